Background: an optimization exercise with open tools, aiming at small area. Do not read the settings as production practice.
Where RTL was checked, it was by simulation tests only, not by an equivalence proof against the original.
Runs are listed by start time; runs that overlapped did not see each other's results, and the first one shown may already differ from the original design.
Some runs may be left out. An edit can pass the tests and still lose a function that they never use.
The RTL of runs 2 and 9 was laid out without a check of its function.
No activity file was given, so power comes from the tool's default toggle rates.

<file path="run.sh">
#!/bin/bash
# synth_recipe.tcl (not shown) runs the flow's synth.tcl, then flattens the netlist and writes it again
# the make line also repeats each setting of config.mk as NAME=value (left out here)
make -C /OpenROAD-flow-scripts/flow DESIGN_CONFIG=/design/flow/config.mk WORK_HOME=/design/flow/orfs CLKGATE_MAP_FILE= SYNTH_SCRIPT=/design/flow/synth_recipe.tcl finish
</file>
<file path="config.mk">
export PLATFORM = sky130hd
export DESIGN_NAME = qpu_exu
export DESIGN_NICKNAME = qpu_exu
export VERILOG_FILES = /design/flow/design.v
export SDC_FILE = /design/flow/constraint.sdc
export NUM_CORES = 4
export LEC_CHECK = 0
export CAP_MARGIN = 20
export CORE_MARGIN = 2
export CORE_UTILIZATION = 40
export SLEW_MARGIN = 20
</file>
<file path="constraint.sdc">
create_clock -name core_clock -period 9.0 [get_ports {clk}]
set_input_delay 1.8000 -clock core_clock [delete_from_list [all_inputs] [get_ports {clk}]]
set_output_delay 1.8000 -clock core_clock [all_outputs]
set_load 0.01 [all_outputs]
</file>
<file path="design.v">
`default_nettype none
package qpu_pkg;
  localparam int XLEN        = 32;
  localparam int INSTR_WIDTH = 32;
  localparam int RFIDX_WIDTH = 4;
  localparam int IMM_WIDTH   = 16;
  localparam int TIME_WIDTH  = 20;
  localparam int QUBIT_NUM   = 8;
  localparam int RF_NUM = 2 ** RFIDX_WIDTH;
  typedef logic [INSTR_WIDTH-1:0] instr_t;
  typedef logic [XLEN-1:0]        data_t;
  typedef logic [RFIDX_WIDTH-1:0] rfidx_t;
  typedef logic [TIME_WIDTH-1:0]  time_t;
  typedef logic [QUBIT_NUM-1:0]   qubits_t;
  typedef enum logic [3:0] {
    OP_NOP     = 4'd0,
    OP_ADD     = 4'd1,
    OP_ADDI    = 4'd2,
    OP_QWAIT   = 4'd3,
    OP_MEASURE = 4'd4,
    OP_FMR     = 4'd5
  } opcode_e;
endpackage
`default_nettype wire
`timescale 1ns/1ns
`default_nettype none
import qpu_pkg::*;
module qpu_exu
(
  input  logic    clk,
  input  logic    i_arst_n,
  input  logic    i_instr_valid,
  output logic    o_instr_ready,
  input  qpu_pkg::instr_t  i_instr,
  output logic    o_tiq_valid,
  input  logic    i_tiq_ready,
  output qpu_pkg::time_t   o_tiq_time,
  output logic    o_evq_valid,
  input  logic    i_evq_ready,
  output qpu_pkg::time_t   o_evq_time,
  output qpu_pkg::qubits_t o_evq_qubits,
  input  logic    i_mcu_valid,
  input  qpu_pkg::qubits_t i_mcu_result,
  output logic    o_wb_valid,
  output qpu_pkg::rfidx_t  o_wb_rdidx,
  output qpu_pkg::data_t   o_wb_data
);
  logic [3:0]  op;
  logic [3:0]  rd, rs1, rs2;
  logic [15:0] imm;
  assign op  = i_instr[31:28];
  assign rd  = i_instr[27:24];
  assign rs1 = i_instr[23:20];
  assign rs2 = i_instr[19:16];
  assign imm = i_instr[15:0];
  logic is_add, is_addi, is_qwait, is_meas, is_fmr, is_wb;
  assign is_add   = (op == 4'd1);
  assign is_addi  = (op == 4'd2);
  assign is_qwait = (op == 4'd3);
  assign is_meas  = (op == 4'd4);
  assign is_fmr   = (op == 4'd5);
  assign is_wb    = is_add | is_addi | is_fmr;
  logic a_rf, a_time, b_rf, b_imm, b_sext, b_fmr;
  assign a_rf   = !op[2] && !(op[1] && op[0]);                  
  assign a_time = (op[1] && op[0]) || (op[2] && !op[0]);        
  assign b_rf   = !op[2] && !op[1] && op[0];                    
  assign b_imm  = !op[2] && op[1];                              
  assign b_sext = !op[2] && op[1] && !op[0];                    
  assign b_fmr  = op[2] && op[0];                               
  qpu_pkg::data_t regs [1:15];
  logic [15:1]    rf_vld;
  qpu_pkg::time_t time_q;
  logic           time_vld;
  qpu_pkg::qubits_t meas_q;
  qpu_pkg::qubits_t oitf_mem [4];
  logic [3:0] oitf_vld;
  logic [1:0] wr_ptr, rd_ptr;
  qpu_pkg::qubits_t pending;
  always_comb
  begin
    pending = '0;
    for (int i = 0; i < 4; i++)
      if (oitf_vld[i])
        pending = pending | oitf_mem[i];
  end
  logic fmr_stall, meas_stall, qwait_stall, issue;
  assign fmr_stall   = is_fmr && pending[imm[2:0]];
  assign meas_stall  = is_meas && ((&oitf_vld) || (o_evq_valid && !i_evq_ready));
  assign qwait_stall = is_qwait && o_tiq_valid && !i_tiq_ready;
  assign o_instr_ready = !(fmr_stall || meas_stall || qwait_stall);
  assign issue = i_instr_valid && o_instr_ready;
  logic [15:1] sel_a, sel_b;
  always_comb
  begin
    for (int i = 1; i < 16; i++)
    begin
      sel_a[i] = a_rf && rf_vld[i] && (rs1 == 4'(i));
      sel_b[i] = b_rf && rf_vld[i] && (rs2 == 4'(i));
    end
  end
  qpu_pkg::data_t opa, opb, sum;
  always_comb
  begin
    opa = '0;
    opb = '0;
    for (int i = 1; i < 16; i++)
    begin
      opa = opa | ({32{sel_a[i]}} & regs[i]);
      opb = opb | ({32{sel_b[i]}} & regs[i]);
    end
    opa[19:0] = opa[19:0] | ({20{a_time && time_vld}} & time_q);
    opb[15:0] = opb[15:0] | ({16{b_imm}} & imm);
    opb[31:16] = opb[31:16] | {16{b_sext && imm[15]}};
    opb[0] = opb[0] | (b_fmr && meas_q[imm[2:0]]);
  end
  assign sum = opa + opb;
  logic rf_we;
  assign rf_we = issue && is_wb;
  always_ff @(posedge clk)
  begin
    for (int i = 1; i < 16; i++)
      if (rf_we && (rd == 4'(i)))
        regs[i] <= sum;
  end
  always_ff @(posedge clk or negedge i_arst_n)
  begin
    if (!i_arst_n)
    begin
      rf_vld   <= '0;
      time_vld <= 1'b0;
    end
    else
    begin
      for (int i = 1; i < 16; i++)
        if (rf_we && (rd == 4'(i)))
          rf_vld[i] <= 1'b1;
      if (issue && is_qwait)
        time_vld <= 1'b1;
    end
  end
  always_ff @(posedge clk)
  begin
    if (issue && is_qwait)
      time_q <= sum[19:0];
  end
  assign o_tiq_time = time_q;
  logic oitf_push, oitf_pop;
  assign oitf_push = issue && is_meas;
  assign oitf_pop  = i_mcu_valid;
  always_ff @(posedge clk or negedge i_arst_n)
  begin
    if (!i_arst_n)
    begin
      oitf_vld <= '0;
      wr_ptr   <= '0;
      rd_ptr   <= '0;
      meas_q   <= '0;
    end
    else
    begin
      if (oitf_push)
      begin
        oitf_vld[wr_ptr] <= 1'b1;
        wr_ptr <= wr_ptr + 2'd1;
      end
      if (oitf_pop)
      begin
        oitf_vld[rd_ptr] <= 1'b0;
        rd_ptr <= rd_ptr + 2'd1;
        meas_q <= (meas_q & ~oitf_mem[rd_ptr]) | (i_mcu_result & oitf_mem[rd_ptr]);
      end
    end
  end
  always_ff @(posedge clk)
  begin
    if (oitf_push)
      oitf_mem[wr_ptr] <= imm[7:0];
  end
  always_ff @(posedge clk or negedge i_arst_n)
  begin
    if (!i_arst_n)
    begin
      o_tiq_valid <= 1'b0;
      o_evq_valid <= 1'b0;
      o_wb_valid  <= 1'b0;
    end
    else
    begin
      if (issue && is_qwait)
        o_tiq_valid <= 1'b1;
      else if (i_tiq_ready)
        o_tiq_valid <= 1'b0;
      if (oitf_push)
        o_evq_valid <= 1'b1;
      else if (i_evq_ready)
        o_evq_valid <= 1'b0;
      o_wb_valid <= rf_we;
    end
  end
  always_ff @(posedge clk)
  begin
    if (oitf_push)
    begin
      o_evq_time   <= sum[19:0];
      o_evq_qubits <= imm[7:0];
    end
    o_wb_rdidx <= rd;
    o_wb_data  <= sum;
  end
endmodule
`default_nettype wire
</file>
==> impl_metrics.tcl, run 1 <==
set metrics [dict create \
    critPathTopFamily "simple AND/OR/NAND/NOR gates" \
    drt-vias-per-instance 7.06 \
    max-clock-path-buffers 3 \
    number_of_synthesized_flops_with_an_enable_pin 560 \
    cp_data_required_time_ps 9110 \
    worst-path-stages 18 \
    cp-end-kind "flop" \
    worst_setup_hold_path_clk_slew_ps 60 \
    synth-warning-count 2 \
    fp.coreArea_mm2 0.0668 \
    io_buffer_count 133 \
    grt_setup_unrepaired "no" \
    antennaDiodeCount 0 \
    grt_antenna_before_repair 0 \
    detailed_place_hpwl_mm 54.6 \
    globalplace.congestion 0.948 \
    ys_types 67 \
    cellPowerDensity_mw_per_mm2 220 \
    core.rowCount 95 \
    worstRegToRegCells 12 \
    wire_per_inst_um 33.5 \
    relSlewSlack 0.216 \
    grt_start_max_net_pins 39 \
    drtIter0Drc 4029 \
    drv_slew 0 \
    p_leak_nw 10.8 \
    yosys_most_used_dff "sky130_fd_sc_hd__edfxtp_1" \
    post_route_cells_drive_above_1_share 0.139 \
    cell_area_synth_mm2 0.0269 \
    clock_skew_ps 41.9 \
    tritoncts.num_buffers 70 \
    ctsHtreeMaxLevel 3 \
    reg2reg_slack_ps 3620 \
    post_cts_resize_count 0 \
    horizontal_extent_of_the_die_um 263 \
    hold_class "reg -> reg" \
    timing.max_cap.violations 0 \
    clock_tree_root_buffer_cell "sky130_fd_sc_hd__clkbuf_16" \
    yosysSeqAreaShare 0.685 \
    peakVddDrop_mv 0.153 \
    detailroute.via_count 20246 \
    cts_tree "built" \
    synth.avg_cell_area_um2 15.1 \
    final_global_route_overflow_total 0 \
    timing_hold_violations_final 0 \
    final.period_utilization 0.834 \
    starting_density_of_the_core 0.402 \
    cells_along_the_critical_path "clkdlybuf4s50_1 -> or3b_4 -> or3_1 -> nor3_4 -> buf_4 -> buf_4 -> a22o_1 -> a221oi_1 -> nand4_1 -> ha_1 -> a21o_1 -> a211oi_1 -> o211ai_1 -> a31oi_1 -> o22ai_1 -> a211oi_1 -> or4_1 -> nand4_1" \
    first_pass_grt_wire_length_mm 138 \
    critical_path.max_stage_delay_ps 800 \
    cp_max_fo 20 \
    floorplan.die_area_mm2 0.0693 \
    design.portCount 134 \
    crit_buf_inv 3 \
    global_route_total_usage_across_every_layer 0.271 \
    synthCells 1778 \
    min_period_ps 7500 \
    run_status "finished clean" \
    layout.nets 2026 \
    cts_hold_buf 0 \
    placement.setup.worst_slack_ps 1060 \
    synthesis.nets 1866 \
    wl_mm 96.1 \
    worstSkewPairLatency_ps 620 \
    firstDrtPassIters 9 \
    number_of_global_route_vias_before_repair 19935 \
    achievable-frequency_mhz 133 \
    route.detailed.drc 0 \
    postSynthRegisterBits 631 \
    smallest_setup_slack_after_layout_ps 1500 \
    tritoncts_num_sinks 631 \
    die-height_um 263 \
    detail-route-antenna-nets 0 \
    cts_setup_buffers 0 \
    startpoint_type "input port" \
    setup_violations 0 \
    timing_worst_slew_pin_value_ps 1180 \
    timing.critical_path.slowest_stage_cell "sky130_fd_sc_hd__clkdlybuf4s50_1" \
    whs_path_depth 1 \
    layout-area-overhead-vs-synth_pct 19.7 \
    setup-tns-final_ps 0 \
    criticalPathCategory "in -> reg" \
    crit_arrival_ps 7610 \
    asyncSetResetFlopFracSynth 0.0555 \
]
-- state kept, by name, indices dropped and copies added, names as in the netlist, named ones only --
| register | flops |
|---|---|
| o_tiq_valid | 1 |
| time_q | 20 |
| o_wb_data | 32 |
| rd_ptr | 2 |
| o_evq_valid | 1 |
| time_vld | 1 |
| regs | 480 |
| o_evq_time | 20 |
| o_wb_rdidx | 4 |
| oitf_mem | 32 |
| o_wb_valid | 1 |
| wr_ptr | 2 |
| o_evq_qubits | 8 |
| rf_vld | 15 |
| oitf_vld | 4 |
-- Yosys cell counts (all sizes together) (13+ instances only) --
cell type | number | area share
nand3 | 13 | 0.0024
a22oi | 76 | 0.021
nand4 | 74 | 0.017
edfxtp | 560 | 0.63
o21ai | 18 | 0.0034
a222oi | 13 | 0.0048
and3 | 28 | 0.0065
nor2b | 13 | 0.0030
buf | 29 | 0.0052
a21o | 15 | 0.0042
a221oi | 211 | 0.069
dfxtp | 36 | 0.027
o21bai | 17 | 0.0047
dfrtp | 35 | 0.033
ha | 41 | 0.019
nand2 | 58 | 0.0081
nor2 | 38 | 0.0053
a22o | 198 | 0.065
clkbuf | 104 | 0.015
xnor2 | 19 | 0.0062
inv | 21 | 0.0029
a21oi | 29 | 0.0055
-- placed cells by master, fill, tap and decap left out, types with 8 or more instances in the layout --
cell                              instances
sky130_fd_sc_hd__nand3b_1                 8
sky130_fd_sc_hd__edfxtp_1               560
sky130_fd_sc_hd__o21bai_1                17
sky130_fd_sc_hd__xnor2_1                 15
sky130_fd_sc_hd__nand2b_1                10
sky130_fd_sc_hd__ha_1                    41
sky130_fd_sc_hd__and3_1                  21
sky130_fd_sc_hd__clkbuf_1                16
sky130_fd_sc_hd__a22oi_1                 76
sky130_fd_sc_hd__nand4_1                 74
sky130_fd_sc_hd__clkbuf_8                 8
sky130_fd_sc_hd__nand2_1                 58
sky130_fd_sc_hd__a22o_1                 198
sky130_fd_sc_hd__a21o_1                  15
sky130_fd_sc_hd__o21ai_0                 16
sky130_fd_sc_hd__a211oi_1                 8
sky130_fd_sc_hd__a21oi_1                 27
sky130_fd_sc_hd__mux2_2                  10
sky130_fd_sc_hd__clkdlybuf4s50_1        132
sky130_fd_sc_hd__nor2_1                  22
sky130_fd_sc_hd__dfxtp_1                 36
sky130_fd_sc_hd__nor2b_1                 11
sky130_fd_sc_hd__clkbuf_16               72
sky130_fd_sc_hd__mux4_2                  12
sky130_fd_sc_hd__inv_1                   21
sky130_fd_sc_hd__bufinv_16               10
sky130_fd_sc_hd__a221oi_1               211
sky130_fd_sc_hd__nor2_4                  15
sky130_fd_sc_hd__dfrtp_1                 35
sky130_fd_sc_hd__a222oi_1                13
sky130_fd_sc_hd__buf_4                   87
sky130_fd_sc_hd__nand3_1                 13
sky130_fd_sc_hd__nor3_2                   8
-- metal layers --
| metal | wire [µm] | vias to the layer above | GRT usage |
|---|---|---|---|
| met4 | 5310 | 0 | 0.129 |
| met1 | 36300 | 9888 | 0.370 |
| met2 | 40400 | 1993 | 0.397 |
| met5 | 0 | - | 0 |
| li1 | - | 7887 | - |
| met3 | 14100 | 478 | 0.0831 |
-- worst paths after layout --
path | startpoint | end
setup / recovery | i_instr[28] | regs[1][31]
hold / removal | time_vld | time_vld
setup reg to reg | rf_vld[9] | regs[4][25]
hold reg to reg | time_vld | time_vld
max in group asynchronous | i_arst_n | rf_vld[15]
min in group asynchronous | i_arst_n | asynchronous set/reset pin
-- layout make-up --
cell class              instances  area, µm²
clock buffers                  96       1970
clock inverters                31        455
fillers                      5626      34600
inverters                      21       78.8
multi-input cells             993       8170
flip-flops and latches        631      18400
well taps                     873       1090
repair buffers                221       2000
-- through the flow --
stage	instance area [µm²]	hold WS, ps	power [W]	std cells	utilization
after floorplan	26900	426	0.00383	1778	-
after global placement	29700	452	0.00410	2738	0.444
after detailed placement	29700	457	0.00411	2739	0.445
after CTS	32100	472	0.00710	2866	0.481
after global routing	32200	509	0.00728	2866	0.482
final	32200	467	0.00707	2866	0.482
-- cell families after synthesis --
kind of cell	synth area share
AND/OR/NAND/NOR	0.0594
AO/OA/AOI/OAI	0.189
multiplexers	0.0146
adder cells (fa/ha/maj)	0.0198
flip-flops	0.685
XOR/XNOR	0.00912
buffers and inverters	0.0226
-- power breakdown --
group,internal (W),total [W],leakage [nW],switching (W)
sequential,0.00336,0.00344,5.84,0.0000820
combinational,0.000261,0.000617,3.79,0.000356
clock,0.00183,0.00301,1.17,0.00118
total,0.00546,0.00707,10.8,0.00162
==> run 2, diff against run 1 <==
--- a/design.v
+++ b/design.v
@@ -22,4 +22,79 @@
   } opcode_e;
 endpackage
+`default_nettype wire
+`timescale 1ns/1ns
+`default_nettype none
+module qpu_exu_alu
+#(
+  parameter int NB = 5,
+  parameter logic [8*NB-1:0] BND = {8'd26, 8'd20, 8'd14, 8'd7, 8'd0}
+)
+(
+  input  logic [31:0] i_a,
+  input  logic [31:0] i_b,
+  output logic [31:0] o_sum
+);
+  logic [NB:0] bc;
+  assign bc[0] = 1'b0;
+  for (genvar k = 0; k < NB; k++)
+  begin : g_blk
+    localparam int LO = int'(BND[8*k +: 8]);
+    localparam int HI = (k == NB-1) ? 32 : int'(BND[8*(k+1) +: 8]);
+    localparam int W  = HI - LO;
+    logic [W:0]   c0;    
+    logic [W-1:0] s0;    
+    logic [W:0]   pa;    
+    always_comb
+    begin
+      c0[0] = 1'b0;
+      pa[0] = 1'b1;
+      for (int i = 0; i < W; i++)
+      begin
+        s0[i]   = i_a[LO+i] ^ i_b[LO+i] ^ c0[i];
+        c0[i+1] = (i_a[LO+i] & i_b[LO+i]) | (c0[i] & (i_a[LO+i] ^ i_b[LO+i]));
+        pa[i+1] = pa[i] & s0[i];
+        o_sum[LO+i] = s0[i] ^ (bc[k] & pa[i]);
+      end
+    end
+    assign bc[k+1] = c0[W] | (bc[k] & pa[W]);
+  end
+endmodule
+`default_nettype wire
+`timescale 1ns/1ns
+`default_nettype none
+module qpu_exu_aoi222
+(
+  input  logic s0, d0,
+  input  logic s1, d1,
+  input  logic s2, d2,
+  output logic y
+);
+  assign y = !((s0 && d0) || (s1 && d1) || (s2 && d2));
+endmodule
+module qpu_exu_hold
+(
+  input  logic en,
+  input  logic en_n,
+  input  logic w,
+  input  logic q,
+  output logic d
+);
+  assign d = (en && w) || (en_n && q);
+endmodule
+module qpu_exu_holdv
+#(
+  parameter int W = 1
+)
+(
+  input  logic         en,
+  input  logic [W-1:0] w,
+  input  logic [W-1:0] q,
+  output logic [W-1:0] d
+);
+  for (genvar b = 0; b < W; b++)
+  begin : g_bit
+    qpu_exu_hold u_hold (.en (en), .en_n (!en), .w (w[b]), .q (q[b]), .d (d[b]));
+  end
+endmodule
 `default_nettype wire
 `timescale 1ns/1ns
@@ -99,13 +174,31 @@
     end
   end
+  logic [4:0] ya [32];
+  logic [4:0] yb [32];
+  for (genvar b = 0; b < 32; b++)
+  begin : g_rd
+    for (genvar g = 0; g < 5; g++)
+    begin : g_grp
+      qpu_exu_aoi222 u_a (
+        .s0 (sel_a[3*g+1]), .d0 (regs[3*g+1][b]),
+        .s1 (sel_a[3*g+2]), .d1 (regs[3*g+2][b]),
+        .s2 (sel_a[3*g+3]), .d2 (regs[3*g+3][b]),
+        .y  (ya[b][g])
+      );
+      qpu_exu_aoi222 u_b (
+        .s0 (sel_b[3*g+1]), .d0 (regs[3*g+1][b]),
+        .s1 (sel_b[3*g+2]), .d1 (regs[3*g+2][b]),
+        .s2 (sel_b[3*g+3]), .d2 (regs[3*g+3][b]),
+        .y  (yb[b][g])
+      );
+    end
+  end
   qpu_pkg::data_t opa, opb, sum;
   always_comb
   begin
-    opa = '0;
-    opb = '0;
-    for (int i = 1; i < 16; i++)
-    begin
-      opa = opa | ({32{sel_a[i]}} & regs[i]);
-      opb = opb | ({32{sel_b[i]}} & regs[i]);
+    for (int b = 0; b < 32; b++)
+    begin
+      opa[b] = !(&ya[b]);
+      opb[b] = !(&yb[b]);
     end
     opa[19:0] = opa[19:0] | ({20{a_time && time_vld}} & time_q);
@@ -114,12 +207,29 @@
     opb[0] = opb[0] | (b_fmr && meas_q[imm[2:0]]);
   end
-  assign sum = opa + opb;
+  qpu_exu_alu u_add (.i_a(opa), .i_b(opb), .o_sum(sum));
   logic rf_we;
   assign rf_we = issue && is_wb;
+  logic [15:1] rf_wen;
+  always_comb
+    for (int i = 1; i < 16; i++)
+      rf_wen[i] = rf_we && (rd == 4'(i));
+  qpu_pkg::data_t regs_d [1:15];
+  for (genvar i = 1; i < 16; i++)
+  begin : g_rf
+    for (genvar b = 0; b < 32; b++)
+    begin : g_bit
+      qpu_exu_hold u_hold (
+        .en   (rf_wen[i]),
+        .en_n (!rf_wen[i]),
+        .w    (sum[b]),
+        .q    (regs[i][b]),
+        .d    (regs_d[i][b])
+      );
+    end
+  end
   always_ff @(posedge clk)
   begin
     for (int i = 1; i < 16; i++)
-      if (rf_we && (rd == 4'(i)))
-        regs[i] <= sum;
+      regs[i] <= regs_d[i];
   end
   always_ff @(posedge clk or negedge i_arst_n)
@@ -139,9 +249,12 @@
     end
   end
+  logic issue_qwait;
+  assign issue_qwait = issue && is_qwait;
+  qpu_pkg::time_t time_d;
+  qpu_exu_holdv #(.W(20)) u_time_hold (
+    .en (issue_qwait), .w (sum[19:0]), .q (time_q), .d (time_d)
+  );
   always_ff @(posedge clk)
-  begin
-    if (issue && is_qwait)
-      time_q <= sum[19:0];
-  end
+    time_q <= time_d;
   assign o_tiq_time = time_q;
   logic oitf_push, oitf_pop;
@@ -172,9 +285,21 @@
     end
   end
-  always_ff @(posedge clk)
-  begin
-    if (oitf_push)
-      oitf_mem[wr_ptr] <= imm[7:0];
-  end
+  for (genvar e = 0; e < 4; e++)
+  begin : g_oitf
+    qpu_pkg::qubits_t mem_d;
+    qpu_exu_holdv #(.W(8)) u_hold (
+      .en (oitf_push && (wr_ptr == 2'(e))), .w (imm[7:0]), .q (oitf_mem[e]), .d (mem_d)
+    );
+    always_ff @(posedge clk)
+      oitf_mem[e] <= mem_d;
+  end
+  qpu_pkg::time_t   evq_time_d;
+  qpu_pkg::qubits_t evq_qubits_d;
+  qpu_exu_holdv #(.W(20)) u_evq_time_hold (
+    .en (oitf_push), .w (sum[19:0]), .q (o_evq_time), .d (evq_time_d)
+  );
+  qpu_exu_holdv #(.W(8)) u_evq_qubits_hold (
+    .en (oitf_push), .w (imm[7:0]), .q (o_evq_qubits), .d (evq_qubits_d)
+  );
   always_ff @(posedge clk or negedge i_arst_n)
   begin
@@ -200,9 +325,6 @@
   always_ff @(posedge clk)
   begin
-    if (oitf_push)
-    begin
-      o_evq_time   <= sum[19:0];
-      o_evq_qubits <= imm[7:0];
-    end
+    o_evq_time   <= evq_time_d;
+    o_evq_qubits <= evq_qubits_d;
     o_wb_rdidx <= rd;
     o_wb_data  <= sum;
--- a/config.mk
+++ b/config.mk
@@ -10,2 +10,4 @@
 export CORE_UTILIZATION = 40
 export SLEW_MARGIN = 20
+export SYNTH_HIERARCHICAL = 1
+export SYNTH_MINIMUM_KEEP_SIZE = 0
==> impl_metrics.tcl, run 2 <==
set metrics [dict create \
    synth_top_area_cell "sky130_fd_sc_hd__dfxtp_1" \
    crit_buf_inv 4 \
    ctsHtreeMaxLevel 3 \
    drt-vias-per-instance 7.28 \
    achievable-frequency_mhz 121 \
    postSynthRegisterBits 631 \
    worst_setup_hold_path_clk_slew_ps 60 \
    timing.max_cap.violations 0 \
    design.portCount 134 \
    cells_along_the_critical_path "clkdlybuf4s50_1 -> nand2b_1 -> or2_2 -> or3_1 -> nor4b_4 -> a222oi_1 -> and3_1 -> nand4_1 -> ha_1 -> inv_1 -> fa_1 -> fa_1 -> fa_1 -> fa_1 -> fa_1 -> fa_1 -> nor2_1 -> a31oi_4 -> o31ai_4 -> buf_4 -> nand3_1 -> xor2_1 -> buf_4 -> a22o_1" \
    asyncSetResetFlopFracSynth 0.0555 \
    floorplan.die_area_mm2 0.0649 \
    sw_frac_of_total 0.250 \
    layout_common_cells "sky130_fd_sc_hd__dfxtp_1 (596), sky130_fd_sc_hd__a22o_1 (560), sky130_fd_sc_hd__a222oi_1 (336)" \
    cts_hold_buf 0 \
    hold_class "reg -> reg" \
    switching_power_w 0.00175 \
    detailroute.via_count 24482 \
    tritoncts_num_sinks 631 \
    netlist.area_leader.share 0.475 \
    synth_comb_area_leader "compound AO/OA/AOI/OAI gates" \
    wl_mm 112 \
    worst-path-stages 24 \
    synth-compound-area-share 0.345 \
    synthTopCellsByArea "sky130_fd_sc_hd__dfxtp_1 (47%), sky130_fd_sc_hd__a22o_1 (20%), sky130_fd_sc_hd__a222oi_1 (13%)" \
    horizontal_extent_of_the_die_um 255 \
    core.rowCount 91 \
    whs_path_depth 1 \
    cellPowerDensity_mw_per_mm2 223 \
    peakVddDrop_mv 0.167 \
    critical_path.max_stage_delay_ps 520 \
    cts_tree "built" \
    layout.filler_cells 5540 \
    number_of_global_route_vias_before_repair 23850 \
    synthMostInstantiatedCell "sky130_fd_sc_hd__dfxtp_1" \
    fp.coreArea_mm2 0.0619 \
    cts_setup_buffers 0 \
    p_leak_nw 11.7 \
    global_route_total_usage_across_every_layer 0.334 \
    placement.setup.worst_slack_ps 158 \
    cp_max_fo 16 \
    regMostFlops "regs" \
    setup_violations 0 \
    worstRegToRegCells 21 \
    number_of_flip_flops_under_the_largest_register_name 480 \
    synth_top_cells_by_count "sky130_fd_sc_hd__dfxtp_1 (596), sky130_fd_sc_hd__a22o_1 (560), sky130_fd_sc_hd__a222oi_1 (336)" \
    synthesis.nets 2223 \
    layout.nets 2565 \
    smallest_setup_slack_after_layout_ps 760 \
    synth-warning-count 15 \
    clock_skew_ps 38.3 \
    grt_setup_unrepaired "no" \
    synthCells 2127 \
    synth.avg_cell_area_um2 11.8 \
    criticalPathCategory "in -> reg" \
    final.period_utilization 0.916 \
    clock_tree_root_buffer_cell "sky130_fd_sc_hd__clkbuf_16" \
    globalplace.congestion 0.936 \
    setup-tns-final_ps 0 \
    cell_area_synth_mm2 0.0251 \
    tritoncts.num_buffers 71 \
    layout-area-overhead-vs-synth_pct 25.1 \
    number_of_synthesized_flops_with_an_enable_pin 0 \
    timing_hold_violations_final 0 \
    min_period_ps 8240 \
    post_route_cells_drive_above_1_share 0.137 \
    synth_xor_xnor_area_share 0.00801 \
    antennaDiodeCount 0 \
    cp-end-kind "flop" \
    die-height_um 255 \
    synth.mux.area_fraction 0.00667 \
    timing_worst_slew_pin_value_ps 1170 \
    p_int_w 0.00525 \
    power.sequential.fraction 0.454 \
    first_pass_grt_wire_length_mm 160 \
    grt_antenna_before_repair 0 \
    cp_data_required_time_ps 9510 \
    post_layout_nonfiller_instances 3361 \
    yosys_most_used_dff "sky130_fd_sc_hd__dfxtp_1" \
    detail-route-antenna-nets 0 \
    crit_arrival_ps 8750 \
    yosysSeqAreaShare 0.509 \
    drv_slew 0 \
    synth_fa_ha_area_frac 0.0326 \
    worstSkewPairLatency_ps 640 \
    ys_types 60 \
    post-route-util 0.508 \
    post_cts_resize_count 0 \
    detailed_place_hpwl_mm 66.2 \
    starting_density_of_the_core 0.406 \
    io_buffer_count 133 \
    final_global_route_overflow_total 0 \
    timing.critical_path.slowest_stage_cell "sky130_fd_sc_hd__fa_1" \
    route.detailed.drc 0 \
    run_status "finished clean" \
    clock_power_share 0.445 \
    max-clock-path-buffers 3 \
    critPathTopFamily "adder cells" \
    wire_per_inst_um 33.2 \
    firstDrtPassIters 10 \
    most_used_cell_along_the_critical_path "sky130_fd_sc_hd__fa_1" \
    grt_start_max_net_pins 51 \
    drtIter0Drc 5246 \
    reg_top3 "regs: 480 flops, o_wb_data: 32 flops, oitf_mem: 32 flops" \
    power.combinational.fraction 0.101 \
    relSlewSlack 0.218 \
    synth_simple_gate_area_frac 0.0804 \
    mostFrequentLayoutCell "sky130_fd_sc_hd__dfxtp_1" \
    startpoint_type "input port" \
    placedCellCount 3233 \
]
==> run 2: kinds of logic (layout without fill, tap and decap cells) <==
kind of cell	count (synthesis)	after routing
buffers and inverters	110	507
flip-flops	631	631
multiplexers	13	13
AO/OA/AOI/OAI	949	949
XOR/XNOR	23	23
AND/OR/NAND/NOR	351	351
adder cells (fa/ha/maj)	50	50
==> run 2: stage by stage <==
stage	total power [W]	instance area [µm²]	hold slack, ps
3_5_place_dp	0.00392	28900	452
6_report	0.00700	31400	466
2_1_floorplan	0.00357	25200	436
4_1_cts	0.00700	31400	471
5_1_grt	0.00719	31400	483
3_3_place_gp	0.00390	28900	453
==> run 2: worst paths after layout <==
| path | to | slack (ps) | from |
|---|---|---|---|
| max reg2reg | regs[14][26] | 2520 | rf_vld[1] |
| max | regs[7][30] | 760 | i_instr[29] |
| min | o_evq_time[14] | 470 | o_evq_time[14] |
| min reg2reg | o_evq_time[14] | 470 | o_evq_time[14] |
| max in group asynchronous | asynchronous set/reset pin | 7150 | i_arst_n |
| min in group asynchronous | wr_ptr[0] | 1290 | i_arst_n |
==> run 2: area by class of cell <==
class | instances | area (µm²) | share of cell area
multi-input cells | 1386 | 12100 | 0.384
well taps | 837 | 1050 | 0.0333
clock inverters | 22 | 334 | 0.0106
flip-flops and latches | 631 | 12800 | 0.407
clock buffers | 106 | 2190 | 0.0695
inverters | 79 | 297 | 0.00943
repair buffers | 300 | 2710 | 0.0860
==> run 2: routing by layer <==
layer | track usage | vias up | part of all wire
met5 | 0 | - | 0
met4 | 0.207 | 0 | 0.069
li1 | - | 9973 | -
met2 | 0.511 | 2082 | 0.44
met3 | 0.0862 | 493 | 0.14
met1 | 0.420 | 11934 | 0.36
==> run 2: power by group through the flow <==
stage	Combinational, W	Sequential, W	Clock (W)
after floorplan	0.000378	0.00319	0
after global placement	0.000679	0.00322	0
after detailed placement	0.000693	0.00323	0
after CTS	0.000696	0.00317	0.00313
after global routing	0.000752	0.00320	0.00324
final	0.000704	0.00318	0.00312
==> run 2: modules after synthesis, one instance, submodules excluded, excerpt <==
module	flip-flops and latches	cells inside	times used
qpu_exu_hold	0	1	560
qpu_exu	631	1096	1
qpu_exu_aoi222	0	1	320
qpu_exu_alu	0	144	1
==> run 3, diff against run 2 <==
--- a/design.v
+++ b/design.v
@@ -25,4 +25,25 @@
 `timescale 1ns/1ns
 `default_nettype none
+module qpu_exu_fa
+(
+  input  logic a,
+  input  logic b,
+  input  logic ci,
+  output logic s,
+  output logic co
+);
+  assign s  = a ^ b ^ ci;
+  assign co = (a & b) | (ci & (a ^ b));
+endmodule
+module qpu_exu_ha
+(
+  input  logic a,
+  input  logic b,
+  output logic s,
+  output logic co
+);
+  assign s  = a ^ b;
+  assign co = a & b;
+endmodule
 module qpu_exu_alu
 #(
@@ -44,18 +65,24 @@
     logic [W:0]   c0;    
     logic [W-1:0] s0;    
-    logic [W:0]   pa;    
-    always_comb
-    begin
-      c0[0] = 1'b0;
-      pa[0] = 1'b1;
-      for (int i = 0; i < W; i++)
-      begin
-        s0[i]   = i_a[LO+i] ^ i_b[LO+i] ^ c0[i];
-        c0[i+1] = (i_a[LO+i] & i_b[LO+i]) | (c0[i] & (i_a[LO+i] ^ i_b[LO+i]));
-        pa[i+1] = pa[i] & s0[i];
-        o_sum[LO+i] = s0[i] ^ (bc[k] & pa[i]);
+    logic [W:0]   t;     
+    qpu_exu_ha u_ha0 (.a (i_a[LO]), .b (i_b[LO]), .s (s0[0]), .co (c0[1]));
+    for (genvar i = 1; i < W; i++)
+    begin : g_fa
+      qpu_exu_fa u_fa (.a (i_a[LO+i]), .b (i_b[LO+i]), .ci (c0[i]), .s (s0[i]), .co (c0[i+1]));
+    end
+    if (k == 0)
+    begin : g_first
+      assign o_sum[HI-1:LO] = s0;
+      assign bc[k+1] = c0[W];
+    end
+    else
+    begin : g_inc
+      assign t[0] = bc[k];
+      for (genvar i = 0; i < W; i++)
+      begin : g_ha
+        qpu_exu_ha u_ha (.a (s0[i]), .b (t[i]), .s (o_sum[LO+i]), .co (t[i+1]));
       end
+      assign bc[k+1] = c0[W] | (bc[k] & (&s0));
     end
-    assign bc[k+1] = c0[W] | (bc[k] & pa[W]);
   end
 endmodule
@@ -150,5 +177,8 @@
   qpu_pkg::qubits_t oitf_mem [4];
   logic [3:0] oitf_vld;
-  logic [1:0] wr_ptr, rd_ptr;
+  logic [3:0] wr_oh;      
+  logic       oitf_full;
+  logic [3:0] head_oh;
+  qpu_pkg::qubits_t head_mask, last_mask;
   qpu_pkg::qubits_t pending;
   always_comb
@@ -161,5 +191,5 @@
   logic fmr_stall, meas_stall, qwait_stall, issue;
   assign fmr_stall   = is_fmr && pending[imm[2:0]];
-  assign meas_stall  = is_meas && ((&oitf_vld) || (o_evq_valid && !i_evq_ready));
+  assign meas_stall  = is_meas && (oitf_full || (o_evq_valid && !i_evq_ready));
   assign qwait_stall = is_qwait && o_tiq_valid && !i_tiq_ready;
   assign o_instr_ready = !(fmr_stall || meas_stall || qwait_stall);
@@ -261,4 +291,17 @@
   assign oitf_push = issue && is_meas;
   assign oitf_pop  = i_mcu_valid;
+  assign oitf_full = &oitf_vld;
+  always_comb
+  begin
+    for (int e = 0; e < 4; e++)
+      head_oh[e] = oitf_full ? wr_oh[e] : (oitf_vld[e] && !oitf_vld[(e+3)%4]);
+    head_mask = '0;
+    last_mask = '0;
+    for (int e = 0; e < 4; e++)
+    begin
+      head_mask = head_mask | ({8{head_oh[e]}} & oitf_mem[e]);
+      last_mask = last_mask | ({8{wr_oh[(e+1)%4]}} & oitf_mem[e]);
+    end
+  end
   always_ff @(posedge clk or negedge i_arst_n)
   begin
@@ -266,21 +309,15 @@
     begin
       oitf_vld <= '0;
-      wr_ptr   <= '0;
-      rd_ptr   <= '0;
+      wr_oh    <= 4'b0001;
       meas_q   <= '0;
     end
     else
     begin
+      for (int e = 0; e < 4; e++)
+        oitf_vld[e] <= (oitf_push && wr_oh[e]) || (oitf_vld[e] && !(oitf_pop && head_oh[e]));
       if (oitf_push)
-      begin
-        oitf_vld[wr_ptr] <= 1'b1;
-        wr_ptr <= wr_ptr + 2'd1;
-      end
+        wr_oh <= {wr_oh[2:0], wr_oh[3]};
       if (oitf_pop)
-      begin
-        oitf_vld[rd_ptr] <= 1'b0;
-        rd_ptr <= rd_ptr + 2'd1;
-        meas_q <= (meas_q & ~oitf_mem[rd_ptr]) | (i_mcu_result & oitf_mem[rd_ptr]);
-      end
+        meas_q <= (meas_q & ~head_mask) | (i_mcu_result & head_mask);
     end
   end
@@ -289,17 +326,14 @@
     qpu_pkg::qubits_t mem_d;
     qpu_exu_holdv #(.W(8)) u_hold (
-      .en (oitf_push && (wr_ptr == 2'(e))), .w (imm[7:0]), .q (oitf_mem[e]), .d (mem_d)
+      .en (oitf_push && wr_oh[e]), .w (imm[7:0]), .q (oitf_mem[e]), .d (mem_d)
     );
     always_ff @(posedge clk)
       oitf_mem[e] <= mem_d;
   end
+  assign o_evq_qubits = last_mask;
   qpu_pkg::time_t   evq_time_d;
-  qpu_pkg::qubits_t evq_qubits_d;
   qpu_exu_holdv #(.W(20)) u_evq_time_hold (
     .en (oitf_push), .w (sum[19:0]), .q (o_evq_time), .d (evq_time_d)
   );
-  qpu_exu_holdv #(.W(8)) u_evq_qubits_hold (
-    .en (oitf_push), .w (imm[7:0]), .q (o_evq_qubits), .d (evq_qubits_d)
-  );
   always_ff @(posedge clk or negedge i_arst_n)
   begin
@@ -326,5 +360,4 @@
   begin
     o_evq_time   <= evq_time_d;
-    o_evq_qubits <= evq_qubits_d;
     o_wb_rdidx <= rd;
     o_wb_data  <= sum;
==> flow/run.sh (new file) <==
#!/bin/bash
# Standard ORFS layout with smaller port buffers and a leaner clock tree.
set -euo pipefail
bash standard.sh \
  BUFFER_PORTS_ARGS="-buffer_cell sky130_fd_sc_hd__buf_1" \
  CTS_ARGS="-sink_clustering_enable -repair_clock_nets -dont_use_dummy_load -buf_list sky130_fd_sc_hd__clkbuf_16 -sink_clustering_size 24 -sink_clustering_max_diameter 70" \
  finish > standard.log 2>&1
==> standard.sh (new file) <==
#!/bin/bash
# synth_recipe.tcl (not shown) runs the flow's synth.tcl, then flattens the netlist and writes it again
# the make line also repeats each setting of config.mk as NAME=value (left out here)
make -C /OpenROAD-flow-scripts/flow DESIGN_CONFIG=/design/flow/config.mk WORK_HOME=/design/flow/orfs CLKGATE_MAP_FILE= SYNTH_SCRIPT=/design/flow/synth_recipe.tcl "${@:-finish}"
--- a/config.mk
+++ b/config.mk
@@ -6,8 +6,8 @@
 export NUM_CORES = 4
 export LEC_CHECK = 0
-export CAP_MARGIN = 20
+export CAP_MARGIN = 10
 export CORE_MARGIN = 2
 export CORE_UTILIZATION = 40
-export SLEW_MARGIN = 20
+export SLEW_MARGIN = 10
 export SYNTH_HIERARCHICAL = 1
 export SYNTH_MINIMUM_KEEP_SIZE = 0
removed: run.sh
==> impl_metrics.tcl, run 3 <==
set metrics [dict create \
    run_status "finished clean" \
    layout.filler_cells 5470 \
    crit_buf_inv 1 \
    number_of_synthesized_flops_with_an_enable_pin 0 \
    timing.critical_path.slowest_stage_cell "sky130_fd_sc_hd__ha_1" \
    multiInputGateArea_mm2 0.0119 \
    tritoncts.num_buffers 39 \
    layout_common_cells "sky130_fd_sc_hd__dfxtp_1 (588), sky130_fd_sc_hd__a22o_1 (574), sky130_fd_sc_hd__a222oi_1 (320)" \
    timing.max_cap.violations 0 \
    setup_violations 0 \
    number_of_flip_flops_under_the_largest_register_name 480 \
    criticalPathCategory "in -> reg" \
    globalRouteMet3Util 0.0645 \
    mostFrequentLayoutCell "sky130_fd_sc_hd__dfxtp_1" \
    max-clock-path-buffers 3 \
    drt-vias-per-instance 7.56 \
    cts_hold_buf 0 \
    grt_start_max_net_pins 36 \
    asyncSetResetFlopFracSynth 0.0562 \
    critPathTopFamily "adder cells" \
    layout-area-overhead-vs-synth_pct 13.2 \
    wl_mm 104 \
    clock_skew_ps 53.0 \
    critical_path.max_stage_delay_ps 610 \
    min_period_ps 8240 \
    synthTopCellsByArea "sky130_fd_sc_hd__dfxtp_1 (48%), sky130_fd_sc_hd__a22o_1 (21%), sky130_fd_sc_hd__a222oi_1 (13%)" \
    io_buffer_count 133 \
    first_pass_grt_wire_length_mm 150 \
    peakVddDrop_mv 0.144 \
    timing_hold_violations_final 0 \
    ctsHtreeMaxLevel 2 \
    final.period_utilization 0.916 \
    worst_setup_hold_path_clk_slew_ps 70 \
    wire_per_inst_um 34.2 \
    gr-max-usage-layer "met2" \
    fp.coreArea_mm2 0.0605 \
    globalplace.congestion 0.942 \
    crit_arrival_ps 8760 \
    global_route_total_usage_across_every_layer 0.315 \
    synthMostInstantiatedCell "sky130_fd_sc_hd__dfxtp_1" \
    layout.nets 2354 \
    horizontal_extent_of_the_die_um 251 \
    final_global_route_overflow_total 0 \
    cp_max_fo 16 \
    cts_tree "built" \
    synth_top_area_cell "sky130_fd_sc_hd__dfxtp_1" \
    cell_area_synth_mm2 0.0245 \
    synth-warning-count 14 \
    yosysSeqAreaShare 0.516 \
    synthesis.nets 2119 \
    synth.avg_cell_area_um2 12.1 \
    cts_setup_buffers 0 \
    post_route_cells_drive_above_1_share 0.0912 \
    route.detailed.drc 0 \
    cellPowerDensity_mw_per_mm2 182 \
    firstDrtPassIters 13 \
    hold_class "reg -> reg" \
    yosys_most_used_dff "sky130_fd_sc_hd__dfxtp_1" \
    drv_slew 0 \
    antennaDiodeCount 0 \
    finalPower_w 0.00505 \
    core.rowCount 90 \
    detailed_place_hpwl_mm 62.4 \
    achievable-frequency_mhz 121 \
    worstReg2RegStart "rf_vld[1]" \
    detailroute.via_count 22909 \
    drtIter0Drc 4570 \
    postSynthRegisterBits 623 \
    netlist.area_leader.share 0.481 \
    setup-tns-final_ps 0 \
    post_cts_resize_count 0 \
    ys_types 60 \
    most_used_cell_along_the_critical_path "sky130_fd_sc_hd__ha_1" \
    holdCritStartpoint "time_vld" \
    cp-end-kind "flop" \
    relSlewSlack 0.176 \
    design.portCount 134 \
    tritoncts_num_sinks 623 \
    grt_antenna_before_repair 1 \
    final-seq-area_mm2 0.0126 \
    worstSkewPairLatency_ps 600 \
    reg2reg_slack_ps 2250 \
    setup.worst_path.start "i_instr[29]" \
    grt_setup_unrepaired "no" \
    floorplan.die_area_mm2 0.0632 \
    regMostFlops "regs" \
    die-height_um 251 \
    clock_tree_root_buffer_cell "sky130_fd_sc_hd__clkbuf_16" \
    starting_density_of_the_core 0.405 \
    cp_data_required_time_ps 9520 \
    synth_top_cells_by_count "sky130_fd_sc_hd__dfxtp_1 (588), sky130_fd_sc_hd__a22o_1 (574), sky130_fd_sc_hd__a222oi_1 (320)" \
    number_of_global_route_vias_before_repair 22457 \
    synthCells 2016 \
    reg_top3 "regs: 480 flops, o_wb_data: 32 flops, oitf_mem: 32 flops" \
    detail-route-antenna-nets 0 \
    timing_worst_slew_pin_value_ps 1230 \
    startpoint_type "input port" \
    p_leak_nw 10.3 \
    use_met2 0.485 \
    met1_usage 0.413 \
]
[run 3: cell count changes after synthesis, sizes merged, moves of 12 or more]
cell	delta
a21o	+12
a222oi	-16
a22o	+14
a22oi	+26
inv	-65
or2	+12
xnor2	-14
[run 3: final timing paths]
| check | end | depth (start not counted) |
|---|---|---|
| min reg2reg | time_vld | 1 |
| min | time_vld | 1 |
| max in group asynchronous | rf_vld[13] | 1 |
| max reg2reg | regs[12][25] | 21 |
| min in group asynchronous | rf_vld[11] | 1 |
| max | regs[12][25] | 26 |
[run 3: kinds of logic (layout without fill, tap and decap cells)]
family	after synthesis	in the layout	share of synthesized area
adder cells (fa/ha/maj)	57	57	0.0374
flip-flops	623	623	0.516
buffers and inverters	35	268	0.00649
AO/OA/AOI/OAI	970	970	0.360
AND/OR/NAND/NOR	319	319	0.0735
multiplexers	12	12	0.00633
[run 3: Yosys stat by module (local to each module, per instance), excerpt]
module,times used,area [µm²],flops+latches,cells inside
qpu_exu_alu,1,83.8,0,14
qpu_exu_ha,30,12.5,0,1
qpu_exu_aoi222,320,10.0,0,1
qpu_exu_fa,27,20.0,0,1
qpu_exu,1,15400,623,1067
qpu_exu_hold,552,8.76,0,1
[run 3: layer usage]
layer	share of wire	wire, µm
met3	0.12	12400
met2	0.43	44900
met1	0.39	39900
met4	0.061	6320
met5	0.00053	55
[run 3: area by class of cell]
class                   instances  area share
clock buffers                  39      0.0352
inverters                      14     0.00190
multi-input cells            1358       0.428
flip-flops and latches        623       0.456
well taps                     782      0.0353
repair buffers                215      0.0439
[run 3: worst reg2reg max path, cell delays in order, from the launching register on]
cell	delay, ps
sky130_fd_sc_hd__dfrtp_1	400
sky130_fd_sc_hd__and4b_2	410
sky130_fd_sc_hd__a222oi_1	420
sky130_fd_sc_hd__and3_1	280
sky130_fd_sc_hd__nand4_1	110
sky130_fd_sc_hd__ha_1	230
sky130_fd_sc_hd__fa_1	380
sky130_fd_sc_hd__fa_1	410
sky130_fd_sc_hd__fa_1	400
sky130_fd_sc_hd__fa_1	440
sky130_fd_sc_hd__fa_1	410
sky130_fd_sc_hd__fa_1	490
sky130_fd_sc_hd__nand4_1	150
sky130_fd_sc_hd__o21bai_2	180
sky130_fd_sc_hd__a21o_2	240
sky130_fd_sc_hd__ha_1	180
sky130_fd_sc_hd__ha_1	190
sky130_fd_sc_hd__ha_1	190
sky130_fd_sc_hd__ha_1	180
sky130_fd_sc_hd__ha_1	180
sky130_fd_sc_hd__ha_1	610
sky130_fd_sc_hd__a22o_1	240
[run 3: report_power, final]
group	total, W	switching [W]	leakage [nW]	internal (W)
Sequential	0.00298	0.0000965	5.23	0.00289
Combinational	0.000351	0.000219	4.60	0.000133
Clock	0.00171	0.000940	0.481	0.000772
[run 3: metrics by stage]
stage / worst slack [ps] / hold slack, ps / area, µm² / std cells / utilization
floorplan: 871 / 431 / 24500 / 2016 / -
global placement: 341 / 443 / 26700 / 2992 / 0.442
detailed placement: 264 / 447 / 26700 / 2992 / 0.442
CTS: 831 / 462 / 27700 / 3031 / 0.458
global route: 561 / 478 / 27700 / 3031 / 0.458
finish: 755 / 462 / 27700 / 3031 / 0.458
==> run 4, diff against run 3 <==
==> flow/run.sh (replaced) <==
#!/bin/bash
# Standard ORFS layout with smaller port buffers and a leaner clock tree.
set -euo pipefail
bash standard.sh \
  BUFFER_PORTS_ARGS="-buffer_cell sky130_fd_sc_hd__buf_1" \
  CTS_ARGS="-sink_clustering_enable -repair_clock_nets -dont_use_dummy_load -buf_list sky130_fd_sc_hd__clkbuf_16 -sink_clustering_size 30 -sink_clustering_max_diameter 60" \
  finish > standard.log 2>&1
--- a/config.mk
+++ b/config.mk
@@ -6,8 +6,8 @@
 export NUM_CORES = 4
 export LEC_CHECK = 0
-export CAP_MARGIN = 10
+export CAP_MARGIN = 20
 export CORE_MARGIN = 2
 export CORE_UTILIZATION = 40
-export SLEW_MARGIN = 10
+export SLEW_MARGIN = 20
 export SYNTH_HIERARCHICAL = 1
 export SYNTH_MINIMUM_KEEP_SIZE = 0
==> impl_metrics.tcl, run 4 <==
set metrics [dict create \
    min_period_ps 8330 \
    postSynthRegisterBits 623 \
    grt_start_max_net_pins 36 \
    max-clock-path-buffers 3 \
    timing.max_cap.violations 0 \
    wl_mm 103 \
    synth-warning-count 14 \
    synthesis.nets 2119 \
    ctsHtreeMaxLevel 2 \
    number_of_flip_flops_under_the_largest_register_name 480 \
    die-height_um 251 \
    relSlewSlack 0.204 \
    synth_top_cells_by_count "sky130_fd_sc_hd__dfxtp_1 (588), sky130_fd_sc_hd__a22o_1 (574), sky130_fd_sc_hd__a222oi_1 (320)" \
    cts_setup_buffers 0 \
    asyncSetResetFlopFracSynth 0.0562 \
    tritoncts_num_sinks 623 \
    worstReg2RegStart "rf_vld[1]" \
    mostFrequentLayoutCell "sky130_fd_sc_hd__dfxtp_1" \
    power.sequential.fraction 0.577 \
    synth.avg_cell_area_um2 12.1 \
    netlist.area_leader.share 0.481 \
    core.rowCount 90 \
    number_of_synthesized_flops_with_an_enable_pin 0 \
    final.period_utilization 0.926 \
    starting_density_of_the_core 0.405 \
    cp-end-kind "flop" \
    clock_tree_root_buffer_cell "sky130_fd_sc_hd__clkbuf_16" \
    timing_hold_violations_final 0 \
    layout.filler_cells 5477 \
    synthMostInstantiatedCell "sky130_fd_sc_hd__dfxtp_1" \
    setup.worst_path.start "i_instr[29]" \
    ys_types 60 \
    layout-area-overhead-vs-synth_pct 13.8 \
    wire_per_inst_um 34.1 \
    antennaDiodeCount 0 \
    worstRegToRegCells 21 \
    cp_max_fo 16 \
    synth_top_area_cell "sky130_fd_sc_hd__dfxtp_1" \
    power.combinational.fraction 0.068 \
    drtIter0Drc 4642 \
    design.portCount 134 \
    yosysSeqAreaShare 0.516 \
    achievable-frequency_mhz 120 \
    cts_hold_buf 0 \
    detail-route-antenna-nets 0 \
    detailed_place_hpwl_mm 62.4 \
    floorplan.die_area_mm2 0.0632 \
    worst_setup_hold_path_clk_slew_ps 70 \
    run_status "finished clean" \
    route.detailed.drc 0 \
    globalplace.congestion 0.942 \
    cp_data_required_time_ps 9520 \
    fp.coreArea_mm2 0.0605 \
    switching_power_w 0.00128 \
    grt_setup_unrepaired "no" \
    timing.hold.worst_endpoint "o_evq_time[9]" \
    number_of_global_route_vias_before_repair 22404 \
    detailroute.via_count 22893 \
    post_route_cells_drive_above_1_share 0.0936 \
    synthCells 2016 \
    synthTopCellsByArea "sky130_fd_sc_hd__dfxtp_1 (48%), sky130_fd_sc_hd__a22o_1 (21%), sky130_fd_sc_hd__a222oi_1 (13%)" \
    regMostFlops "regs" \
    cellPowerDensity_mw_per_mm2 185 \
    rr_endpoint "regs[5][25]" \
    first_pass_grt_wire_length_mm 150 \
    clock_power_share 0.355 \
    criticalPathCategory "in -> reg" \
    io_buffer_count 133 \
    cell_area_synth_mm2 0.0245 \
    tritoncts.num_buffers 44 \
    p_leak_nw 10.4 \
    reg_top3 "regs: 480 flops, o_wb_data: 32 flops, oitf_mem: 32 flops" \
    layout.nets 2360 \
    layout_common_cells "sky130_fd_sc_hd__dfxtp_1 (588), sky130_fd_sc_hd__a22o_1 (574), sky130_fd_sc_hd__a222oi_1 (320)" \
    post-route-util 0.461 \
    hold_class "reg -> reg" \
    clock_skew_ps 62.5 \
    final_global_route_overflow_total 0 \
    drv_slew 0 \
    holdCritStartpoint "o_evq_time[9]" \
    sw_frac_of_total 0.249 \
    setup-tns-final_ps 0 \
    cts_tree "built" \
    p_int_w 0.00388 \
    peakVddDrop_mv 0.131 \
    worstSkewPairLatency_ps 620 \
    global_route_total_usage_across_every_layer 0.315 \
    startpoint_type "input port" \
    setup_violations 0 \
    firstDrtPassIters 13 \
    whs_path_depth 1 \
    horizontal_extent_of_the_die_um 251 \
    timing_worst_slew_pin_value_ps 1190 \
    drt-vias-per-instance 7.54 \
    yosys_most_used_dff "sky130_fd_sc_hd__dfxtp_1" \
    crit_arrival_ps 8860 \
    reg2reg_slack_ps 2130 \
    post_cts_resize_count 0 \
    grt_antenna_before_repair 2 \
]
-- run 4: cell counts after synthesis --
Identical to the previous run, type by type.
-- run 4: worst max-delay path, cell delays in order --
cell and delay (ps):
sky130_fd_sc_hd__buf_1 180, sky130_fd_sc_hd__nand2b_1 180, sky130_fd_sc_hd__or2_2 200, sky130_fd_sc_hd__or3_1 280
sky130_fd_sc_hd__nor2_4 80, sky130_fd_sc_hd__a222oi_1 540, sky130_fd_sc_hd__nand2_1 130, sky130_fd_sc_hd__a211oi_1 210
sky130_fd_sc_hd__o21ai_0 120, sky130_fd_sc_hd__ha_1 200, sky130_fd_sc_hd__fa_1 380, sky130_fd_sc_hd__fa_1 420
sky130_fd_sc_hd__fa_1 410, sky130_fd_sc_hd__fa_1 440, sky130_fd_sc_hd__fa_1 400, sky130_fd_sc_hd__fa_1 480
sky130_fd_sc_hd__nand4_1 150, sky130_fd_sc_hd__o21bai_2 190, sky130_fd_sc_hd__a21o_2 240, sky130_fd_sc_hd__ha_1 180
sky130_fd_sc_hd__ha_1 190, sky130_fd_sc_hd__ha_1 190, sky130_fd_sc_hd__ha_1 180, sky130_fd_sc_hd__ha_1 180
sky130_fd_sc_hd__ha_1 630, sky130_fd_sc_hd__a22o_1 240
-- run 4: final cells by class --
cell class                      instances  area, µm²  share of cell area
Inverter                               14       52.6             0.00189
Sequential cell                       623      12600               0.454
Tap cell                              782        978              0.0351
Timing Repair Buffer                  216       1230              0.0442
Multi-Input combinational cell       1358      11900               0.425
Clock buffer                           44       1100              0.0395
-- run 4: cells by family (layout without fill, tap and decap cells) --
kind of cell    Yosys count  count (layout)  share of synthesized area
mux                      12              12                    0.00633
simple gates            319             319                     0.0735
buf+inv                  35             274                    0.00649
fa+ha+maj                57              57                     0.0374
flops                   623             623                      0.516
compound gates          970             970                      0.360
-- run 4: routing by layer --
layer / global-route usage / share of wire / wire [µm] / up-vias
met5: 0 / 0 / 0 / -
li1: - / - / - / 9408
met4: 0.177 / 0.062 / 6400 / 0
met1: 0.414 / 0.38 / 39500 / 11256
met2: 0.480 / 0.43 / 44800 / 1831
met3: 0.0680 / 0.12 / 12800 / 398
-- run 4: worst max-delay path by stage --
stage	to	slack [ps]	depth (start not counted)
6_report	regs[5][25]	670	26
3_3_place_gp	regs[2][25]	340	26
3_5_place_dp	regs[12][25]	240	26
4_1_cts	regs[12][25]	830	26
2_1_floorplan	regs[2][25]	870	25
5_1_grt	regs[10][31]	510	26
-- run 4: stage by stage --
stage          std cells  instance area (µm²)  hold slack [ps]  total power, W  worst slack (ps)
6_report            3037                27900              471         0.00517               667
3_5_place_dp        2993                26800              455         0.00339               239
3_3_place_gp        2992                26700              443         0.00337               341
5_1_grt             3037                27900              486         0.00532               513
2_1_floorplan       2016                24500              431         0.00322               871
4_1_cts             3037                27900              473         0.00518               830
-- run 4: Yosys stat by module, one instance, submodules excluded, excerpt --
module | cells | times used | area, µm²
qpu_exu_aoi222 | 1 | 320 | 10.0
qpu_exu_fa | 1 | 27 | 20.0
qpu_exu_alu | 14 | 1 | 83.8
qpu_exu | 1067 | 1 | 15400
qpu_exu_hold | 1 | 552 | 8.76
qpu_exu_ha | 1 | 30 | 12.5
-- run 4: power by group through the flow --
| stage | Sequential, W | Clock [W] | Combinational (W) |
|---|---|---|---|
| 2_1_floorplan | 0.00303 | 0 | 0.000192 |
| 3_3_place_gp | 0.00303 | 0 | 0.000340 |
| 3_5_place_dp | 0.00304 | 0 | 0.000347 |
| 4_1_cts | 0.00298 | 0.00185 | 0.000349 |
| 5_1_grt | 0.00299 | 0.00195 | 0.000378 |
| 6_report | 0.00298 | 0.00183 | 0.000352 |
==> run 5, diff against run 4 <==
==> flow/run.sh (replaced) <==
#!/bin/bash
# Standard ORFS layout with smaller port buffers and a leaner clock tree.
set -euo pipefail
bash standard.sh \
  BUFFER_PORTS_ARGS="-buffer_cell sky130_fd_sc_hd__buf_1" \
  CTS_ARGS="-sink_clustering_enable -repair_clock_nets -dont_use_dummy_load -buf_list sky130_fd_sc_hd__clkbuf_16 -sink_clustering_size 30 -sink_clustering_max_diameter 90" \
  finish > standard.log 2>&1
--- a/config.mk
+++ b/config.mk
@@ -6,8 +6,8 @@
 export NUM_CORES = 4
 export LEC_CHECK = 0
-export CAP_MARGIN = 20
+export CAP_MARGIN = 10
 export CORE_MARGIN = 2
 export CORE_UTILIZATION = 40
-export SLEW_MARGIN = 20
+export SLEW_MARGIN = 10
 export SYNTH_HIERARCHICAL = 1
 export SYNTH_MINIMUM_KEEP_SIZE = 0
==> impl_metrics.tcl, run 5 <==
set metrics [dict create \
    cp_data_required_time_ps 9580 \
    fp.coreArea_mm2 0.0605 \
    firstDrtPassIters 13 \
    layout_common_cells "sky130_fd_sc_hd__dfxtp_1 (588), sky130_fd_sc_hd__a22o_1 (574), sky130_fd_sc_hd__a222oi_1 (320)" \
    run_status "finished clean" \
    cellPowerDensity_mw_per_mm2 175 \
    starting_density_of_the_core 0.405 \
    detail-route-antenna-nets 0 \
    netlist.area_leader.share 0.481 \
    smallest_setup_slack_after_layout_ps 805 \
    synth-warning-count 14 \
    global_route_total_usage_across_every_layer 0.312 \
    wl_mm 103 \
    met2_wirelength_mm 44.8 \
    core.rowCount 90 \
    placedInstanceArea_mm2 0.0267 \
    p_leak_nw 10.2 \
    synthMostInstantiatedCell "sky130_fd_sc_hd__dfxtp_1" \
    grt_start_max_net_pins 36 \
    grt_antenna_before_repair 1 \
    worstSkewPairLatency_ps 640 \
    layout-area-overhead-vs-synth_pct 12.2 \
    peakVddDrop_mv 0.148 \
    final.period_utilization 0.911 \
    drtIter0Drc 4358 \
    ys_types 60 \
    finalPower_w 0.00481 \
    asyncSetResetFlopFracSynth 0.0562 \
    clock_tree_root_buffer_cell "sky130_fd_sc_hd__clkbuf_16" \
    yosysSeqAreaShare 0.516 \
    cts_tree "built" \
    globalplace.congestion 0.942 \
    synthCells 2016 \
    synth_top_area_cell "sky130_fd_sc_hd__dfxtp_1" \
    post_cts_resize_count 0 \
    first_pass_grt_wire_length_mm 150 \
    number_of_synthesized_flops_with_an_enable_pin 0 \
    criticalPathCategory "in -> reg" \
    crit_arrival_ps 8780 \
    routedLengthMet1_mm 39.8 \
    drt-vias-per-instance 7.56 \
    mostFrequentLayoutCell "sky130_fd_sc_hd__dfxtp_1" \
    setup-tns-final_ps 0 \
    detailed_place_hpwl_mm 62.4 \
    cp_max_fo 16 \
    min_period_ps 8190 \
    tritoncts_num_sinks 623 \
    layout.nets 2344 \
    timing_hold_violations_final 0 \
    cts_setup_buffers 0 \
    die-height_um 251 \
    floorplan.die_area_mm2 0.0632 \
    max-clock-path-buffers 3 \
    horizontal_extent_of_the_die_um 251 \
    grt_setup_unrepaired "no" \
    regMostFlops "regs" \
    clock_skew_ps 47.5 \
    reg_top3 "regs: 480 flops, o_wb_data: 32 flops, oitf_mem: 32 flops" \
    cp-end-kind "flop" \
    synthesis.nets 2119 \
    synthTopCellsByArea "sky130_fd_sc_hd__dfxtp_1 (48%), sky130_fd_sc_hd__a22o_1 (21%), sky130_fd_sc_hd__a222oi_1 (13%)" \
    worst_setup_hold_path_clk_slew_ps 100 \
    relSlewSlack 0.170 \
    wire_per_inst_um 34.1 \
    final_area_mm2 0.0275 \
    number_of_flip_flops_under_the_largest_register_name 480 \
    number_of_global_route_vias_before_repair 22354 \
    synth_top_cells_by_count "sky130_fd_sc_hd__dfxtp_1 (588), sky130_fd_sc_hd__a22o_1 (574), sky130_fd_sc_hd__a222oi_1 (320)" \
    highest_layer "met4" \
    ctsHtreeMaxLevel 1 \
    drv_slew 0 \
    post-route-util 0.454 \
    startpoint_type "input port" \
    synth.avg_cell_area_um2 12.1 \
    cell_area_synth_mm2 0.0245 \
    setup_violations 0 \
    antennaDiodeCount 0 \
    placement.setup.worst_slack_ps 264 \
    post_route_cells_drive_above_1_share 0.0871 \
    final_global_route_overflow_total 0 \
    tritoncts.num_buffers 29 \
    achievable-frequency_mhz 122 \
    design.portCount 134 \
    io_buffer_count 133 \
    postSynthRegisterBits 623 \
    timing.max_cap.violations 0 \
    route.detailed.drc 0 \
    cts_hold_buf 0 \
    routed-wl-met3_mm 12.4 \
    timing_worst_slew_pin_value_ps 1240 \
    hold_class "reg -> reg" \
    detailroute.via_count 22841 \
    yosys_most_used_dff "sky130_fd_sc_hd__dfxtp_1" \
]
run 5: modules after synthesis (local to each module, per instance), excerpt:
module	cells inside	times used	area [µm²]
qpu_exu	1067	1	15400
qpu_exu_alu	14	1	83.8
qpu_exu_fa	1	27	20.0
qpu_exu_ha	1	30	12.5
qpu_exu_aoi222	1	320	10.0
qpu_exu_hold	1	552	8.76
run 5: cell type report:
| type | instances | area [µm²] |
|---|---|---|
| repair buffers | 215 | 1220 |
| multi-input cells | 1358 | 11900 |
| flip-flops and latches | 623 | 12600 |
| clock buffers | 29 | 726 |
| inverters | 14 | 52.6 |
| fillers | 5479 | 33000 |
| well taps | 782 | 978 |
run 5: cell families after synthesis:
group | synth area share
compound gates | 0.360
flops | 0.516
simple gates | 0.0735
fa+ha+maj | 0.0374
buf+inv | 0.00649
mux | 0.00633
run 5: worst max-delay path, cell delays in order:
cell	delay (ps)
sky130_fd_sc_hd__buf_1	160
sky130_fd_sc_hd__nand2b_1	170
sky130_fd_sc_hd__or2_2	200
sky130_fd_sc_hd__or3_1	290
sky130_fd_sc_hd__nor2_4	80
sky130_fd_sc_hd__a222oi_1	540
sky130_fd_sc_hd__nand2_1	130
sky130_fd_sc_hd__a211oi_1	210
sky130_fd_sc_hd__o21ai_0	120
sky130_fd_sc_hd__ha_1	200
sky130_fd_sc_hd__fa_1	380
sky130_fd_sc_hd__fa_1	410
sky130_fd_sc_hd__fa_1	400
sky130_fd_sc_hd__fa_1	440
sky130_fd_sc_hd__fa_1	410
sky130_fd_sc_hd__fa_1	470
sky130_fd_sc_hd__nand4_1	140
sky130_fd_sc_hd__o21bai_2	180
sky130_fd_sc_hd__a21o_2	240
sky130_fd_sc_hd__ha_1	200
sky130_fd_sc_hd__ha_1	210
sky130_fd_sc_hd__ha_1	200
sky130_fd_sc_hd__ha_1	180
sky130_fd_sc_hd__ha_1	180
sky130_fd_sc_hd__ha_1	610
sky130_fd_sc_hd__a22o_1	240
run 5: through the flow:
stage | hold WS [ps] | cells
after floorplan | 431 | 2016
after global placement | 443 | 2992
after detailed placement | 447 | 2992
after CTS | 467 | 3021
after global routing | 483 | 3021
final | 467 | 3021
run 5: worst paths after layout:
kind | start | slack (ps) | cells after the start | endpoint
max | i_instr[29] | 810 | 26 | regs[12][25]
min | time_vld | 470 | 1 | time_vld
max reg2reg | rf_vld[1] | 2240 | 21 | regs[12][25]
min reg2reg | time_vld | 470 | 1 | time_vld
max in group asynchronous | i_arst_n | 7110 | 1 | rf_vld[12]
min in group asynchronous | i_arst_n | 1300 | 1 | asynchronous set/reset pin
run 5: per-layer routing:
metal,global-route usage,vias to the layer above
li1,-,9377
met1,0.412,11273
met2,0.483,1817
met3,0.0643,374
met4,0.163,0
met5,0,-
run 5: where the power goes:
| part | switching, W | total [W] | internal (W) |
|---|---|---|---|
| registers | 0.0000966 | 0.00298 | 0.00289 |
| clock network | 0.000899 | 0.00147 | 0.000576 |
| logic | 0.000219 | 0.000351 | 0.000133 |
| total | 0.00121 | 0.00481 | 0.00359 |
==> run 6, diff against run 5 <==
--- a/design.v
+++ b/design.v
@@ -49,5 +49,5 @@
 #(
   parameter int NB = 5,
-  parameter logic [8*NB-1:0] BND = {8'd26, 8'd20, 8'd14, 8'd7, 8'd0}
+  parameter logic [8*NB+7:0] BND = {8'd32, 8'd26, 8'd20, 8'd14, 8'd7, 8'd0}
 )
 (
@@ -61,9 +61,8 @@
   begin : g_blk
     localparam int LO = int'(BND[8*k +: 8]);
-    localparam int HI = (k == NB-1) ? 32 : int'(BND[8*(k+1) +: 8]);
+    localparam int HI = int'(BND[8*(k+1) +: 8]);
     localparam int W  = HI - LO;
-    logic [W:0]   c0;    
+    logic [W:1]   c0;    
     logic [W-1:0] s0;    
-    logic [W:0]   t;     
     qpu_exu_ha u_ha0 (.a (i_a[LO]), .b (i_b[LO]), .s (s0[0]), .co (c0[1]));
     for (genvar i = 1; i < W; i++)
@@ -78,9 +77,11 @@
     else
     begin : g_inc
+      logic [W-1:0] t;   
       assign t[0] = bc[k];
-      for (genvar i = 0; i < W; i++)
+      for (genvar i = 0; i < W-1; i++)
       begin : g_ha
         qpu_exu_ha u_ha (.a (s0[i]), .b (t[i]), .s (o_sum[LO+i]), .co (t[i+1]));
       end
+      assign o_sum[HI-1] = s0[W-1] ^ t[W-1];
       assign bc[k+1] = c0[W] | (bc[k] & (&s0));
     end
==> flow/run.sh (replaced) <==
#!/bin/bash
# Standard ORFS layout with smaller port buffers and a leaner clock tree.
set -euo pipefail
bash standard.sh \
  BUFFER_PORTS_ARGS="-buffer_cell sky130_fd_sc_hd__buf_1" \
  CTS_ARGS="-sink_clustering_enable -repair_clock_nets -dont_use_dummy_load -buf_list sky130_fd_sc_hd__clkbuf_16 -sink_clustering_size 24 -sink_clustering_max_diameter 70" \
  finish > standard.log 2>&1
--- a/config.mk
+++ b/config.mk
@@ -8,5 +8,5 @@
 export CAP_MARGIN = 10
 export CORE_MARGIN = 2
-export CORE_UTILIZATION = 40
+export CORE_UTILIZATION = 55
 export SLEW_MARGIN = 10
 export SYNTH_HIERARCHICAL = 1
==> impl_metrics.tcl, run 6 <==
set metrics [dict create \
    floorplan.die_area_mm2 0.0462 \
    clock_tree_root_buffer_cell "sky130_fd_sc_hd__clkbuf_16" \
    setup_violations 0 \
    number_of_flip_flops_under_the_largest_register_name 480 \
    drt-vias-per-instance 8.24 \
    grt_setup_unrepaired "no" \
    starting_density_of_the_core 0.556 \
    layout.filler_cells 3640 \
    worstRegToRegCells 20 \
    grt_start_max_net_pins 36 \
    startpoint_type "input port" \
    crit_arrival_ps 8710 \
    drtIter0Drc 5177 \
    global_route_total_usage_across_every_layer 0.428 \
    min_period_ps 8180 \
    mostFrequentLayoutCell "sky130_fd_sc_hd__dfxtp_1" \
    synthTopCellsByArea "sky130_fd_sc_hd__dfxtp_1 (48%), sky130_fd_sc_hd__a22o_1 (21%), sky130_fd_sc_hd__a222oi_1 (13%)" \
    setup-tns-final_ps 0 \
    setup.worst_path.start "i_instr[30]" \
    post_cts_resize_count 0 \
    synth.avg_cell_area_um2 12.1 \
    grt_antenna_before_repair 0 \
    wire_per_inst_um 36.2 \
    hold_class "reg -> reg" \
    ctsHtreeMaxLevel 2 \
    regMostFlops "regs" \
    core.rowCount 77 \
    rr_endpoint "regs[10][30]" \
    multiInputGateArea_mm2 0.0118 \
    route.detailed.drc 0 \
    netlist.area_leader.share 0.481 \
    cells_along_the_critical_path "buf_1 -> a21o_1 -> nor2_1 -> and3_1 -> buf_4 -> a222oi_1 -> and3_1 -> nand4_1 -> fa_1 -> fa_1 -> fa_1 -> fa_1 -> fa_1 -> fa_1 -> nand4_1 -> o21bai_2 -> a31o_1 -> ha_1 -> ha_1 -> ha_1 -> ha_1 -> ha_1 -> a22o_1" \
    fp.coreArea_mm2 0.0440 \
    synth-warning-count 14 \
    detailed_place_hpwl_mm 62.5 \
    final_global_route_overflow_total 0 \
    die-height_um 215 \
    first_pass_grt_wire_length_mm 148 \
    worstReg2RegStart "rf_vld[7]" \
    reg2reg_slack_ps 2270 \
    critical_path.endpoint "regs[10][30]" \
    timing.critical_path.slowest_stage_cell "sky130_fd_sc_hd__ha_1" \
    run_status "finished clean" \
    worst_setup_hold_path_clk_slew_ps 80 \
    detailroute.via_count 23496 \
    cp-end-kind "flop" \
    reg_top3 "regs: 480 flops, o_wb_data: 32 flops, oitf_mem: 32 flops" \
    layout.nets 2358 \
    clock_skew_ps 41.6 \
    yosysSeqAreaShare 0.517 \
    tritoncts.num_buffers 37 \
    layout-area-overhead-vs-synth_pct 11.9 \
    design.portCount 134 \
    timing_hold_violations_final 0 \
    cts_tree "built" \
    number_of_synthesized_flops_with_an_enable_pin 0 \
    achievable-frequency_mhz 122 \
    number_of_global_route_vias_before_repair 22403 \
    worstSkewPairLatency_ps 600 \
    yosys_most_used_dff "sky130_fd_sc_hd__dfxtp_1" \
    critical_path.max_stage_delay_ps 610 \
    firstDrtPassIters 11 \
    horizontal_extent_of_the_die_um 215 \
    drv_slew 0 \
    relSlewSlack 0.159 \
    synthesis.nets 2115 \
    cellPowerDensity_mw_per_mm2 182 \
    cts_hold_buf 0 \
    cp_data_required_time_ps 9530 \
    asyncSetResetFlopFracSynth 0.0562 \
    synth_top_cells_by_count "sky130_fd_sc_hd__dfxtp_1 (588), sky130_fd_sc_hd__a22o_1 (574), sky130_fd_sc_hd__a222oi_1 (320)" \
    peakVddDrop_mv 0.160 \
    wl_mm 103 \
    criticalPathCategory "in -> reg" \
    fin_hold_ws_ps 472 \
    post_route_cells_drive_above_1_share 0.0886 \
    io_buffer_count 133 \
    timing.max_cap.violations 0 \
    final.period_utilization 0.908 \
    final-seq-area_mm2 0.0126 \
    detail-route-antenna-nets 0 \
    tritoncts_num_sinks 623 \
    ys_types 61 \
    most_used_cell_along_the_critical_path "sky130_fd_sc_hd__fa_1" \
    synth_top_area_cell "sky130_fd_sc_hd__dfxtp_1" \
    cp_max_fo 16 \
    synthMostInstantiatedCell "sky130_fd_sc_hd__dfxtp_1" \
    globalplace.congestion 0.931 \
    cts_setup_buffers 0 \
    layout_common_cells "sky130_fd_sc_hd__dfxtp_1 (588), sky130_fd_sc_hd__a22o_1 (574), sky130_fd_sc_hd__a222oi_1 (320)" \
    p_leak_nw 10.3 \
    synthCells 2016 \
    timing_worst_slew_pin_value_ps 1260 \
    postSynthRegisterBits 623 \
    max-clock-path-buffers 3 \
    cell_area_synth_mm2 0.0245 \
]
run 6: cell types whose count changed after synthesis, sizes merged:
cell | previous run | this run
ha | 30 | 26
xor2 | 0 | 4
run 6: worst min path at each step:
stage              startpoint  slack, ps  cells past startpoint             end
4_1_cts              time_vld        470                      1        time_vld
5_1_grt              time_vld        480                      1        time_vld
3_5_place_dp         time_vld        450                      1        time_vld
3_3_place_gp         time_vld        450                      1        time_vld
6_report       o_evq_time[11]        470                      1  o_evq_time[11]
2_1_floorplan        time_vld        430                      1        time_vld
run 6: metrics by stage:
stage / instance area [µm²] / setup WS [ps] / power [W] / utilization / std cells
4_1_cts: 27400 / 1070 / 0.00498 / 0.622 / 2849
5_1_grt: 27400 / 730 / 0.00512 / 0.622 / 2849
2_1_floorplan: 24500 / 717 / 0.00322 / - / 2016
3_3_place_gp: 26500 / 584 / 0.00338 / 0.601 / 2812
6_report: 27400 / 824 / 0.00499 / 0.622 / 2850
3_5_place_dp: 26500 / 453 / 0.00339 / 0.601 / 2812
run 6: critical path, delay by kind of cell:
family | cells | cell delay [ps]
compound gates | 5 | 1260
fa+ha+maj | 11 | 3930
buf+inv | 2 | 610
simple gates | 5 | 1070
run 6: Yosys stat by module, one instance, submodules excluded, a selection:
module / copies in the design / cells inside / flip-flops and latches / cell area [µm²]
qpu_exu_ha: 26 / 1 / 0 / 12.5
qpu_exu_fa: 27 / 1 / 0 / 20.0
qpu_exu: 1 / 1067 / 623 / 15400
qpu_exu_aoi222: 320 / 1 / 0 / 10.0
qpu_exu_hold: 552 / 1 / 0 / 8.76
qpu_exu_alu: 1 / 18 / 0 / 119
run 6: logic make-up after synthesis:
| group | Yosys count | synth area share |
|---|---|---|
| AOI/OAI and AO/OA | 970 | 0.360 |
| DFF | 623 | 0.517 |
| and+or+nand+nor | 319 | 0.0735 |
| adders and majority gates | 53 | 0.0354 |
| buffers and inverters | 35 | 0.00649 |
| muxes | 12 | 0.00634 |
| xor gates and xnor gates | 4 | 0.00143 |
run 6: layout make-up:
class,instances,area share
clock buffer,37,0.0338
antenna,1,0.0000913
multi-input combinational,1358,0.431
tap,592,0.0270
inverter,14,0.00192
timing repair buffer,225,0.0439
sequential,623,0.462
run 6: routing by layer:
metal | GRT usage | wire length, µm | up-vias
met1 | 0.556 | 37600 | 11410
met2 | 0.639 | 43800 | 2125
met4 | 0.278 | 7870 | 0
li1 | - | - | 9417
met3 | 0.101 | 13900 | 544
met5 | 0 | 0 | -
run 6: report_power, final:
group          switching [W]  internal (W)
Sequential          0.000100       0.00288
Clock               0.000915      0.000734
Combinational       0.000222      0.000134
Total                0.00124       0.00375
==> run 7, diff against run 6 <==
==> flow/run.sh (replaced) <==
#!/bin/bash
# Standard ORFS layout with smaller port buffers and a leaner clock tree.
set -euo pipefail
bash standard.sh \
  BUFFER_PORTS_ARGS="-buffer_cell sky130_fd_sc_hd__buf_1" \
  CTS_ARGS="-sink_clustering_enable -repair_clock_nets -dont_use_dummy_load -buf_list sky130_fd_sc_hd__clkbuf_16 -sink_clustering_size 30 -sink_clustering_max_diameter 80" \
  finish > standard.log 2>&1
--- a/config.mk
+++ b/config.mk
@@ -9,4 +9,5 @@
 export CORE_MARGIN = 2
 export CORE_UTILIZATION = 55
+export GPL_TIMING_DRIVEN = 0
 export SLEW_MARGIN = 10
 export SYNTH_HIERARCHICAL = 1
==> impl_metrics.tcl, run 7 <==
set metrics [dict create \
    detail-route-antenna-nets 0 \
    die-height_um 215 \
    p_int_w 0.00372 \
    detailroute.via_count 23315 \
    clock_skew_ps 37.5 \
    placement.setup.worst_slack_ps -586 \
    synth_top_cells_by_count "sky130_fd_sc_hd__dfxtp_1 (588), sky130_fd_sc_hd__a22o_1 (574), sky130_fd_sc_hd__a222oi_1 (320)" \
    timing.max_cap.violations 0 \
    setup_violations 0 \
    cp_max_fo 21 \
    layout-area-overhead-vs-synth_pct 14.4 \
    worstReg2RegStart "rf_vld[7]" \
    synthesis.nets 2115 \
    setup.worst_path.start "i_instr[28]" \
    worstSkewPairLatency_ps 600 \
    criticalPathCategory "in -> reg" \
    drtIter0Drc 4749 \
    worstRegToRegCells 23 \
    routed-wl-met3_mm 13.3 \
    run_status "finished clean" \
    holdCritStartpoint "o_evq_time[12]" \
    timing_hold_violations_final 0 \
    core.rowCount 77 \
    synth_top_area_cell "sky130_fd_sc_hd__dfxtp_1" \
    grt_start_max_net_pins 35 \
    netlist.area_leader.share 0.481 \
    io_buffer_count 133 \
    starting_density_of_the_core 0.556 \
    regMostFlops "regs" \
    reg_top3 "regs: 480 flops, o_wb_data: 32 flops, oitf_mem: 32 flops" \
    mostFrequentLayoutCell "sky130_fd_sc_hd__dfxtp_1" \
    clock_power_share 0.325 \
    yosysSeqAreaShare 0.517 \
    number_of_global_route_vias_before_repair 22395 \
    achievable-frequency_mhz 114 \
    synthTopCellsByArea "sky130_fd_sc_hd__dfxtp_1 (48%), sky130_fd_sc_hd__a22o_1 (21%), sky130_fd_sc_hd__a222oi_1 (13%)" \
    clock_tree_root_buffer_cell "sky130_fd_sc_hd__clkbuf_16" \
    asyncSetResetFlopFracSynth 0.0562 \
    synthMostInstantiatedCell "sky130_fd_sc_hd__dfxtp_1" \
    tritoncts_num_sinks 623 \
    met2_wirelength_mm 43.4 \
    power.sequential.fraction 0.604 \
    final.period_utilization 0.974 \
    relSlewSlack 0.162 \
    detailed_place_hpwl_mm 61.5 \
    layout_common_cells "sky130_fd_sc_hd__dfxtp_1 (588), sky130_fd_sc_hd__a22o_1 (574), sky130_fd_sc_hd__a222oi_1 (320)" \
    route.detailed.drc 0 \
    number_of_flip_flops_under_the_largest_register_name 480 \
    final_area_mm2 0.0280 \
    p_leak_nw 10.3 \
    highest_layer "met4" \
    design.portCount 134 \
    floorplan.die_area_mm2 0.0462 \
    yosys_most_used_dff "sky130_fd_sc_hd__dfxtp_1" \
    sw_frac_of_total 0.247 \
    synthCells 2016 \
    routedLengthMet1_mm 36.4 \
    hold_class "reg -> reg" \
    whs_path_depth 1 \
    ctsHtreeMaxLevel 2 \
    postSynthRegisterBits 623 \
    synth-warning-count 14 \
    post_route_cells_drive_above_1_share 0.0843 \
    min_period_ps 8770 \
    peakVddDrop_mv 0.163 \
    grt_setup_unrepaired "no" \
    cts_hold_buf 0 \
    layout.nets 2342 \
    tritoncts.num_buffers 35 \
    final-seq-area_mm2 0.0126 \
    post_cts_resize_count 1 \
    number_of_synthesized_flops_with_an_enable_pin 0 \
    placedInstanceArea_mm2 0.0271 \
    power.combinational.fraction 0.071 \
    crit_arrival_ps 9290 \
    cts_setup_buffers 0 \
    cellPowerDensity_mw_per_mm2 176 \
    worst_setup_hold_path_clk_slew_ps 80 \
    wl_mm 101 \
    firstDrtPassIters 11 \
    grt_antenna_before_repair 0 \
    ys_types 61 \
    cp_data_required_time_ps 9520 \
    cts_tree "built" \
    cell_area_synth_mm2 0.0245 \
    wire_per_inst_um 35.5 \
    fp.coreArea_mm2 0.0440 \
    max-clock-path-buffers 3 \
    horizontal_extent_of_the_die_um 215 \
    smallest_setup_slack_after_layout_ps 230 \
    first_pass_grt_wire_length_mm 146 \
    final_global_route_overflow_total 0 \
    switching_power_w 0.00122 \
    layout.filler_cells 3479 \
    startpoint_type "input port" \
    multiInputGateArea_mm2 0.0119 \
    drv_slew 0 \
    drt-vias-per-instance 8.23 \
    global_route_total_usage_across_every_layer 0.418 \
    cp-end-kind "flop" \
    globalplace.congestion 0.918 \
    synth.avg_cell_area_um2 12.1 \
    timing_worst_slew_pin_value_ps 1260 \
]
run 7: cell count changes in the layout (fill, tap and decap cells not counted), sizes merged:
cell	delta
clkbuf	+8
buf	-24
run 7: area by class of cell:
type | count | area share
Sequential cell | 623 | 0.452
Inverter | 14 | 0.00188
Buffer | 21 | 0.00380
Multi-Input combinational cell | 1358 | 0.424
Clock buffer | 35 | 0.0313
Tap cell | 592 | 0.0265
Antenna cell | 1 | 0.0000894
Timing Repair Buffer | 190 | 0.0603
run 7: final timing paths:
check,slack [ps],to
max in group asynchronous,7510,wr_oh[0]
min reg2reg,470,o_evq_time[12]
min in group asynchronous,990,rf_vld[3]
min,470,o_evq_time[12]
max reg2reg,1790,regs[1][25]
max,230,regs[1][25]
run 7: cells by family (layout without fill, tap and decap cells):
family,after synthesis,in the layout,share of synthesized area
other cells,0,1,0
flops,623,623,0.517
compound gates,970,970,0.360
simple gates,319,319,0.0735
fa+ha+maj,53,53,0.0354
mux,12,12,0.00634
xor+xnor,4,4,0.00143
buf+inv,35,260,0.00649
run 7: per-module statistics from Yosys, one instance, submodules excluded, a selection:
module | cell area [µm²] | copies in the design | flops+latches
qpu_exu | 15400 | 1 | 623
qpu_exu_alu | 119 | 1 | 0
qpu_exu_fa | 20.0 | 27 | 0
qpu_exu_ha | 12.5 | 26 | 0
qpu_exu_aoi222 | 10.0 | 320 | 0
qpu_exu_hold | 8.76 | 552 | 0
run 7: through the flow:
step                      cells  setup TNS (ps)  total power (W)  hold WS, ps   util
after floorplan            2016               0          0.00322          431      -
after global placement     2741         -784360          0.00335          443  0.584
after detailed placement   2798          -20550          0.00338          451  0.615
after CTS                  2833               0          0.00493          477  0.635
after global routing       2833               0          0.00507          494  0.636
final                      2834               0          0.00494          473  0.636
run 7: power by group through the flow:
stage,registers (W),logic [W],clock network (W)
after CTS,0.00297,0.000343,0.00161
after global placement,0.00303,0.000321,0
after floorplan,0.00303,0.000191,0
after global routing,0.00299,0.000372,0.00170
after detailed placement,0.00304,0.000342,0
final,0.00298,0.000352,0.00160
run 7: critical path, cell delays in order:
cell and delay [ps]:
sky130_fd_sc_hd__buf_1 90, sky130_fd_sc_hd__buf_2 190, sky130_fd_sc_hd__nand2b_1 130, sky130_fd_sc_hd__or2_2 200, sky130_fd_sc_hd__nor3b_1 120, sky130_fd_sc_hd__and3_2 390
sky130_fd_sc_hd__buf_12 250, sky130_fd_sc_hd__a222oi_1 410, sky130_fd_sc_hd__nand3_1 180, sky130_fd_sc_hd__a211oi_1 190, sky130_fd_sc_hd__o21ai_0 130, sky130_fd_sc_hd__ha_1 220
sky130_fd_sc_hd__fa_1 430, sky130_fd_sc_hd__fa_1 420, sky130_fd_sc_hd__fa_1 420, sky130_fd_sc_hd__fa_1 430, sky130_fd_sc_hd__fa_1 400, sky130_fd_sc_hd__fa_1 470
sky130_fd_sc_hd__nand4_1 150, sky130_fd_sc_hd__o21bai_2 190, sky130_fd_sc_hd__a21o_2 270, sky130_fd_sc_hd__ha_1 190, sky130_fd_sc_hd__ha_1 190, sky130_fd_sc_hd__ha_1 190
sky130_fd_sc_hd__ha_1 190, sky130_fd_sc_hd__ha_1 210, sky130_fd_sc_hd__xor2_2 580, sky130_fd_sc_hd__a22o_1 260
run 7: per-layer routing:
layer	GRT usage	vias to the layer above
met3	0.111	525
li1	-	9379
met2	0.641	1971
met1	0.526	11440
met5	0	-
met4	0.261	0
==> run 8, diff against run 7 <==
--- a/config.mk
+++ b/config.mk
@@ -8,6 +8,5 @@
 export CAP_MARGIN = 10
 export CORE_MARGIN = 2
-export CORE_UTILIZATION = 55
-export GPL_TIMING_DRIVEN = 0
+export CORE_UTILIZATION = 40
 export SLEW_MARGIN = 10
 export SYNTH_HIERARCHICAL = 1
==> impl_metrics.tcl, run 8 <==
set metrics [dict create \
    reg2reg_slack_ps 1900 \
    number_of_global_route_vias_before_repair 22029 \
    design.portCount 134 \
    startpoint_type "input port" \
    timing.max_cap.violations 0 \
    regMostFlops "regs" \
    clock_tree_root_buffer_cell "sky130_fd_sc_hd__clkbuf_16" \
    rr_endpoint "regs[6][25]" \
    die-height_um 251 \
    setup_violations 0 \
    gr-max-usage-layer "met2" \
    cell_area_synth_mm2 0.0245 \
    cellPowerDensity_mw_per_mm2 177 \
    clock_skew_ps 50.2 \
    whs_path_depth 1 \
    drv_slew 0 \
    firstDrtPassIters 12 \
    min_period_ps 8520 \
    worstRegToRegCells 22 \
    synth_top_cells_by_count "sky130_fd_sc_hd__dfxtp_1 (588), sky130_fd_sc_hd__a22o_1 (574), sky130_fd_sc_hd__a222oi_1 (320)" \
    io_buffer_count 133 \
    first_pass_grt_wire_length_mm 149 \
    worstReg2RegStart "rf_vld[7]" \
    layout.nets 2338 \
    synthesis.nets 2115 \
    use_met2 0.499 \
    cp-end-kind "flop" \
    detailroute.via_count 22927 \
    core.rowCount 90 \
    asyncSetResetFlopFracSynth 0.0562 \
    grt_setup_unrepaired "no" \
    worstSkewPairLatency_ps 640 \
    max-clock-path-buffers 3 \
    reg_top3 "regs: 480 flops, o_wb_data: 32 flops, oitf_mem: 32 flops" \
    cp_max_fo 16 \
    detail-route-antenna-nets 0 \
    layout-area-overhead-vs-synth_pct 12.2 \
    number_of_synthesized_flops_with_an_enable_pin 0 \
    holdCritStartpoint "time_vld" \
    wire_per_inst_um 34.2 \
    floorplan.die_area_mm2 0.0632 \
    tritoncts.num_buffers 31 \
    final.period_utilization 0.947 \
    final_area_mm2 0.0275 \
    peakVddDrop_mv 0.140 \
    globalRouteMet3Util 0.0595 \
    cts_tree "built" \
    setup-tns-final_ps 0 \
    synth.avg_cell_area_um2 12.1 \
    cts_setup_buffers 0 \
    achievable-frequency_mhz 117 \
    synthTopCellsByArea "sky130_fd_sc_hd__dfxtp_1 (48%), sky130_fd_sc_hd__a22o_1 (21%), sky130_fd_sc_hd__a222oi_1 (13%)" \
    crit_arrival_ps 9060 \
    synth-warning-count 14 \
    run_status "finished clean" \
    cp_data_required_time_ps 9540 \
    timing_worst_slew_pin_value_ps 1300 \
    relSlewSlack 0.135 \
    cts_hold_buf 0 \
    timing.hold.worst_endpoint "time_vld" \
    p_leak_nw 10.2 \
    synthCells 2016 \
    ctsHtreeMaxLevel 1 \
    criticalPathCategory "in -> reg" \
    globalplace.congestion 0.958 \
    postSynthRegisterBits 623 \
    post_cts_resize_count 0 \
    placedCellCount 2988 \
    netlist.area_leader.share 0.481 \
    mostFrequentLayoutCell "sky130_fd_sc_hd__dfxtp_1" \
    final_global_route_overflow_total 0 \
    horizontal_extent_of_the_die_um 251 \
    ys_types 61 \
    drt-vias-per-instance 7.59 \
    yosysSeqAreaShare 0.517 \
    grt_start_max_net_pins 36 \
    post_layout_nonfiller_instances 3019 \
    antennaDiodeCount 0 \
    placedInstanceArea_mm2 0.0267 \
    number_of_flip_flops_under_the_largest_register_name 480 \
    timing_hold_violations_final 0 \
    finalPower_w 0.00485 \
    post-route-util 0.454 \
    starting_density_of_the_core 0.405 \
    global_route_total_usage_across_every_layer 0.312 \
    grt_antenna_before_repair 0 \
    worst_setup_hold_path_clk_slew_ps 80 \
    hold_class "reg -> reg" \
    fp.coreArea_mm2 0.0605 \
    synth_top_area_cell "sky130_fd_sc_hd__dfxtp_1" \
    met1_usage 0.405 \
    tritoncts_num_sinks 623 \
    drtIter0Drc 4747 \
    detailed_place_hpwl_mm 63.3 \
    wl_mm 103 \
    post_route_cells_drive_above_1_share 0.0863 \
    route.detailed.drc 0 \
    layout_common_cells "sky130_fd_sc_hd__dfxtp_1 (588), sky130_fd_sc_hd__a22o_1 (574), sky130_fd_sc_hd__a222oi_1 (320)" \
    synthMostInstantiatedCell "sky130_fd_sc_hd__dfxtp_1" \
    yosys_most_used_dff "sky130_fd_sc_hd__dfxtp_1" \
]
[run 8: final cells by class]
class	instances	area, µm²
timing repair buffer	211	1160
multi-input combinational	1358	11800
tap	782	978
sequential	623	12600
inverter	14	52.6
fill	5529	33000
clock buffer	31	776
[run 8: logic make-up after synthesis]
logic type | synth area share
AO/OA/AOI/OAI | 0.360
XOR/XNOR | 0.00143
adder cells (fa/ha/maj) | 0.0354
buffers and inverters | 0.00649
flip-flops | 0.517
multiplexers | 0.00634
AND/OR/NAND/NOR | 0.0735
[run 8: metrics by stage]
stage	setup WS, ps	hold WS (ps)
floorplan	717	431
global placement	232	443
detailed placement	10.9	450
CTS	604	470
global route	162	505
finish	480	468
[run 8: worst max path at each step]
stage | slack (ps) | from | to
after detailed placement | 10 | i_instr[29] | regs[11][25]
after floorplan | 720 | i_instr[28] | regs[7][31]
after global routing | 160 | i_instr[29] | regs[6][25]
final | 480 | i_instr[29] | regs[6][25]
after CTS | 600 | i_instr[29] | regs[6][25]
after global placement | 230 | i_instr[29] | regs[4][25]
[run 8: modules after synthesis (local to each module, per instance), a selection]
module | area [µm²] | flip-flops and latches
qpu_exu_fa | 20.0 | 0
qpu_exu_alu | 119 | 0
qpu_exu_aoi222 | 10.0 | 0
qpu_exu | 15400 | 623
qpu_exu_ha | 12.5 | 0
qpu_exu_hold | 8.76 | 0
[run 8: power breakdown]
group | internal, W | switching, W | leakage, nW | total, W
clock | 0.000612 | 0.000885 | 0.382 | 0.00150
sequential | 0.00289 | 0.000105 | 5.23 | 0.00299
combinational | 0.000134 | 0.000226 | 4.56 | 0.000360
total | 0.00363 | 0.00122 | 10.2 | 0.00485
[run 8: worst max-delay path, stage by stage]
cell and delay [ps]:
sky130_fd_sc_hd__buf_1 190, sky130_fd_sc_hd__nand2b_1 180, sky130_fd_sc_hd__or2_2 200, sky130_fd_sc_hd__nor3b_1 110
sky130_fd_sc_hd__and3_2 250, sky130_fd_sc_hd__a222oi_1 420, sky130_fd_sc_hd__nand3_1 190, sky130_fd_sc_hd__a211oi_1 230
sky130_fd_sc_hd__o21ai_0 130, sky130_fd_sc_hd__ha_1 220, sky130_fd_sc_hd__fa_1 410, sky130_fd_sc_hd__fa_1 410
sky130_fd_sc_hd__fa_1 420, sky130_fd_sc_hd__fa_1 410, sky130_fd_sc_hd__fa_1 390, sky130_fd_sc_hd__fa_1 440
sky130_fd_sc_hd__nand4_1 140, sky130_fd_sc_hd__o21bai_2 160, sky130_fd_sc_hd__a21o_2 230, sky130_fd_sc_hd__ha_1 180
sky130_fd_sc_hd__ha_1 180, sky130_fd_sc_hd__ha_1 180, sky130_fd_sc_hd__ha_1 180, sky130_fd_sc_hd__ha_1 180
sky130_fd_sc_hd__xor2_1 950, sky130_fd_sc_hd__a22o_1 300
[run 8: per-layer routing]
| layer | up-vias | wire length (µm) |
|---|---|---|
| met5 | - | 115 |
| li1 | 9390 | - |
| met3 | 377 | 11500 |
| met1 | 11345 | 39900 |
| met4 | 2 | 5750 |
| met2 | 1813 | 46000 |
==> run 9, diff against run 8 <==
--- a/design.v
+++ b/design.v
@@ -100,4 +100,15 @@
   assign y = !((s0 && d0) || (s1 && d1) || (s2 && d2));
 endmodule
+module qpu_exu_sel
+(
+  input  logic        i_en,
+  input  logic [15:1] i_vld,
+  input  logic [3:0]  i_idx,
+  output logic [15:1] o_sel
+);
+  always_comb
+    for (int i = 1; i < 16; i++)
+      o_sel[i] = i_en && i_vld[i] && (i_idx == 4'(i));
+endmodule
 module qpu_exu_hold
 (
@@ -196,12 +207,10 @@
   assign o_instr_ready = !(fmr_stall || meas_stall || qwait_stall);
   assign issue = i_instr_valid && o_instr_ready;
-  logic [15:1] sel_a, sel_b;
-  always_comb
-  begin
-    for (int i = 1; i < 16; i++)
-    begin
-      sel_a[i] = a_rf && rf_vld[i] && (rs1 == 4'(i));
-      sel_b[i] = b_rf && rf_vld[i] && (rs2 == 4'(i));
-    end
+  logic [15:1] sel_a [2];
+  logic [15:1] sel_b [2];
+  for (genvar h = 0; h < 2; h++)
+  begin : g_sel
+    qpu_exu_sel u_sel_a (.i_en (a_rf), .i_vld (rf_vld), .i_idx (rs1), .o_sel (sel_a[h]));
+    qpu_exu_sel u_sel_b (.i_en (b_rf), .i_vld (rf_vld), .i_idx (rs2), .o_sel (sel_b[h]));
   end
   logic [4:0] ya [32];
@@ -212,13 +221,13 @@
     begin : g_grp
       qpu_exu_aoi222 u_a (
-        .s0 (sel_a[3*g+1]), .d0 (regs[3*g+1][b]),
-        .s1 (sel_a[3*g+2]), .d1 (regs[3*g+2][b]),
-        .s2 (sel_a[3*g+3]), .d2 (regs[3*g+3][b]),
+        .s0 (sel_a[b/16][3*g+1]), .d0 (regs[3*g+1][b]),
+        .s1 (sel_a[b/16][3*g+2]), .d1 (regs[3*g+2][b]),
+        .s2 (sel_a[b/16][3*g+3]), .d2 (regs[3*g+3][b]),
         .y  (ya[b][g])
       );
       qpu_exu_aoi222 u_b (
-        .s0 (sel_b[3*g+1]), .d0 (regs[3*g+1][b]),
-        .s1 (sel_b[3*g+2]), .d1 (regs[3*g+2][b]),
-        .s2 (sel_b[3*g+3]), .d2 (regs[3*g+3][b]),
+        .s0 (sel_b[b/16][3*g+1]), .d0 (regs[3*g+1][b]),
+        .s1 (sel_b[b/16][3*g+2]), .d1 (regs[3*g+2][b]),
+        .s2 (sel_b[b/16][3*g+3]), .d2 (regs[3*g+3][b]),
         .y  (yb[b][g])
       );
==> impl_metrics.tcl, run 9 <==
set metrics [dict create \
    achievable-frequency_mhz 114 \
    tritoncts_num_sinks 623 \
    cts_hold_buf 0 \
    finalPower_w 0.00501 \
    p_leak_nw 10.7 \
    power.combinational.fraction 0.076 \
    cts_tree "built" \
    run_status "finished clean" \
    p_int_w 0.00372 \
    drt-vias-per-instance 7.61 \
    layout_common_cells "sky130_fd_sc_hd__dfxtp_1 (588), sky130_fd_sc_hd__a22o_1 (568), sky130_fd_sc_hd__a222oi_1 (320)" \
    timing.max_cap.violations 0 \
    io_buffer_count 133 \
    cp-end-kind "flop" \
    sw_frac_of_total 0.257 \
    regMostFlops "regs" \
    synthMostInstantiatedCell "sky130_fd_sc_hd__dfxtp_1" \
    number_of_synthesized_flops_with_an_enable_pin 0 \
    die-height_um 253 \
    multiInputGateArea_mm2 0.0120 \
    post_layout_nonfiller_instances 3119 \
    design.portCount 134 \
    yosys_most_used_dff "sky130_fd_sc_hd__dfxtp_1" \
    grt_setup_unrepaired "no" \
    relSlewSlack 0.175 \
    synth.avg_cell_area_um2 12.0 \
    yosysSeqAreaShare 0.510 \
    setup-tns-final_ps 0 \
    synth_top_area_cell "sky130_fd_sc_hd__dfxtp_1" \
    detailed_place_hpwl_mm 69.1 \
    worstRegToRegCells 21 \
    post_route_cells_drive_above_1_share 0.0958 \
    horizontal_extent_of_the_die_um 253 \
    wire_per_inst_um 33.6 \
    grt_start_max_net_pins 36 \
    drtIter0Drc 4867 \
    synthCells 2065 \
    mostFrequentLayoutCell "sky130_fd_sc_hd__dfxtp_1" \
    netlist.area_leader.share 0.474 \
    cp_max_fo 16 \
    wl_mm 105 \
    setup_violations 0 \
    ys_types 60 \
    worst_setup_hold_path_clk_slew_ps 80 \
    timing_worst_slew_pin_value_ps 1230 \
    floorplan.die_area_mm2 0.0641 \
    reg_top3 "regs: 480 flops, o_wb_data: 32 flops, oitf_mem: 32 flops" \
    crit_arrival_ps 9330 \
    final-seq-area_mm2 0.0126 \
    max-clock-path-buffers 3 \
    fp.coreArea_mm2 0.0615 \
    tritoncts.num_buffers 35 \
    min_period_ps 8810 \
    whs_path_depth 1 \
    number_of_global_route_vias_before_repair 22142 \
    clock_tree_root_buffer_cell "sky130_fd_sc_hd__clkbuf_16" \
    route.detailed.drc 0 \
    layout-area-overhead-vs-synth_pct 13.0 \
    worstSkewPairLatency_ps 620 \
    asyncSetResetFlopFracSynth 0.0562 \
    hold_class "reg -> reg" \
    cellPowerDensity_mw_per_mm2 179 \
    final_area_mm2 0.0280 \
    placedCellCount 3082 \
    clock_skew_ps 68.6 \
    drv_slew 0 \
    timing_hold_violations_final 0 \
    layout.nets 2428 \
    criticalPathCategory "in -> reg" \
    switching_power_w 0.00129 \
    cp_data_required_time_ps 9520 \
    fin_hold_ws_ps 463 \
    postSynthRegisterBits 623 \
    globalplace.congestion 1.04 \
    startpoint_type "input port" \
    clock_power_share 0.323 \
    cts_setup_buffers 0 \
    synthesis.nets 2164 \
    power.sequential.fraction 0.600 \
    peakVddDrop_mv 0.103 \
    synthTopCellsByArea "sky130_fd_sc_hd__dfxtp_1 (47%), sky130_fd_sc_hd__a22o_1 (20%), sky130_fd_sc_hd__a222oi_1 (13%)" \
    first_pass_grt_wire_length_mm 152 \
    detail-route-antenna-nets 0 \
    starting_density_of_the_core 0.404 \
    core.rowCount 91 \
    grt_antenna_before_repair 5 \
    cell_area_synth_mm2 0.0248 \
    synth_top_cells_by_count "sky130_fd_sc_hd__dfxtp_1 (588), sky130_fd_sc_hd__a22o_1 (568), sky130_fd_sc_hd__a222oi_1 (320)" \
    ctsHtreeMaxLevel 2 \
    global_route_total_usage_across_every_layer 0.316 \
    post_cts_resize_count 0 \
    synth-warning-count 17 \
    final.period_utilization 0.979 \
    placedInstanceArea_mm2 0.0272 \
    number_of_flip_flops_under_the_largest_register_name 480 \
    layout.filler_cells 5610 \
    firstDrtPassIters 13 \
    detailroute.via_count 23734 \
    final_global_route_overflow_total 0 \
]
run 9: cell count changes after synthesis, sizes merged, moves of 5 or more:
| cell | delta |
|---|---|
| a22o | -6 |
| a22oi | +6 |
| and2 | +9 |
| and3 | +34 |
| and3b | +9 |
| inv | +10 |
| nand4 | +5 |
| nor2 | -11 |
| nor4b | +5 |
| o21bai | -10 |
| or2 | -6 |
run 9: routing by layer:
layer | track usage | routed length (µm) | up-vias | share of wire
li1 | - | - | 9633 | -
met1 | 0.442 | 42000 | 11756 | 0.40
met2 | 0.462 | 43600 | 1986 | 0.42
met3 | 0.0805 | 14200 | 351 | 0.14
met4 | 0.128 | 4890 | 8 | 0.047
met5 | 0.00618 | 80 | - | 0.00076
run 9: worst paths after layout:
path | startpoint | endpoint | slack [ps]
max in group asynchronous | i_arst_n | rf_vld[6] | 7070
min in group asynchronous | i_arst_n | asynchronous set/reset pin | 1310
min | time_vld | time_vld | 460
max reg2reg | rf_vld[9] | regs[10][31] | 1760
min reg2reg | time_vld | time_vld | 460
max | i_instr[28] | regs[10][31] | 190
run 9: power groups by stage:
stage	sequential [W]	clock, W	combinational, W
final	0.00301	0.00162	0.000383
after global routing	0.00302	0.00173	0.000406
after CTS	0.00300	0.00164	0.000376
after detailed placement	0.00306	0	0.000375
after global placement	0.00306	0	0.000367
after floorplan	0.00303	0	0.000197
run 9: metrics by stage:
stage	worst slack, ps	utilization
after floorplan	1090	-
after CTS	450	0.456
final	193	0.456
after global placement	81.3	0.442
after detailed placement	-142	0.442
after global routing	26.8	0.456
run 9: layout make-up:
| class | instances | share of cell area |
|---|---|---|
| well taps | 790 | 0.0352 |
| multi-input cells | 1395 | 0.430 |
| repair buffers | 250 | 0.0496 |
| clock buffers | 35 | 0.0312 |
| diodes | 2 | 0.000178 |
| flip-flops and latches | 623 | 0.451 |
| inverters | 24 | 0.00321 |
run 9: critical path, cell delays in order:
cell and delay, ps:
sky130_fd_sc_hd__buf_1 210, sky130_fd_sc_hd__a21oi_1 320, sky130_fd_sc_hd__and3b_1 340, sky130_fd_sc_hd__and3_1 340, sky130_fd_sc_hd__a222oi_1 410, sky130_fd_sc_hd__and3_1 220
sky130_fd_sc_hd__nand4_1 100, sky130_fd_sc_hd__ha_1 230, sky130_fd_sc_hd__fa_1 390, sky130_fd_sc_hd__fa_1 400, sky130_fd_sc_hd__fa_1 410, sky130_fd_sc_hd__fa_1 400
sky130_fd_sc_hd__fa_1 400, sky130_fd_sc_hd__fa_1 570, sky130_fd_sc_hd__nand4_1 110, sky130_fd_sc_hd__o21bai_2 360, sky130_fd_sc_hd__a31o_1 250, sky130_fd_sc_hd__ha_1 170
sky130_fd_sc_hd__ha_1 160, sky130_fd_sc_hd__ha_1 160, sky130_fd_sc_hd__ha_1 150, sky130_fd_sc_hd__ha_1 160, sky130_fd_sc_hd__xor2_1 960, sky130_fd_sc_hd__a22o_1 290
run 9: cells by family (layout without fill, tap and decap cells):
| group | after synthesis | count (layout) | synth area share |
|---|---|---|---|
| flops | 623 | 623 | 0.510 |
| mux | 12 | 12 | 0.00625 |
| buf+inv | 47 | 309 | 0.00887 |
| simple gates | 361 | 361 | 0.0857 |
| other cells | 0 | 2 | 0 |
| fa+ha+maj | 53 | 53 | 0.0349 |
| xor+xnor | 4 | 4 | 0.00141 |
| compound gates | 965 | 965 | 0.353 |
run 9: modules after synthesis (local to each module, per instance), a selection:
| module | cell area (µm²) | cells | flops+latches | times used |
|---|---|---|---|---|
| qpu_exu_aoi222 | 10.0 | 1 | 0 | 320 |
| qpu_exu_sel | 170 | 25 | 0 | 4 |
| qpu_exu_hold | 8.76 | 1 | 0 | 552 |
| qpu_exu_fa | 20.0 | 1 | 0 | 27 |
| qpu_exu_ha | 12.5 | 1 | 0 | 26 |
| qpu_exu | 15100 | 1016 | 623 | 1 |
| qpu_exu_alu | 119 | 18 | 0 | 1 |
==> run 10, diff against run 9 <==
--- a/design.v
+++ b/design.v
@@ -100,15 +100,4 @@
   assign y = !((s0 && d0) || (s1 && d1) || (s2 && d2));
 endmodule
-module qpu_exu_sel
-(
-  input  logic        i_en,
-  input  logic [15:1] i_vld,
-  input  logic [3:0]  i_idx,
-  output logic [15:1] o_sel
-);
-  always_comb
-    for (int i = 1; i < 16; i++)
-      o_sel[i] = i_en && i_vld[i] && (i_idx == 4'(i));
-endmodule
 module qpu_exu_hold
 (
@@ -207,10 +196,12 @@
   assign o_instr_ready = !(fmr_stall || meas_stall || qwait_stall);
   assign issue = i_instr_valid && o_instr_ready;
-  logic [15:1] sel_a [2];
-  logic [15:1] sel_b [2];
-  for (genvar h = 0; h < 2; h++)
-  begin : g_sel
-    qpu_exu_sel u_sel_a (.i_en (a_rf), .i_vld (rf_vld), .i_idx (rs1), .o_sel (sel_a[h]));
-    qpu_exu_sel u_sel_b (.i_en (b_rf), .i_vld (rf_vld), .i_idx (rs2), .o_sel (sel_b[h]));
+  logic [15:1] sel_a, sel_b;
+  always_comb
+  begin
+    for (int i = 1; i < 16; i++)
+    begin
+      sel_a[i] = a_rf && rf_vld[i] && (rs1 == 4'(i));
+      sel_b[i] = b_rf && rf_vld[i] && (rs2 == 4'(i));
+    end
   end
   logic [4:0] ya [32];
@@ -221,13 +212,13 @@
     begin : g_grp
       qpu_exu_aoi222 u_a (
-        .s0 (sel_a[b/16][3*g+1]), .d0 (regs[3*g+1][b]),
-        .s1 (sel_a[b/16][3*g+2]), .d1 (regs[3*g+2][b]),
-        .s2 (sel_a[b/16][3*g+3]), .d2 (regs[3*g+3][b]),
+        .s0 (sel_a[3*g+1]), .d0 (regs[3*g+1][b]),
+        .s1 (sel_a[3*g+2]), .d1 (regs[3*g+2][b]),
+        .s2 (sel_a[3*g+3]), .d2 (regs[3*g+3][b]),
         .y  (ya[b][g])
       );
       qpu_exu_aoi222 u_b (
-        .s0 (sel_b[b/16][3*g+1]), .d0 (regs[3*g+1][b]),
-        .s1 (sel_b[b/16][3*g+2]), .d1 (regs[3*g+2][b]),
-        .s2 (sel_b[b/16][3*g+3]), .d2 (regs[3*g+3][b]),
+        .s0 (sel_b[3*g+1]), .d0 (regs[3*g+1][b]),
+        .s1 (sel_b[3*g+2]), .d1 (regs[3*g+2][b]),
+        .s2 (sel_b[3*g+3]), .d2 (regs[3*g+3][b]),
         .y  (yb[b][g])
       );
--- a/config.mk
+++ b/config.mk
@@ -9,4 +9,5 @@
 export CORE_MARGIN = 2
 export CORE_UTILIZATION = 40
+export PLACE_DENSITY = 0.8
 export SLEW_MARGIN = 10
 export SYNTH_HIERARCHICAL = 1
==> impl_metrics.tcl, run 10 <==
set metrics [dict create \
    core.rowCount 90 \
    synth_top_cells_by_count "sky130_fd_sc_hd__dfxtp_1 (588), sky130_fd_sc_hd__a22o_1 (574), sky130_fd_sc_hd__a222oi_1 (320)" \
    setup-tns-final_ps 0 \
    drv_slew 0 \
    synthTopCellsByArea "sky130_fd_sc_hd__dfxtp_1 (48%), sky130_fd_sc_hd__a22o_1 (21%), sky130_fd_sc_hd__a222oi_1 (13%)" \
    min_period_ps 8520 \
    reg_top3 "regs: 480 flops, o_wb_data: 32 flops, oitf_mem: 32 flops" \
    netlist.area_leader.share 0.481 \
    wl_mm 99.0 \
    relSlewSlack 0.0843 \
    ys_types 61 \
    drt-vias-per-instance 7.74 \
    layout_common_cells "sky130_fd_sc_hd__dfxtp_1 (588), sky130_fd_sc_hd__a22o_1 (574), sky130_fd_sc_hd__a222oi_1 (320)" \
    multiInputGateArea_mm2 0.0118 \
    wire_per_inst_um 32.5 \
    setup_violations 0 \
    cts_tree "built" \
    timing_hold_violations_final 0 \
    peakVddDrop_mv 0.161 \
    layout.filler_cells 5438 \
    final_global_route_overflow_total 0 \
    grt_setup_unrepaired "no" \
    final_area_mm2 0.0276 \
    cp_max_fo 16 \
    floorplan.die_area_mm2 0.0632 \
    placement.setup.worst_slack_ps 54.8 \
    timing.critical_path.slowest_stage_cell "sky130_fd_sc_hd__xor2_1" \
    globalplace.congestion 0.987 \
    asyncSetResetFlopFracSynth 0.0562 \
    crit_arrival_ps 9080 \
    cp_data_required_time_ps 9570 \
    firstDrtPassIters 13 \
    starting_density_of_the_core 0.405 \
    number_of_global_route_vias_before_repair 23112 \
    max-clock-path-buffers 3 \
    cellPowerDensity_mw_per_mm2 173 \
    criticalPathCategory "in -> reg" \
    run_status "finished clean" \
    design.portCount 134 \
    synth_top_area_cell "sky130_fd_sc_hd__dfxtp_1" \
    layout.nets 2364 \
    cts_setup_buffers 0 \
    worst_setup_hold_path_clk_slew_ps 120 \
    layout-area-overhead-vs-synth_pct 12.6 \
    synthCells 2016 \
    postSynthRegisterBits 623 \
    route.detailed.drc 0 \
    regMostFlops "regs" \
    io_buffer_count 133 \
    detail-route-antenna-nets 0 \
    timing.hold.worst_endpoint "time_vld" \
    post_cts_resize_count 0 \
    detailroute.via_count 23604 \
    horizontal_extent_of_the_die_um 251 \
    timing_worst_slew_pin_value_ps 1370 \
    worstReg2RegStart "rf_vld[2]" \
    reg2reg_slack_ps 1920 \
    critical_path.max_stage_delay_ps 880 \
    number_of_flip_flops_under_the_largest_register_name 480 \
    whs_path_depth 1 \
    tritoncts.num_buffers 28 \
    achievable-frequency_mhz 117 \
    number_of_synthesized_flops_with_an_enable_pin 0 \
    timing.max_cap.violations 0 \
    synth.avg_cell_area_um2 12.1 \
    clock_skew_ps 60.0 \
    grt_start_max_net_pins 36 \
    detailed_place_hpwl_mm 63.5 \
    first_pass_grt_wire_length_mm 146 \
    rr_endpoint "regs[1][31]" \
    ctsHtreeMaxLevel 1 \
    drtIter0Drc 5513 \
    hold_class "reg -> reg" \
    cell_area_synth_mm2 0.0245 \
    clock_tree_root_buffer_cell "sky130_fd_sc_hd__clkbuf_16" \
    post_route_cells_drive_above_1_share 0.0831 \
    cts_hold_buf 0 \
    synth-warning-count 14 \
    synthesis.nets 2115 \
    grt_antenna_before_repair 6 \
    p_leak_nw 10.3 \
    cp-end-kind "flop" \
    global_route_total_usage_across_every_layer 0.298 \
    worstRegToRegCells 22 \
    yosysSeqAreaShare 0.517 \
    die-height_um 251 \
    placedInstanceArea_mm2 0.0268 \
    mostFrequentLayoutCell "sky130_fd_sc_hd__dfxtp_1" \
    synthMostInstantiatedCell "sky130_fd_sc_hd__dfxtp_1" \
    holdCritStartpoint "time_vld" \
    smallest_setup_slack_after_layout_ps 485 \
    final-seq-area_mm2 0.0126 \
    tritoncts_num_sinks 623 \
    fin_hold_ws_ps 469 \
    fp.coreArea_mm2 0.0605 \
    startpoint_type "input port" \
    final.period_utilization 0.946 \
    yosys_most_used_dff "sky130_fd_sc_hd__dfxtp_1" \
    worstSkewPairLatency_ps 620 \
]
run 10: cell count changes after synthesis, sizes merged, moves of 6 or more:
cell    delta
and3b      -9
inv       -10
and2       -9
or2        +6
o21bai    +10
and3      -34
a22o       +6
a22oi      -6
nor2      +11
run 10: where the power goes:
group	internal [W]	switching [W]
combinational	0.000135	0.000225
sequential	0.00289	0.000110
clock	0.000556	0.000859
run 10: layer usage:
layer  vias to the layer above  GRT usage  part of all wire
met5                         -    0.00772            0.0012
met4                         8      0.166             0.068
met3                       598     0.0905              0.15
met2                      2243      0.461              0.43
met1                     11331      0.370              0.35
li1                       9424          -                 -
run 10: cells by family (layout without fill, tap and decap cells):
family                     count (synthesis)  after routing  synth area share
xor gates and xnor gates                   4              4           0.00143
DFF                                      623            623             0.517
muxes                                     12             12           0.00634
other                                      0              3                 0
AOI/OAI and AO/OA                        970            970             0.360
and+or+nand+nor                          319            319            0.0735
buffers and inverters                     35            282           0.00649
adders and majority gates                 53             53            0.0354
run 10: modules after synthesis (local to each module, per instance), a selection:
module	flip-flops and latches	copies in the design
qpu_exu_fa	0	27
qpu_exu_alu	0	1
qpu_exu_aoi222	0	320
qpu_exu_ha	0	26
qpu_exu_hold	0	552
qpu_exu	623	1
run 10: how the worst max path moves through the flow:
stage / cells after the start / to / start / slack [ps]
floorplan: 25 / regs[7][31] / i_instr[28] / 720
global placement: 26 / regs[10][31] / i_instr[29] / 340
detailed placement: 26 / regs[4][31] / i_instr[29] / 50
CTS: 26 / regs[1][31] / i_instr[29] / 680
global route: 26 / regs[7][31] / i_instr[29] / 230
finish: 26 / regs[1][31] / i_instr[29] / 480
run 10: metrics by stage:
step	std cells	utilization	power (W)
after detailed placement	3016	0.444	0.00340
after floorplan	2016	-	0.00322
final	3048	0.456	0.00477
after global placement	3016	0.444	0.00338
after global routing	3048	0.456	0.00490
after CTS	3044	0.455	0.00476
run 10: area by class of cell:
class                   instances  area share
inverters                      14     0.00191
diodes                          3    0.000272
flip-flops and latches        623       0.459
clock buffers                  28      0.0254
multi-input cells            1358       0.428
repair buffers                240      0.0500
well taps                     782      0.0355
run 10: critical path: cells and delay by family:
kind | cells | cell delay [ps]
and+or+nand+nor | 7 | 1150
adders and majority gates | 12 | 3720
xor gates and xnor gates | 1 | 880
AOI/OAI and AO/OA | 4 | 1130
buffers and inverters | 2 | 390
==> run 11, diff against run 10 <==
==> flow/run.sh (replaced) <==
#!/bin/bash
# Standard ORFS layout with smaller port buffers and a leaner clock tree.
set -euo pipefail
bash standard.sh \
  BUFFER_PORTS_ARGS="-buffer_cell sky130_fd_sc_hd__buf_1" \
  CTS_ARGS="-sink_clustering_enable -repair_clock_nets -dont_use_dummy_load -buf_list \"sky130_fd_sc_hd__clkbuf_8 sky130_fd_sc_hd__clkbuf_16\" -sink_clustering_size 30 -sink_clustering_max_diameter 80" \
  finish > standard.log 2>&1
--- a/config.mk
+++ b/config.mk
@@ -9,5 +9,4 @@
 export CORE_MARGIN = 2
 export CORE_UTILIZATION = 40
-export PLACE_DENSITY = 0.8
 export SLEW_MARGIN = 10
 export SYNTH_HIERARCHICAL = 1
==> impl_metrics.tcl, run 11 <==
set metrics [dict create \
    run_status "did not finish" \
    lastStage "clock tree synthesis" \
    firstError "[ERROR STA-0564] clock_tree_synthesis positional arguments not supported." \
    die-height_um 251 \
    synthesis.nets 2115 \
    number_of_synthesized_flops_with_an_enable_pin 0 \
    cell_area_synth_mm2 0.0245 \
    postSynthRegisterBits 623 \
    io_buffer_count 133 \
    synth.avg_cell_area_um2 12.1 \
    core.rowCount 90 \
    placedCellCount 2988 \
    horizontal_extent_of_the_die_um 251 \
    netlist.area_leader.share 0.481 \
    synthMostInstantiatedCell "sky130_fd_sc_hd__dfxtp_1" \
    asyncSetResetFlopFracSynth 0.0562 \
    yosysSeqAreaShare 0.517 \
    yosys_most_used_dff "sky130_fd_sc_hd__dfxtp_1" \
    globalplace.congestion 0.958 \
    synthCells 2016 \
    ys_types 61 \
    synth_top_area_cell "sky130_fd_sc_hd__dfxtp_1" \
    synth_top_cells_by_count "sky130_fd_sc_hd__dfxtp_1 (588), sky130_fd_sc_hd__a22o_1 (574), sky130_fd_sc_hd__a222oi_1 (320)" \
    synth-warning-count 14 \
    synthTopCellsByArea "sky130_fd_sc_hd__dfxtp_1 (48%), sky130_fd_sc_hd__a22o_1 (21%), sky130_fd_sc_hd__a222oi_1 (13%)" \
    design.portCount 134 \
    detailed_place_hpwl_mm 63.3 \
    starting_density_of_the_core 0.405 \
]
run 11: per-module statistics from Yosys, one instance, submodules excluded, a selection:
module | area (µm²) | flops+latches | cells | copies in the design
qpu_exu | 15400 | 623 | 1067 | 1
qpu_exu_alu | 119 | 0 | 18 | 1
qpu_exu_fa | 20.0 | 0 | 1 | 27
qpu_exu_ha | 12.5 | 0 | 1 | 26
qpu_exu_hold | 8.76 | 0 | 1 | 552
qpu_exu_aoi222 | 10.0 | 0 | 1 | 320
run 11: kinds of logic after synthesis:
kind of cell | Yosys count | synth area share
XOR/XNOR | 4 | 0.00143
AND/OR/NAND/NOR | 319 | 0.0735
AO/OA/AOI/OAI | 970 | 0.360
adder cells (fa/ha/maj) | 53 | 0.0354
buffers and inverters | 35 | 0.00649
flip-flops | 623 | 0.517
multiplexers | 12 | 0.00634
run 11: worst max-delay path by stage:
stage / end / slack (ps) / depth (start not counted)
after floorplan: regs[7][31] / 720 / 25
after global placement: regs[4][25] / 230 / 26
after detailed placement: regs[11][25] / 10 / 26
run 11: power groups by stage:
stage          registers, W  logic, W  clock network, W
3_5_place_dp        0.00304  0.000354                 0
3_3_place_gp        0.00304  0.000346                 0
2_1_floorplan       0.00303  0.000191                 0
run 11: metrics by stage:
stage	setup slack, ps	instance area, µm²
after floorplan	717	24500
after global placement	232	26700
after detailed placement	10.9	26700
==> run 12, diff against run 11 <==
==> flow/run.sh (replaced) <==
#!/bin/bash
# Standard ORFS layout with smaller port buffers and a leaner clock tree.
set -euo pipefail
bash standard.sh \
  BUFFER_PORTS_ARGS="-buffer_cell sky130_fd_sc_hd__buf_1" \
  CTS_ARGS="-sink_clustering_enable -repair_clock_nets -dont_use_dummy_load -buf_list {sky130_fd_sc_hd__clkbuf_8 sky130_fd_sc_hd__clkbuf_16} -sink_clustering_size 30 -sink_clustering_max_diameter 80" \
  finish > standard.log 2>&1
==> impl_metrics.tcl, run 12 <==
set metrics [dict create \
    run_status "finished clean" \
    synth_top_area_cell "sky130_fd_sc_hd__dfxtp_1" \
    post_cts_resize_count 0 \
    synthTopCellsByArea "sky130_fd_sc_hd__dfxtp_1 (48%), sky130_fd_sc_hd__a22o_1 (21%), sky130_fd_sc_hd__a222oi_1 (13%)" \
    hold_class "reg -> reg" \
    starting_density_of_the_core 0.405 \
    drv_slew 0 \
    worst-path-stages 26 \
    cp_max_fo 16 \
    holdCritStartpoint "time_vld" \
    startpoint_type "input port" \
    fp.coreArea_mm2 0.0605 \
    crit_buf_inv 1 \
    clock_skew_ps 50.2 \
    worst_setup_hold_path_clk_slew_ps 80 \
    layout-area-overhead-vs-synth_pct 12.2 \
    min_period_ps 8520 \
    synth.avg_cell_area_um2 12.1 \
    detailroute.via_count 22927 \
    horizontal_extent_of_the_die_um 251 \
    timing.max_cap.violations 0 \
    crit_arrival_ps 9060 \
    yosysSeqAreaShare 0.517 \
    grt_start_max_net_pins 36 \
    ys_types 61 \
    final_global_route_overflow_total 0 \
    mostFrequentLayoutCell "sky130_fd_sc_hd__dfxtp_1" \
    cts_hold_buf 0 \
    netlist.area_leader.share 0.481 \
    peakVddDrop_mv 0.140 \
    synthMostInstantiatedCell "sky130_fd_sc_hd__dfxtp_1" \
    post_layout_nonfiller_instances 3019 \
    synth-warning-count 14 \
    synth_top_cells_by_count "sky130_fd_sc_hd__dfxtp_1 (588), sky130_fd_sc_hd__a22o_1 (574), sky130_fd_sc_hd__a222oi_1 (320)" \
    clock_tree_root_buffer_cell "sky130_fd_sc_hd__clkbuf_16" \
    reg2reg_slack_ps 1900 \
    detailed_place_hpwl_mm 63.3 \
    achievable-frequency_mhz 117 \
    die-height_um 251 \
    final_area_mm2 0.0275 \
    layout.nets 2338 \
    post_route_cells_drive_above_1_share 0.0863 \
    placedInstanceArea_mm2 0.0267 \
    io_buffer_count 133 \
    number_of_flip_flops_under_the_largest_register_name 480 \
    worstRegToRegCells 22 \
    max-clock-path-buffers 3 \
    grt_antenna_before_repair 0 \
    rr_endpoint "regs[6][25]" \
    regMostFlops "regs" \
    cellPowerDensity_mw_per_mm2 177 \
    p_leak_nw 10.2 \
    synthesis.nets 2115 \
    criticalPathCategory "in -> reg" \
    first_pass_grt_wire_length_mm 149 \
    timing_worst_slew_pin_value_ps 1300 \
    synthCells 2016 \
    globalplace.congestion 0.958 \
    core.rowCount 90 \
    layout.filler_cells 5529 \
    relSlewSlack 0.135 \
    global_route_total_usage_across_every_layer 0.312 \
    cts_tree "built" \
    tritoncts_num_sinks 623 \
    antennaDiodeCount 0 \
    worstSkewPairLatency_ps 640 \
    postSynthRegisterBits 623 \
    timing_hold_violations_final 0 \
    layout_common_cells "sky130_fd_sc_hd__dfxtp_1 (588), sky130_fd_sc_hd__a22o_1 (574), sky130_fd_sc_hd__a222oi_1 (320)" \
    reg_top3 "regs: 480 flops, o_wb_data: 32 flops, oitf_mem: 32 flops" \
    drt-vias-per-instance 7.59 \
    placedCellCount 2988 \
    number_of_synthesized_flops_with_an_enable_pin 0 \
    setup_violations 0 \
    wl_mm 103 \
    wire_per_inst_um 34.2 \
    critical_path.max_stage_delay_ps 950 \
    grt_setup_unrepaired "no" \
    floorplan.die_area_mm2 0.0632 \
    timing.critical_path.slowest_stage_cell "sky130_fd_sc_hd__xor2_1" \
    cell_area_synth_mm2 0.0245 \
    number_of_global_route_vias_before_repair 22029 \
    cts_setup_buffers 0 \
    whs_path_depth 1 \
    setup-tns-final_ps 0 \
    critPathTopFamily "adder cells" \
    asyncSetResetFlopFracSynth 0.0562 \
    ctsHtreeMaxLevel 1 \
    cp_data_required_time_ps 9540 \
    tritoncts.num_buffers 31 \
    drtIter0Drc 4747 \
    cp-end-kind "flop" \
    worstReg2RegStart "rf_vld[7]" \
    firstDrtPassIters 12 \
    detail-route-antenna-nets 0 \
    design.portCount 134 \
    yosys_most_used_dff "sky130_fd_sc_hd__dfxtp_1" \
    final.period_utilization 0.947 \
    timing.hold.worst_endpoint "time_vld" \
    route.detailed.drc 0 \
]
==> run 12: report_power, final <==
group	total (W)	switching [W]	leakage, nW	internal, W
Combinational	0.000360	0.000226	4.56	0.000134
Clock	0.00150	0.000885	0.382	0.000612
Sequential	0.00299	0.000105	5.23	0.00289
Total	0.00485	0.00122	10.2	0.00363
==> run 12: metal layers <==
layer	share of wire	global-route usage	wire length, µm
met1	0.39	0.405	39900
met2	0.45	0.499	46000
met3	0.11	0.0595	11500
met4	0.056	0.145	5750
met5	0.0011	0.0170	115
==> run 12: cell families (layout without fill, tap and decap cells) <==
kind of cell    after synthesis  count (layout)  share of synthesized area
buf+inv                      35             256                    0.00649
compound gates              970             970                      0.360
fa+ha+maj                    53              53                     0.0354
flops                       623             623                      0.517
xor+xnor                      4               4                    0.00143
mux                          12              12                    0.00634
simple gates                319             319                     0.0735
==> run 12: how the worst max path moves through the flow <==
stage	startpoint	to	slack [ps]
6_report	i_instr[29]	regs[6][25]	480
5_1_grt	i_instr[29]	regs[6][25]	160
4_1_cts	i_instr[29]	regs[6][25]	600
3_5_place_dp	i_instr[29]	regs[11][25]	10
3_3_place_gp	i_instr[29]	regs[4][25]	230
2_1_floorplan	i_instr[28]	regs[7][31]	720
==> run 12: layout make-up <==
class,count,area [µm²],area share
well taps,782,978,0.0356
inverters,14,52.6,0.00191
multi-input cells,1358,11800,0.431
clock buffers,31,776,0.0283
flip-flops and latches,623,12600,0.461
repair buffers,211,1160,0.0423
==> run 12: stage by stage <==
| step | setup slack [ps] | utilization | total power (W) | hold slack (ps) |
|---|---|---|---|---|
| final | 480 | 0.454 | 0.00485 | 468 |
| after global routing | 162 | 0.454 | 0.00499 | 505 |
| after CTS | 604 | 0.454 | 0.00485 | 470 |
| after detailed placement | 10.9 | 0.441 | 0.00340 | 450 |
| after global placement | 232 | 0.441 | 0.00339 | 443 |
| after floorplan | 717 | - | 0.00322 | 431 |
==> run 12: worst reg2reg max path: stages, from the launching register on <==
cell and delay [ps]:
sky130_fd_sc_hd__dfrtp_1 470, sky130_fd_sc_hd__and3_2 300, sky130_fd_sc_hd__a222oi_1 350, sky130_fd_sc_hd__nand3_1 170
sky130_fd_sc_hd__a211oi_1 230, sky130_fd_sc_hd__o21ai_0 130, sky130_fd_sc_hd__ha_1 220, sky130_fd_sc_hd__fa_1 410
sky130_fd_sc_hd__fa_1 410, sky130_fd_sc_hd__fa_1 420, sky130_fd_sc_hd__fa_1 410, sky130_fd_sc_hd__fa_1 390
sky130_fd_sc_hd__fa_1 440, sky130_fd_sc_hd__nand4_1 140, sky130_fd_sc_hd__o21bai_2 160, sky130_fd_sc_hd__a21o_2 240
sky130_fd_sc_hd__ha_1 180, sky130_fd_sc_hd__ha_1 180, sky130_fd_sc_hd__ha_1 180, sky130_fd_sc_hd__ha_1 180
sky130_fd_sc_hd__ha_1 180, sky130_fd_sc_hd__xor2_1 950, sky130_fd_sc_hd__a22o_1 310
==> run 12: per-module statistics from Yosys, one instance, submodules excluded, excerpt <==
module,copies in the design,cells
qpu_exu_aoi222,320,1
qpu_exu_fa,27,1
qpu_exu,1,1067
qpu_exu_alu,1,18
qpu_exu_hold,552,1
qpu_exu_ha,26,1
==> run 13, diff against run 12 <==
==> flow/run.sh (replaced) <==
#!/bin/bash
# Standard ORFS layout with smaller port buffers and a leaner clock tree.
set -euo pipefail
bash standard.sh \
  BUFFER_PORTS_ARGS="-buffer_cell sky130_fd_sc_hd__buf_1" \
  CTS_ARGS="-sink_clustering_enable -repair_clock_nets -dont_use_dummy_load -buf_list sky130_fd_sc_hd__clkbuf_16 -sink_clustering_size 36 -sink_clustering_max_diameter 80" \
  finish > standard.log 2>&1
==> impl_metrics.tcl, run 13 <==
set metrics [dict create \
    run_status "finished clean" \
    final_area_mm2 0.0275 \
    rr_endpoint "regs[6][25]" \
    worst_setup_hold_path_clk_slew_ps 80 \
    post-route-util 0.454 \
    cellPowerDensity_mw_per_mm2 177 \
    starting_density_of_the_core 0.405 \
    timing.critical_path.slowest_stage_cell "sky130_fd_sc_hd__xor2_1" \
    crit_arrival_ps 9060 \
    detailed_place_hpwl_mm 63.3 \
    final_global_route_overflow_total 0 \
    critPathTopFamily "adder cells" \
    p_leak_nw 10.2 \
    number_of_flip_flops_under_the_largest_register_name 480 \
    clock_tree_root_buffer_cell "sky130_fd_sc_hd__clkbuf_16" \
    switching_power_w 0.00122 \
    final.period_utilization 0.947 \
    firstDrtPassIters 12 \
    fp.coreArea_mm2 0.0605 \
    layout_common_cells "sky130_fd_sc_hd__dfxtp_1 (588), sky130_fd_sc_hd__a22o_1 (574), sky130_fd_sc_hd__a222oi_1 (320)" \
    ctsHtreeMaxLevel 1 \
    detailroute.via_count 22927 \
    crit_buf_inv 1 \
    final-seq-area_mm2 0.0126 \
    io_buffer_count 133 \
    layout.filler_cells 5529 \
    placedInstanceArea_mm2 0.0267 \
    reg2reg_slack_ps 1900 \
    first_pass_grt_wire_length_mm 149 \
    achievable-frequency_mhz 117 \
    max-clock-path-buffers 3 \
    synth_top_cells_by_count "sky130_fd_sc_hd__dfxtp_1 (588), sky130_fd_sc_hd__a22o_1 (574), sky130_fd_sc_hd__a222oi_1 (320)" \
    hold_class "reg -> reg" \
    grt_setup_unrepaired "no" \
    drv_slew 0 \
    cp_max_fo 16 \
    synthTopCellsByArea "sky130_fd_sc_hd__dfxtp_1 (48%), sky130_fd_sc_hd__a22o_1 (21%), sky130_fd_sc_hd__a222oi_1 (13%)" \
    clock_power_share 0.309 \
    wire_per_inst_um 34.2 \
    tritoncts.num_buffers 31 \
    synthCells 2016 \
    layout-area-overhead-vs-synth_pct 12.2 \
    floorplan.die_area_mm2 0.0632 \
    core.rowCount 90 \
    mostFrequentLayoutCell "sky130_fd_sc_hd__dfxtp_1" \
    holdCritStartpoint "time_vld" \
    yosysSeqAreaShare 0.517 \
    ys_types 61 \
    p_int_w 0.00363 \
    wl_mm 103 \
    setup_violations 0 \
    post_route_cells_drive_above_1_share 0.0863 \
    number_of_synthesized_flops_with_an_enable_pin 0 \
    timing.hold.worst_endpoint "time_vld" \
    antennaDiodeCount 0 \
    post_cts_resize_count 0 \
    asyncSetResetFlopFracSynth 0.0562 \
    cell_area_synth_mm2 0.0245 \
    cp_data_required_time_ps 9540 \
    grt_antenna_before_repair 0 \
    layout.nets 2338 \
    synth.avg_cell_area_um2 12.1 \
    worstReg2RegStart "rf_vld[7]" \
    global_route_total_usage_across_every_layer 0.312 \
    peakVddDrop_mv 0.140 \
    critical_path.max_stage_delay_ps 950 \
    yosys_most_used_dff "sky130_fd_sc_hd__dfxtp_1" \
    cts_tree "built" \
    sw_frac_of_total 0.251 \
    min_period_ps 8520 \
    setup-tns-final_ps 0 \
    cp-end-kind "flop" \
    cts_hold_buf 0 \
    fin_hold_ws_ps 468 \
    number_of_global_route_vias_before_repair 22029 \
    clock_skew_ps 50.2 \
    drt-vias-per-instance 7.59 \
    netlist.area_leader.share 0.481 \
    horizontal_extent_of_the_die_um 251 \
    worstSkewPairLatency_ps 640 \
    die-height_um 251 \
    grt_start_max_net_pins 36 \
    tritoncts_num_sinks 623 \
    whs_path_depth 1 \
    worstRegToRegCells 22 \
    synth-warning-count 14 \
    power.combinational.fraction 0.074 \
    timing_hold_violations_final 0 \
    relSlewSlack 0.135 \
    timing_worst_slew_pin_value_ps 1300 \
    postSynthRegisterBits 623 \
    power.sequential.fraction 0.617 \
    synthMostInstantiatedCell "sky130_fd_sc_hd__dfxtp_1" \
    synth_top_area_cell "sky130_fd_sc_hd__dfxtp_1" \
    multiInputGateArea_mm2 0.0118 \
    reg_top3 "regs: 480 flops, o_wb_data: 32 flops, oitf_mem: 32 flops" \
    design.portCount 134 \
    timing.max_cap.violations 0 \
    detail-route-antenna-nets 0 \
    startpoint_type "input port" \
    globalplace.congestion 0.958 \
    criticalPathCategory "in -> reg" \
    synthesis.nets 2115 \
    regMostFlops "regs" \
    drtIter0Drc 4747 \
    cts_setup_buffers 0 \
    route.detailed.drc 0 \
]
run 13: modules after synthesis, one instance, submodules excluded, a selection:
module,cells inside,area [µm²],flip-flops and latches
qpu_exu_fa,1,20.0,0
qpu_exu,1067,15400,623
qpu_exu_hold,1,8.76,0
qpu_exu_aoi222,1,10.0,0
qpu_exu_ha,1,12.5,0
qpu_exu_alu,18,119,0
run 13: final cells by class:
type	count	share of cell area
multi-input combinational	1358	0.431
timing repair buffer	211	0.0423
sequential	623	0.461
tap	782	0.0356
clock buffer	31	0.0283
inverter	14	0.00191
run 13: worst max-delay path by stage:
stage,from,to,slack [ps],cells after the start
floorplan,i_instr[28],regs[7][31],720,25
global placement,i_instr[29],regs[4][25],230,26
detailed placement,i_instr[29],regs[11][25],10,26
CTS,i_instr[29],regs[6][25],600,26
global route,i_instr[29],regs[6][25],160,26
finish,i_instr[29],regs[6][25],480,26
run 13: cell families after synthesis:
| family | synth area share |
|---|---|
| buffers and inverters | 0.00649 |
| xor gates and xnor gates | 0.00143 |
| muxes | 0.00634 |
| DFF | 0.517 |
| adders and majority gates | 0.0354 |
| AOI/OAI and AO/OA | 0.360 |
| and+or+nand+nor | 0.0735 |
run 13: per-layer routing:
metal / share of wire / global-route usage / wire [µm]
met5: 0.0011 / 0.0170 / 115
met4: 0.056 / 0.145 / 5750
met3: 0.11 / 0.0595 / 11500
met2: 0.45 / 0.499 / 46000
met1: 0.39 / 0.405 / 39900
run 13: power by group through the flow:
stage	clock [W]	combinational [W]	sequential (W)
after floorplan	0	0.000191	0.00303
after global placement	0	0.000346	0.00304
after detailed placement	0	0.000354	0.00304
after CTS	0.00152	0.000354	0.00298
after global routing	0.00161	0.000383	0.00300
final	0.00150	0.000360	0.00299
run 13: worst reg2reg max path: cells and delay by family (launching register included):
family / cells / cell delay (ps)
AOI/OAI and AO/OA: 6 / 1420
xor gates and xnor gates: 1 / 950
adders and majority gates: 12 / 3600
DFF: 1 / 470
and+or+nand+nor: 3 / 610
run 13: stage by stage:
step	cells	total power (W)	worst slack [ps]
after floorplan	2016	0.00322	717
after global placement	2988	0.00339	232
after detailed placement	2988	0.00340	10.9
after CTS	3019	0.00485	604
after global routing	3019	0.00499	162
final	3019	0.00485	480
==> run 14, diff against run 13 <==
==> flow/run.sh (replaced) <==
#!/bin/bash
# Standard ORFS layout with smaller port buffers and a leaner clock tree.
set -euo pipefail
bash standard.sh \
  BUFFER_PORTS_ARGS="-buffer_cell sky130_fd_sc_hd__buf_1" \
  CTS_ARGS="-sink_clustering_enable -repair_clock_nets -dont_use_dummy_load -buf_list sky130_fd_sc_hd__clkbuf_16 -sink_clustering_size 30 -sink_clustering_max_diameter 80" \
  RECOVER_POWER=100 \
  finish > standard.log 2>&1
==> impl_metrics.tcl, run 14 <==
set metrics [dict create \
    timing.critical_path.slowest_stage_cell "sky130_fd_sc_hd__clkbuf_1" \
    cellPowerDensity_mw_per_mm2 177 \
    cp-end-kind "flop" \
    wl_mm 103 \
    yosysSeqAreaShare 0.517 \
    startpoint_type "input port" \
    starting_density_of_the_core 0.405 \
    design.portCount 134 \
    criticalPathCategory "in -> reg" \
    timing_worst_slew_pin_value_ps 3480 \
    core.rowCount 90 \
    number_of_global_route_vias_before_repair 22029 \
    sw_frac_of_total 0.251 \
    cp_data_required_time_ps 9560 \
    regMostFlops "regs" \
    global_route_total_usage_across_every_layer 0.312 \
    postSynthRegisterBits 623 \
    layout.filler_cells 5546 \
    clock_power_share 0.309 \
    synthCells 2016 \
    route.detailed.drc 0 \
    yosys_most_used_dff "sky130_fd_sc_hd__dfxtp_1" \
    io_buffer_count 133 \
    wire_per_inst_um 34.2 \
    antennaDiodeCount 0 \
    critical_path.max_stage_delay_ps 670 \
    p_int_w 0.00363 \
    netlist.area_leader.share 0.481 \
    synthesis.nets 2115 \
    cell_area_synth_mm2 0.0245 \
    synth_top_area_cell "sky130_fd_sc_hd__dfxtp_1" \
    ctsHtreeMaxLevel 1 \
    clock_tree_root_buffer_cell "sky130_fd_sc_hd__clkbuf_16" \
    first_pass_grt_wire_length_mm 149 \
    worst_setup_hold_path_clk_slew_ps 90 \
    power.combinational.fraction 0.074 \
    firstDrtPassIters 16 \
    synth_top_cells_by_count "sky130_fd_sc_hd__dfxtp_1 (588), sky130_fd_sc_hd__a22o_1 (574), sky130_fd_sc_hd__a222oi_1 (320)" \
    drt-vias-per-instance 7.59 \
    worstSkewPairLatency_ps 640 \
    post_route_cells_drive_above_1_share 0.0724 \
    synth-warning-count 14 \
    synth.avg_cell_area_um2 12.1 \
    ys_types 61 \
    final.period_utilization 0.950 \
    synthTopCellsByArea "sky130_fd_sc_hd__dfxtp_1 (48%), sky130_fd_sc_hd__a22o_1 (21%), sky130_fd_sc_hd__a222oi_1 (13%)" \
    layout.nets 2338 \
    achievable-frequency_mhz 117 \
    clock_skew_ps 51.6 \
    grt_antenna_before_repair 0 \
    drv_slew 615 \
    number_of_synthesized_flops_with_an_enable_pin 0 \
    grt_start_max_net_pins 36 \
    switching_power_w 0.00121 \
    setup-tns-final_ps 0 \
    floorplan.die_area_mm2 0.0632 \
    timing_hold_violations_final 0 \
    tritoncts_num_sinks 623 \
    die-height_um 251 \
    grt_setup_unrepaired "no" \
    horizontal_extent_of_the_die_um 251 \
    p_leak_nw 10.1 \
    timing.max_cap.violations 20 \
    synthMostInstantiatedCell "sky130_fd_sc_hd__dfxtp_1" \
    smallest_setup_slack_after_layout_ps 446 \
    relSlewSlack -1.32 \
    detailed_place_hpwl_mm 63.3 \
    number_of_flip_flops_under_the_largest_register_name 480 \
    detail-route-antenna-nets 0 \
    asyncSetResetFlopFracSynth 0.0562 \
    fin_hold_ws_ps 468 \
    tritoncts.num_buffers 31 \
    min_period_ps 8550 \
    drtIter0Drc 4760 \
    hold_class "reg -> reg" \
    run_status "finished with violations" \
    post_cts_resize_count 0 \
    crit_arrival_ps 9110 \
    detailroute.via_count 22923 \
    power.sequential.fraction 0.617 \
    cts_setup_buffers 0 \
    fp.coreArea_mm2 0.0605 \
    reg_top3 "regs: 480 flops, o_wb_data: 32 flops, oitf_mem: 32 flops" \
    globalplace.congestion 0.958 \
    placement.setup.worst_slack_ps 10.9 \
    layout-area-overhead-vs-synth_pct 11.8 \
    cts_hold_buf 0 \
    cts_tree "built" \
    post-route-util 0.452 \
    failed_layout_checks "capacitance limit, slew limit" \
    cp_max_fo 16 \
    mostFrequentLayoutCell "sky130_fd_sc_hd__dfxtp_1" \
    max-clock-path-buffers 3 \
    setup_violations 0 \
    most_used_cell_along_the_critical_path "sky130_fd_sc_hd__fa_1" \
    final_global_route_overflow_total 0 \
    layout_common_cells "sky130_fd_sc_hd__dfxtp_1 (588), sky130_fd_sc_hd__a22o_1 (574), sky130_fd_sc_hd__a222oi_1 (320)" \
    peakVddDrop_mv 0.138 \
]
[run 14: layout make-up]
type,instances,area [µm²],area share
Clock buffer,31,776,0.0284
Inverter,14,52.6,0.00192
Multi-Input combinational cell,1358,11800,0.431
Sequential cell,623,12600,0.462
Tap cell,782,978,0.0358
Timing Repair Buffer,211,1130,0.0412
[run 14: worst paths after layout]
check                                    to  slack (ps)         from  depth (start not counted)
worst max-delay path            regs[4][31]         450  i_instr[29]                         26
worst min-delay path               time_vld         470     time_vld                          1
worst max register to register  regs[4][31]        1860    rf_vld[1]                         22
worst min register to register     time_vld         470     time_vld                          1
max in group asynchronous         rf_vld[4]        6110     i_arst_n                          1
min in group asynchronous       oitf_vld[1]        1740     i_arst_n                          1
[run 14: per-stage QoR]
| stage | std cells | total power, W | instance area [µm²] |
|---|---|---|---|
| 2_1_floorplan | 2016 | 0.00322 | 24500 |
| 3_3_place_gp | 2988 | 0.00339 | 26700 |
| 3_5_place_dp | 2988 | 0.00340 | 26700 |
| 4_1_cts | 3019 | 0.00485 | 27500 |
| 5_1_grt | 3019 | 0.00499 | 27400 |
| 6_report | 3019 | 0.00484 | 27400 |
[run 14: kinds of logic (layout without fill, tap and decap cells)]
family	count (synthesis)	count (layout)	share of synthesized area
buffers and inverters	35	256	0.00649
xor gates and xnor gates	4	4	0.00143
DFF	623	623	0.517
adders and majority gates	53	53	0.0354
muxes	12	12	0.00634
and+or+nand+nor	319	319	0.0735
AOI/OAI and AO/OA	970	970	0.360
[run 14: critical path: cells and delay by family]
family	cells	cell delay [ps]
adders and majority gates	11	3520
and+or+nand+nor	7	1290
AOI/OAI and AO/OA	4	1250
buffers and inverters	3	1100
xor gates and xnor gates	1	140
[run 14: per-module statistics from Yosys (local to each module, per instance), a selection]
| module | cells inside | copies in the design | cell area (µm²) |
|---|---|---|---|
| qpu_exu | 1067 | 1 | 15400 |
| qpu_exu_alu | 18 | 1 | 119 |
| qpu_exu_fa | 1 | 27 | 20.0 |
| qpu_exu_ha | 1 | 26 | 12.5 |
| qpu_exu_aoi222 | 1 | 320 | 10.0 |
| qpu_exu_hold | 1 | 552 | 8.76 |
[run 14: metal layers]
layer,track usage,wire length (µm),vias to the layer above
met5,0.0170,121,-
met4,0.145,5620,2
met3,0.0595,11600,389
met2,0.499,46300,1743
met1,0.405,39700,11415
li1,-,-,9374
[run 14: power by group through the flow]
| stage | sequential, W | combinational [W] | clock (W) |
|---|---|---|---|
| final | 0.00299 | 0.000357 | 0.00150 |
| after global routing | 0.00300 | 0.000380 | 0.00161 |
| after CTS | 0.00298 | 0.000354 | 0.00152 |
| after detailed placement | 0.00304 | 0.000354 | 0 |
| after global placement | 0.00304 | 0.000346 | 0 |
| after floorplan | 0.00303 | 0.000191 | 0 |
==> run 15, diff against run 14 <==
--- a/design.v
+++ b/design.v
@@ -178,8 +178,7 @@
   qpu_pkg::qubits_t oitf_mem [4];
   logic [3:0] oitf_vld;
-  logic [3:0] wr_oh;      
   logic       oitf_full;
   logic [3:0] head_oh;
-  qpu_pkg::qubits_t head_mask, last_mask;
+  qpu_pkg::qubits_t head_mask;
   qpu_pkg::qubits_t pending;
   always_comb
@@ -292,16 +291,12 @@
   assign oitf_push = issue && is_meas;
   assign oitf_pop  = i_mcu_valid;
-  assign oitf_full = &oitf_vld;
+  assign oitf_full = oitf_vld[3];
   always_comb
   begin
     for (int e = 0; e < 4; e++)
-      head_oh[e] = oitf_full ? wr_oh[e] : (oitf_vld[e] && !oitf_vld[(e+3)%4]);
+      head_oh[e] = oitf_vld[e] && !((e < 3) ? oitf_vld[(e+1)%4] : 1'b0);
     head_mask = '0;
-    last_mask = '0;
     for (int e = 0; e < 4; e++)
-    begin
       head_mask = head_mask | ({8{head_oh[e]}} & oitf_mem[e]);
-      last_mask = last_mask | ({8{wr_oh[(e+1)%4]}} & oitf_mem[e]);
-    end
   end
   always_ff @(posedge clk or negedge i_arst_n)
@@ -310,13 +305,13 @@
     begin
       oitf_vld <= '0;
-      wr_oh    <= 4'b0001;
       meas_q   <= '0;
     end
     else
     begin
-      for (int e = 0; e < 4; e++)
-        oitf_vld[e] <= (oitf_push && wr_oh[e]) || (oitf_vld[e] && !(oitf_pop && head_oh[e]));
-      if (oitf_push)
-        wr_oh <= {wr_oh[2:0], wr_oh[3]};
+      case ({oitf_push, oitf_pop})
+        2'b10:   oitf_vld <= {oitf_vld[2:0], 1'b1};
+        2'b01:   oitf_vld <= {1'b0, oitf_vld[3:1]};
+        default: oitf_vld <= oitf_vld;
+      endcase
       if (oitf_pop)
         meas_q <= (meas_q & ~head_mask) | (i_mcu_result & head_mask);
@@ -327,10 +322,10 @@
     qpu_pkg::qubits_t mem_d;
     qpu_exu_holdv #(.W(8)) u_hold (
-      .en (oitf_push && wr_oh[e]), .w (imm[7:0]), .q (oitf_mem[e]), .d (mem_d)
+      .en (oitf_push), .w ((e == 0) ? imm[7:0] : oitf_mem[(e+3)%4]), .q (oitf_mem[e]), .d (mem_d)
     );
     always_ff @(posedge clk)
       oitf_mem[e] <= mem_d;
   end
-  assign o_evq_qubits = last_mask;
+  assign o_evq_qubits = oitf_mem[0];
   qpu_pkg::time_t   evq_time_d;
   qpu_exu_holdv #(.W(20)) u_evq_time_hold (
--- a/flow/run.sh
+++ b/flow/run.sh
@@ -5,4 +5,3 @@
   BUFFER_PORTS_ARGS="-buffer_cell sky130_fd_sc_hd__buf_1" \
   CTS_ARGS="-sink_clustering_enable -repair_clock_nets -dont_use_dummy_load -buf_list sky130_fd_sc_hd__clkbuf_16 -sink_clustering_size 30 -sink_clustering_max_diameter 80" \
-  RECOVER_POWER=100 \
   finish > standard.log 2>&1
==> impl_metrics.tcl, run 15 <==
set metrics [dict create \
    synthesis.nets 2082 \
    startpoint_type "input port" \
    synthCells 1982 \
    horizontal_extent_of_the_die_um 250 \
    number_of_flip_flops_under_the_largest_register_name 480 \
    cp_max_fo 16 \
    reg_top3 "regs: 480 flops, o_wb_data: 32 flops, oitf_mem: 32 flops" \
    max-clock-path-buffers 3 \
    worst_setup_hold_path_clk_slew_ps 110 \
    synth-warning-count 14 \
    die-height_um 250 \
    synth.avg_cell_area_um2 12.2 \
    setup_violations 0 \
    mostFrequentLayoutCell "sky130_fd_sc_hd__dfxtp_1" \
    crit_arrival_ps 9060 \
    fp.coreArea_mm2 0.0600 \
    achievable-frequency_mhz 118 \
    synth_top_area_cell "sky130_fd_sc_hd__dfxtp_1" \
    layout-area-overhead-vs-synth_pct 12.8 \
    number_of_global_route_vias_before_repair 22493 \
    global_route_total_usage_across_every_layer 0.323 \
    cts_tree "built" \
    run_status "finished clean" \
    clock_skew_ps 73.1 \
    finalPower_w 0.00506 \
    number_of_synthesized_flops_with_an_enable_pin 0 \
    layout_common_cells "sky130_fd_sc_hd__dfxtp_1 (588), sky130_fd_sc_hd__a22o_1 (558), sky130_fd_sc_hd__a222oi_1 (320)" \
    grt_antenna_before_repair 0 \
    worstSkewPairLatency_ps 660 \
    route.detailed.drc 0 \
    antennaDiodeCount 0 \
    timing_hold_violations_final 0 \
    detail-route-antenna-nets 0 \
    cp_data_required_time_ps 9580 \
    setup-tns-final_ps 0 \
    yosys_most_used_dff "sky130_fd_sc_hd__dfxtp_1" \
    regMostFlops "regs" \
    grt_setup_unrepaired "no" \
    io_buffer_count 133 \
    layout.nets 2319 \
    drtIter0Drc 5169 \
    cp-end-kind "flop" \
    asyncSetResetFlopFracSynth 0.0501 \
    wl_mm 106 \
    drt-vias-per-instance 7.72 \
    ys_types 55 \
    synthTopCellsByArea "sky130_fd_sc_hd__dfxtp_1 (49%), sky130_fd_sc_hd__a22o_1 (20%), sky130_fd_sc_hd__a222oi_1 (13%)" \
    netlist.area_leader.share 0.488 \
    synthMostInstantiatedCell "sky130_fd_sc_hd__dfxtp_1" \
    hold_class "reg -> reg" \
    core.rowCount 90 \
    timing_worst_slew_pin_value_ps 1340 \
    post_route_cells_drive_above_1_share 0.0961 \
    final_global_route_overflow_total 0 \
    yosysSeqAreaShare 0.520 \
    min_period_ps 8480 \
    reg2reg_slack_ps 1840 \
    tritoncts.num_buffers 30 \
    postSynthRegisterBits 619 \
    layout.filler_cells 5523 \
    first_pass_grt_wire_length_mm 152 \
    clock_tree_root_buffer_cell "sky130_fd_sc_hd__clkbuf_16" \
    globalplace.congestion 0.989 \
    peakVddDrop_mv 0.164 \
    cellPowerDensity_mw_per_mm2 186 \
    post_cts_resize_count 0 \
    cts_hold_buf 0 \
    synth_top_cells_by_count "sky130_fd_sc_hd__dfxtp_1 (588), sky130_fd_sc_hd__a22o_1 (558), sky130_fd_sc_hd__a222oi_1 (320)" \
    worstRegToRegCells 23 \
    floorplan.die_area_mm2 0.0623 \
    ctsHtreeMaxLevel 1 \
    design.portCount 134 \
    grt_start_max_net_pins 58 \
    firstDrtPassIters 11 \
    cell_area_synth_mm2 0.0241 \
    timing.max_cap.violations 0 \
    p_leak_nw 10.1 \
    relSlewSlack 0.109 \
    final.period_utilization 0.943 \
    wire_per_inst_um 35.4 \
    drv_slew 0 \
    criticalPathCategory "in -> reg" \
    cts_setup_buffers 0 \
    detailed_place_hpwl_mm 64.1 \
    whs_path_depth 1 \
    starting_density_of_the_core 0.402 \
    detailroute.via_count 23161 \
    tritoncts_num_sinks 619 \
]
[run 15: changes by cell type after synthesis, sizes merged, moves of 8 or more]
cell / before / now
a31o: 1 / 16
or2: 13 / 3
a21o: 14 / 2
and2: 10 / 2
a22o: 574 / 558
a22oi: 26 / 6
o21bai: 11 / 1
nand3: 20 / 32
and3: 87 / 104
nor2: 22 / 13
o21ai: 9 / 20
[run 15: worst paths after layout]
path,start,to
min in group asynchronous,i_arst_n,asynchronous set/reset pin
max reg2reg,rf_vld[1],regs[10][31]
min,o_evq_time[2],o_evq_time[2]
max,i_instr[29],regs[10][31]
max in group asynchronous,i_arst_n,time_vld
min reg2reg,o_evq_time[2],o_evq_time[2]
[run 15: per-module statistics from Yosys, one instance, submodules excluded, a selection]
module / flip-flops and latches / area, µm² / cells inside / times used
qpu_exu: 619 / 15100 / 1033 / 1
qpu_exu_alu: 0 / 119 / 18 / 1
qpu_exu_aoi222: 0 / 10.0 / 1 / 320
qpu_exu_fa: 0 / 20.0 / 1 / 27
qpu_exu_ha: 0 / 12.5 / 1 / 26
qpu_exu_hold: 0 / 8.76 / 1 / 552
[run 15: routing by layer]
| layer | vias to the layer above | global-route usage | part of all wire |
|---|---|---|---|
| met1 | 11407 | 0.419 | 0.37 |
| met5 | - | 0 | 0 |
| met4 | 0 | 0.162 | 0.058 |
| li1 | 9260 | - | - |
| met3 | 440 | 0.0861 | 0.14 |
| met2 | 2054 | 0.496 | 0.43 |
[run 15: worst max-delay path: stages]
cell	delay (ps)
sky130_fd_sc_hd__buf_1	150
sky130_fd_sc_hd__nand2b_1	160
sky130_fd_sc_hd__or2_2	200
sky130_fd_sc_hd__or3_1	290
sky130_fd_sc_hd__nor2_4	80
sky130_fd_sc_hd__a222oi_1	410
sky130_fd_sc_hd__nand2_1	110
sky130_fd_sc_hd__a211oi_1	250
sky130_fd_sc_hd__o21ai_0	130
sky130_fd_sc_hd__ha_1	250
sky130_fd_sc_hd__fa_1	440
sky130_fd_sc_hd__fa_1	400
sky130_fd_sc_hd__fa_1	390
sky130_fd_sc_hd__fa_1	410
sky130_fd_sc_hd__fa_1	410
sky130_fd_sc_hd__fa_1	510
sky130_fd_sc_hd__nand4_1	150
sky130_fd_sc_hd__o21bai_2	130
sky130_fd_sc_hd__a31o_1	210
sky130_fd_sc_hd__ha_1	190
sky130_fd_sc_hd__ha_1	200
sky130_fd_sc_hd__ha_1	190
sky130_fd_sc_hd__ha_1	180
sky130_fd_sc_hd__ha_1	190
sky130_fd_sc_hd__xor2_1	930
sky130_fd_sc_hd__a22o_1	300
[run 15: area by class of cell]
type / instances / area (µm²) / share of cell area
Inverter: 10 / 37.5 / 0.00138
Clock buffer: 30 / 751 / 0.0276
Multi-Input combinational cell: 1330 / 11600 / 0.426
Timing Repair Buffer: 228 / 1310 / 0.0483
Sequential cell: 619 / 12500 / 0.461
Tap cell: 782 / 978 / 0.0360
[run 15: kinds of logic after synthesis]
group,after synthesis,synth area share
buffers and inverters,33,0.00705
multiplexers,15,0.00809
flip-flops,619,0.520
AND/OR/NAND/NOR,321,0.0745
adder cells (fa/ha/maj),54,0.0364
XOR/XNOR,4,0.00145
AO/OA/AOI/OAI,936,0.353
[run 15: power breakdown]
part,switching [W],internal (W)
clock,0.000895,0.000593
sequential,0.000170,0.00292
combinational,0.000278,0.000207
[run 15: per-stage QoR]
stage                      util  instances  area [µm²]  hold WS (ps)  setup WS (ps)
after floorplan               -       1982       24100           432            830
after global placement    0.441       2969       26500           452            167
after detailed placement  0.441       2969       26500           454           51.7
after CTS                 0.453       2999       27200           476            665
after global routing      0.453       2999       27200           488            220
final                     0.453       2999       27200           470            516
==> run 16, diff against run 15 <==
==> flow/run.sh (replaced) <==
#!/bin/bash
# Standard ORFS layout with smaller port buffers and a leaner clock tree.
set -euo pipefail
bash standard.sh \
  BUFFER_PORTS_ARGS="-buffer_cell sky130_fd_sc_hd__buf_1" \
  CTS_ARGS="-sink_clustering_enable -repair_clock_nets -dont_use_dummy_load -buf_list sky130_fd_sc_hd__clkbuf_16 -sink_clustering_size 30 -sink_clustering_max_diameter 85" \
  finish > standard.log 2>&1
==> impl_metrics.tcl, run 16 <==
set metrics [dict create \
    run_status "finished clean" \
    number_of_synthesized_flops_with_an_enable_pin 0 \
    horizontal_extent_of_the_die_um 250 \
    drv_slew 0 \
    startpoint_type "input port" \
    tritoncts_num_sinks 619 \
    layout_common_cells "sky130_fd_sc_hd__dfxtp_1 (588), sky130_fd_sc_hd__a22o_1 (558), sky130_fd_sc_hd__a222oi_1 (320)" \
    clock_power_share 0.294 \
    p_int_w 0.00372 \
    cell_area_synth_mm2 0.0241 \
    starting_density_of_the_core 0.402 \
    timing.max_cap.violations 0 \
    grt_antenna_before_repair 0 \
    detail-route-antenna-nets 0 \
    number_of_flip_flops_under_the_largest_register_name 480 \
    grt_start_max_net_pins 58 \
    cp_max_fo 16 \
    crit_arrival_ps 9100 \
    layout.nets 2319 \
    asyncSetResetFlopFracSynth 0.0501 \
    postSynthRegisterBits 619 \
    final-seq-area_mm2 0.0125 \
    synthMostInstantiatedCell "sky130_fd_sc_hd__dfxtp_1" \
    relSlewSlack 0.106 \
    synth_top_area_cell "sky130_fd_sc_hd__dfxtp_1" \
    power.sequential.fraction 0.610 \
    post_cts_resize_count 0 \
    globalplace.congestion 0.989 \
    multiInputGateArea_mm2 0.0116 \
    drt-vias-per-instance 7.69 \
    yosysSeqAreaShare 0.520 \
    p_leak_nw 10.1 \
    cts_setup_buffers 0 \
    synthCells 1982 \
    setup-tns-final_ps 0 \
    hold_class "reg -> reg" \
    synthesis.nets 2082 \
    floorplan.die_area_mm2 0.0623 \
    wl_mm 106 \
    wire_per_inst_um 35.4 \
    timing_worst_slew_pin_value_ps 1340 \
    sw_frac_of_total 0.265 \
    drtIter0Drc 5167 \
    cp_data_required_time_ps 9570 \
    min_period_ps 8540 \
    die-height_um 250 \
    synth-warning-count 14 \
    finalPower_w 0.00507 \
    final_global_route_overflow_total 0 \
    reg_top3 "regs: 480 flops, o_wb_data: 32 flops, oitf_mem: 32 flops" \
    worst_setup_hold_path_clk_slew_ps 110 \
    cp-end-kind "flop" \
    cellPowerDensity_mw_per_mm2 186 \
    netlist.area_leader.share 0.488 \
    achievable-frequency_mhz 117 \
    worstSkewPairLatency_ps 660 \
    synth_top_cells_by_count "sky130_fd_sc_hd__dfxtp_1 (588), sky130_fd_sc_hd__a22o_1 (558), sky130_fd_sc_hd__a222oi_1 (320)" \
    design.portCount 134 \
    grt_setup_unrepaired "no" \
    max-clock-path-buffers 3 \
    power.combinational.fraction 0.096 \
    mostFrequentLayoutCell "sky130_fd_sc_hd__dfxtp_1" \
    clock_tree_root_buffer_cell "sky130_fd_sc_hd__clkbuf_16" \
    core.rowCount 90 \
    peakVddDrop_mv 0.166 \
    switching_power_w 0.00134 \
    clock_skew_ps 80.8 \
    cts_tree "built" \
    timing_hold_violations_final 0 \
    yosys_most_used_dff "sky130_fd_sc_hd__dfxtp_1" \
    detailed_place_hpwl_mm 64.1 \
    route.detailed.drc 0 \
    layout.filler_cells 5527 \
    first_pass_grt_wire_length_mm 152 \
    regMostFlops "regs" \
    ys_types 55 \
    synthTopCellsByArea "sky130_fd_sc_hd__dfxtp_1 (49%), sky130_fd_sc_hd__a22o_1 (20%), sky130_fd_sc_hd__a222oi_1 (13%)" \
    ctsHtreeMaxLevel 1 \
    cts_hold_buf 0 \
    detailroute.via_count 23057 \
    synth.avg_cell_area_um2 12.2 \
    number_of_global_route_vias_before_repair 22456 \
    post_route_cells_drive_above_1_share 0.0961 \
    tritoncts.num_buffers 30 \
    io_buffer_count 133 \
    final.period_utilization 0.948 \
    antennaDiodeCount 0 \
    global_route_total_usage_across_every_layer 0.323 \
    firstDrtPassIters 15 \
    layout-area-overhead-vs-synth_pct 12.8 \
    criticalPathCategory "in -> reg" \
    setup_violations 0 \
    fp.coreArea_mm2 0.0600 \
]
run 16: cell counts after synthesis:
Identical to the previous run, type by type.
run 16: cell families (layout without fill, tap and decap cells):
logic type               count (synthesis)  after routing  share of synthesized area
buffers and inverters                   33            268                    0.00705
multiplexers                            15             15                    0.00809
AND/OR/NAND/NOR                        321            321                     0.0745
adder cells (fa/ha/maj)                 54             54                     0.0364
AO/OA/AOI/OAI                          936            936                      0.353
XOR/XNOR                                 4              4                    0.00145
flip-flops                             619            619                      0.520
run 16: final cells by class:
class,instances,share of cell area
clock buffers,30,0.0276
multi-input cells,1330,0.426
flip-flops and latches,619,0.461
repair buffers,228,0.0483
well taps,782,0.0360
inverters,10,0.00138
run 16: per-module statistics from Yosys, one instance, submodules excluded, excerpt:
module,cells,copies in the design,flops+latches
qpu_exu_aoi222,1,320,0
qpu_exu_ha,1,26,0
qpu_exu_fa,1,27,0
qpu_exu,1033,1,619
qpu_exu_hold,1,552,0
qpu_exu_alu,18,1,0
run 16: metrics by stage:
step | std cells | cell area (µm²) | hold slack, ps | util | setup WS [ps]
final | 2999 | 27200 | 475 | 0.453 | 465
after global routing | 2999 | 27200 | 487 | 0.453 | 200
after CTS | 2999 | 27200 | 476 | 0.453 | 666
after detailed placement | 2969 | 26500 | 454 | 0.441 | 51.7
after global placement | 2969 | 26500 | 452 | 0.441 | 167
after floorplan | 1982 | 24100 | 432 | - | 830
run 16: final timing paths:
| path | startpoint | end | slack (ps) | cells past startpoint |
|---|---|---|---|---|
| min in group asynchronous | i_arst_n | rf_vld[9] | 1220 | 1 |
| worst min-delay path | o_evq_time[2] | o_evq_time[2] | 470 | 1 |
| worst max register to register | rf_vld[1] | regs[10][31] | 1750 | 23 |
| worst max-delay path | i_instr[29] | regs[10][31] | 460 | 26 |
| max in group asynchronous | i_arst_n | rf_vld[6] | 7230 | 1 |
| worst min register to register | o_evq_time[2] | o_evq_time[2] | 470 | 1 |
run 16: critical path: stages:
cell and delay [ps]:
sky130_fd_sc_hd__buf_1 150, sky130_fd_sc_hd__nand2b_1 160, sky130_fd_sc_hd__or2_2 200, sky130_fd_sc_hd__or3_1 290
sky130_fd_sc_hd__nor2_4 80, sky130_fd_sc_hd__a222oi_1 400, sky130_fd_sc_hd__nand2_1 110, sky130_fd_sc_hd__a211oi_1 260
sky130_fd_sc_hd__o21ai_0 130, sky130_fd_sc_hd__ha_1 250, sky130_fd_sc_hd__fa_1 440, sky130_fd_sc_hd__fa_1 410
sky130_fd_sc_hd__fa_1 390, sky130_fd_sc_hd__fa_1 400, sky130_fd_sc_hd__fa_1 410, sky130_fd_sc_hd__fa_1 510
sky130_fd_sc_hd__nand4_1 160, sky130_fd_sc_hd__o21bai_2 140, sky130_fd_sc_hd__a31o_1 210, sky130_fd_sc_hd__ha_1 190
sky130_fd_sc_hd__ha_1 210, sky130_fd_sc_hd__ha_1 190, sky130_fd_sc_hd__ha_1 180, sky130_fd_sc_hd__ha_1 200
sky130_fd_sc_hd__xor2_1 930, sky130_fd_sc_hd__a22o_1 290
run 16: metal layers:
layer  part of all wire  track usage  up-vias
li1                   -            -     9272
met1               0.37        0.422    11341
met2               0.43        0.496     2003
met3               0.14       0.0845      441
met4              0.058        0.160        0
met5                  0            0        -
run 16: power by group through the flow:
stage	Sequential (W)	Clock [W]	Combinational (W)
2_1_floorplan	0.00310	0	0.000295
4_1_cts	0.00308	0.00149	0.000479
3_5_place_dp	0.00314	0	0.000478
5_1_grt	0.00311	0.00159	0.000517
6_report	0.00309	0.00149	0.000485
3_3_place_gp	0.00314	0	0.000467
==> run 17, diff against run 16 <==
==> flow/run.sh (replaced) <==
#!/bin/bash
# Standard ORFS layout with smaller port buffers and a leaner clock tree.
set -euo pipefail
bash standard.sh \
  BUFFER_PORTS_ARGS="-buffer_cell sky130_fd_sc_hd__buf_1" \
  CTS_ARGS="-sink_clustering_enable -repair_clock_nets -dont_use_dummy_load -buf_list sky130_fd_sc_hd__clkbuf_16 -sink_clustering_size 30 -sink_clustering_max_diameter 80" \
  finish > standard.log 2>&1
--- a/config.mk
+++ b/config.mk
@@ -6,8 +6,8 @@
 export NUM_CORES = 4
 export LEC_CHECK = 0
-export CAP_MARGIN = 10
+export CAP_MARGIN = 0
 export CORE_MARGIN = 2
 export CORE_UTILIZATION = 40
-export SLEW_MARGIN = 10
+export SLEW_MARGIN = 0
 export SYNTH_HIERARCHICAL = 1
 export SYNTH_MINIMUM_KEEP_SIZE = 0
==> impl_metrics.tcl, run 17 <==
set metrics [dict create \
    layout-area-overhead-vs-synth_pct 12.8 \
    placedCellCount 2969 \
    wire_per_inst_um 35.4 \
    tritoncts.num_buffers 30 \
    setup_violations 0 \
    starting_density_of_the_core 0.402 \
    use_met2 0.496 \
    floorplan.die_area_mm2 0.0623 \
    regMostFlops "regs" \
    synth_top_area_cell "sky130_fd_sc_hd__dfxtp_1" \
    detailroute.via_count 23161 \
    setup-tns-final_ps 0 \
    global_route_total_usage_across_every_layer 0.323 \
    globalplace.congestion 0.989 \
    worstRegToRegCells 23 \
    synth-warning-count 14 \
    grt_start_max_net_pins 58 \
    criticalPathCategory "in -> reg" \
    ys_types 55 \
    gr-max-usage-layer "met2" \
    whs_path_depth 1 \
    timing_hold_violations_final 0 \
    cts_tree "built" \
    hold_class "reg -> reg" \
    post_cts_resize_count 0 \
    die-height_um 250 \
    cp_data_required_time_ps 9580 \
    synth_top_cells_by_count "sky130_fd_sc_hd__dfxtp_1 (588), sky130_fd_sc_hd__a22o_1 (558), sky130_fd_sc_hd__a222oi_1 (320)" \
    timing_worst_slew_pin_value_ps 1340 \
    peakVddDrop_mv 0.164 \
    achievable-frequency_mhz 118 \
    cts_setup_buffers 0 \
    design.portCount 134 \
    fp.coreArea_mm2 0.0600 \
    yosys_most_used_dff "sky130_fd_sc_hd__dfxtp_1" \
    cell_area_synth_mm2 0.0241 \
    crit_arrival_ps 9060 \
    grt_setup_unrepaired "no" \
    number_of_synthesized_flops_with_an_enable_pin 0 \
    netlist.area_leader.share 0.488 \
    synthCells 1982 \
    timing.max_cap.violations 0 \
    detailed_place_hpwl_mm 64.1 \
    run_status "finished clean" \
    synth.avg_cell_area_um2 12.2 \
    route.detailed.drc 0 \
    wl_mm 106 \
    cts_hold_buf 0 \
    core.rowCount 90 \
    asyncSetResetFlopFracSynth 0.0501 \
    cp-end-kind "flop" \
    min_period_ps 8480 \
    firstDrtPassIters 11 \
    post_layout_nonfiller_instances 2999 \
    grt_antenna_before_repair 0 \
    cp_max_fo 16 \
    met1_usage 0.419 \
    horizontal_extent_of_the_die_um 250 \
    max-clock-path-buffers 3 \
    number_of_flip_flops_under_the_largest_register_name 480 \
    drv_slew 0 \
    final.period_utilization 0.943 \
    io_buffer_count 133 \
    startpoint_type "input port" \
    postSynthRegisterBits 619 \
    drt-vias-per-instance 7.72 \
    relSlewSlack 0.109 \
    worstSkewPairLatency_ps 660 \
    clock_skew_ps 73.1 \
    drtIter0Drc 5169 \
    clock_tree_root_buffer_cell "sky130_fd_sc_hd__clkbuf_16" \
    p_leak_nw 10.1 \
    final_global_route_overflow_total 0 \
    ctsHtreeMaxLevel 1 \
    detail-route-antenna-nets 0 \
    synthesis.nets 2082 \
    worst_setup_hold_path_clk_slew_ps 110 \
    mostFrequentLayoutCell "sky130_fd_sc_hd__dfxtp_1" \
    layout.nets 2319 \
    tritoncts_num_sinks 619 \
    reg_top3 "regs: 480 flops, o_wb_data: 32 flops, oitf_mem: 32 flops" \
    first_pass_grt_wire_length_mm 152 \
    layout_common_cells "sky130_fd_sc_hd__dfxtp_1 (588), sky130_fd_sc_hd__a22o_1 (558), sky130_fd_sc_hd__a222oi_1 (320)" \
    globalRouteMet3Util 0.0861 \
    yosysSeqAreaShare 0.520 \
    synthMostInstantiatedCell "sky130_fd_sc_hd__dfxtp_1" \
    cellPowerDensity_mw_per_mm2 186 \
    antennaDiodeCount 0 \
    post_route_cells_drive_above_1_share 0.0961 \
    synthTopCellsByArea "sky130_fd_sc_hd__dfxtp_1 (49%), sky130_fd_sc_hd__a22o_1 (20%), sky130_fd_sc_hd__a222oi_1 (13%)" \
    number_of_global_route_vias_before_repair 22493 \
]
-- run 17: cell counts after synthesis --
Identical to the previous run, type by type.
-- run 17: path summary, 6_finish.rpt --
kind | slack, ps | end | startpoint
setup / recovery | 520 | regs[10][31] | i_instr[29]
hold reg to reg | 470 | o_evq_time[2] | o_evq_time[2]
max in group asynchronous | 7230 | time_vld | i_arst_n
setup reg to reg | 1840 | regs[10][31] | rf_vld[1]
min in group asynchronous | 1220 | asynchronous set/reset pin | i_arst_n
hold / removal | 470 | o_evq_time[2] | o_evq_time[2]
-- run 17: layout make-up --
cell class	count	area, µm²
Clock buffer	30	751
Fill cell	5523	32800
Inverter	10	37.5
Multi-Input combinational cell	1330	11600
Sequential cell	619	12500
Tap cell	782	978
Timing Repair Buffer	228	1310
-- run 17: logic make-up after synthesis --
group	count (synthesis)	share of synthesized area
fa+ha+maj	54	0.0364
simple gates	321	0.0745
mux	15	0.00809
buf+inv	33	0.00705
flops	619	0.520
compound gates	936	0.353
xor+xnor	4	0.00145
-- run 17: critical path: stages --
cell	delay, ps
sky130_fd_sc_hd__buf_1	150
sky130_fd_sc_hd__nand2b_1	160
sky130_fd_sc_hd__or2_2	200
sky130_fd_sc_hd__or3_1	290
sky130_fd_sc_hd__nor2_4	80
sky130_fd_sc_hd__a222oi_1	410
sky130_fd_sc_hd__nand2_1	110
sky130_fd_sc_hd__a211oi_1	250
sky130_fd_sc_hd__o21ai_0	130
sky130_fd_sc_hd__ha_1	250
sky130_fd_sc_hd__fa_1	440
sky130_fd_sc_hd__fa_1	400
sky130_fd_sc_hd__fa_1	390
sky130_fd_sc_hd__fa_1	410
sky130_fd_sc_hd__fa_1	410
sky130_fd_sc_hd__fa_1	510
sky130_fd_sc_hd__nand4_1	150
sky130_fd_sc_hd__o21bai_2	130
sky130_fd_sc_hd__a31o_1	210
sky130_fd_sc_hd__ha_1	190
sky130_fd_sc_hd__ha_1	200
sky130_fd_sc_hd__ha_1	190
sky130_fd_sc_hd__ha_1	180
sky130_fd_sc_hd__ha_1	190
sky130_fd_sc_hd__xor2_1	930
sky130_fd_sc_hd__a22o_1	300
-- run 17: power by group --
part	switching, W	leakage (nW)	internal, W	total (W)
logic	0.000278	4.55	0.000207	0.000485
registers	0.000170	5.16	0.00292	0.00309
clock network	0.000895	0.370	0.000593	0.00149
total	0.00134	10.1	0.00372	0.00506
-- run 17: metrics by stage --
stage	setup slack, ps	area (µm²)	hold slack (ps)	util	total power (W)
floorplan	830	24100	432	-	0.00340
global placement	167	26500	452	0.441	0.00361
detailed placement	51.7	26500	454	0.441	0.00362
CTS	665	27200	476	0.453	0.00505
global route	220	27200	488	0.453	0.00521
finish	516	27200	470	0.453	0.00506
-- run 17: routing by layer --
layer | routed length (µm) | up-vias
met5 | 0 | -
met4 | 6150 | 0
met3 | 15100 | 440
met2 | 46000 | 2054
met1 | 39100 | 11407
li1 | - | 9260
-- run 17: Yosys stat by module, one instance, submodules excluded, excerpt --
module | cells | copies in the design | area (µm²) | flip-flops and latches
qpu_exu_ha | 1 | 26 | 12.5 | 0
qpu_exu_hold | 1 | 552 | 8.76 | 0
qpu_exu | 1033 | 1 | 15100 | 619
qpu_exu_alu | 18 | 1 | 119 | 0
qpu_exu_fa | 1 | 27 | 20.0 | 0
qpu_exu_aoi222 | 1 | 320 | 10.0 | 0
==> run 18, diff against run 17 <==
--- a/config.mk
+++ b/config.mk
@@ -6,8 +6,8 @@
 export NUM_CORES = 4
 export LEC_CHECK = 0
-export CAP_MARGIN = 0
+export CAP_MARGIN = 10
 export CORE_MARGIN = 2
-export CORE_UTILIZATION = 40
-export SLEW_MARGIN = 0
+export CORE_UTILIZATION = 50
+export SLEW_MARGIN = 10
 export SYNTH_HIERARCHICAL = 1
 export SYNTH_MINIMUM_KEEP_SIZE = 0
==> impl_metrics.tcl, run 18 <==
set metrics [dict create \
    yosysSeqAreaShare 0.520 \
    number_of_synthesized_flops_with_an_enable_pin 0 \
    asyncSetResetFlopFracSynth 0.0501 \
    setup_violations 0 \
    post_cts_resize_count 0 \
    layout-area-overhead-vs-synth_pct 12.8 \
    timing.critical_path.slowest_stage_cell "sky130_fd_sc_hd__xor2_1" \
    crit_buf_inv 2 \
    detailroute.via_count 23041 \
    p_int_w 0.00385 \
    number_of_flip_flops_under_the_largest_register_name 480 \
    cp_max_fo 28 \
    mostFrequentLayoutCell "sky130_fd_sc_hd__dfxtp_1" \
    critPathTopFamily "adder cells" \
    synthTopCellsByArea "sky130_fd_sc_hd__dfxtp_1 (49%), sky130_fd_sc_hd__a22o_1 (20%), sky130_fd_sc_hd__a222oi_1 (13%)" \
    yosys_most_used_dff "sky130_fd_sc_hd__dfxtp_1" \
    wire_per_inst_um 36.9 \
    cts_setup_buffers 0 \
    reg_top3 "regs: 480 flops, o_wb_data: 32 flops, oitf_mem: 32 flops" \
    timing.max_cap.violations 0 \
    synthesis.nets 2082 \
    crit_arrival_ps 9100 \
    critical_path.max_stage_delay_ps 890 \
    synth_fa_ha_area_frac 0.0364 \
    cp_data_required_time_ps 9510 \
    io_buffer_count 133 \
    detailed_place_hpwl_mm 60.6 \
    global_route_total_usage_across_every_layer 0.404 \
    fin_hold_ws_ps 473 \
    layout.nets 2326 \
    grt_antenna_before_repair 3 \
    globalplace.congestion 0.918 \
    peakVddDrop_mv 0.151 \
    synthMostInstantiatedCell "sky130_fd_sc_hd__dfxtp_1" \
    finalPower_w 0.00520 \
    power.combinational.fraction 0.093 \
    startpoint_type "input port" \
    sw_frac_of_total 0.260 \
    wl_mm 105 \
    tritoncts.num_buffers 36 \
    p_leak_nw 10.2 \
    clock_tree_root_buffer_cell "sky130_fd_sc_hd__clkbuf_16" \
    grt_start_max_net_pins 56 \
    synth.avg_cell_area_um2 12.2 \
    worst_setup_hold_path_clk_slew_ps 70 \
    design.portCount 134 \
    synth-compound-area-share 0.353 \
    clock_skew_ps 65.2 \
    number_of_global_route_vias_before_repair 21646 \
    drtIter0Drc 4654 \
    regMostFlops "regs" \
    post_route_cells_drive_above_1_share 0.0989 \
    timing_hold_violations_final 0 \
    core.rowCount 80 \
    clock_power_share 0.313 \
    drt-vias-per-instance 8.11 \
    worstSkewPairLatency_ps 610 \
    cts_hold_buf 0 \
    grt_setup_unrepaired "no" \
    final_global_route_overflow_total 0 \
    multiInputGateArea_mm2 0.0116 \
    max-clock-path-buffers 3 \
    netlist.area_leader.share 0.488 \
    tritoncts_num_sinks 619 \
    most_used_cell_along_the_critical_path "sky130_fd_sc_hd__fa_1" \
    layout.filler_cells 4072 \
    starting_density_of_the_core 0.507 \
    ctsHtreeMaxLevel 2 \
    horizontal_extent_of_the_die_um 224 \
    run_status "finished clean" \
    firstDrtPassIters 14 \
    holdCritStartpoint "o_evq_time[18]" \
    post_layout_nonfiller_instances 2841 \
    cell_area_synth_mm2 0.0241 \
    setup-tns-final_ps 0 \
    synth-warning-count 14 \
    drv_slew 0 \
    detail-route-antenna-nets 0 \
    synth.mux.area_fraction 0.00809 \
    switching_power_w 0.00135 \
    synth_xor_xnor_area_share 0.00145 \
    final_area_mm2 0.0272 \
    synthCells 1982 \
    fp.coreArea_mm2 0.0476 \
    postSynthRegisterBits 619 \
    hold_class "reg -> reg" \
    min_period_ps 8580 \
    floorplan.die_area_mm2 0.0500 \
    relSlewSlack 0.141 \
    timing_worst_slew_pin_value_ps 1290 \
    cp-end-kind "flop" \
    power.sequential.fraction 0.594 \
    setup.worst_path.start "i_instr[28]" \
    synth_top_cells_by_count "sky130_fd_sc_hd__dfxtp_1 (588), sky130_fd_sc_hd__a22o_1 (558), sky130_fd_sc_hd__a222oi_1 (320)" \
    placedCellCount 2803 \
    first_pass_grt_wire_length_mm 149 \
    final-seq-area_mm2 0.0125 \
    synth_simple_gate_area_frac 0.0745 \
    synth_top_area_cell "sky130_fd_sc_hd__dfxtp_1" \
    achievable-frequency_mhz 117 \
    cellPowerDensity_mw_per_mm2 191 \
    cts_tree "built" \
    layout_common_cells "sky130_fd_sc_hd__dfxtp_1 (588), sky130_fd_sc_hd__a22o_1 (558), sky130_fd_sc_hd__a222oi_1 (320)" \
    synth_comb_area_leader "compound AO/OA/AOI/OAI gates" \
    route.detailed.drc 0 \
    ys_types 55 \
    placedInstanceArea_mm2 0.0263 \
    worstReg2RegStart "rf_vld[6]" \
    criticalPathCategory "in -> reg" \
    final.period_utilization 0.954 \
    die-height_um 224 \
]
## run 18: cell counts after synthesis
No cell type changed its count.
## run 18: worst paths after layout
kind / end / slack, ps / cells past startpoint
setup / recovery: regs[11][31] / 420 / 25
hold / removal: o_evq_time[18] / 470 / 1
setup reg to reg: regs[11][31] / 1890 / 22
hold reg to reg: o_evq_time[18] / 470 / 1
max in group asynchronous: rf_vld[11] / 7190 / 1
min in group asynchronous: asynchronous set/reset pin / 1270 / 1
## run 18: through the flow
stage / setup WS (ps) / util
floorplan: 830 / -
global placement: 129 / 0.552
detailed placement: -20.0 / 0.552
CTS: 562 / 0.571
global route: 73.9 / 0.571
finish: 417 / 0.571
## run 18: kinds of logic after synthesis
family | count (synthesis)
AOI/OAI and AO/OA | 936
DFF | 619
and+or+nand+nor | 321
adders and majority gates | 54
buffers and inverters | 33
muxes | 15
xor gates and xnor gates | 4
## run 18: final cells by class
type	count	share of cell area
sequential	619	0.461
clock buffer	36	0.0331
antenna	2	0.000184
inverter	10	0.00138
timing repair buffer	229	0.0504
multi-input combinational	1330	0.426
tap	615	0.0283
## run 18: Yosys stat by module, one instance, submodules excluded, a selection
module          flip-flops and latches  cells inside
qpu_exu                            619          1033
qpu_exu_alu                          0            18
qpu_exu_ha                           0             1
qpu_exu_hold                         0             1
qpu_exu_fa                           0             1
qpu_exu_aoi222                       0             1
## run 18: power by group through the flow
stage | sequential [W] | combinational, W | clock, W
final | 0.00309 | 0.000485 | 0.00163
after global placement | 0.00314 | 0.000469 | 0
after floorplan | 0.00310 | 0.000295 | 0
after CTS | 0.00308 | 0.000478 | 0.00163
after detailed placement | 0.00314 | 0.000477 | 0
after global routing | 0.00311 | 0.000518 | 0.00172
## run 18: metal layers
metal	wire length, µm	GRT usage	vias up
met5	47	0.00489	-
met4	6150	0.211	4
met3	15200	0.120	401
met2	43800	0.589	1950
met1	39800	0.541	11399
li1	-	-	9287
==> run 19, diff against run 18 <==
--- a/config.mk
+++ b/config.mk
@@ -8,5 +8,5 @@
 export CAP_MARGIN = 10
 export CORE_MARGIN = 2
-export CORE_UTILIZATION = 50
+export CORE_UTILIZATION = 30
 export SLEW_MARGIN = 10
 export SYNTH_HIERARCHICAL = 1
==> impl_metrics.tcl, run 19 <==
set metrics [dict create \
    drv_slew 0 \
    drtIter0Drc 4668 \
    timing_hold_violations_final 0 \
    cp-end-kind "flop" \
    postSynthRegisterBits 619 \
    run_status "finished clean" \
    smallest_setup_slack_after_layout_ps 335 \
    ys_types 55 \
    mostFrequentLayoutCell "sky130_fd_sc_hd__dfxtp_1" \
    global_route_total_usage_across_every_layer 0.250 \
    cts_setup_buffers 0 \
    globalplace.congestion 0.942 \
    timing.critical_path.slowest_stage_cell "sky130_fd_sc_hd__xor2_1" \
    critical_path.max_stage_delay_ps 940 \
    tritoncts.num_buffers 37 \
    startpoint_type "input port" \
    p_leak_nw 10.0 \
    firstDrtPassIters 12 \
    drt-vias-per-instance 7.12 \
    cellPowerDensity_mw_per_mm2 190 \
    cp_data_required_time_ps 9530 \
    cell_area_synth_mm2 0.0241 \
    hold_class "reg -> reg" \
    fp.coreArea_mm2 0.0800 \
    synth_top_area_cell "sky130_fd_sc_hd__dfxtp_1" \
    cts_tree "built" \
    synth.avg_cell_area_um2 12.2 \
    tritoncts_num_sinks 619 \
    grt_setup_unrepaired "no" \
    post_layout_nonfiller_instances 3263 \
    reg_top3 "regs: 480 flops, o_wb_data: 32 flops, oitf_mem: 32 flops" \
    layout.nets 2303 \
    crit_arrival_ps 9200 \
    post_route_cells_drive_above_1_share 0.0900 \
    placedCellCount 3224 \
    regMostFlops "regs" \
    asyncSetResetFlopFracSynth 0.0501 \
    layout.filler_cells 7874 \
    route.detailed.drc 0 \
    yosys_most_used_dff "sky130_fd_sc_hd__dfxtp_1" \
    detailroute.via_count 23218 \
    first_pass_grt_wire_length_mm 155 \
    number_of_synthesized_flops_with_an_enable_pin 0 \
    final.period_utilization 0.963 \
    synthTopCellsByArea "sky130_fd_sc_hd__dfxtp_1 (49%), sky130_fd_sc_hd__a22o_1 (20%), sky130_fd_sc_hd__a222oi_1 (13%)" \
    max-clock-path-buffers 3 \
    clock_skew_ps 116 \
    io_buffer_count 133 \
    placement.setup.worst_slack_ps -55.6 \
    wire_per_inst_um 33.3 \
    final-seq-area_mm2 0.0125 \
    timing.max_cap.violations 0 \
    design.portCount 134 \
    ctsHtreeMaxLevel 2 \
    setup_violations 0 \
    floorplan.die_area_mm2 0.0827 \
    core.rowCount 104 \
    layout_common_cells "sky130_fd_sc_hd__dfxtp_1 (588), sky130_fd_sc_hd__a22o_1 (558), sky130_fd_sc_hd__a222oi_1 (320)" \
    layout-area-overhead-vs-synth_pct 14.4 \
    achievable-frequency_mhz 115 \
    worst_setup_hold_path_clk_slew_ps 70 \
    horizontal_extent_of_the_die_um 288 \
    peakVddDrop_mv 0.149 \
    detailed_place_hpwl_mm 63.5 \
    timing_worst_slew_pin_value_ps 1330 \
    worstSkewPairLatency_ps 640 \
    number_of_flip_flops_under_the_largest_register_name 480 \
    die-height_um 288 \
    relSlewSlack 0.112 \
    post_cts_resize_count 0 \
    synth_top_cells_by_count "sky130_fd_sc_hd__dfxtp_1 (588), sky130_fd_sc_hd__a22o_1 (558), sky130_fd_sc_hd__a222oi_1 (320)" \
    final_global_route_overflow_total 0 \
    cts_hold_buf 0 \
    multiInputGateArea_mm2 0.0116 \
    cp_max_fo 16 \
    synthesis.nets 2082 \
    synthCells 1982 \
    starting_density_of_the_core 0.302 \
    crit_buf_inv 1 \
    critPathTopFamily "adder cells" \
    detail-route-antenna-nets 0 \
    grt_start_max_net_pins 48 \
    grt_antenna_before_repair 1 \
    wl_mm 109 \
    synthMostInstantiatedCell "sky130_fd_sc_hd__dfxtp_1" \
    netlist.area_leader.share 0.488 \
    min_period_ps 8660 \
    synth-warning-count 14 \
    number_of_global_route_vias_before_repair 22739 \
    clock_tree_root_buffer_cell "sky130_fd_sc_hd__clkbuf_16" \
    criticalPathCategory "in -> reg" \
    yosysSeqAreaShare 0.520 \
]
-- run 19: cell counts after synthesis --
Identical to the previous run, type by type.
-- run 19: through the flow --
step | hold WS, ps | util | cell area (µm²) | setup TNS, ps | total power, W
floorplan | 432 | - | 24100 | 0 | 0.00340
global placement | 452 | 0.333 | 26700 | 0 | 0.00360
detailed placement | 452 | 0.333 | 26700 | -1630 | 0.00363
CTS | 469 | 0.345 | 27600 | 0 | 0.00527
global route | 485 | 0.345 | 27600 | 0 | 0.00542
finish | 467 | 0.345 | 27600 | 0 | 0.00526
-- run 19: cell families (layout without fill, tap and decap cells) --
family,count (synthesis),after routing,synth area share
xor gates and xnor gates,4,4,0.00145
muxes,15,15,0.00809
other,0,2,0
adders and majority gates,54,54,0.0364
AOI/OAI and AO/OA,936,936,0.353
DFF,619,619,0.520
and+or+nand+nor,321,321,0.0745
buffers and inverters,33,252,0.00705
-- run 19: area by class of cell --
class,count,share of cell area
flip-flops and latches,619,0.454
multi-input cells,1330,0.420
well taps,1060,0.0480
repair buffers,205,0.0427
clock buffers,37,0.0335
inverters,10,0.00136
diodes,2,0.000181
-- run 19: power breakdown --
part           internal, W  total, W  switching [W]
sequential         0.00292   0.00310       0.000172
combinational     0.000206  0.000486       0.000280
clock             0.000733   0.00168       0.000945
total              0.00386   0.00526        0.00140
-- run 19: modules after synthesis, one instance, submodules excluded, excerpt --
module          cells inside  times used
qpu_exu_ha                 1          26
qpu_exu_hold               1         552
qpu_exu_aoi222             1         320
qpu_exu_fa                 1          27
qpu_exu                 1033           1
qpu_exu_alu               18           1
-- run 19: final timing paths --
check | start | endpoint | slack (ps) | depth (start not counted)
worst min register to register | o_evq_time[14] | o_evq_time[14] | 470 | 1
worst max register to register | rf_vld[10] | regs[13][31] | 1760 | 22
worst min-delay path | o_evq_time[14] | o_evq_time[14] | 470 | 1
worst max-delay path | i_instr[28] | regs[13][31] | 340 | 25
min in group asynchronous | i_arst_n | asynchronous set/reset pin | 1290 | 1
max in group asynchronous | i_arst_n | asynchronous set/reset pin | 7110 | 1
-- run 19: per-layer routing --
layer	vias up	share of wire	GRT usage
met1	11399	0.37	0.316
met3	500	0.13	0.0697
met5	-	0	0
li1	9249	-	-
met2	2070	0.44	0.392
met4	0	0.055	0.123
==> run 20, diff against run 19 <==
--- a/config.mk
+++ b/config.mk
@@ -8,5 +8,5 @@
 export CAP_MARGIN = 10
 export CORE_MARGIN = 2
-export CORE_UTILIZATION = 30
+export CORE_UTILIZATION = 35
 export SLEW_MARGIN = 10
 export SYNTH_HIERARCHICAL = 1
==> impl_metrics.tcl, run 20 <==
set metrics [dict create \
    placedCellCount 3073 \
    synthMostInstantiatedCell "sky130_fd_sc_hd__dfxtp_1" \
    timing_hold_violations_final 0 \
    reg_top3 "regs: 480 flops, o_wb_data: 32 flops, oitf_mem: 32 flops" \
    reg2reg_slack_ps 2130 \
    grt_setup_unrepaired "no" \
    cp-end-kind "flop" \
    detail-route-antenna-nets 0 \
    startpoint_type "input port" \
    asyncSetResetFlopFracSynth 0.0501 \
    synthCells 1982 \
    max-clock-path-buffers 3 \
    cp_max_fo 18 \
    cp_data_required_time_ps 9540 \
    fin_hold_ws_ps 471 \
    die-height_um 267 \
    ys_types 55 \
    route.detailed.drc 0 \
    cts_setup_buffers 0 \
    relSlewSlack 0.139 \
    wire_per_inst_um 33.3 \
    wl_mm 103 \
    fp.coreArea_mm2 0.0685 \
    ctsHtreeMaxLevel 1 \
    worstReg2RegStart "rf_vld[1]" \
    holdCritStartpoint "o_evq_time[2]" \
    horizontal_extent_of_the_die_um 267 \
    worst_setup_hold_path_clk_slew_ps 80 \
    firstDrtPassIters 11 \
    sw_frac_of_total 0.262 \
    power.sequential.fraction 0.608 \
    clock_tree_root_buffer_cell "sky130_fd_sc_hd__clkbuf_16" \
    regMostFlops "regs" \
    clock_power_share 0.299 \
    p_int_w 0.00374 \
    number_of_global_route_vias_before_repair 22385 \
    number_of_synthesized_flops_with_an_enable_pin 0 \
    rr_endpoint "regs[4][31]" \
    p_leak_nw 10.1 \
    globalplace.congestion 0.961 \
    core.rowCount 96 \
    synth.avg_cell_area_um2 12.2 \
    power.combinational.fraction 0.094 \
    number_of_flip_flops_under_the_largest_register_name 480 \
    mostFrequentLayoutCell "sky130_fd_sc_hd__dfxtp_1" \
    layout_common_cells "sky130_fd_sc_hd__dfxtp_1 (588), sky130_fd_sc_hd__a22o_1 (558), sky130_fd_sc_hd__a222oi_1 (320)" \
    timing.hold.worst_endpoint "o_evq_time[2]" \
    starting_density_of_the_core 0.352 \
    grt_start_max_net_pins 50 \
    layout-area-overhead-vs-synth_pct 13.1 \
    cellPowerDensity_mw_per_mm2 186 \
    drv_slew 0 \
    detailed_place_hpwl_mm 62.8 \
    placedInstanceArea_mm2 0.0265 \
    post_route_cells_drive_above_1_share 0.0981 \
    synthTopCellsByArea "sky130_fd_sc_hd__dfxtp_1 (49%), sky130_fd_sc_hd__a22o_1 (20%), sky130_fd_sc_hd__a222oi_1 (13%)" \
    final_area_mm2 0.0273 \
    timing.max_cap.violations 0 \
    post_cts_resize_count 0 \
    drtIter0Drc 4758 \
    run_status "finished clean" \
    design.portCount 134 \
    synth_top_cells_by_count "sky130_fd_sc_hd__dfxtp_1 (588), sky130_fd_sc_hd__a22o_1 (558), sky130_fd_sc_hd__a222oi_1 (320)" \
    worstSkewPairLatency_ps 670 \
    criticalPathCategory "in -> reg" \
    setup_violations 0 \
    yosys_most_used_dff "sky130_fd_sc_hd__dfxtp_1" \
    hold_class "reg -> reg" \
    yosysSeqAreaShare 0.520 \
    timing_worst_slew_pin_value_ps 1290 \
    floorplan.die_area_mm2 0.0711 \
    global_route_total_usage_across_every_layer 0.279 \
    first_pass_grt_wire_length_mm 150 \
    whs_path_depth 1 \
    io_buffer_count 133 \
    netlist.area_leader.share 0.488 \
    layout.nets 2324 \
    clock_skew_ps 97.7 \
    postSynthRegisterBits 619 \
    tritoncts.num_buffers 31 \
    setup-tns-final_ps 0 \
    achievable-frequency_mhz 121 \
    cell_area_synth_mm2 0.0241 \
    worstRegToRegCells 22 \
    cts_hold_buf 0 \
    synth_top_area_cell "sky130_fd_sc_hd__dfxtp_1" \
    cts_tree "built" \
    synthesis.nets 2082 \
    min_period_ps 8290 \
    post-route-util 0.399 \
    tritoncts_num_sinks 619 \
    grt_antenna_before_repair 1 \
    peakVddDrop_mv 0.172 \
    drt-vias-per-instance 7.37 \
    final_global_route_overflow_total 0 \
    detailroute.via_count 22883 \
    antennaDiodeCount 0 \
    synth-warning-count 14 \
    switching_power_w 0.00133 \
    post_layout_nonfiller_instances 3104 \
    layout.filler_cells 6542 \
    final.period_utilization 0.921 \
    crit_arrival_ps 8820 \
]
run 20: cell types whose count changed in the layout (fill, tap and decap cells not counted), moves of 2 or more:
cell	delta
sky130_fd_sc_hd__buf_12	-10
sky130_fd_sc_hd__buf_4	+37
sky130_fd_sc_hd__clkbuf_16	-6
sky130_fd_sc_hd__diode_2	-2
run 20: cell families (layout without fill, tap and decap cells):
logic type      Yosys count  after routing  synth area share
compound gates          936            936             0.353
flops                   619            619             0.520
simple gates            321            321            0.0745
fa+ha+maj                54             54            0.0364
buf+inv                  33            273           0.00705
mux                      15             15           0.00809
xor+xnor                  4              4           0.00145
run 20: worst max-delay path, stage by stage:
cell and delay [ps]:
sky130_fd_sc_hd__buf_1 160, sky130_fd_sc_hd__nand2_1 160, sky130_fd_sc_hd__nand2b_1 230, sky130_fd_sc_hd__nor3_1 110, sky130_fd_sc_hd__and4b_2 420, sky130_fd_sc_hd__buf_4 320
sky130_fd_sc_hd__a222oi_1 370, sky130_fd_sc_hd__and3_1 240, sky130_fd_sc_hd__nand4_1 170, sky130_fd_sc_hd__fa_1 520, sky130_fd_sc_hd__fa_1 420, sky130_fd_sc_hd__fa_1 400
sky130_fd_sc_hd__fa_1 410, sky130_fd_sc_hd__fa_1 430, sky130_fd_sc_hd__fa_1 520, sky130_fd_sc_hd__nand4_1 160, sky130_fd_sc_hd__o21bai_2 140, sky130_fd_sc_hd__a31o_1 210
sky130_fd_sc_hd__ha_1 190, sky130_fd_sc_hd__ha_1 180, sky130_fd_sc_hd__ha_1 220, sky130_fd_sc_hd__ha_1 210, sky130_fd_sc_hd__ha_1 220, sky130_fd_sc_hd__xor2_1 180
sky130_fd_sc_hd__buf_4 200, sky130_fd_sc_hd__a22o_1 210
run 20: routing by layer:
layer  track usage  vias up  part of all wire
met1         0.370    11335              0.39
met3        0.0708      392              0.13
met4         0.127        0             0.053
met2         0.426     1883              0.43
met5             0        -                 0
li1              -     9273                 -
run 20: worst max-delay path by stage:
stage                      from           end  slack, ps  cells after the start
floorplan           i_instr[29]  regs[10][31]        830                     24
finish              i_instr[29]   regs[4][31]        710                     26
detailed placement  i_instr[29]  regs[13][31]        250                     26
CTS                 i_instr[29]   regs[4][31]        910                     26
global placement    i_instr[29]  regs[13][31]        360                     26
global route        i_instr[29]  regs[10][30]        540                     24
run 20: area by class of cell:
| cell class | instances | area (µm²) | area share |
|---|---|---|---|
| timing repair buffer | 232 | 1260 | 0.0460 |
| inverter | 10 | 37.5 | 0.00137 |
| sequential | 619 | 12500 | 0.459 |
| clock buffer | 31 | 776 | 0.0284 |
| multi-input combinational | 1330 | 11600 | 0.424 |
| tap | 882 | 1100 | 0.0404 |
run 20: per-module statistics from Yosys, one instance, submodules excluded, excerpt:
module,flops+latches,times used
qpu_exu,619,1
qpu_exu_alu,0,1
qpu_exu_fa,0,27
qpu_exu_ha,0,26
qpu_exu_aoi222,0,320
qpu_exu_hold,0,552
run 20: stage by stage:
stage | total power [W] | setup WS [ps]
6_report | 0.00507 | 712
5_1_grt | 0.00523 | 539
4_1_cts | 0.00507 | 909
3_5_place_dp | 0.00360 | 254
3_3_place_gp | 0.00358 | 358
2_1_floorplan | 0.00340 | 830
run 20: power groups by stage:
stage	Clock, W	Sequential (W)	Combinational, W
finish	0.00151	0.00308	0.000475
global route	0.00162	0.00310	0.000511
CTS	0.00153	0.00307	0.000472
floorplan	0	0.00310	0.000295
global placement	0	0.00312	0.000458
detailed placement	0	0.00313	0.000471

## static timing again, ports no longer ideal
The flow's constraints put no driver on any port. The routed layouts listed below were extracted and timed again, unchanged, in two steps.
Step 1 assumes that a clkbuf_16 drives the clock port and a buf_2 every other input.
Step 2, shift: input delay + t, output delay - t, t = (earliest + latest rising clock arrival at the registers) / 2. This alone moves slack from input paths to output paths.
Slacks: ideal / step 1 / step 2; pairs: ideal / step 1.
run	t (ns)	setup WS [ns]	worst hold slack (ns)
run 1	0.659	1.496 / 1.511 / 0.852	0.467 / 0.467 / 0.467
run 2	0.682	0.760 / 0.803 / 0.121	0.466 / 0.466 / 0.466
run 3	0.635	0.755 / 0.766 / 0.131	0.462 / 0.462 / 0.462
run 4	0.653	0.667 / 0.682 / 0.028	0.471 / 0.471 / 0.471
run 5	0.684	0.805 / 0.818 / 0.133	0.467 / 0.467 / 0.467
run 6	0.647	0.824 / 0.865 / 0.218	0.472 / 0.472 / 0.472
run 7	0.641	0.230 / 0.261 / -0.380	0.473 / 0.473 / 0.473
run 8	0.672	0.480 / 0.490 / -0.182	0.468 / 0.468 / 0.468
run 9	0.651	0.193 / 0.221 / -0.430	0.463 / 0.463 / 0.463
run 10	0.650	0.485 / 0.480 / -0.170	0.469 / 0.469 / 0.469
run 12	0.672	0.480 / 0.490 / -0.182	0.468 / 0.468 / 0.468
run 13	0.672	0.480 / 0.490 / -0.182	0.468 / 0.468 / 0.468
run 14	0.667	0.446 / 0.455 / -0.212	0.468 / 0.468 / 0.468
run 15	0.691	0.516 / 0.547 / -0.144	0.470 / 0.470 / 0.470
run 16	0.683	0.465 / 0.495 / -0.188	0.475 / 0.475 / 0.475
run 17	0.691	0.516 / 0.547 / -0.144	0.470 / 0.470 / 0.470
run 18	0.639	0.417 / 0.455 / -0.183	0.473 / 0.473 / 0.473
run 19	0.645	0.335 / 0.359 / -0.286	0.467 / 0.467 / 0.467
run 20	0.680	0.712 / 0.737 / 0.057	0.471 / 0.471 / 0.471
For run 5, which loses most, drivers alone change the setup slack by +0.013 ns; drivers and shift together by -0.672 ns.
